Source: an optimization exercise on an open RTL-to-GDS flow (aim: small area, a short achievable clock period and few clock cycles per item). Production flows keep margins and buffers that such runs may drop.
Function was checked by simulation only, so behaviour that the tests miss may differ from the original.
Runs are listed by start time; runs that overlapped did not see each other's results, and the first one shown may already differ from the original design.
Some runs may be left out. An edit can pass the tests and still lose a function that they never use.
Power and IR drop assume default switching activity.

<file path="constraint.sdc">
create_clock -name core_clock -period 7.0 [get_ports {aclk}]
set_input_delay 1.4000 -clock core_clock [delete_from_list [all_inputs] [get_ports {aclk}]]
set_output_delay 1.4000 -clock core_clock [all_outputs]
set_load 0.01 [all_outputs]
</file>
<file path="config.mk">
export PLATFORM = sky130hd
export DESIGN_NAME = sha1_byte_stream_hasher
export DESIGN_NICKNAME = sha1_byte_stream_hasher
export VERILOG_FILES = /design/flow/design.v
export SDC_FILE = /design/flow/constraint.sdc
export NUM_CORES = 4
export LEC_CHECK = 0
export CAP_MARGIN = 20
export CORE_MARGIN = 2
export CORE_UTILIZATION = 40
export PLACE_DENSITY = 0.6
export SLEW_MARGIN = 20
</file>
<file path="design.v">
    localparam logic KIND_ABSORB = 1'b0;
    localparam logic KIND_FINISH = 1'b1;
    localparam logic [5:0] FILL_FULL   = 6'd63;   
    localparam logic [5:0] FILL_PRELEN = 6'd55;   
    localparam logic [6:0] ROUND_LAST  = 7'd79;
    localparam logic [2:0] WORD_LAST   = 3'd4;
    localparam logic [7:0] PAD_BYTE    = 8'h80;
    localparam logic [159:0] H_INIT = {
        32'hc3d2e1f0, 32'h10325476, 32'h98badcfe, 32'hefcdab89, 32'h67452301
    };
    localparam logic [2:0] ST_IDLE  = 3'd0;
    localparam logic [2:0] ST_PADZ  = 3'd1;
    localparam logic [2:0] ST_LEN   = 3'd2;
    localparam logic [2:0] ST_LOAD  = 3'd3;
    localparam logic [2:0] ST_ROUND = 3'd4;
    localparam logic [2:0] ST_ADD   = 3'd5;
    localparam logic [2:0] ST_EMIT  = 3'd6;
    localparam logic [3:0] DP_NOP    = 4'd0;
    localparam logic [3:0] DP_ABSORB = 4'd1;
    localparam logic [3:0] DP_PAD80  = 4'd2;
    localparam logic [3:0] DP_ZERO   = 4'd3;
    localparam logic [3:0] DP_LEN    = 4'd4;
    localparam logic [3:0] DP_LOAD   = 4'd5;
    localparam logic [3:0] DP_ROUND  = 4'd6;
    localparam logic [3:0] DP_ADD    = 4'd7;
    localparam logic [3:0] DP_NEXT   = 4'd8;
    localparam logic [3:0] DP_INIT   = 4'd9;
    function automatic logic [31:0] round_k(input logic [6:0] r);
        if (r <= 7'd19) begin
            round_k = 32'h5a827999;
        end else if (r <= 7'd39) begin
            round_k = 32'h6ed9eba1;
        end else if (r <= 7'd59) begin
            round_k = 32'h8f1bbcdc;
        end else begin
            round_k = 32'hca62c1d6;
        end
    endfunction
    function automatic logic [31:0] round_f(input logic [6:0] r, input logic [31:0] b,
                                            input logic [31:0] c, input logic [31:0] d);
        if (r <= 7'd19) begin
            round_f = d ^ (b & (c ^ d));
        end else if (r >= 7'd40 && r <= 7'd59) begin
            round_f = (b & c) | (d & (b | c));
        end else begin
            round_f = b ^ c ^ d;
        end
    endfunction
`default_nettype none
module sha1bs_datapath (
    input  logic                aclk,
    input  logic                aresetn,
    input  logic [3:0]          cmd_op,
    output logic [5:0]          stat_fill,
    output logic                stat_round_last,
    output logic                stat_word_last,
    input  logic [7:0]          in_byte,
    output logic [31:0]         digest_word,
    output logic [2:0]          word_index
);
    localparam logic KIND_ABSORB = 1'b0;
    localparam logic KIND_FINISH = 1'b1;
    localparam logic [5:0] FILL_FULL   = 6'd63;   
    localparam logic [5:0] FILL_PRELEN = 6'd55;   
    localparam logic [6:0] ROUND_LAST  = 7'd79;
    localparam logic [2:0] WORD_LAST   = 3'd4;
    localparam logic [7:0] PAD_BYTE    = 8'h80;
    localparam logic [159:0] H_INIT = {
        32'hc3d2e1f0, 32'h10325476, 32'h98badcfe, 32'hefcdab89, 32'h67452301
    };
    localparam logic [2:0] ST_IDLE  = 3'd0;
    localparam logic [2:0] ST_PADZ  = 3'd1;
    localparam logic [2:0] ST_LEN   = 3'd2;
    localparam logic [2:0] ST_LOAD  = 3'd3;
    localparam logic [2:0] ST_ROUND = 3'd4;
    localparam logic [2:0] ST_ADD   = 3'd5;
    localparam logic [2:0] ST_EMIT  = 3'd6;
    localparam logic [3:0] DP_NOP    = 4'd0;
    localparam logic [3:0] DP_ABSORB = 4'd1;
    localparam logic [3:0] DP_PAD80  = 4'd2;
    localparam logic [3:0] DP_ZERO   = 4'd3;
    localparam logic [3:0] DP_LEN    = 4'd4;
    localparam logic [3:0] DP_LOAD   = 4'd5;
    localparam logic [3:0] DP_ROUND  = 4'd6;
    localparam logic [3:0] DP_ADD    = 4'd7;
    localparam logic [3:0] DP_NEXT   = 4'd8;
    localparam logic [3:0] DP_INIT   = 4'd9;
    function automatic logic [31:0] round_k(input logic [6:0] r);
        if (r <= 7'd19) begin
            round_k = 32'h5a827999;
        end else if (r <= 7'd39) begin
            round_k = 32'h6ed9eba1;
        end else if (r <= 7'd59) begin
            round_k = 32'h8f1bbcdc;
        end else begin
            round_k = 32'hca62c1d6;
        end
    endfunction
    function automatic logic [31:0] round_f(input logic [6:0] r, input logic [31:0] b,
                                            input logic [31:0] c, input logic [31:0] d);
        if (r <= 7'd19) begin
            round_f = d ^ (b & (c ^ d));
        end else if (r >= 7'd40 && r <= 7'd59) begin
            round_f = (b & c) | (d & (b | c));
        end else begin
            round_f = b ^ c ^ d;
        end
    endfunction
    logic [511:0] blk_reg, blk_next;
    logic [31:0]  a_reg, b_reg, c_reg, d_reg, e_reg;
    logic [31:0]  a_next, b_next, c_next, d_next, e_next;
    logic [4:0][31:0] h_reg;
    logic [4:0][31:0] h_next;
    logic [4:0][31:0] work_vec;
    logic [6:0]   round_reg, round_next;
    logic [5:0]   fill_reg, fill_next;
    logic [60:0]  bcnt_reg, bcnt_next;    
    logic [2:0]   idx_reg, idx_next;
    logic [63:0]  len_bits;
    logic [7:0]   len_byte;
    logic [31:0]  w0, w2, w8, w13, w_new, t_sum;
    assign len_bits = {bcnt_reg, 3'b000};
    assign len_byte = len_bits[{~fill_reg[2:0], 3'b000} +: 8];
    assign w0    = blk_reg[511:480];
    assign w2    = blk_reg[447:416];
    assign w8    = blk_reg[255:224];
    assign w13   = blk_reg[95:64];
    assign w_new = {w13[30:0] ^ w8[30:0] ^ w2[30:0] ^ w0[30:0],
                    w13[31] ^ w8[31] ^ w2[31] ^ w0[31]};
    assign t_sum = {a_reg[26:0], a_reg[31:27]} + round_f(round_reg, b_reg, c_reg, d_reg)
                 + e_reg + w0 + round_k(round_reg);
    assign work_vec[0] = a_reg;
    assign work_vec[1] = b_reg;
    assign work_vec[2] = c_reg;
    assign work_vec[3] = d_reg;
    assign work_vec[4] = e_reg;
    always_comb begin
        blk_next   = blk_reg;
        a_next     = a_reg;
        b_next     = b_reg;
        c_next     = c_reg;
        d_next     = d_reg;
        e_next     = e_reg;
        round_next = round_reg;
        fill_next  = fill_reg;
        bcnt_next  = bcnt_reg;
        idx_next   = idx_reg;
        for (int i = 0; i < 5; i++) begin
            h_next[i] = h_reg[i];
        end
        case (cmd_op)
            DP_ABSORB: begin
                blk_next  = {blk_reg[503:0], in_byte};
                fill_next = fill_reg + 6'd1;
                bcnt_next = bcnt_reg + 61'd1;
            end
            DP_PAD80: begin
                blk_next  = {blk_reg[503:0], PAD_BYTE};
                fill_next = fill_reg + 6'd1;
            end
            DP_ZERO: begin
                blk_next  = {blk_reg[503:0], 8'h00};
                fill_next = fill_reg + 6'd1;
            end
            DP_LEN: begin
                blk_next  = {blk_reg[503:0], len_byte};
                fill_next = fill_reg + 6'd1;
            end
            DP_LOAD: begin
                a_next     = h_reg[0];
                b_next     = h_reg[1];
                c_next     = h_reg[2];
                d_next     = h_reg[3];
                e_next     = h_reg[4];
                round_next = '0;
            end
            DP_ROUND: begin
                a_next     = t_sum;
                b_next     = a_reg;
                c_next     = {b_reg[1:0], b_reg[31:2]};
                d_next     = c_reg;
                e_next     = d_reg;
                blk_next   = {blk_reg[479:0], w_new};
                round_next = round_reg + 7'd1;
            end
            DP_ADD: begin
                for (int i = 0; i < 5; i++) begin
                    h_next[i] = h_reg[i] + work_vec[i];
                end
            end
            DP_NEXT: begin
                idx_next = idx_reg + 3'd1;
            end
            DP_INIT: begin
                for (int i = 0; i < 5; i++) begin
                    h_next[i] = H_INIT[32*i +: 32];
                end
                fill_next = '0;
                bcnt_next = '0;
                idx_next  = '0;
            end
            default: begin
            end
        endcase
    end
    always_ff @(posedge aclk) begin
        if (!aresetn) begin
            round_reg <= '0;
            fill_reg  <= '0;
            bcnt_reg  <= '0;
            idx_reg   <= '0;
            for (int i = 0; i < 5; i++) begin
                h_reg[i] <= H_INIT[32*i +: 32];
            end
        end else begin
            round_reg <= round_next;
            fill_reg  <= fill_next;
            bcnt_reg  <= bcnt_next;
            idx_reg   <= idx_next;
            for (int i = 0; i < 5; i++) begin
                h_reg[i] <= h_next[i];
            end
        end
    end
    always_ff @(posedge aclk) begin
        blk_reg <= blk_next;
        a_reg   <= a_next;
        b_reg   <= b_next;
        c_reg   <= c_next;
        d_reg   <= d_next;
        e_reg   <= e_next;
    end
    assign stat_fill       = fill_reg;
    assign stat_round_last = (round_reg == ROUND_LAST);
    assign stat_word_last  = (idx_reg == WORD_LAST);
    assign digest_word     = h_reg[idx_reg];
    assign word_index      = idx_reg;
endmodule
`default_nettype wire
`default_nettype none
module sha1bs_ctrl (
    input  logic                 aclk,
    input  logic                 aresetn,
    input  logic                 s_tvalid,
    output logic                 s_tready,
    input  logic                 s_tuser,
    output logic                 m_tvalid,
    input  logic                 m_tready,
    output logic [3:0]           cmd_op,
    input  logic [5:0]           stat_fill,
    input  logic                 stat_round_last,
    input  logic                 stat_word_last
);
    localparam logic KIND_ABSORB = 1'b0;
    localparam logic KIND_FINISH = 1'b1;
    localparam logic [5:0] FILL_FULL   = 6'd63;   
    localparam logic [5:0] FILL_PRELEN = 6'd55;   
    localparam logic [6:0] ROUND_LAST  = 7'd79;
    localparam logic [2:0] WORD_LAST   = 3'd4;
    localparam logic [7:0] PAD_BYTE    = 8'h80;
    localparam logic [159:0] H_INIT = {
        32'hc3d2e1f0, 32'h10325476, 32'h98badcfe, 32'hefcdab89, 32'h67452301
    };
    localparam logic [2:0] ST_IDLE  = 3'd0;
    localparam logic [2:0] ST_PADZ  = 3'd1;
    localparam logic [2:0] ST_LEN   = 3'd2;
    localparam logic [2:0] ST_LOAD  = 3'd3;
    localparam logic [2:0] ST_ROUND = 3'd4;
    localparam logic [2:0] ST_ADD   = 3'd5;
    localparam logic [2:0] ST_EMIT  = 3'd6;
    localparam logic [3:0] DP_NOP    = 4'd0;
    localparam logic [3:0] DP_ABSORB = 4'd1;
    localparam logic [3:0] DP_PAD80  = 4'd2;
    localparam logic [3:0] DP_ZERO   = 4'd3;
    localparam logic [3:0] DP_LEN    = 4'd4;
    localparam logic [3:0] DP_LOAD   = 4'd5;
    localparam logic [3:0] DP_ROUND  = 4'd6;
    localparam logic [3:0] DP_ADD    = 4'd7;
    localparam logic [3:0] DP_NEXT   = 4'd8;
    localparam logic [3:0] DP_INIT   = 4'd9;
    function automatic logic [31:0] round_k(input logic [6:0] r);
        if (r <= 7'd19) begin
            round_k = 32'h5a827999;
        end else if (r <= 7'd39) begin
            round_k = 32'h6ed9eba1;
        end else if (r <= 7'd59) begin
            round_k = 32'h8f1bbcdc;
        end else begin
            round_k = 32'hca62c1d6;
        end
    endfunction
    function automatic logic [31:0] round_f(input logic [6:0] r, input logic [31:0] b,
                                            input logic [31:0] c, input logic [31:0] d);
        if (r <= 7'd19) begin
            round_f = d ^ (b & (c ^ d));
        end else if (r >= 7'd40 && r <= 7'd59) begin
            round_f = (b & c) | (d & (b | c));
        end else begin
            round_f = b ^ c ^ d;
        end
    endfunction
    logic [2:0] state_reg;
    logic [2:0] state_next;
    logic   fin_reg, fin_next;    
    logic   len_reg, len_next;    
    always_ff @(posedge aclk) begin
        if (!aresetn) begin
            state_reg <= ST_IDLE;
            fin_reg   <= 1'b0;
            len_reg   <= 1'b0;
        end else begin
            state_reg <= state_next;
            fin_reg   <= fin_next;
            len_reg   <= len_next;
        end
    end
    always_comb begin
        state_next = state_reg;
        case (state_reg)
            ST_IDLE: begin
                if (s_tvalid) begin
                    if (stat_fill == FILL_FULL) begin
                        state_next = ST_LOAD;
                    end else if (s_tuser == KIND_FINISH && stat_fill == FILL_PRELEN) begin
                        state_next = ST_LEN;
                    end else if (s_tuser == KIND_FINISH) begin
                        state_next = ST_PADZ;
                    end
                end
            end
            ST_PADZ: begin
                if (stat_fill == FILL_FULL) begin
                    state_next = ST_LOAD;
                end else if (stat_fill == FILL_PRELEN) begin
                    state_next = ST_LEN;
                end
            end
            ST_LEN: begin
                if (stat_fill == FILL_FULL) begin
                    state_next = ST_LOAD;
                end
            end
            ST_LOAD: begin
                state_next = ST_ROUND;
            end
            ST_ROUND: begin
                if (stat_round_last) begin
                    state_next = ST_ADD;
                end
            end
            ST_ADD: begin
                if (!fin_reg) begin
                    state_next = ST_IDLE;
                end else if (!len_reg) begin
                    state_next = ST_PADZ;
                end else begin
                    state_next = ST_EMIT;
                end
            end
            ST_EMIT: begin
                if (m_tready && stat_word_last) begin
                    state_next = ST_IDLE;
                end
            end
            default: begin
                state_next = ST_IDLE;
            end
        endcase
    end
    always_comb begin
        cmd_op   = DP_NOP;
        s_tready = 1'b0;
        m_tvalid = 1'b0;
        fin_next = fin_reg;
        len_next = len_reg;
        case (state_reg)
            ST_IDLE: begin
                s_tready = 1'b1;
                if (s_tvalid) begin
                    if (s_tuser == KIND_FINISH) begin
                        cmd_op   = DP_PAD80;
                        fin_next = 1'b1;
                    end else begin
                        cmd_op = DP_ABSORB;
                    end
                end
            end
            ST_PADZ: begin
                cmd_op = DP_ZERO;
            end
            ST_LEN: begin
                cmd_op = DP_LEN;
                if (stat_fill == FILL_FULL) begin
                    len_next = 1'b1;
                end
            end
            ST_LOAD: begin
                cmd_op = DP_LOAD;
            end
            ST_ROUND: begin
                cmd_op = DP_ROUND;
            end
            ST_ADD: begin
                cmd_op = DP_ADD;
            end
            ST_EMIT: begin
                m_tvalid = 1'b1;
                if (m_tready) begin
                    if (stat_word_last) begin
                        cmd_op   = DP_INIT;
                        fin_next = 1'b0;
                        len_next = 1'b0;
                    end else begin
                        cmd_op = DP_NEXT;
                    end
                end
            end
            default: begin
            end
        endcase
    end
endmodule
`default_nettype wire
`default_nettype none
module sha1_byte_stream_hasher (
    input  logic        aclk,
    input  logic        aresetn,
    input  logic        s_tvalid,
    output logic        s_tready,
    input  logic [7:0]  s_tdata,    
    input  logic        s_tuser,    
    output logic        m_tvalid,
    input  logic        m_tready,
    output logic [39:0] m_tdata,    
    output logic        m_tlast     
);
    localparam logic KIND_ABSORB = 1'b0;
    localparam logic KIND_FINISH = 1'b1;
    localparam logic [5:0] FILL_FULL   = 6'd63;   
    localparam logic [5:0] FILL_PRELEN = 6'd55;   
    localparam logic [6:0] ROUND_LAST  = 7'd79;
    localparam logic [2:0] WORD_LAST   = 3'd4;
    localparam logic [7:0] PAD_BYTE    = 8'h80;
    localparam logic [159:0] H_INIT = {
        32'hc3d2e1f0, 32'h10325476, 32'h98badcfe, 32'hefcdab89, 32'h67452301
    };
    localparam logic [2:0] ST_IDLE  = 3'd0;
    localparam logic [2:0] ST_PADZ  = 3'd1;
    localparam logic [2:0] ST_LEN   = 3'd2;
    localparam logic [2:0] ST_LOAD  = 3'd3;
    localparam logic [2:0] ST_ROUND = 3'd4;
    localparam logic [2:0] ST_ADD   = 3'd5;
    localparam logic [2:0] ST_EMIT  = 3'd6;
    localparam logic [3:0] DP_NOP    = 4'd0;
    localparam logic [3:0] DP_ABSORB = 4'd1;
    localparam logic [3:0] DP_PAD80  = 4'd2;
    localparam logic [3:0] DP_ZERO   = 4'd3;
    localparam logic [3:0] DP_LEN    = 4'd4;
    localparam logic [3:0] DP_LOAD   = 4'd5;
    localparam logic [3:0] DP_ROUND  = 4'd6;
    localparam logic [3:0] DP_ADD    = 4'd7;
    localparam logic [3:0] DP_NEXT   = 4'd8;
    localparam logic [3:0] DP_INIT   = 4'd9;
    function automatic logic [31:0] round_k(input logic [6:0] r);
        if (r <= 7'd19) begin
            round_k = 32'h5a827999;
        end else if (r <= 7'd39) begin
            round_k = 32'h6ed9eba1;
        end else if (r <= 7'd59) begin
            round_k = 32'h8f1bbcdc;
        end else begin
            round_k = 32'hca62c1d6;
        end
    endfunction
    function automatic logic [31:0] round_f(input logic [6:0] r, input logic [31:0] b,
                                            input logic [31:0] c, input logic [31:0] d);
        if (r <= 7'd19) begin
            round_f = d ^ (b & (c ^ d));
        end else if (r >= 7'd40 && r <= 7'd59) begin
            round_f = (b & c) | (d & (b | c));
        end else begin
            round_f = b ^ c ^ d;
        end
    endfunction
    logic [3:0]  cmd_op;
    logic [5:0]  stat_fill;
    logic        stat_round_last;
    logic        stat_word_last;
    logic [31:0] digest_word;
    logic [2:0]  word_index;
    sha1bs_ctrl u_ctrl (
        .aclk     (aclk),
        .aresetn  (aresetn),
        .s_tvalid (s_tvalid),
        .s_tready (s_tready),
        .s_tuser  (s_tuser),
        .m_tvalid (m_tvalid),
        .m_tready (m_tready),
        .cmd_op          (cmd_op),
        .stat_fill       (stat_fill),
        .stat_round_last (stat_round_last),
        .stat_word_last  (stat_word_last)
    );
    sha1bs_datapath u_datapath (
        .aclk        (aclk),
        .aresetn     (aresetn),
        .cmd_op          (cmd_op),
        .stat_fill       (stat_fill),
        .stat_round_last (stat_round_last),
        .stat_word_last  (stat_word_last),
        .in_byte     (s_tdata),
        .digest_word (digest_word),
        .word_index  (word_index)
    );
    assign m_tdata = {5'b00000, word_index, digest_word};
    assign m_tlast = stat_word_last;
endmodule
`default_nettype wire
</file>
<file path="run.sh">
#!/bin/bash
# synth_recipe.tcl (not shown) runs the flow's synth.tcl, then flattens the netlist and writes it again
# the make line also repeats each setting of config.mk as NAME=value (left out here)
make -C /OpenROAD-flow-scripts/flow DESIGN_CONFIG=/design/flow/config.mk WORK_HOME=/design/flow/orfs CLKGATE_MAP_FILE= SYNTH_SCRIPT=/design/flow/synth_recipe.tcl finish
</file>
==> results of run 1 <==
report_power, final:
group	internal, W	switching [W]	leakage, nW
registers	0.00795	0.000994	8.37
clock network	0.00301	0.00236	1.62
logic	0.00183	0.00297	13.9
total	0.0128	0.00632	23.9
layout make-up:
type,instances,area (um2),area share (%)
clock buffer,143,2850,4.90
clock inverter,52,474,0.816
inverter,255,965,1.66
multi-input combinational,4321,25600,44.1
sequential,914,25000,43.0
tap,1742,2180,3.75
timing repair buffer,95,1000,1.72
per-stage QoR:
stage,cells,area [um2],setup slack (ns),utilization [%],total power [W]
2_1_floorplan,5750,52600,0.469,-,0.0123
3_5_place_dp,7326,54800,0.432,42.2,0.0138
4_1_cts,7521,58100,0.393,44.7,0.0192
3_3_place_gp,7326,54800,0.459,42.2,0.0137
6_report,7522,58100,0.558,44.7,0.0191
5_1_grt,7522,58100,0.0394,44.7,0.0202
routing by layer:
| layer | vias to the layer above | routed length, um | track usage, % | share of wire [%] |
|---|---|---|---|---|
| met4 | 2 | 3470 | 5.49 | 2.4 |
| li1 | 19400 | - | - | - |
| met2 | 989 | 65400 | 32.9 | 46 |
| met3 | 207 | 8090 | 3.05 | 5.6 |
| met1 | 19500 | 66500 | 29.9 | 46 |
| met5 | - | 20 | 0 | 0.014 |
timing repair:
item                       CTS  global route
gates resized for setup      0             8
setup endpoints to repair    0             5
hold endpoints to repair     0             0
setup buffers                0             1
Yosys cell counts (7+ instances only):
cell type,number,area share (%)
mux2_2,13,0.28
o21ai_0,269,2.6
nand2b_1,30,0.36
a21o_1,85,1.2
and2_1,13,0.15
xor2_1,109,1.8
o21ai_1,29,0.28
buf_1,13,0.093
nand4_1,26,0.31
edfxtp_1,672,38
nand2_1,2155,15
o21a_1,22,0.31
inv_1,254,1.8
o22ai_1,11,0.13
a21oi_1,236,2.2
a31oi_1,28,0.33
a211oi_1,46,0.66
clkbuf_1,242,1.7
ha_1,198,4.7
o211ai_1,39,0.56
or2_2,7,0.083
nor2b_1,43,0.51
a22oi_1,25,0.36
mux4_2,45,1.9
fa_1,124,4.7
nor3_1,41,0.39
and3_1,19,0.23
dfxtp_1,242,9.2
nor2_1,216,1.5
nand3_1,105,1.0
mux2i_1,14,0.27
xnor2_1,183,3.1
o21bai_1,21,0.30
or3_1,32,0.38
worst min-delay path by stage:
stage	from	slack [ns]	cells after the start	end
6_report	u_ctrl.len_reg$_SDFFE_PN0P_	0.49	2	u_ctrl.len_reg$_SDFFE_PN0P_
2_1_floorplan	u_datapath.h_reg[28]$_SDFFE_PN0P_	0.45	2	u_datapath.h_reg[28]$_SDFFE_PN0P_
4_1_cts	u_ctrl.fin_reg$_SDFFE_PN0P_	0.49	2	u_ctrl.fin_reg$_SDFFE_PN0P_
3_5_place_dp	u_ctrl.fin_reg$_SDFFE_PN0P_	0.48	2	u_ctrl.fin_reg$_SDFFE_PN0P_
3_3_place_gp	u_ctrl.fin_reg$_SDFFE_PN0P_	0.47	2	u_ctrl.fin_reg$_SDFFE_PN0P_
5_1_grt	u_ctrl.fin_reg$_SDFFE_PN0P_	0.52	2	u_ctrl.fin_reg$_SDFFE_PN0P_
tightest hold or removal path, stage by stage, from the launching register on:
cell,delay [ns]
dfxtp_1,0.32
inv_1,0.07
a21oi_1,0.05
logic make-up (layout without fill, tap and decap cells):
logic type	count (synthesis)	in the layout	synth area share (%)
DFF	914	914	47.6
AOI/OAI and AO/OA	900	900	10.7
buffers and inverters	515	545	3.72
and+or+nand+nor	2730	2730	21.1
muxes	72	72	2.47
xor gates and xnor gates	292	292	4.87
adders and majority gates	322	322	9.44
other	1	5	0.00714
cells in the final DEF, fill, tap and decap left out, types with 26 or more instances in the layout:
master and n:
nand3_1 105, a211oi_1 46, or3_1 32, clkdlybuf4s50_1 50, o21ai_0 268, nand2_1 2151
o211ai_1 39, nor2b_1 43, clkbuf_1 28, a21o_1 85, a31oi_1 28, mux4_2 45
xnor2_1 183, o21ai_1 30, fa_1 124, buf_4 30, nor3_1 41, a21oi_1 235
nor2_1 212, nand4_1 26, clkbuf_16 103, xor2_1 109, nand2b_1 30, ha_1 198
inv_1 252, edfxtp_1 672, dfxtp_1 240
==> results_dict.tcl, run 1 <==
set metrics [dict create \
    grtUsageTotal_pct 20.8 \
    clockBufferDepth 3 \
    grt_pass1_vias 37800 \
    ys_seq_elements 914 \
    start_util_pct 40.4 \
    dr.pass1.iters 6 \
    wl_per_cell_um 19.1 \
    drv_slew 0 \
    rsz0062_at_grt "false" \
    criticalPathCategory "register to register" \
    ant_nets 0 \
    setup_viol 0 \
    powerDensity_mw_per_mm2 328 \
    worstReg2RegStart "u_datapath.round_reg[0]$_SDFFE_PN0P_" \
    synth-main-ff-cell "edfxtp_1" \
    yosysWarningCount 2 \
    area_growth_pct 10.7 \
    numCtsBuffers 103 \
    cts_hold_buf 0 \
    worst_slew_pin_slew_ns 1.11 \
    finalCritPeriodShare_pct 92.0 \
    gr-total-overflow 0 \
    crit_slowest_cell "fa_1" \
    largest_reg_flops 512 \
    cp_num_cells 28 \
    crit_path_max_fanout 13 \
    synthCells 5746 \
    finClkSkew_ns 0.0643 \
    critical_path.endpoint "u_datapath.a_reg[23]$_DFFE_PP_" \
    r2r_setup_slack_ns 0.56 \
    hp-class "register to register" \
    setup-tns-final_ns 0 \
    n_antenna_cell 0 \
    finalWirelength_um 143000 \
    gp_congestion 0.923 \
    portBuffers 50 \
    ir_worst_vdd_mv 0.247 \
    hold_viol_final 0 \
    p_leak_nw 23.9 \
    max_freq_mhz 155 \
    grt_max_degree 239 \
    syn_area_mm2 0.0525 \
    remaining_drc_errors 0 \
    dpl.hpwl_um 97700 \
    die_w_um 366 \
    ios 56 \
    max_stage_delay_ns 0.46 \
    dieArea_mm2 0.134 \
    cts.sinks 914 \
    status "no timing/DRC/antenna violations" \
    rr_endpoint "u_datapath.a_reg[23]$_DFFE_PP_" \
    ys_types 106 \
    min_period_ns 6.44 \
    num_rows 132 \
    die_h_um 366 \
    reg2reg_depth 28 \
    syn_area_per_cell_um2 9.14 \
    antenna_found_initial 1 \
    synth-edff-count 672 \
    hold_ws_ns 0.489 \
    via_per_inst 5.32 \
    yosysSeqAreaShare_pct 47.6 \
    clk_pin_slew_ns 0.07 \
    cts-root-buf "clkbuf_16" \
    cp.arrival_ns 6.92 \
    fillers 12600 \
    end_kind "register" \
    slew_headroom_pct 25.8 \
    async_flop_share_pct 0 \
    initialDrtViolationCount 3602 \
    grt_pass1_wl_um 221000 \
    cap_violations 0 \
    cp.buffers_inverters 5 \
    crit_family "compound AO/OA/AOI/OAI gates" \
    cp-start-kind "register" \
    final_nets 6025 \
    startpoint "u_datapath.round_reg[0]$_SDFFE_PN0P_" \
    coreArea_mm2 0.130 \
    htree_levels 3 \
    required_ns 7.47 \
    cts_tree "done" \
    clkLatencyLatePin_ns 0.73 \
    drive_above_1_share_pct 5.61 \
    vias 40000 \
]
Testbench counts, summed over its fixed seeds: cycles 140,682, bytes 53,936.
==> run 2, diff against run 1 <==
==> design.v (replaced) <==
    localparam logic [159:0] H_INIT = {
        32'hc3d2e1f0, 32'h10325476, 32'h98badcfe, 32'hefcdab89, 32'h67452301
    };
    localparam logic [31:0] K_0 = 32'h5a827999;
    localparam logic [31:0] K_1 = 32'h6ed9eba1;
    localparam logic [31:0] K_2 = 32'h8f1bbcdc;
    localparam logic [31:0] K_3 = 32'hca62c1d6;
    function automatic logic [1:0] round_grp(input logic [6:0] r);
        if (r < 7'd20)      round_grp = 2'd0;
        else if (r < 7'd40) round_grp = 2'd1;
        else if (r < 7'd60) round_grp = 2'd2;
        else                round_grp = 2'd3;
    endfunction
`default_nettype none
module sha1bs_datapath (
    input  logic        aclk,
    input  logic        aresetn,
    input  logic        blk_full,
    input  logic [31:0] blk_top,
    input  logic        blk_first,
    input  logic        blk_last,
    output logic        drain,
    output logic        drain_end,
    output logic        m_tvalid,
    input  logic        m_tready,
    output logic [39:0] m_tdata,
    output logic        m_tlast
);
    localparam logic [159:0] H_INIT = {
        32'hc3d2e1f0, 32'h10325476, 32'h98badcfe, 32'hefcdab89, 32'h67452301
    };
    localparam logic [31:0] K_0 = 32'h5a827999;
    localparam logic [31:0] K_1 = 32'h6ed9eba1;
    localparam logic [31:0] K_2 = 32'h8f1bbcdc;
    localparam logic [31:0] K_3 = 32'hca62c1d6;
    function automatic logic [1:0] round_grp(input logic [6:0] r);
        if (r < 7'd20)      round_grp = 2'd0;
        else if (r < 7'd40) round_grp = 2'd1;
        else if (r < 7'd60) round_grp = 2'd2;
        else                round_grp = 2'd3;
    endfunction
    logic [511:0] w_q;                  
    logic [31:0]  a_q, b_q, c_q, d_q, e_q, p_q;
    logic [4:0][31:0] h_q;
    logic [6:0]   r_q;                  
    logic         real_q;               
    logic         drn_q;                
    logic         first_q, last_q;      
    logic [1:0]   fg_q, kg_q;           
    logic         ob_q;                 
    logic [2:0]   oi_q;
    logic         r64, r79, ok, start, adv;
    logic [6:0]   r_next, r_succ;
    logic [31:0]  w_x, w_new, f, t, cs_s, cs_c;
    logic [31:0]  h_op, h_x, h_sum;
    logic [31:0]  k_n, a2, pa1, ps1, pc1, ps2, pc2;
    assign r64   = (r_q == 7'd64);
    assign r79   = (r_q == 7'd79);
    assign ok    = !ob_q && !(real_q && last_q);
    assign drain = (r64 && blk_full && ok) || (r_q[6] && !r64 && drn_q);
    assign start = r79 && drain;
    assign drain_end = start;
    assign adv   = real_q || drain;
    always_comb begin
        r_next = r_q;
        if (adv) begin
            if (r79) r_next = drain ? 7'd0 : 7'd64;
            else     r_next = r_q + 7'd1;
        end
        r_succ = (r_next == 7'd79) ? 7'd0 : r_next + 7'd1;
    end
    assign w_x   = w_q[95:64] ^ w_q[255:224] ^ w_q[447:416] ^ w_q[511:480];
    assign w_new = {w_x[30:0], w_x[31]};
    always_comb begin
        case (fg_q)
            2'd0:    f = d_q ^ (b_q & (c_q ^ d_q));
            2'd2:    f = (b_q & c_q) | (d_q & (b_q | c_q));
            default: f = b_q ^ c_q ^ d_q;
        endcase
    end
    assign cs_s = {a_q[26:0], a_q[31:27]} ^ f ^ p_q;
    assign cs_c = ({a_q[26:0], a_q[31:27]} & f) | (p_q & ({a_q[26:0], a_q[31:27]} | f));
    assign t    = cs_s + {cs_c[30:0], 1'b0};
    always_comb begin
        case (r_q[1:0])
            2'd0:    h_op = first_q ? H_INIT[4*32 +: 32] : h_q[4];
            2'd1:    h_op = first_q ? H_INIT[3*32 +: 32] : h_q[3];
            2'd2:    h_op = first_q ? H_INIT[2*32 +: 32] : h_q[2];
            default: h_op = first_q ? H_INIT[1*32 +: 32] : h_q[1];
        endcase
    end
    assign h_x   = (r_q[1:0] == 2'd3) ? a_q : {a_q[1:0], a_q[31:2]};
    assign h_sum = h_op + h_x;
    always_comb begin
        case (kg_q)
            2'd0:    k_n = K_0;
            2'd1:    k_n = K_1;
            2'd2:    k_n = K_2;
            default: k_n = K_3;
        endcase
        if (r_q == 7'd78)   a2 = first_q ? H_INIT[31:0] : h_q[0];
        else if (r79)       a2 = blk_first ? H_INIT[4*32 +: 32] : h_q[4];
        else                a2 = 32'h0;
        pa1 = r79 ? 32'h0 : d_q;
    end
    assign ps1 = pa1 ^ a2 ^ k_n;
    assign pc1 = ((pa1 & a2) | (k_n & (pa1 | a2))) << 1;
    assign ps2 = ps1 ^ pc1 ^ w_q[479:448];
    assign pc2 = ((ps1 & pc1) | (w_q[479:448] & (ps1 | pc1))) << 1;
    always_ff @(posedge aclk) begin
        w_q <= {w_q[479:0], r_q[6] ? blk_top : w_new};
        p_q <= ps2 + pc2;
        if (start && blk_first) begin
            a_q <= H_INIT[0*32 +: 32];
            b_q <= H_INIT[1*32 +: 32];
            c_q <= H_INIT[2*32 +: 32];
            d_q <= H_INIT[3*32 +: 32];
            e_q <= H_INIT[4*32 +: 32];
        end else if (start) begin
            a_q <= real_q ? t : h_q[0];
            b_q <= real_q ? h_sum : h_q[1];
            c_q <= h_q[2];
            d_q <= h_q[3];
            e_q <= h_q[4];
        end else begin
            a_q <= t;
            b_q <= a_q;
            c_q <= {b_q[1:0], b_q[31:2]};
            d_q <= c_q;
            e_q <= d_q;
        end
        if (real_q && r_q >= 7'd76) begin
            case (r_q[1:0])
                2'd0: h_q[4] <= h_sum;
                2'd1: h_q[3] <= h_sum;
                2'd2: h_q[2] <= h_sum;
                default: begin
                    h_q[1] <= h_sum;
                    h_q[0] <= t;
                end
            endcase
        end
    end
    always_ff @(posedge aclk) begin
        if (!aresetn) begin
            r_q     <= 7'd64;
            real_q  <= 1'b0;
            drn_q   <= 1'b0;
            first_q <= 1'b0;
            last_q  <= 1'b0;
            fg_q    <= 2'd3;
            kg_q    <= 2'd3;
            ob_q    <= 1'b0;
            oi_q    <= 3'd0;
        end else begin
            r_q    <= r_next;
            fg_q   <= round_grp(r_next);
            kg_q   <= round_grp(r_succ);
            if (adv && r79) real_q <= drain;
            drn_q  <= drain && !r79;
            if (start) begin
                first_q <= blk_first;
                last_q  <= blk_last;
            end
            if (real_q && r79 && last_q) begin
                ob_q <= 1'b1;
                oi_q <= 3'd0;
            end else if (ob_q && m_tready) begin
                if (oi_q == 3'd4) ob_q <= 1'b0;
                oi_q <= oi_q + 3'd1;
            end
        end
    end
    assign m_tvalid = ob_q;
    assign m_tlast  = (oi_q == 3'd4);
    assign m_tdata  = {5'b00000, oi_q, h_q[oi_q]};
endmodule
`default_nettype wire
`default_nettype none
module sha1bs_ctrl (
    input  logic        aclk,
    input  logic        aresetn,
    input  logic        s_tvalid,
    output logic        s_tready,
    input  logic [7:0]  s_tdata,
    input  logic        s_tuser,
    input  logic        drain,       
    input  logic        drain_end,   
    output logic        blk_full,    
    output logic [31:0] blk_top,     
    output logic        blk_first,   
    output logic        blk_last     
);
    localparam logic [159:0] H_INIT = {
        32'hc3d2e1f0, 32'h10325476, 32'h98badcfe, 32'hefcdab89, 32'h67452301
    };
    localparam logic [31:0] K_0 = 32'h5a827999;
    localparam logic [31:0] K_1 = 32'h6ed9eba1;
    localparam logic [31:0] K_2 = 32'h8f1bbcdc;
    localparam logic [31:0] K_3 = 32'hca62c1d6;
    function automatic logic [1:0] round_grp(input logic [6:0] r);
        if (r < 7'd20)      round_grp = 2'd0;
        else if (r < 7'd40) round_grp = 2'd1;
        else if (r < 7'd60) round_grp = 2'd2;
        else                round_grp = 2'd3;
    endfunction
    logic [3:0][127:0] lane_q;
    logic [6:0]  cnt_q;      
    logic        pad_q;      
    logic        zf_q;       
    logic        first_q;
    logic        last_q;
    logic [60:0] bcnt_q;     
    logic        fire;
    logic        full;
    logic        byte_op;    
    logic        word_op;    
    logic [7:0]  byte_in;
    logic [31:0] word_in;
    logic [63:0] len_bits;
    assign full     = cnt_q[6];
    assign s_tready = !pad_q && !full;
    assign fire     = s_tvalid && s_tready;
    assign len_bits = {bcnt_q, 3'b000};
    always_comb begin
        byte_op = 1'b0;
        word_op = 1'b0;
        byte_in = 8'h00;
        word_in = 32'h0;
        if (drain) begin
            word_op = 1'b1;
        end else if (fire) begin
            byte_op = 1'b1;
            byte_in = s_tuser ? 8'h80 : s_tdata;
        end else if (pad_q && !full) begin
            if (cnt_q[1:0] != 2'd0) begin
                byte_op = 1'b1;
            end else begin
                word_op = 1'b1;
                if (!zf_q && cnt_q[5:3] == 3'b111) begin
                    word_in = cnt_q[2] ? len_bits[31:0] : len_bits[63:32];
                end
            end
        end
    end
    always_ff @(posedge aclk) begin
        for (int j = 0; j < 4; j++) begin
            if (word_op) begin
                lane_q[j] <= {lane_q[j][119:0], word_in[31-8*j -: 8]};
            end else if (byte_op && cnt_q[1:0] == 2'(j)) begin
                lane_q[j] <= {lane_q[j][119:0], byte_in};
            end
        end
    end
    always_ff @(posedge aclk) begin
        if (!aresetn) begin
            cnt_q   <= '0;
            pad_q   <= 1'b0;
            zf_q    <= 1'b0;
            first_q <= 1'b1;
            last_q  <= 1'b0;
            bcnt_q  <= '0;
        end else begin
            if (drain_end) begin
                cnt_q   <= '0;
                first_q <= last_q;
                last_q  <= 1'b0;
            end else if (byte_op) begin
                cnt_q <= cnt_q + 7'd1;
                if (cnt_q == 7'd63) zf_q <= 1'b0;
            end else if (word_op && !drain) begin
                cnt_q <= cnt_q + 7'd4;
                if (cnt_q == 7'd60) begin
                    zf_q <= 1'b0;
                    if (!zf_q) begin
                        pad_q  <= 1'b0;
                        last_q <= 1'b1;
                        bcnt_q <= '0;
                    end
                end
            end
            if (fire && !s_tuser) bcnt_q <= bcnt_q + 61'd1;
            if (fire && s_tuser) begin
                pad_q <= 1'b1;
                zf_q  <= (cnt_q[5:3] == 3'b111) && (cnt_q[2:0] != 3'b111);
            end
        end
    end
    assign blk_full  = full;
    assign blk_top   = {lane_q[0][127:120], lane_q[1][127:120], lane_q[2][127:120], lane_q[3][127:120]};
    assign blk_first = first_q;
    assign blk_last  = last_q;
endmodule
`default_nettype wire
`default_nettype none
module sha1_byte_stream_hasher (
    input  logic        aclk,
    input  logic        aresetn,
    input  logic        s_tvalid,
    output logic        s_tready,
    input  logic [7:0]  s_tdata,    
    input  logic        s_tuser,    
    output logic        m_tvalid,
    input  logic        m_tready,
    output logic [39:0] m_tdata,    
    output logic        m_tlast     
);
    logic        drain, drain_end;
    logic        blk_full, blk_first, blk_last;
    logic [31:0] blk_top;
    sha1bs_ctrl u_ctrl (
        .aclk      (aclk),
        .aresetn   (aresetn),
        .s_tvalid  (s_tvalid),
        .s_tready  (s_tready),
        .s_tdata   (s_tdata),
        .s_tuser   (s_tuser),
        .drain     (drain),
        .drain_end (drain_end),
        .blk_full  (blk_full),
        .blk_top   (blk_top),
        .blk_first (blk_first),
        .blk_last  (blk_last)
    );
    sha1bs_datapath u_datapath (
        .aclk      (aclk),
        .aresetn   (aresetn),
        .blk_full  (blk_full),
        .blk_top   (blk_top),
        .blk_first (blk_first),
        .blk_last  (blk_last),
        .drain     (drain),
        .drain_end (drain_end),
        .m_tvalid  (m_tvalid),
        .m_tready  (m_tready),
        .m_tdata   (m_tdata),
        .m_tlast   (m_tlast)
    );
endmodule
`default_nettype wire
==> results_dict.tcl, run 2 <==
set metrics [dict create \
    numCtsBuffers 143 \
    drive_above_1_share_pct 7.95 \
    cp.arrival_ns 6.54 \
    ios 56 \
    initialDrtViolationCount 3406 \
    synth.most_common_cell "dfxtp_1" \
    stdcell_area_mm2 0.0621 \
    path_cells "ha_2 -> and3_1 -> nand3_2 -> nor2_1 -> buf_4 -> nand3_1 -> o21ai_0 -> fa_1 -> inv_1 -> fa_1 -> inv_1 -> ha_1 -> a21o_1 -> a21o_1 -> a2111oi_0 -> o211ai_1 -> o221ai_1 -> o21ai_0 -> a221oi_1 -> o21bai_1 -> xnor2_1" \
    final_nets 4742 \
    crit_path_max_fanout 21 \
    die_h_um 373 \
    ir_worst_vdd_mv 0.393 \
    clk_pin_slew_ns 0.06 \
    crit_slowest_cell "a2111oi_0" \
    required_ns 7.64 \
    grt_max_degree 129 \
    grtUsageTotal_pct 19.1 \
    powerDensity_mw_per_mm2 518 \
    vias 33000 \
    synth_top_cells_by_area "edfxtp_1 37%, dfxtp_1 28%, ha_1 4.1%" \
    cts-root-buf "clkbuf_16" \
    finalCritPeriodShare_pct 84.4 \
    cts_hold_buf 0 \
    num_rows 135 \
    hold_viol_final 0 \
    hold_depth 0 \
    clkLatencyLatePin_ns 0.78 \
    synthCells 4358 \
    drv_slew 0 \
    async_flop_share_pct 0 \
    yosysTopAreaCell "edfxtp_1" \
    postCtsSetupBuffers 0 \
    htree_levels 4 \
    mostFrequentLayoutCell "dfxtp_1" \
    antenna_found_initial 5 \
    finalWirelength_um 135000 \
    dieArea_mm2 0.139 \
    criticalPathCategory "register to register" \
    end_kind "register" \
    rr_endpoint "u_datapath.p_q[31]$_DFF_P_" \
    die_w_um 373 \
    worst_slew_pin_slew_ns 1.16 \
    max_stage_delay_ns 0.66 \
    clock_power_share_pct 24.2 \
    syn_area_per_cell_um2 12.5 \
    grt_pass1_wl_um 202000 \
    max_freq_mhz 169 \
    ant_nets 0 \
    synth-edff-count 672 \
    area_growth_pct 13.9 \
    portBuffers 50 \
    power.share.sequential_pct 36.4 \
    ys_seq_elements 1435 \
    placed_cell_area_mm2 0.0572 \
    dpl.hpwl_um 94900 \
    worstHoldStart "u_datapath.w_q[339]$_DFF_P_" \
    syn_area_mm2 0.0545 \
    coreArea_mm2 0.135 \
    slew_headroom_pct 22.1 \
    gp_congestion 0.952 \
    synthTopCellsByCount "763 x dfxtp_1, 672 x edfxtp_1, 370 x inv_1" \
    p_sw_w 0.0117 \
    status "no timing/DRC/antenna violations" \
    min_period_ns 5.91 \
    regArea_mm2 0.0355 \
    cts.sinks 1435 \
    fillers 12000 \
    cts_resized 0 \
    grt_pass1_vias 31600 \
    grt_use_met2_pct 28.5 \
    top_usage_layer "met2" \
    remaining_drc_errors 0 \
    reg2reg_depth 21 \
    rsz0062_at_grt "false" \
    min_to "u_datapath.w_q[371]$_DFF_P_" \
    ys_types 84 \
    yosysSeqAreaShare_pct 65.0 \
    multiInputGateArea_mm2 0.0171 \
    combPwrFrac_pct 39.4 \
    clockBufferDepth 3 \
    synth_top_cell_area_share_pct 37.0 \
    r2r_setup_slack_ns 1.09 \
    hp-class "register to register" \
    p_leak_nw 23.9 \
    dr.pass1.iters 6 \
    gr-total-overflow 0 \
    yosysWarningCount 2 \
    worstReg2RegStart "u_datapath.r_q[0]$_SDFF_PN0_" \
    final_cell_mix "755 x dfxtp_1, 672 x edfxtp_1, 370 x inv_1, 361 x o21ai_0, 343 x nand2_1" \
    cts_tree "done" \
    use_met1_pct 27.2 \
    p_int_w 0.0205 \
    p_sw_share_pct 36.3 \
    cap_violations 0 \
    via_per_inst 5.19 \
    synth-main-ff-cell "dfxtp_1" \
    start_util_pct 40.3 \
    wl_per_cell_um 21.2 \
    setup_viol 0 \
    cp-start-kind "register" \
    finClkSkew_ns 0.0476 \
    grt_use_met3_pct 3.94 \
    setup-tns-final_ns 0 \
]
## run 2: cell types whose count changed after synthesis, sizes merged, moves of 34 or more
cell / delta
nand2: -1811
xor2: -72
mux2i: +61
a21o: -50
inv: +115
a211oi: -34
o21ai: +65
clkbuf: -104
dfxtp: +521
## run 2: stage by stage
| step | util (%) | hold WS [ns] | instances | worst slack, ns | total power, W |
|---|---|---|---|---|---|
| final | 45.9 | 0.303 | 6361 | 1.09 | 0.0321 |
| after global routing | 45.9 | 0.308 | 6359 | 0.691 | 0.0342 |
| after CTS | 45.9 | 0.303 | 6359 | 1.16 | 0.0320 |
| after detailed placement | 42.3 | 0.312 | 6095 | 1.18 | 0.0241 |
| after global placement | 42.3 | 0.310 | 6094 | 1.24 | 0.0240 |
| after floorplan | - | 0.310 | 4362 | -0.732 | 0.0208 |
## run 2: logic make-up (layout without fill, tap and decap cells)
logic type	Yosys count	count (layout)	share of synthesized area, %
other cells	1	7	0.00688
buf+inv	531	747	3.75
fa+ha+maj	271	271	7.47
simple gates	913	913	7.88
flops	1435	1435	65.0
xor+xnor	200	200	3.21
mux	113	113	2.82
compound gates	894	894	9.83
## run 2: power by group through the flow
stage          registers, W  logic (W)  clock network [W]
2_1_floorplan        0.0116    0.00927                  0
3_3_place_gp         0.0118     0.0122                  0
3_5_place_dp         0.0118     0.0122                  0
4_1_cts              0.0117     0.0124            0.00797
5_1_grt              0.0118     0.0140            0.00831
6_report             0.0117     0.0127            0.00778
## run 2: routing by layer
metal	up-vias	routed length, um
li1	15500	-
met1	16000	60900
met2	1296	58400
met3	254	10400
met4	6	4950
met5	-	31
## run 2: critical path, delay by kind of cell, from the launching register on
| kind | cells | cell delay, ns |
|---|---|---|
| compound gates | 9 | 2.29 |
| xor+xnor | 1 | 0.13 |
| simple gates | 4 | 1.09 |
| buf+inv | 3 | 0.36 |
| fa+ha+maj | 4 | 1.38 |
| flops | 1 | 0.51 |
## run 2: how the worst max path moves through the flow
stage | cells past startpoint | slack [ns] | to | startpoint
floorplan | 2 | -0.73 | u_ctrl.lane_q[128]$_DFFE_PP_ | s_tvalid
CTS | 21 | 1.16 | u_datapath.p_q[31]$_DFF_P_ | u_datapath.r_q[0]$_SDFF_PN0_
global route | 18 | 0.69 | u_datapath.p_q[31]$_DFF_P_ | u_datapath.r_q[0]$_SDFF_PN0_
global placement | 21 | 1.24 | u_datapath.p_q[31]$_DFF_P_ | u_datapath.r_q[0]$_SDFF_PN0_
detailed placement | 21 | 1.18 | u_datapath.p_q[31]$_DFF_P_ | u_datapath.r_q[0]$_SDFF_PN0_
finish | 21 | 1.09 | u_datapath.p_q[31]$_DFF_P_ | u_datapath.r_q[0]$_SDFF_PN0_
## run 2: final cells by class
class / count / share of cell area (%)
well taps: 1781 / 3.59
clock buffers: 202 / 6.55
inverters: 370 / 2.24
multi-input cells: 2396 / 27.6
repair buffers: 113 / 1.65
diodes: 2 / 0.00806
clock inverters: 62 / 1.30
flip-flops and latches: 1435 / 57.1
Testbench counts for the RTL of run 2, summed over its fixed seeds: cycles 81,053, bytes 53,936.
==> run 3, diff against run 2 <==
--- a/config.mk
+++ b/config.mk
@@ -6,4 +6,5 @@
 export NUM_CORES = 4
 export LEC_CHECK = 0
+export ABC_CLOCK_PERIOD_IN_PS = 3000
 export CAP_MARGIN = 20
 export CORE_MARGIN = 2
==> results_dict.tcl, run 3 <==
set metrics [dict create \
    grtUsageTotal_pct 19.1 \
    postCtsSetupBuffers 0 \
    fin_ws_ns 1.09 \
    setup-tns-final_ns 0 \
    cts_resized 0 \
    powerDensity_mw_per_mm2 518 \
    synth.most_common_cell "dfxtp_1" \
    grt_pass1_wl_um 202000 \
    crit_slowest_cell "a2111oi_0" \
    gr-total-overflow 0 \
    yosysWarningCount 2 \
    worst_slew_pin_slew_ns 1.16 \
    required_ns 7.64 \
    dp_cells 6095 \
    syn_area_per_cell_um2 12.5 \
    synth_top_cells_by_area "edfxtp_1 37%, dfxtp_1 28%, ha_1 4.1%" \
    fin_cells 6361 \
    hold_depth 0 \
    dp_slack_ns 1.18 \
    ios 56 \
    initialDrtViolationCount 3406 \
    grt_pass1_vias 31600 \
    htree_levels 4 \
    via_per_inst 5.19 \
    placed_cell_area_mm2 0.0572 \
    num_rows 135 \
    hold_viol_final 0 \
    worstHoldStart "u_datapath.w_q[339]$_DFF_P_" \
    drive_above_1_share_pct 7.95 \
    drv_slew 0 \
    path_cells "ha_2 -> and3_1 -> nand3_2 -> nor2_1 -> buf_4 -> nand3_1 -> o21ai_0 -> fa_1 -> inv_1 -> fa_1 -> inv_1 -> ha_1 -> a21o_1 -> a21o_1 -> a2111oi_0 -> o211ai_1 -> o221ai_1 -> o21ai_0 -> a221oi_1 -> o21bai_1 -> xnor2_1" \
    cp-start-kind "register" \
    dieArea_mm2 0.139 \
    dpl.hpwl_um 94900 \
    fillers 12000 \
    coreArea_mm2 0.135 \
    antenna_found_initial 5 \
    post-route-util_pct 45.9 \
    ys_seq_elements 1435 \
    grt_max_degree 129 \
    syn_area_mm2 0.0545 \
    multiInputGateArea_mm2 0.0171 \
    finClkSkew_ns 0.0476 \
    regArea_mm2 0.0355 \
    synthTopCellsByCount "763 x dfxtp_1, 672 x edfxtp_1, 370 x inv_1" \
    synth-edff-count 672 \
    worstReg2RegStart "u_datapath.r_q[0]$_SDFF_PN0_" \
    max_stage_delay_ns 0.66 \
    die_w_um 373 \
    crit_path_max_fanout 21 \
    max_freq_mhz 169 \
    finalWirelength_um 135000 \
    numCtsBuffers 143 \
    status "no timing/DRC/antenna violations" \
    cts_tree "done" \
    final_cell_mix "755 x dfxtp_1, 672 x edfxtp_1, 370 x inv_1, 361 x o21ai_0, 343 x nand2_1" \
    die_h_um 373 \
    yosysSeqAreaShare_pct 65.0 \
    min_to "u_datapath.w_q[371]$_DFF_P_" \
    area_growth_pct 13.9 \
    ant_nets 0 \
    cp.arrival_ns 6.54 \
    crit_family "compound AO/OA/AOI/OAI gates" \
    hp-class "register to register" \
    slew_headroom_pct 22.1 \
    clockBufferDepth 3 \
    vias 33000 \
    stdcell_area_mm2 0.0621 \
    rsz0062_at_grt "false" \
    mostFrequentLayoutCell "dfxtp_1" \
    cts-root-buf "clkbuf_16" \
    end_kind "register" \
    ir_worst_vdd_mv 0.393 \
    remaining_drc_errors 0 \
    cp.buffers_inverters 3 \
    synthCells 4358 \
    synth_top_cell_area_share_pct 37.0 \
    rr_endpoint "u_datapath.p_q[31]$_DFF_P_" \
    ys_types 84 \
    gp_congestion 0.952 \
    p_leak_nw 23.9 \
    criticalPathCategory "register to register" \
    clk_pin_slew_ns 0.06 \
    finalCritPeriodShare_pct 84.4 \
    min_period_ns 5.91 \
    synth-main-ff-cell "dfxtp_1" \
    async_flop_share_pct 0 \
    r2r_setup_slack_ns 1.09 \
    reg2reg_depth 21 \
    wl_per_cell_um 21.2 \
    cts.sinks 1435 \
    setup_viol 0 \
    final_nets 4742 \
    cts_hold_buf 0 \
    cap_violations 0 \
    portBuffers 50 \
    dr.pass1.iters 6 \
    clkLatencyLatePin_ns 0.78 \
    start_util_pct 40.3 \
    yosysTopAreaCell "edfxtp_1" \
]
==> run 3: how the worst max path moves through the flow <==
stage | start | endpoint | cells after the start
after global placement | u_datapath.r_q[0]$_SDFF_PN0_ | u_datapath.p_q[31]$_DFF_P_ | 21
after detailed placement | u_datapath.r_q[0]$_SDFF_PN0_ | u_datapath.p_q[31]$_DFF_P_ | 21
after floorplan | s_tvalid | u_ctrl.lane_q[128]$_DFFE_PP_ | 2
after global routing | u_datapath.r_q[0]$_SDFF_PN0_ | u_datapath.p_q[31]$_DFF_P_ | 18
after CTS | u_datapath.r_q[0]$_SDFF_PN0_ | u_datapath.p_q[31]$_DFF_P_ | 21
final | u_datapath.r_q[0]$_SDFF_PN0_ | u_datapath.p_q[31]$_DFF_P_ | 21
==> run 3: layout make-up <==
| type | count | share of cell area (%) |
|---|---|---|
| sequential | 1435 | 57.1 |
| multi-input combinational | 2396 | 27.6 |
| clock buffer | 202 | 6.55 |
| tap | 1781 | 3.59 |
| inverter | 370 | 2.24 |
| timing repair buffer | 113 | 1.65 |
| clock inverter | 62 | 1.30 |
| antenna | 2 | 0.00806 |
==> run 3: worst reg2reg max path, cell delays in order (launching register included) <==
cell and delay, ns:
dfxtp_1 0.51, ha_2 0.24, and3_1 0.27, nand3_2 0.45, nor2_1 0.30, buf_4 0.21
nand3_1 0.08, o21ai_0 0.13, fa_1 0.45, inv_1 0.08, fa_1 0.42, inv_1 0.07
ha_1 0.27, a21o_1 0.18, a21o_1 0.19, a2111oi_0 0.66, o211ai_1 0.15, o221ai_1 0.28
o21ai_0 0.25, a221oi_1 0.33, o21bai_1 0.12, xnor2_1 0.13
==> run 3: kinds of logic (layout without fill, tap and decap cells) <==
kind of cell	count (synthesis)	after routing	share of synthesized area (%)
compound gates	894	894	9.83
flops	1435	1435	65.0
mux	113	113	2.82
simple gates	913	913	7.88
fa+ha+maj	271	271	7.47
other cells	1	7	0.00688
xor+xnor	200	200	3.21
buf+inv	531	747	3.75
==> run 3: metrics by stage <==
step / hold WS [ns] / power, W
2_1_floorplan: 0.310 / 0.0208
3_3_place_gp: 0.310 / 0.0240
4_1_cts: 0.303 / 0.0320
3_5_place_dp: 0.312 / 0.0241
6_report: 0.303 / 0.0321
5_1_grt: 0.308 / 0.0342
==> run 3: routing by layer <==
metal | vias up | wire length, um | GRT usage (%) | share of wire [%]
met2 | 1296 | 58400 | 28.5 | 43
li1 | 15500 | - | - | -
met3 | 254 | 10400 | 3.94 | 7.7
met5 | - | 31 | 0 | 0.023
met1 | 16000 | 60900 | 27.2 | 45
met4 | 6 | 4950 | 7.78 | 3.7
==> run 3: power by group <==
group	total (W)	switching (W)	internal, W
clock	0.00778	0.00326	0.00452
sequential	0.0117	0.000728	0.0110
combinational	0.0127	0.00768	0.00498
total	0.0321	0.0117	0.0205
==> run 4, diff against run 3 <==
--- a/config.mk
+++ b/config.mk
@@ -11,3 +11,4 @@
 export CORE_UTILIZATION = 40
 export PLACE_DENSITY = 0.6
+export SETUP_SLACK_MARGIN = 3.0
 export SLEW_MARGIN = 20
==> results_dict.tcl, run 4 <==
set metrics [dict create \
    cp.arrival_ns 5.25 \
    portBuffers 50 \
    grt_max_degree 129 \
    synth-edff-count 672 \
    p_leak_nw 25.7 \
    via_per_inst 5.28 \
    vias 34800 \
    max_freq_mhz 220 \
    synth_top_cells_by_area "edfxtp_1 37%, dfxtp_1 28%, ha_1 4.1%" \
    cts_tree "done" \
    grtUsageTotal_pct 20.4 \
    final_nets 4965 \
    gp_congestion 0.947 \
    r2r_setup_slack_ns 2.46 \
    gr-total-overflow 0 \
    slew_headroom_pct 25.7 \
    htree_levels 4 \
    finalCritPeriodShare_pct 64.9 \
    initialDrtViolationCount 3608 \
    synthTopCellsByCount "763 x dfxtp_1, 672 x edfxtp_1, 370 x inv_1" \
    start_util_pct 40.3 \
    crit_family "compound AO/OA/AOI/OAI gates" \
    dp_slack_ns 1.06 \
    grt_pass1_wl_um 214000 \
    syn_area_per_cell_um2 12.5 \
    synthCells 4358 \
    ios 56 \
    mostFrequentLayoutCell "dfxtp_1" \
    post-route-util_pct 49.4 \
    setup_viol 0 \
    finalWirelength_um 147000 \
    ir_worst_vdd_mv 0.594 \
    fillers 11600 \
    remaining_drc_errors 0 \
    grt_pass1_vias 33400 \
    yosysSeqAreaShare_pct 65.0 \
    fin_ws_ns 2.46 \
    synth-main-ff-cell "dfxtp_1" \
    drv_slew 0 \
    clkLatencyLatePin_ns 0.79 \
    finClkSkew_ns 0.0585 \
    coreArea_mm2 0.135 \
    rsz0062_at_grt "true" \
    antenna_found_initial 5 \
    ant_nets 0 \
    cp.buffers_inverters 4 \
    final_cell_mix "745 x dfxtp_1, 672 x edfxtp_1, 352 x inv_1, 328 x nand2_1, 290 x o21ai_0" \
    wl_per_cell_um 22.3 \
    ys_seq_elements 1435 \
    die_h_um 373 \
    cp_num_cells 21 \
    yosysTopAreaCell "edfxtp_1" \
    worstReg2RegStart "u_datapath.b_q[1]$_SDFF_PP0_" \
    synth.most_common_cell "dfxtp_1" \
    clockBufferDepth 3 \
    criticalPathCategory "register to register" \
    dpl.hpwl_um 95300 \
    drive_above_1_share_pct 19.3 \
    die_w_um 373 \
    dr.pass1.iters 7 \
    cp-start-kind "register" \
    crit_slowest_cell "fa_1" \
    required_ns 7.71 \
    reg2reg_depth 21 \
    cts_hold_buf 0 \
    clk_pin_slew_ns 0.06 \
    hold_viol_final 0 \
    yosysWarningCount 2 \
    cts-root-buf "clkbuf_16" \
    startpoint "u_datapath.b_q[1]$_SDFF_PP0_" \
    end_kind "register" \
    path_cells "clkinv_4 -> ha_4 -> inv_2 -> a21oi_2 -> o22ai_2 -> o21ai_1 -> o311ai_2 -> fa_1 -> inv_2 -> ha_4 -> fa_2 -> a211oi_4 -> o211ai_1 -> a221o_2 -> buf_6 -> a31oi_4 -> o21ai_2 -> a31oi_1 -> xnor2_1 -> nand2_1 -> a21oi_2" \
    rr_endpoint "u_datapath.a_q[19]$_SDFF_PP0_" \
    async_flop_share_pct 0 \
    cap_violations 0 \
    dieArea_mm2 0.139 \
    num_rows 135 \
    min_period_ns 4.54 \
    status "no timing/DRC/antenna violations" \
    area_growth_pct 22.5 \
    cts.sinks 1435 \
    critical_path.endpoint "u_datapath.a_q[19]$_SDFF_PP0_" \
    syn_area_mm2 0.0545 \
    numCtsBuffers 145 \
    worst_slew_pin_slew_ns 1.11 \
    ys_types 84 \
    hp-class "register to register" \
    max_stage_delay_ns 0.52 \
    worstHoldStart "u_datapath.w_q[378]$_DFF_P_" \
    powerDensity_mw_per_mm2 583 \
    setup-tns-final_ns 0 \
    hold_ws_ns 0.297 \
    crit_path_max_fanout 3 \
    synth_top_cell_area_share_pct 37.0 \
]
[run 4: kinds of logic (layout without fill, tap and decap cells)]
kind of cell	after synthesis	in the layout	synth area share (%)
AND/OR/NAND/NOR	913	914	7.88
AO/OA/AOI/OAI	894	894	9.83
flip-flops	1435	1435	65.0
other	1	7	0.00688
multiplexers	113	113	2.82
XOR/XNOR	200	200	3.21
adder cells (fa/ha/maj)	271	271	7.47
buffers and inverters	531	973	3.75
[run 4: layout make-up]
| cell class | count | area [um2] | share of cell area (%) |
|---|---|---|---|
| Sequential cell | 1435 | 35500 | 53.1 |
| Inverter | 370 | 1400 | 2.10 |
| Tap cell | 1781 | 2230 | 3.34 |
| Antenna cell | 2 | 5.00 | 0.00749 |
| Timing Repair Buffer | 333 | 3430 | 5.14 |
| Clock buffer | 215 | 4210 | 6.31 |
| Multi-Input combinational cell | 2397 | 19400 | 29.0 |
| Clock inverter | 55 | 656 | 0.981 |
[run 4: repair_timing]
item,4_1_cts,5_1_grt
pin swaps,141,193
setup endpoints to repair,308,151
gates resized for setup,396,271
setup buffers,123,92
cloned,9,4
[run 4: layer usage]
metal / track usage, % / routed length (um)
met1: 28.0 / 62300
met2: 30.4 / 63400
met3: 4.73 / 12900
met4: 10.2 / 8070
met5: 0 / 41
[run 4: how the worst min path moves through the flow]
stage | endpoint | cells past startpoint
after floorplan | u_datapath.w_q[128]$_DFF_P_ | 0
after global placement | u_datapath.w_q[42]$_DFF_P_ | 0
after detailed placement | u_datapath.w_q[421]$_DFF_P_ | 0
after CTS | u_datapath.w_q[410]$_DFF_P_ | 0
after global routing | u_datapath.w_q[445]$_DFF_P_ | 0
final | u_datapath.w_q[410]$_DFF_P_ | 0
[run 4: stage by stage]
| stage | cells | cell area (um2) | total power (W) |
|---|---|---|---|
| after floorplan | 4362 | 54900 | 0.0211 |
| after global placement | 6088 | 57500 | 0.0247 |
| after detailed placement | 6088 | 57500 | 0.0248 |
| after CTS | 6490 | 64900 | 0.0357 |
| after global routing | 6587 | 66800 | 0.0409 |
| final | 6588 | 66800 | 0.0389 |
[run 4: report_power, final]
part	total [W]	internal [W]	switching, W
clock network	0.00776	0.00452	0.00324
logic	0.0194	0.00881	0.0106
registers	0.0118	0.0110	0.000785
total	0.0389	0.0243	0.0146
==> run 5, diff against run 4 <==
--- a/design.v
+++ b/design.v
@@ -44,29 +44,32 @@
     logic [4:0][31:0] h_q;
     logic [6:0]   r_q;                  
+    logic         is64_q, is75_q, is76_q, is77_q, is78_q, is79_q, hi_q;   
     logic         real_q;               
     logic         drn_q;                
     logic         first_q, last_q;      
     logic [1:0]   fg_q, kg_q;           
+    logic [31:0]  q_q;                  
+    logic         pk_q;                 
+    logic         pk0_q;                
+    logic         upk_q;                
     logic         ob_q;                 
     logic [2:0]   oi_q;
-    logic         r64, r79, ok, start, adv;
-    logic [6:0]   r_next, r_succ;
-    logic [31:0]  w_x, w_new, f, t, cs_s, cs_c;
-    logic [31:0]  h_op, h_x, h_sum;
-    logic [31:0]  k_n, a2, pa1, ps1, pc1, ps2, pc2;
-    assign r64   = (r_q == 7'd64);
-    assign r79   = (r_q == 7'd79);
-    assign ok    = !ob_q && !(real_q && last_q);
-    assign drain = (r64 && blk_full && ok) || (r_q[6] && !r64 && drn_q);
-    assign start = r79 && drain;
+    logic         ok, start, adv, hwr;
+    logic [6:0]   r_next, r_succ2;
+    logic [31:0]  w_x, w_new, w_in, f, t, cs_s, cs_c, rol5a;
+    logic [31:0]  h_op, h_x, h_sum, h_d;
+    logic [31:0]  k_n, a2, pa1, qs, qc;
+    assign ok    = !ob_q && !pk_q;
+    assign drain = (is64_q && blk_full && ok) || (r_q[6] && !is64_q && drn_q);
+    assign start = is79_q && drain;
     assign drain_end = start;
-    assign adv   = real_q || drain;
+    assign adv   = real_q || drain || pk_q;
     always_comb begin
         r_next = r_q;
         if (adv) begin
-            if (r79) r_next = drain ? 7'd0 : 7'd64;
-            else     r_next = r_q + 7'd1;
+            if (is79_q) r_next = (drain && !pk_q) ? 7'd0 : 7'd64;
+            else        r_next = r_q + 7'd1;
         end
-        r_succ = (r_next == 7'd79) ? 7'd0 : r_next + 7'd1;
+        r_succ2 = (r_next >= 7'd78) ? r_next - 7'd78 : r_next + 7'd2;
     end
     assign w_x   = w_q[95:64] ^ w_q[255:224] ^ w_q[447:416] ^ w_q[511:480];
@@ -79,17 +82,23 @@
         endcase
     end
-    assign cs_s = {a_q[26:0], a_q[31:27]} ^ f ^ p_q;
-    assign cs_c = ({a_q[26:0], a_q[31:27]} & f) | (p_q & ({a_q[26:0], a_q[31:27]} | f));
-    assign t    = cs_s + {cs_c[30:0], 1'b0};
+    assign rol5a = {a_q[26:0], a_q[31:27]};
+    assign cs_s  = rol5a ^ f ^ p_q;
+    assign cs_c  = (rol5a & f) | (p_q & (rol5a | f));
+    assign t     = cs_s + {cs_c[30:0], 1'b0};
+    assign h_op  = ({32{is76_q}} & (first_q ? H_INIT[4*32 +: 32] : h_q[4]))
+                 | ({32{is77_q}} & (first_q ? H_INIT[3*32 +: 32] : h_q[3]))
+                 | ({32{is78_q}} & (first_q ? H_INIT[2*32 +: 32] : h_q[2]))
+                 | ({32{is79_q}} & (first_q ? H_INIT[1*32 +: 32] : h_q[1]));
+    assign h_x   = is79_q ? a_q : {a_q[1:0], a_q[31:2]};
+    assign h_sum = h_op + h_x;
+    assign hwr   = (real_q && !pk_q && hi_q) || upk_q;
+    assign h_d   = upk_q ? w_q[511:480] : h_sum;
     always_comb begin
-        case (r_q[1:0])
-            2'd0:    h_op = first_q ? H_INIT[4*32 +: 32] : h_q[4];
-            2'd1:    h_op = first_q ? H_INIT[3*32 +: 32] : h_q[3];
-            2'd2:    h_op = first_q ? H_INIT[2*32 +: 32] : h_q[2];
-            default: h_op = first_q ? H_INIT[1*32 +: 32] : h_q[1];
-        endcase
+        if (!r_q[6])              w_in = w_new;
+        else if (pk_q && real_q)  w_in = h_sum;
+        else if (pk0_q)           w_in = a_q;
+        else if (pk_q)            w_in = w_q[511:480];
+        else                      w_in = blk_top;
     end
-    assign h_x   = (r_q[1:0] == 2'd3) ? a_q : {a_q[1:0], a_q[31:2]};
-    assign h_sum = h_op + h_x;
     always_comb begin
         case (kg_q)
@@ -99,16 +108,15 @@
             default: k_n = K_3;
         endcase
-        if (r_q == 7'd78)   a2 = first_q ? H_INIT[31:0] : h_q[0];
-        else if (r79)       a2 = blk_first ? H_INIT[4*32 +: 32] : h_q[4];
-        else                a2 = 32'h0;
-        pa1 = r79 ? 32'h0 : d_q;
-    end
-    assign ps1 = pa1 ^ a2 ^ k_n;
-    assign pc1 = ((pa1 & a2) | (k_n & (pa1 | a2))) << 1;
-    assign ps2 = ps1 ^ pc1 ^ w_q[479:448];
-    assign pc2 = ((ps1 & pc1) | (w_q[479:448] & (ps1 | pc1))) << 1;
+        a2 = 32'h0;
+        if (is77_q) a2 = first_q ? H_INIT[31:0] : h_q[0];
+        if (is78_q) a2 = blk_first ? H_INIT[4*32 +: 32] : h_q[4];
+        pa1 = is79_q ? 32'h0 : d_q;
+    end
+    assign qs = w_q[447:416] ^ a2 ^ k_n;
+    assign qc = (w_q[447:416] & a2) | (k_n & (w_q[447:416] | a2));
     always_ff @(posedge aclk) begin
-        w_q <= {w_q[479:0], r_q[6] ? blk_top : w_new};
-        p_q <= ps2 + pc2;
+        w_q <= {w_q[479:0], w_in};
+        q_q <= qs + {qc[30:0], 1'b0};
+        p_q <= pa1 + q_q;
         if (start && blk_first) begin
             a_q <= H_INIT[0*32 +: 32];
@@ -130,14 +138,14 @@
             e_q <= d_q;
         end
-        if (real_q && r_q >= 7'd76) begin
-            case (r_q[1:0])
-                2'd0: h_q[4] <= h_sum;
-                2'd1: h_q[3] <= h_sum;
-                2'd2: h_q[2] <= h_sum;
-                default: begin
-                    h_q[1] <= h_sum;
-                    h_q[0] <= t;
-                end
+        if (hwr) begin
+            case ({r_q[6] && !hi_q, r_q[1:0]})
+                3'b000:  h_q[4] <= h_d;
+                3'b001:  h_q[3] <= h_d;
+                3'b010:  h_q[2] <= h_d;
+                3'b011:  h_q[1] <= h_d;
+                default: ;
             endcase
+            if (hi_q && r_q[1:0] == 2'd3 && !upk_q) h_q[0] <= t;
+            if (upk_q && is64_q)                    h_q[0] <= w_q[511:480];
         end
     end
@@ -145,4 +153,11 @@
         if (!aresetn) begin
             r_q     <= 7'd64;
+            is64_q  <= 1'b1;
+            is75_q  <= 1'b0;
+            is76_q  <= 1'b0;
+            is77_q  <= 1'b0;
+            is78_q  <= 1'b0;
+            is79_q  <= 1'b0;
+            hi_q    <= 1'b0;
             real_q  <= 1'b0;
             drn_q   <= 1'b0;
@@ -151,17 +166,34 @@
             fg_q    <= 2'd3;
             kg_q    <= 2'd3;
+            pk_q    <= 1'b0;
+            pk0_q   <= 1'b0;
+            upk_q   <= 1'b0;
             ob_q    <= 1'b0;
             oi_q    <= 3'd0;
         end else begin
             r_q    <= r_next;
+            is64_q <= (r_next == 7'd64);
+            is75_q <= (r_next == 7'd75);
+            is76_q <= (r_next == 7'd76);
+            is77_q <= (r_next == 7'd77);
+            is78_q <= (r_next == 7'd78);
+            is79_q <= (r_next == 7'd79);
+            hi_q   <= (r_next >= 7'd76);
             fg_q   <= round_grp(r_next);
-            kg_q   <= round_grp(r_succ);
-            if (adv && r79) real_q <= drain;
-            drn_q  <= drain && !r79;
+            kg_q   <= round_grp(r_succ2);
+            if (adv && is79_q) real_q <= drain && !pk_q;
+            drn_q  <= drain && !is79_q;
             if (start) begin
                 first_q <= blk_first;
                 last_q  <= blk_last;
             end
-            if (real_q && r79 && last_q) begin
+            if (real_q && is75_q && ob_q) pk_q <= 1'b1;
+            pk0_q <= real_q && is79_q && pk_q;
+            if (pk_q && !real_q && is75_q && !ob_q) upk_q <= 1'b1;
+            if (upk_q && is64_q) begin
+                upk_q <= 1'b0;
+                pk_q  <= 1'b0;
+            end
+            if ((real_q && is79_q && last_q && !pk_q) || (upk_q && is64_q && last_q)) begin
                 ob_q <= 1'b1;
                 oi_q <= 3'd0;
@@ -212,4 +244,5 @@
     logic        last_q;
     logic [60:0] bcnt_q;     
+    logic        inc_q;      
     logic        fire;
     logic        full;
@@ -261,5 +294,8 @@
             last_q  <= 1'b0;
             bcnt_q  <= '0;
+            inc_q   <= 1'b0;
         end else begin
+            inc_q <= fire && !s_tuser;
+            if (inc_q) bcnt_q <= bcnt_q + 61'd1;
             if (drain_end) begin
                 cnt_q   <= '0;
@@ -280,5 +316,4 @@
                 end
             end
-            if (fire && !s_tuser) bcnt_q <= bcnt_q + 61'd1;
             if (fire && s_tuser) begin
                 pad_q <= 1'b1;
--- a/config.mk
+++ b/config.mk
@@ -6,9 +6,8 @@
 export NUM_CORES = 4
 export LEC_CHECK = 0
-export ABC_CLOCK_PERIOD_IN_PS = 3000
 export CAP_MARGIN = 20
 export CORE_MARGIN = 2
 export CORE_UTILIZATION = 40
 export PLACE_DENSITY = 0.6
-export SETUP_SLACK_MARGIN = 3.0
+export SETUP_SLACK_MARGIN = 4.0
 export SLEW_MARGIN = 20
==> results_dict.tcl, run 5 <==
set metrics [dict create \
    status "no timing/DRC/antenna violations" \
    dpl.hpwl_um 109000 \
    powerDensity_mw_per_mm2 577 \
    drv_slew 0 \
    crit_family "compound AO/OA/AOI/OAI gates" \
    dp_cells 6455 \
    ant_nets 0 \
    ys_seq_elements 1478 \
    finClkSkew_ns 0.0525 \
    synth-main-ff-cell "dfxtp_1" \
    r2r_setup_slack_ns 2.73 \
    grt_max_degree 129 \
    top_layer "met5" \
    power.share.sequential_pct 28.7 \
    worst_slew_pin_slew_ns 1.08 \
    die_h_um 383 \
    synthTopCellsByCount "806 x dfxtp_1, 672 x edfxtp_1, 407 x nand2_1" \
    grtUsageTotal_pct 22.4 \
    setup_viol 0 \
    yosysTopAreaCell "edfxtp_1" \
    clockBufferDepth 3 \
    criticalPathCategory "register to register" \
    stdcell_area_mm2 0.0732 \
    hp-class "register to register" \
    required_ns 7.52 \
    synthCells 4677 \
    synth-edff-count 672 \
    final_nets 5358 \
    dp_slack_ns 1.98 \
    cp.buffers_inverters 2 \
    wl_per_cell_um 23.9 \
    wl_met2_um 72400 \
    fin_cells 7089 \
    p_int_w 0.0260 \
    yosysWarningCount 2 \
    ir_worst_vdd_mv 0.683 \
    path_cells "buf_12 -> mux2i_1 -> o211ai_1 -> o211ai_1 -> fa_1 -> ha_4 -> nand3_4 -> o22ai_4 -> a211oi_4 -> o41ai_4 -> buf_4 -> a31oi_4 -> a211oi_2 -> a31o_2 -> a31oi_4 -> xor2_2 -> o21ai_1" \
    min_period_ns 4.27 \
    cts_hold_buf 0 \
    worstHoldStart "u_datapath.w_q[288]$_DFF_P_" \
    combPwrFrac_pct 52.2 \
    finalWirelength_um 170000 \
    p_sw_w 0.0162 \
    grt_pass1_wl_um 243000 \
    clk_pin_slew_ns 0.06 \
    remaining_drc_errors 0 \
    rsz0062_at_grt "true" \
    drive_above_1_share_pct 26.7 \
    max_stage_delay_ns 0.52 \
    rr_endpoint "u_datapath.h_q[30]$_DFFE_PP_" \
    clkLatencyLatePin_ns 0.79 \
    cp.arrival_ns 4.79 \
    end_kind "register" \
    ios 56 \
    max_freq_mhz 234 \
    p_leak_nw 27.7 \
    htree_levels 4 \
    vias 38700 \
    syn_area_per_cell_um2 12.3 \
    min_to "u_datapath.w_q[320]$_DFF_P_" \
    initialDrtViolationCount 4533 \
    worstReg2RegStart "u_datapath.fg_q[1]$_SDFF_PN1_" \
    syn_area_mm2 0.0574 \
    placed_cell_area_mm2 0.0605 \
    reg2reg_depth 17 \
    clock_power_share_pct 19.1 \
    portBuffers 50 \
    dieArea_mm2 0.146 \
    num_rows 138 \
    area_growth_pct 27.6 \
    hold_depth 0 \
    ys_types 83 \
    p_sw_share_pct 38.3 \
    hold_viol_final 0 \
    cap_violations 0 \
    wl_met3_um 17100 \
    crit_path_max_fanout 8 \
    dr.pass1.iters 8 \
    synth.most_common_cell "dfxtp_1" \
    finalCritPeriodShare_pct 61.0 \
    mostFrequentLayoutCell "dfxtp_1" \
    yosysSeqAreaShare_pct 63.3 \
    grt_pass1_vias 36800 \
    m1WireLength_um 70900 \
    n_antenna_cell 0 \
    slew_headroom_pct 27.8 \
    numCtsBuffers 152 \
    setup-tns-final_ns 0 \
    final_cell_mix "774 x dfxtp_1, 672 x edfxtp_1, 349 x nand2_1, 287 x o21ai_0, 219 x nor2_1" \
    start_util_pct 40.4 \
    async_flop_share_pct 0 \
    synth_top_cells_by_area "edfxtp_1 35%, dfxtp_1 28%, ha_1 4.6%" \
    via_per_inst 5.46 \
    cp-start-kind "register" \
    die_w_um 383 \
    post-route-util_pct 51.6 \
    crit_slowest_cell "fa_1" \
    gp_congestion 0.956 \
    antenna_found_initial 3 \
    synth_top_cell_area_share_pct 35.2 \
    gr-total-overflow 0 \
    cts_tree "done" \
    cts.sinks 1478 \
    cts-root-buf "clkbuf_16" \
    coreArea_mm2 0.142 \
    fin_ws_ns 2.73 \
]
-- run 5: through the flow --
step	hold WS (ns)	total power, W
after global placement	0.310	0.0258
after CTS	0.297	0.0387
after global routing	0.307	0.0442
after detailed placement	0.312	0.0260
after floorplan	0.310	0.0219
final	0.289	0.0422
-- run 5: worst max-delay path by stage --
stage / to / slack [ns] / depth (start not counted) / startpoint
floorplan: u_datapath.a_q[28]$_SDFF_PP0_ / 3.07 / 18 / u_datapath.fg_q[1]$_SDFF_PN1_
detailed placement: u_datapath.h_q[30]$_DFFE_PP_ / 1.98 / 15 / u_datapath.fg_q[0]$_SDFF_PN1_
CTS: u_datapath.h_q[28]$_DFFE_PP_ / 2.81 / 18 / u_datapath.fg_q[1]$_SDFF_PN1_
global route: u_datapath.h_q[30]$_DFFE_PP_ / 2.66 / 18 / u_datapath.fg_q[1]$_SDFF_PN1_
finish: u_datapath.h_q[30]$_DFFE_PP_ / 2.73 / 17 / u_datapath.fg_q[1]$_SDFF_PN1_
global placement: u_datapath.h_q[30]$_DFFE_PP_ / 2.14 / 15 / u_datapath.fg_q[0]$_SDFF_PN1_
-- run 5: layout make-up --
cell class / count / area [um2]
Fill cell: 12000 / 68700
Inverter: 252 / 965
Tap cell: 1890 / 2360
Sequential cell: 1478 / 36400
Clock buffer: 213 / 4360
Timing Repair Buffer: 437 / 4840
Clock inverter: 68 / 627
Multi-Input combinational cell: 2751 / 23600
-- run 5: kinds of logic after synthesis --
logic type	count (synthesis)	share of synthesized area, %
other	1	0.00654
multiplexers	153	3.44
adder cells (fa/ha/maj)	274	6.78
flip-flops	1478	63.3
AO/OA/AOI/OAI	1029	11.1
XOR/XNOR	266	4.06
AND/OR/NAND/NOR	1019	8.22
buffers and inverters	457	3.04
-- run 5: worst reg2reg max path, cell delays in order, from the launching register on --
cell      delay [ns]
dfxtp_4         0.45
buf_12          0.17
mux2i_1         0.22
o211ai_1        0.10
o211ai_1        0.18
fa_1            0.52
ha_4            0.33
nand3_4         0.08
o22ai_4         0.24
a211oi_4        0.14
o41ai_4         0.39
buf_4           0.20
a31oi_4         0.08
a211oi_2        0.27
a31o_2          0.25
a31oi_4         0.11
xor2_2          0.21
o21ai_1         0.07
-- run 5: per-layer routing --
layer  vias up  GRT usage [%]
met4         4           11.1
met2      1875           33.0
met3       460           6.14
met1     18900           30.4
met5         -              0
li1      17500              -
-- run 5: what timing repair did --
item | in CTS | in global routing
pin swaps | 226 | 244
setup endpoints to repair | 915 | 738
endpoints found under the hold margin | 0 | 0
resized for setup | 793 | 386
gates cloned | 18 | 3
setup buffers | 229 | 103
-- run 5: power groups by stage --
stage	sequential [W]	combinational [W]	clock (W)
floorplan	0.0117	0.0102	0
global placement	0.0122	0.0136	0
detailed placement	0.0122	0.0138	0
CTS	0.0121	0.0184	0.00822
global route	0.0122	0.0234	0.00857
finish	0.0121	0.0221	0.00805
Testbench counts for the RTL of run 5, summed over its fixed seeds: cycles 77,189, bytes 53,936.
==> run 6, diff against run 5 <==
--- a/config.mk
+++ b/config.mk
@@ -10,4 +10,4 @@
 export CORE_UTILIZATION = 40
 export PLACE_DENSITY = 0.6
-export SETUP_SLACK_MARGIN = 4.0
+export SETUP_SLACK_MARGIN = 3.0
 export SLEW_MARGIN = 20
==> results_dict.tcl, run 6 <==
set metrics [dict create \
    status "no timing/DRC/antenna violations" \
    yosysWarningCount 2 \
    final_cell_mix "785 x dfxtp_1, 672 x edfxtp_1, 397 x nand2_1, 344 x o21ai_0, 241 x inv_1" \
    vias 37500 \
    gr-total-overflow 0 \
    clock_power_share_pct 21.6 \
    grt_pass1_vias 35400 \
    grt_pass1_wl_um 239000 \
    die_h_um 383 \
    hold_viol_final 0 \
    cp-start-kind "register" \
    start_util_pct 40.4 \
    r2r_setup_slack_ns 2.75 \
    rr_endpoint "u_datapath.h_q[27]$_DFFE_PP_" \
    die_w_um 383 \
    cts_tree "done" \
    worst_slew_pin_slew_ns 1.12 \
    synth-main-ff-cell "dfxtp_1" \
    placed_cell_area_mm2 0.0599 \
    cp_num_cells 18 \
    finClkSkew_ns 0.0383 \
    clkLatencyLatePin_ns 0.80 \
    rsz0062_at_grt "true" \
    p_sw_w 0.0146 \
    ys_seq_elements 1478 \
    setup_viol 0 \
    crit_path_max_fanout 13 \
    power.share.sequential_pct 31.9 \
    cp.arrival_ns 4.79 \
    ios 56 \
    post-route-util_pct 48.1 \
    crit_slowest_cell "fa_1" \
    async_flop_share_pct 0 \
    dr.pass1.iters 6 \
    min_period_ns 4.25 \
    numCtsBuffers 152 \
    criticalPathCategory "register to register" \
    yosysTopAreaCell "edfxtp_1" \
    synth.most_common_cell "dfxtp_1" \
    hold_ws_ns 0.306 \
    required_ns 7.53 \
    syn_area_mm2 0.0574 \
    drv_slew 0 \
    clk_pin_slew_ns 0.06 \
    remaining_drc_errors 0 \
    synth-simple-area-share_pct 8.22 \
    synthCells 4677 \
    max_stage_delay_ns 0.49 \
    dieArea_mm2 0.146 \
    synth_compound_area_share_pct 11.1 \
    cap_violations 0 \
    ir_worst_vdd_mv 0.640 \
    cp.buffers_inverters 3 \
    via_per_inst 5.44 \
    cts.sinks 1478 \
    finalWirelength_um 167000 \
    synth-edff-count 672 \
    stdcell_area_mm2 0.0683 \
    max_freq_mhz 235 \
    area_growth_pct 19.2 \
    worstReg2RegStart "u_datapath.fg_q[1]$_SDFF_PN1_" \
    p_int_w 0.0234 \
    hp-class "register to register" \
    path_cells "buf_12 -> buf_4 -> nor3_1 -> a21oi_1 -> o221ai_1 -> fa_1 -> ha_4 -> a21o_1 -> a21o_1 -> a21oi_2 -> o22ai_1 -> o21a_1 -> o41a_1 -> o41ai_4 -> buf_4 -> xnor2_4 -> nand2_1 -> nand2_1" \
    synthAdderAreaFrac_pct 6.78 \
    combPwrFrac_pct 46.5 \
    final_nets 5170 \
    setup-tns-final_ns 0 \
    htree_levels 4 \
    fin_cells 6904 \
    ys_types 83 \
    synth_top_cells_by_area "edfxtp_1 35%, dfxtp_1 28%, ha_1 4.6%" \
    wl_per_cell_um 24.1 \
    p_sw_share_pct 38.5 \
    mostFrequentLayoutCell "dfxtp_1" \
    end_kind "register" \
    p_leak_nw 26.1 \
    yosys.area_share.xor_xnor_pct 4.06 \
    yosysSeqAreaShare_pct 63.3 \
    initialDrtViolationCount 4232 \
    startpoint "u_datapath.fg_q[1]$_SDFF_PN1_" \
    synth_comb_area_leader "compound AO/OA/AOI/OAI gates" \
    worstHoldStart "u_datapath.w_q[106]$_DFF_P_" \
    antenna_found_initial 11 \
    critical_path.endpoint "u_datapath.h_q[27]$_DFFE_PP_" \
    synth_top_cell_area_share_pct 35.2 \
    syn_area_per_cell_um2 12.3 \
    crit_family "compound AO/OA/AOI/OAI gates" \
    grtUsageTotal_pct 22.2 \
    slew_headroom_pct 25.3 \
    dpl.hpwl_um 114000 \
    muxShareOfSynthArea_pct 3.44 \
    gp_congestion 0.989 \
    ant_nets 0 \
    clockBufferDepth 3 \
    powerDensity_mw_per_mm2 556 \
    drive_above_1_share_pct 15.9 \
    reg2reg_depth 18 \
    synthTopCellsByCount "806 x dfxtp_1, 672 x edfxtp_1, 407 x nand2_1" \
    grt_max_degree 129 \
    cts-root-buf "clkbuf_16" \
    portBuffers 50 \
    finalCritPeriodShare_pct 60.7 \
    num_rows 138 \
    dp_cells 6458 \
    coreArea_mm2 0.142 \
]
==> run 6: layout make-up <==
cell class | count | area [um2]
fill | 12600 | 73600
sequential | 1478 | 36400
multi-input combinational | 2746 | 20800
clock buffer | 204 | 4280
timing repair buffer | 254 | 2700
tap | 1890 | 2360
inverter | 252 | 950
clock inverter | 79 | 841
antenna | 1 | 2.50
==> run 6: power groups by stage <==
| stage | logic (W) | registers, W | clock network [W] |
|---|---|---|---|
| final | 0.0177 | 0.0121 | 0.00820 |
| after global routing | 0.0190 | 0.0122 | 0.00874 |
| after CTS | 0.0156 | 0.0121 | 0.00839 |
| after detailed placement | 0.0136 | 0.0123 | 0 |
| after global placement | 0.0135 | 0.0122 | 0 |
| after floorplan | 0.00962 | 0.0117 | 0 |
==> run 6: cells by family (layout without fill, tap and decap cells) <==
logic type,after synthesis,in the layout
simple gates,1019,1019
fa+ha+maj,274,274
flops,1478,1478
xor+xnor,266,266
mux,153,153
compound gates,1029,1029
other cells,1,6
buf+inv,457,789
==> run 6: how the worst min path moves through the flow <==
stage	to	cells after the start
after global placement	u_datapath.w_q[380]$_DFF_P_	0
after CTS	u_datapath.w_q[64]$_DFF_P_	0
final	u_datapath.w_q[138]$_DFF_P_	0
after detailed placement	u_datapath.w_q[139]$_DFF_P_	0
after floorplan	u_datapath.w_q[128]$_DFF_P_	0
after global routing	u_datapath.w_q[173]$_DFF_P_	0
==> run 6: per-layer routing <==
layer / up-vias / routed length [um] / global-route usage, %
met5: - / 36 / 0
met4: 6 / 7920 / 9.59
met3: 385 / 15400 / 5.16
met2: 1720 / 71300 / 32.9
met1: 18300 / 71900 / 31.0
li1: 17100 / - / -
==> run 6: timing repair <==
action                                  4_1_cts  5_1_grt
resized for setup                           273      197
endpoints found under the setup margin      236      132
setup buffers                                87       65
pin swaps                                    69      115
hold buffers                                  0        0
cloned                                        9        1
==> run 6: metrics by stage <==
stage | power, W | setup slack, ns
after floorplan | 0.0213 | 3.00
after global placement | 0.0257 | 1.84
after detailed placement | 0.0258 | 1.76
after CTS | 0.0361 | 2.72
after global routing | 0.0400 | 2.59
final | 0.0380 | 2.75
==> run 7, diff against run 6 <==
--- a/config.mk
+++ b/config.mk
@@ -8,6 +8,6 @@
 export CAP_MARGIN = 20
 export CORE_MARGIN = 2
-export CORE_UTILIZATION = 40
-export PLACE_DENSITY = 0.6
+export CORE_UTILIZATION = 55
+export PLACE_DENSITY = 0.72
 export SETUP_SLACK_MARGIN = 3.0
 export SLEW_MARGIN = 20
==> results_dict.tcl, run 7 <==
set metrics [dict create \
    syn_area_per_cell_um2 12.3 \
    synth.most_common_cell "dfxtp_1" \
    setup_viol 0 \
    synthTopCellsByCount "806 x dfxtp_1, 672 x edfxtp_1, 407 x nand2_1" \
    status "no timing/DRC/antenna violations" \
    synthCells 4677 \
    async_flop_share_pct 0 \
    gp_congestion 1.01 \
    yosysSeqAreaShare_pct 63.3 \
    clk_pin_slew_ns 0.07 \
    fillers 7572 \
    yosysWarningCount 2 \
    synth_top_cells_by_area "edfxtp_1 35%, dfxtp_1 28%, ha_1 4.6%" \
    max_freq_mhz 226 \
    dr.pass1.iters 17 \
    grt_pass1_vias 36500 \
    portBuffers 50 \
    area_growth_pct 18.8 \
    antenna_found_initial 9 \
    clkLatencyLatePin_ns 0.79 \
    dieArea_mm2 0.107 \
    cts-root-buf "clkbuf_16" \
    die_w_um 327 \
    remaining_drc_errors 0 \
    initialDrtViolationCount 5081 \
    hp-class "register to register" \
    drive_above_1_share_pct 16.5 \
    ys_seq_elements 1478 \
    min_period_ns 4.42 \
    synth-main-ff-cell "dfxtp_1" \
    finalCritPeriodShare_pct 63.1 \
    ir_worst_vdd_mv 0.693 \
    worstReg2RegStart "u_datapath.fg_q[1]$_SDFF_PN1_" \
    ant_nets 0 \
    cp-start-kind "register" \
    worstHoldStart "u_datapath.w_q[284]$_DFF_P_" \
    crit_path_max_fanout 7 \
    syn_area_mm2 0.0574 \
    hold_viol_final 0 \
    coreArea_mm2 0.103 \
    final_nets 5179 \
    cts_tree "done" \
    via_per_inst 6.01 \
    placed_cell_area_mm2 0.0593 \
    powerDensity_mw_per_mm2 560 \
    clockBufferDepth 3 \
    cap_violations 0 \
    required_ns 7.66 \
    rsz0062_at_grt "true" \
    synth_top_cell_area_share_pct 35.2 \
    drv_slew 0 \
    wl_met3_um 19900 \
    dp_cells 5946 \
    mostFrequentLayoutCell "dfxtp_1" \
    stdcell_area_mm2 0.0681 \
    grtUsageTotal_pct 29.1 \
    numCtsBuffers 144 \
    wl_met2_um 68200 \
    top_layer "met5" \
    htree_levels 4 \
    cts.sinks 1478 \
    criticalPathCategory "register to register" \
    yosysTopAreaCell "edfxtp_1" \
    slew_headroom_pct 28.7 \
    gr-total-overflow 0 \
    start_util_pct 55.4 \
    setup-tns-final_ns 0 \
    final_cell_mix "779 x dfxtp_1, 672 x edfxtp_1, 394 x nand2_1, 342 x o21ai_0, 241 x inv_1" \
    ios 56 \
    p_leak_nw 26.1 \
    vias 38500 \
    hold_ws_ns 0.315 \
    die_h_um 327 \
    grt_pass1_wl_um 230000 \
    fin_cells 6397 \
    finClkSkew_ns 0.0363 \
    power_w 0.0382 \
    wl_per_cell_um 25.1 \
    m1WireLength_um 62700 \
    num_rows 118 \
    cp.arrival_ns 5.08 \
    startpoint "u_datapath.fg_q[1]$_SDFF_PN1_" \
    worst_slew_pin_slew_ns 1.07 \
    synth-edff-count 672 \
    ys_types 83 \
    finalWirelength_um 161000 \
    dpl.hpwl_um 104000 \
    grt_max_degree 129 \
    end_kind "register" \
]
[run 7: worst paths after layout]
| check | to | slack (ns) | cells past startpoint |
|---|---|---|---|
| worst min register to register | u_datapath.w_q[316]$_DFF_P_ | 0.32 | 0 |
| worst max-delay path | u_datapath.a_q[28]$_SDFF_PP0_ | 2.58 | 19 |
| worst max register to register | u_datapath.a_q[28]$_SDFF_PP0_ | 2.58 | 19 |
| worst min-delay path | u_datapath.w_q[316]$_DFF_P_ | 0.32 | 0 |
[run 7: timing repair]
action                                 in CTS  in global routing
pin swaps                                  65                112
cloned                                     11                  7
hold buffers                                0                  0
setup endpoints to repair                 225                143
setup buffers                              77                 86
gates resized for setup                   265                214
endpoints found under the hold margin       0                  0
[run 7: area by class of cell]
class | instances | area (um2) | share of cell area [%]
Antenna cell | 3 | 7.51 | 0.0110
Clock buffer | 196 | 4210 | 6.18
Clock inverter | 71 | 801 | 1.18
Inverter | 252 | 957 | 1.41
Multi-Input combinational cell | 2747 | 21100 | 30.9
Sequential cell | 1478 | 36400 | 53.4
Tap cell | 1380 | 1730 | 2.53
Timing Repair Buffer | 270 | 2970 | 4.36
[run 7: worst max-delay path, stage by stage, from the launching register on]
cell and delay, ns:
dfxtp_4 0.42, buf_6 0.15, buf_12 0.11, buf_16 0.14, mux2i_1 0.31, o211ai_1 0.14
o211ai_1 0.13, fa_1 0.49, ha_4 0.21, a211oi_4 0.21, o21ai_2 0.12, a221oi_2 0.31
o41ai_4 0.17, buf_4 0.17, a311o_1 0.32, a2111oi_4 0.33, o21ai_2 0.11, xnor2_2 0.19
o21ai_1 0.10, and2_1 0.17
[run 7: layer usage]
| metal | up-vias | global-route usage, % |
|---|---|---|
| li1 | 17100 | - |
| met1 | 18400 | 38.9 |
| met4 | 4 | 13.9 |
| met2 | 2404 | 43.4 |
| met5 | - | 0 |
| met3 | 595 | 8.86 |
[run 7: through the flow]
step / setup slack, ns / utilization [%]
2_1_floorplan: 3.00 / -
3_3_place_gp: 1.91 / 57.2
3_5_place_dp: 1.81 / 57.3
4_1_cts: 2.77 / 64.1
5_1_grt: 2.48 / 65.8
6_report: 2.58 / 65.8
[run 7: power by group]
group	internal [W]	switching, W
sequential	0.0111	0.00102
clock	0.00453	0.00343
combinational	0.00783	0.0102
[run 7: logic make-up (layout without fill, tap and decap cells)]
logic type / count (synthesis) / in the layout / synth area share, %
AOI/OAI and AO/OA: 1029 / 1029 / 11.1
xor gates and xnor gates: 266 / 266 / 4.06
and+or+nand+nor: 1019 / 1020 / 8.22
buffers and inverters: 457 / 789 / 3.04
adders and majority gates: 274 / 274 / 6.78
other: 1 / 8 / 0.00654
muxes: 153 / 153 / 3.44
DFF: 1478 / 1478 / 63.3
==> run 8, diff against run 7 <==
--- a/design.v
+++ b/design.v
@@ -53,6 +53,9 @@
     logic         pk0_q;                
     logic         upk_q;                
+    logic         obp_q;                
     logic         ob_q;                 
-    logic [2:0]   oi_q;
+    logic [2:0]   oi_q, oi_next;
+    logic [31:0]  od_q;                 
+    logic         ol_q;                 
     logic         ok, start, adv, hwr;
     logic [6:0]   r_next, r_succ2;
@@ -60,5 +63,5 @@
     logic [31:0]  h_op, h_x, h_sum, h_d;
     logic [31:0]  k_n, a2, pa1, qs, qc;
-    assign ok    = !ob_q && !pk_q;
+    assign ok    = !ob_q && !obp_q && !pk_q;
     assign drain = (is64_q && blk_full && ok) || (r_q[6] && !is64_q && drn_q);
     assign start = is79_q && drain;
@@ -169,6 +172,8 @@
             pk0_q   <= 1'b0;
             upk_q   <= 1'b0;
+            obp_q   <= 1'b0;
             ob_q    <= 1'b0;
             oi_q    <= 3'd0;
+            ol_q    <= 1'b0;
         end else begin
             r_q    <= r_next;
@@ -188,5 +193,5 @@
                 last_q  <= blk_last;
             end
-            if (real_q && is75_q && ob_q) pk_q <= 1'b1;
+            if (real_q && is75_q && (ob_q || obp_q)) pk_q <= 1'b1;
             pk0_q <= real_q && is79_q && pk_q;
             if (pk_q && !real_q && is75_q && !ob_q) upk_q <= 1'b1;
@@ -195,16 +200,25 @@
                 pk_q  <= 1'b0;
             end
-            if ((real_q && is79_q && last_q && !pk_q) || (upk_q && is64_q && last_q)) begin
+            obp_q <= (real_q && is79_q && last_q && !pk_q) || (upk_q && is64_q && last_q);
+            if (obp_q) begin
                 ob_q <= 1'b1;
-                oi_q <= 3'd0;
-            end else if (ob_q && m_tready) begin
-                if (oi_q == 3'd4) ob_q <= 1'b0;
-                oi_q <= oi_q + 3'd1;
+            end else if (ob_q && m_tready && oi_q == 3'd4) begin
+                ob_q <= 1'b0;
             end
+            oi_q <= oi_next;
+            ol_q <= (oi_next == 3'd4);
         end
     end
+    always_comb begin
+        if (obp_q)                 oi_next = 3'd0;
+        else if (ob_q && m_tready) oi_next = (oi_q == 3'd4) ? 3'd0 : oi_q + 3'd1;
+        else                       oi_next = oi_q;
+    end
+    always_ff @(posedge aclk) begin
+        od_q <= h_q[oi_next];
+    end
     assign m_tvalid = ob_q;
-    assign m_tlast  = (oi_q == 3'd4);
-    assign m_tdata  = {5'b00000, oi_q, h_q[oi_q]};
+    assign m_tlast  = ol_q;
+    assign m_tdata  = {5'b00000, oi_q, od_q};
 endmodule
 `default_nettype wire
--- a/config.mk
+++ b/config.mk
@@ -6,8 +6,9 @@
 export NUM_CORES = 4
 export LEC_CHECK = 0
+export ABC_AREA = 1
 export CAP_MARGIN = 20
 export CORE_MARGIN = 2
-export CORE_UTILIZATION = 55
-export PLACE_DENSITY = 0.72
-export SETUP_SLACK_MARGIN = 3.0
+export CORE_UTILIZATION = 40
+export PLACE_DENSITY = 0.6
+export SETUP_SLACK_MARGIN = 3.4
 export SLEW_MARGIN = 20
==> results_dict.tcl, run 8 <==
set metrics [dict create \
    status "no timing/DRC/antenna violations" \
    grtUsageTotal_pct 25.1 \
    p_sw_w 0.0162 \
    final_nets 6231 \
    cp.arrival_ns 4.25 \
    power_w 0.0397 \
    num_rows 142 \
    worstHoldStart "u_datapath.w_q[139]$_DFF_P_" \
    die_w_um 392 \
    grt_max_degree 129 \
    cts-root-buf "clkbuf_16" \
    syn_area_mm2 0.0601 \
    rsz0062_at_grt "true" \
    clockBufferDepth 3 \
    synth-simple-area-share_pct 12.5 \
    start_util_pct 40.2 \
    cts_tree "done" \
    coreArea_mm2 0.149 \
    required_ns 7.52 \
    async_flop_share_pct 0 \
    p_sw_share_pct 40.7 \
    clock_power_share_pct 20.8 \
    drive_above_1_share_pct 15.4 \
    yosys.area_share.xor_xnor_pct 3.02 \
    via_per_inst 5.35 \
    yosysSeqAreaShare_pct 61.6 \
    finClkSkew_ns 0.0326 \
    crit_path_max_fanout 6 \
    max_freq_mhz 268 \
    cts_hold_buf 0 \
    max_stage_delay_ns 0.46 \
    remaining_drc_errors 0 \
    vias 43300 \
    synth_top_cell_area_share_pct 33.6 \
    muxShareOfSynthArea_pct 0.0167 \
    combPwrFrac_pct 48.9 \
    stdcell_area_mm2 0.0721 \
    finalCritPeriodShare_pct 53.3 \
    power.share.sequential_pct 30.3 \
    setup_viol 0 \
    dpl.hpwl_um 143000 \
    worst_slew_pin_slew_ns 1.24 \
    initialDrtViolationCount 4321 \
    grt_pass1_vias 41500 \
    worstReg2RegStart "u_datapath.fg_q[0]$_SDFF_PN1_" \
    slew_headroom_pct 17.4 \
    cp.buffers_inverters 7 \
    end_kind "register" \
    p_int_w 0.0236 \
    synth-edff-count 672 \
    placed_cell_area_mm2 0.0630 \
    powerDensity_mw_per_mm2 551 \
    ys_seq_elements 1512 \
    area_growth_pct 20.0 \
    mostFrequentLayoutCell "dfxtp_1" \
    drv_slew 0 \
    gr-total-overflow 0 \
    synthAdderAreaFrac_pct 6.46 \
    crit_family "buffers and inverters" \
    synth-main-ff-cell "dfxtp_1" \
    synthTopCellsByCount "862 x nand2_1, 840 x dfxtp_1, 672 x edfxtp_1" \
    dieArea_mm2 0.153 \
    p_leak_nw 28.4 \
    hold_ws_ns 0.314 \
    cap_violations 0 \
    ant_nets 0 \
    die_h_um 392 \
    portBuffers 50 \
    cts.sinks 1512 \
    min_period_ns 3.73 \
    finalWirelength_um 197000 \
    cp-start-kind "register" \
    htree_levels 4 \
    startpoint "u_datapath.fg_q[0]$_SDFF_PN1_" \
    synth_comb_area_leader "simple AND/OR/NAND/NOR gates" \
    antenna_found_initial 6 \
    criticalPathCategory "register to register" \
    clkLatencyLatePin_ns 0.80 \
    path_cells "clkinv_8 -> nand2_8 -> clkinvlp_4 -> buf_12 -> buf_16 -> o41ai_4 -> fa_1 -> inv_2 -> ha_4 -> nand2_4 -> buf_6 -> nor2_4 -> buf_4 -> nand4_1 -> o211ai_1 -> or2_4 -> nand3_2 -> o21ai_1" \
    final_cell_mix "816 x dfxtp_1, 791 x nand2_1, 672 x edfxtp_1, 585 x inv_1, 427 x o21ai_0" \
    ir_worst_vdd_mv 0.502 \
    hold_viol_final 0 \
    yosysTopAreaCell "edfxtp_1" \
    syn_area_per_cell_um2 10.5 \
    synth.most_common_cell "nand2_1" \
    numCtsBuffers 154 \
    grt_pass1_wl_um 279000 \
    hp-class "register to register" \
    wl_per_cell_um 24.3 \
    synthCells 5724 \
    gp_congestion 0.975 \
    yosysWarningCount 2 \
    synth_compound_area_share_pct 11.2 \
    ios 56 \
    dr.pass1.iters 6 \
    fillers 13600 \
    crit_slowest_cell "fa_1" \
    clk_pin_slew_ns 0.06 \
    synth_top_cells_by_area "edfxtp_1 34%, dfxtp_1 28%, nand2_1 5.4%" \
    setup-tns-final_ns 0 \
    ys_types 70 \
]
-- run 8: worst paths after layout --
kind                                       end  slack [ns]  cells after the start
setup reg to reg  u_datapath.h_q[22]$_DFFE_PP_        3.27                     18
hold reg to reg    u_datapath.w_q[171]$_DFF_P_        0.31                      0
setup / recovery  u_datapath.h_q[22]$_DFFE_PP_        3.27                     18
hold / removal     u_datapath.w_q[171]$_DFF_P_        0.31                      0
-- run 8: per-stage QoR --
| stage | utilization (%) | std cells | setup slack, ns |
|---|---|---|---|
| 2_1_floorplan | - | 5728 | 2.75 |
| 3_3_place_gp | 42.1 | 7681 | 1.65 |
| 3_5_place_dp | 42.1 | 7681 | 1.67 |
| 4_1_cts | 46.9 | 8027 | 3.31 |
| 5_1_grt | 48.2 | 8088 | 3.23 |
| 6_report | 48.2 | 8091 | 3.27 |
-- run 8: what timing repair did --
item	CTS	global route
setup buffers	60	56
pin swaps	57	125
endpoints found under the setup margin	281	176
resized for setup	359	330
gates cloned	3	5
-- run 8: power by group through the flow --
stage / Combinational (W) / Clock, W / Sequential, W
CTS: 0.0159 / 0.00845 / 0.0120
finish: 0.0194 / 0.00826 / 0.0120
floorplan: 0.00910 / 0 / 0.0117
detailed placement: 0.0134 / 0 / 0.0121
global route: 0.0209 / 0.00881 / 0.0121
global placement: 0.0134 / 0 / 0.0121
-- run 8: cells by family (layout without fill, tap and decap cells) --
kind of cell / after synthesis / in the layout
simple gates: 1753 / 1756
mux: 1 / 1
buf+inv: 808 / 1149
compound gates: 1169 / 1169
other cells: 1 / 8
flops: 1512 / 1512
fa+ha+maj: 273 / 273
xor+xnor: 207 / 207
-- run 8: per-layer routing --
metal | GRT usage [%] | vias to the layer above | share of wire [%]
met4 | 10.8 | 2 | 4.9
met2 | 40.0 | 1890 | 46
met1 | 33.3 | 21000 | 41
met5 | 0 | - | 0.0066
met3 | 4.69 | 393 | 8.2
li1 | - | 20000 | -
-- run 8: area by class of cell --
class	count	area (um2)	share of cell area, %
clock inverter	72	811	1.12
sequential	1512	37000	51.4
inverter	636	2450	3.40
multi-input combinational	3411	22600	31.4
tap	2016	2520	3.50
timing repair buffer	230	2280	3.16
clock buffer	211	4320	6.00
antenna	3	7.51	0.0104
Testbench counts for the RTL of run 8, summed over its fixed seeds: cycles 77,197, bytes 53,936.
==> run 9, diff against run 8 <==
--- a/design.v
+++ b/design.v
@@ -53,5 +53,7 @@
     logic         pk0_q;                
     logic         upk_q;                
-    logic         obp_q;                
+    logic         af_q;                 
+    logic         h0w_q;                
+    logic         obp_q, obp2_q;        
     logic         ob_q;                 
     logic [2:0]   oi_q, oi_next;
@@ -63,5 +65,5 @@
     logic [31:0]  h_op, h_x, h_sum, h_d;
     logic [31:0]  k_n, a2, pa1, qs, qc;
-    assign ok    = !ob_q && !obp_q && !pk_q;
+    assign ok    = !ob_q && !obp_q && !obp2_q && !pk_q;
     assign drain = (is64_q && blk_full && ok) || (r_q[6] && !is64_q && drn_q);
     assign start = is79_q && drain;
@@ -85,16 +87,16 @@
         endcase
     end
-    assign rol5a = {a_q[26:0], a_q[31:27]};
+    assign rol5a = af_q ? {H_INIT[26:0], H_INIT[31:27]} : {a_q[26:0], a_q[31:27]};
     assign cs_s  = rol5a ^ f ^ p_q;
     assign cs_c  = (rol5a & f) | (p_q & (rol5a | f));
     assign t     = cs_s + {cs_c[30:0], 1'b0};
-    assign h_op  = ({32{is76_q}} & (first_q ? H_INIT[4*32 +: 32] : h_q[4]))
-                 | ({32{is77_q}} & (first_q ? H_INIT[3*32 +: 32] : h_q[3]))
-                 | ({32{is78_q}} & (first_q ? H_INIT[2*32 +: 32] : h_q[2]))
-                 | ({32{is79_q}} & (first_q ? H_INIT[1*32 +: 32] : h_q[1]));
-    assign h_x   = is79_q ? a_q : {a_q[1:0], a_q[31:2]};
+    assign h_op  = ({32{is76_q && !upk_q}} & (first_q ? H_INIT[4*32 +: 32] : h_q[4]))
+                 | ({32{is77_q && !upk_q}} & (first_q ? H_INIT[3*32 +: 32] : h_q[3]))
+                 | ({32{is78_q && !upk_q}} & (first_q ? H_INIT[2*32 +: 32] : h_q[2]))
+                 | ({32{is79_q && !upk_q}} & (first_q ? H_INIT[1*32 +: 32] : h_q[1]));
+    assign h_x   = upk_q ? w_q[511:480] : is79_q ? a_q : {a_q[1:0], a_q[31:2]};
     assign h_sum = h_op + h_x;
     assign hwr   = (real_q && !pk_q && hi_q) || upk_q;
-    assign h_d   = upk_q ? w_q[511:480] : h_sum;
+    assign h_d   = h_sum;
     always_comb begin
         if (!r_q[6])              w_in = w_new;
@@ -123,5 +125,5 @@
         p_q <= pa1 + q_q;
         if (start && blk_first) begin
-            a_q <= H_INIT[0*32 +: 32];
+            a_q <= real_q ? t : H_INIT[0*32 +: 32];
             b_q <= H_INIT[1*32 +: 32];
             c_q <= H_INIT[2*32 +: 32];
@@ -136,5 +138,5 @@
         end else begin
             a_q <= t;
-            b_q <= a_q;
+            b_q <= af_q ? H_INIT[0*32 +: 32] : a_q;
             c_q <= {b_q[1:0], b_q[31:2]};
             d_q <= c_q;
@@ -149,7 +151,7 @@
                 default: ;
             endcase
-            if (hi_q && r_q[1:0] == 2'd3 && !upk_q) h_q[0] <= t;
-            if (upk_q && is64_q)                    h_q[0] <= w_q[511:480];
+            if (upk_q && is64_q) h_q[0] <= h_sum;
         end
+        if (h0w_q) h_q[0] <= a_q;
     end
     always_ff @(posedge aclk) begin
@@ -172,5 +174,8 @@
             pk0_q   <= 1'b0;
             upk_q   <= 1'b0;
+            af_q    <= 1'b0;
+            h0w_q   <= 1'b0;
             obp_q   <= 1'b0;
+            obp2_q  <= 1'b0;
             ob_q    <= 1'b0;
             oi_q    <= 3'd0;
@@ -193,5 +198,7 @@
                 last_q  <= blk_last;
             end
-            if (real_q && is75_q && (ob_q || obp_q)) pk_q <= 1'b1;
+            if (real_q && is75_q && (ob_q || obp_q || obp2_q)) pk_q <= 1'b1;
+            af_q  <= start && blk_first && real_q;
+            h0w_q <= real_q && is79_q && !pk_q;
             pk0_q <= real_q && is79_q && pk_q;
             if (pk_q && !real_q && is75_q && !ob_q) upk_q <= 1'b1;
@@ -200,6 +207,7 @@
                 pk_q  <= 1'b0;
             end
-            obp_q <= (real_q && is79_q && last_q && !pk_q) || (upk_q && is64_q && last_q);
-            if (obp_q) begin
+            obp_q  <= (real_q && is79_q && last_q && !pk_q) || (upk_q && is64_q && last_q);
+            obp2_q <= obp_q;
+            if (obp2_q) begin
                 ob_q <= 1'b1;
             end else if (ob_q && m_tready && oi_q == 3'd4) begin
@@ -211,5 +219,5 @@
     end
     always_comb begin
-        if (obp_q)                 oi_next = 3'd0;
+        if (obp2_q)                oi_next = 3'd0;
         else if (ob_q && m_tready) oi_next = (oi_q == 3'd4) ? 3'd0 : oi_q + 3'd1;
         else                       oi_next = oi_q;
==> results_dict.tcl, run 9 <==
set metrics [dict create \
    status "no timing/DRC/antenna violations" \
    synth.most_common_cell "nand2_1" \
    yosysWarningCount 2 \
    max_freq_mhz 271 \
    wl_met3_um 15000 \
    powerDensity_mw_per_mm2 501 \
    p_sw_w 0.0144 \
    cp-start-kind "register" \
    ant_nets 0 \
    portBuffers 50 \
    syn_area_per_cell_um2 10.5 \
    cts_tree "done" \
    path_cells "clkinvlp_4 -> buf_12 -> nor2_4 -> buf_6 -> clkinvlp_4 -> buf_12 -> buf_6 -> o32ai_4 -> fa_1 -> ha_4 -> a21o_4 -> a31oi_4 -> nand3_4 -> a21oi_4 -> buf_4 -> o21ai_2 -> xor2_1" \
    finalWirelength_um 183000 \
    clk_pin_slew_ns 0.06 \
    wl_per_cell_um 22.9 \
    m1WireLength_um 75500 \
    crit_family "buffers and inverters" \
    synth_top_cells_by_area "edfxtp_1 34%, dfxtp_1 28%, nand2_1 5.3%" \
    required_ns 7.62 \
    ir_worst_vdd_mv 0.491 \
    dpl.hpwl_um 130000 \
    gr-total-overflow 0 \
    setup_viol 0 \
    synthTopCellsByCount "844 x nand2_1, 843 x dfxtp_1, 672 x edfxtp_1" \
    criticalPathCategory "register to register" \
    cp_num_cells 17 \
    start_util_pct 40.4 \
    wl_met2_um 82900 \
    synthCells 5691 \
    worst_slew_pin_slew_ns 1.04 \
    numCtsBuffers 156 \
    top_layer "met5" \
    end_kind "register" \
    grt_max_degree 129 \
    dieArea_mm2 0.153 \
    num_rows 141 \
    htree_levels 4 \
    cp.buffers_inverters 7 \
    hold_depth 0 \
    grt_pass1_vias 40700 \
    dr.pass1.iters 6 \
    mostFrequentLayoutCell "dfxtp_1" \
    min_period_ns 3.70 \
    synth_top_cell_area_share_pct 33.8 \
    ys_types 66 \
    p_int_w 0.0217 \
    cts.sinks 1515 \
    final_cell_mix "833 x dfxtp_1, 768 x nand2_1, 672 x edfxtp_1, 568 x inv_1, 420 x o21ai_0" \
    rsz0062_at_grt "true" \
    synth-edff-count 672 \
    clockBufferDepth 3 \
    via_per_inst 5.34 \
    die_w_um 391 \
    grtUsageTotal_pct 23.3 \
    clock_power_share_pct 23.6 \
    yosysTopAreaCell "edfxtp_1" \
    die_h_um 391 \
    synth-main-ff-cell "dfxtp_1" \
    combPwrFrac_pct 44.1 \
    power.share.sequential_pct 32.3 \
    p_leak_nw 28.6 \
    setup-tns-final_ns 0 \
    cp.arrival_ns 4.31 \
    p_sw_share_pct 40.0 \
    slew_headroom_pct 30.6 \
    grt_pass1_wl_um 264000 \
    max_stage_delay_ns 0.49 \
    ios 56 \
    cts_hold_buf 0 \
    drive_above_1_share_pct 15.8 \
    area_growth_pct 20.6 \
    cts-root-buf "clkbuf_16" \
    reg2reg_depth 17 \
    cap_violations 0 \
    finalCritPeriodShare_pct 52.8 \
    syn_area_mm2 0.0598 \
    yosysSeqAreaShare_pct 62.0 \
    finClkSkew_ns 0.0508 \
    ys_seq_elements 1515 \
    dp_slack_ns 2.21 \
    hold_viol_final 0 \
    final_nets 6196 \
    hp-class "register to register" \
    coreArea_mm2 0.148 \
    clkLatencyLatePin_ns 0.80 \
    fin_ws_ns 3.30 \
    drv_slew 0 \
    initialDrtViolationCount 4334 \
    crit_slowest_cell "fa_1" \
    async_flop_share_pct 0 \
    antenna_found_initial 4 \
    crit_path_max_fanout 7 \
    gp_congestion 0.996 \
    vias 42600 \
    remaining_drc_errors 0 \
]
[run 9: cell types whose count changed after synthesis, moves of 19 or more]
cell / delta
nand4_1: +29
o21ai_0: -19
inv_1: -29
a21oi_1: +36
o22ai_1: +29
o31ai_1: -22
a221oi_1: -19
o2111ai_1: -19
[run 9: repair_timing]
action / in CTS / in global routing
endpoints found under the setup margin: 312 / 422
gates cloned: 8 / 3
pin swaps: 55 / 147
setup buffers: 49 / 66
resized for setup: 331 / 382
[run 9: area by class of cell]
type	instances	area, um2
fill	13200	75900
sequential	1515	37100
multi-input combinational	3387	22500
clock buffer	209	4470
tap	1930	2410
inverter	613	2390
timing repair buffer	234	2320
clock inverter	82	935
timing repair inverter	4	46.3
antenna	3	7.51
[run 9: worst paths after layout]
| path | from | to | slack [ns] |
|---|---|---|---|
| max | u_datapath.is77_q$_SDFF_PN0_ | u_datapath.q_q[31]$_DFF_P_ | 3.30 |
| min | u_datapath.w_q[478]$_DFF_P_ | u_datapath.w_q[510]$_DFF_P_ | 0.32 |
| max reg2reg | u_datapath.is77_q$_SDFF_PN0_ | u_datapath.q_q[31]$_DFF_P_ | 3.30 |
| min reg2reg | u_datapath.w_q[478]$_DFF_P_ | u_datapath.w_q[510]$_DFF_P_ | 0.32 |
[run 9: cell families after synthesis]
logic type / Yosys count / share of synthesized area (%)
DFF: 1515 / 62.0
buffers and inverters: 794 / 5.09
and+or+nand+nor: 1739 / 12.5
adders and majority gates: 272 / 6.47
other: 1 / 0.00627
AOI/OAI and AO/OA: 1152 / 10.8
muxes: 3 / 0.0502
xor gates and xnor gates: 215 / 3.15
[run 9: routing by layer]
layer / vias to the layer above / track usage, %
met5: - / 0
met4: 4 / 10.5
met3: 451 / 4.54
met2: 1818 / 37.0
met1: 20500 / 30.8
li1: 19800 / -
[run 9: power by group through the flow]
stage	registers, W	clock network, W	logic (W)
floorplan	0.0114	0	0.00813
global placement	0.0118	0	0.0118
detailed placement	0.0118	0	0.0119
CTS	0.0116	0.00873	0.0135
global route	0.0117	0.00910	0.0172
finish	0.0117	0.00854	0.0159
[run 9: metrics by stage]
step / cell area (um2) / util (%) / power, W / cells / hold slack, ns
after floorplan: 59900 / - / 0.0195 / 5695 / 0.310
after global placement: 62600 / 42.3 / 0.0236 / 7557 / 0.310
after detailed placement: 62600 / 42.3 / 0.0237 / 7557 / 0.312
after CTS: 70000 / 47.3 / 0.0338 / 7905 / 0.319
after global routing: 72100 / 48.7 / 0.0380 / 7974 / 0.321
final: 72100 / 48.7 / 0.0361 / 7977 / 0.317
Testbench counts for the RTL of run 9, summed over its fixed seeds: cycles 77,205, bytes 53,936.
==> run 10, diff against run 9 <==
--- a/design.v
+++ b/design.v
@@ -41,5 +41,7 @@
     endfunction
     logic [511:0] w_q;                  
-    logic [31:0]  a_q, b_q, c_q, d_q, e_q, p_q;
+    logic [31:0]  a_q, b_q, c_q, d_q, p_q;    
+    logic [31:0]  tl_q;                 
+    logic [31:0]  a2_q;                 
     logic [4:0][31:0] h_q;
     logic [6:0]   r_q;                  
@@ -48,10 +50,10 @@
     logic         drn_q;                
     logic         first_q, last_q;      
-    logic [1:0]   fg_q, kg_q;           
+    logic [1:0]   gn_q, kg_q;           
+    logic [31:0]  fx_q, fy_q;           
     logic [31:0]  q_q;                  
     logic         pk_q;                 
     logic         pk0_q;                
     logic         upk_q;                
-    logic         af_q;                 
     logic         h0w_q;                
     logic         obp_q, obp2_q;        
@@ -62,6 +64,7 @@
     logic         ok, start, adv, hwr;
     logic [6:0]   r_next, r_succ2;
+    logic [31:0]  c_n, d_n, fx_n, fy_n;
     logic [31:0]  w_x, w_new, w_in, f, t, cs_s, cs_c, rol5a;
-    logic [31:0]  h_op, h_x, h_sum, h_d;
+    logic [31:0]  h_op, h_op_n, h_op_q, h_x, h_sum, h_d;
     logic [31:0]  k_n, a2, pa1, qs, qc;
     assign ok    = !ob_q && !obp_q && !obp2_q && !pk_q;
@@ -81,18 +84,40 @@
     assign w_new = {w_x[30:0], w_x[31]};
     always_comb begin
-        case (fg_q)
-            2'd0:    f = d_q ^ (b_q & (c_q ^ d_q));
-            2'd2:    f = (b_q & c_q) | (d_q & (b_q | c_q));
-            default: f = b_q ^ c_q ^ d_q;
+        case (gn_q)
+            2'd0:    begin fx_n = c_n;            fy_n = d_n;         end
+            2'd2:    begin fx_n = c_n | d_n;      fy_n = c_n & d_n;   end
+            default: begin fx_n = ~(c_n ^ d_n);   fy_n = c_n ^ d_n;   end
         endcase
     end
-    assign rol5a = af_q ? {H_INIT[26:0], H_INIT[31:27]} : {a_q[26:0], a_q[31:27]};
+    assign f = (b_q & fx_q) | (~b_q & fy_q);
+    always_comb begin
+        if (start && blk_first) begin
+            c_n = H_INIT[2*32 +: 32];
+            d_n = H_INIT[3*32 +: 32];
+        end else if (start) begin
+            c_n = h_q[2];
+            d_n = h_q[3];
+        end else begin
+            c_n = {b_q[1:0], b_q[31:2]};
+            d_n = c_q;
+        end
+    end
+    assign rol5a = {a_q[26:0], a_q[31:27]};
     assign cs_s  = rol5a ^ f ^ p_q;
     assign cs_c  = (rol5a & f) | (p_q & (rol5a | f));
     assign t     = cs_s + {cs_c[30:0], 1'b0};
-    assign h_op  = ({32{is76_q && !upk_q}} & (first_q ? H_INIT[4*32 +: 32] : h_q[4]))
-                 | ({32{is77_q && !upk_q}} & (first_q ? H_INIT[3*32 +: 32] : h_q[3]))
-                 | ({32{is78_q && !upk_q}} & (first_q ? H_INIT[2*32 +: 32] : h_q[2]))
-                 | ({32{is79_q && !upk_q}} & (first_q ? H_INIT[1*32 +: 32] : h_q[1]));
+    always_comb begin
+        h_op_n = 32'h0;
+        if (real_q) begin
+            case (r_next)
+                7'd76:   h_op_n = first_q ? H_INIT[4*32 +: 32] : h_q[4];
+                7'd77:   h_op_n = first_q ? H_INIT[3*32 +: 32] : h_q[3];
+                7'd78:   h_op_n = first_q ? H_INIT[2*32 +: 32] : h_q[2];
+                7'd79:   h_op_n = first_q ? H_INIT[1*32 +: 32] : h_q[1];
+                default: h_op_n = 32'h0;
+            endcase
+        end
+    end
+    assign h_op  = h_op_q;
     assign h_x   = upk_q ? w_q[511:480] : is79_q ? a_q : {a_q[1:0], a_q[31:2]};
     assign h_sum = h_op + h_x;
@@ -114,33 +139,27 @@
         endcase
         a2 = 32'h0;
-        if (is77_q) a2 = first_q ? H_INIT[31:0] : h_q[0];
-        if (is78_q) a2 = blk_first ? H_INIT[4*32 +: 32] : h_q[4];
+        if (is76_q) a2 = first_q ? H_INIT[31:0] : h_q[0];
+        if (is77_q) a2 = blk_first ? H_INIT[4*32 +: 32] : h_q[4];
         pa1 = is79_q ? 32'h0 : d_q;
     end
-    assign qs = w_q[447:416] ^ a2 ^ k_n;
-    assign qc = (w_q[447:416] & a2) | (k_n & (w_q[447:416] | a2));
+    assign qs = w_q[447:416] ^ a2_q ^ k_n;
+    assign qc = (w_q[447:416] & a2_q) | (k_n & (w_q[447:416] | a2_q));
     always_ff @(posedge aclk) begin
         w_q <= {w_q[479:0], w_in};
         q_q <= qs + {qc[30:0], 1'b0};
         p_q <= pa1 + q_q;
-        if (start && blk_first) begin
-            a_q <= real_q ? t : H_INIT[0*32 +: 32];
-            b_q <= H_INIT[1*32 +: 32];
-            c_q <= H_INIT[2*32 +: 32];
-            d_q <= H_INIT[3*32 +: 32];
-            e_q <= H_INIT[4*32 +: 32];
-        end else if (start) begin
-            a_q <= real_q ? t : h_q[0];
-            b_q <= real_q ? h_sum : h_q[1];
-            c_q <= h_q[2];
-            d_q <= h_q[3];
-            e_q <= h_q[4];
-        end else begin
-            a_q <= t;
-            b_q <= af_q ? H_INIT[0*32 +: 32] : a_q;
-            c_q <= {b_q[1:0], b_q[31:2]};
-            d_q <= c_q;
-            e_q <= d_q;
-        end
+        a2_q <= a2;
+        h_op_q <= h_op_n;
+        tl_q <= t;
+        if (start && blk_first)  a_q <= H_INIT[0*32 +: 32];
+        else if (start && !real_q) a_q <= h_q[0];
+        else                     a_q <= t;
+        if (start && blk_first)  b_q <= H_INIT[1*32 +: 32];
+        else if (start)          b_q <= real_q ? h_sum : h_q[1];
+        else                     b_q <= a_q;
+        c_q  <= c_n;
+        d_q  <= d_n;
+        fx_q <= fx_n;
+        fy_q <= fy_n;
         if (hwr) begin
             case ({r_q[6] && !hi_q, r_q[1:0]})
@@ -153,5 +172,5 @@
             if (upk_q && is64_q) h_q[0] <= h_sum;
         end
-        if (h0w_q) h_q[0] <= a_q;
+        if (h0w_q) h_q[0] <= tl_q;
     end
     always_ff @(posedge aclk) begin
@@ -169,10 +188,9 @@
             first_q <= 1'b0;
             last_q  <= 1'b0;
-            fg_q    <= 2'd3;
+            gn_q    <= 2'd3;
             kg_q    <= 2'd3;
             pk_q    <= 1'b0;
             pk0_q   <= 1'b0;
             upk_q   <= 1'b0;
-            af_q    <= 1'b0;
             h0w_q   <= 1'b0;
             obp_q   <= 1'b0;
@@ -190,5 +208,5 @@
             is79_q <= (r_next == 7'd79);
             hi_q   <= (r_next >= 7'd76);
-            fg_q   <= round_grp(r_next);
+            gn_q   <= (r_next == 7'd79) ? 2'd0 : round_grp(r_next + 7'd1);
             kg_q   <= round_grp(r_succ2);
             if (adv && is79_q) real_q <= drain && !pk_q;
@@ -199,5 +217,4 @@
             end
             if (real_q && is75_q && (ob_q || obp_q || obp2_q)) pk_q <= 1'b1;
-            af_q  <= start && blk_first && real_q;
             h0w_q <= real_q && is79_q && !pk_q;
             pk0_q <= real_q && is79_q && pk_q;
--- a/config.mk
+++ b/config.mk
@@ -11,4 +11,4 @@
 export CORE_UTILIZATION = 40
 export PLACE_DENSITY = 0.6
-export SETUP_SLACK_MARGIN = 3.4
+export SETUP_SLACK_MARGIN = 3.9
 export SLEW_MARGIN = 20
==> results_dict.tcl, run 10 <==
set metrics [dict create \
    via_per_inst 5.35 \
    async_flop_share_pct 0 \
    vias 44300 \
    drv_slew 0 \
    cts_tree "done" \
    dieArea_mm2 0.161 \
    synth_top_cell_area_share_pct 32.0 \
    clkLatencyLatePin_ns 0.83 \
    numCtsBuffers 162 \
    final_cell_mix "967 x dfxtp_1, 835 x nand2_1, 672 x edfxtp_1, 508 x inv_1, 385 x nor2_1" \
    powerDensity_mw_per_mm2 492 \
    dpl.hpwl_um 134000 \
    clockBufferDepth 3 \
    setup_viol 0 \
    remaining_drc_errors 0 \
    ir_worst_vdd_mv 0.541 \
    p_leak_nw 30.5 \
    htree_levels 4 \
    cap_violations 0 \
    required_ns 7.66 \
    yosysWarningCount 2 \
    grt_pass1_wl_um 279000 \
    synth-main-ff-cell "dfxtp_1" \
    post-route-util_pct 49.0 \
    hp-class "register to register" \
    wl_per_cell_um 23.9 \
    ant_nets 0 \
    clk_pin_slew_ns 0.06 \
    start_util_pct 40.3 \
    ios 56 \
    criticalPathCategory "register to register" \
    yosysTopAreaCell "edfxtp_1" \
    syn_area_mm2 0.0630 \
    finalCritPeriodShare_pct 46.6 \
    syn_area_per_cell_um2 10.8 \
    rsz0062_at_grt "true" \
    final_nets 6374 \
    max_freq_mhz 307 \
    die_w_um 401 \
    num_rows 145 \
    gr-total-overflow 0 \
    cts.sinks 1673 \
    portBuffers 50 \
    cts-root-buf "clkbuf_16" \
    drive_above_1_share_pct 17.3 \
    ys_types 63 \
    synth_top_cells_by_area "edfxtp_1 32%, dfxtp_1 32%, nand2_1 5.7%" \
    slew_headroom_pct 26.7 \
    grt_pass1_vias 42200 \
    synthTopCellsByCount "1001 x dfxtp_1, 951 x nand2_1, 672 x edfxtp_1" \
    synthCells 5824 \
    hold_viol_final 0 \
    synth.most_common_cell "dfxtp_1" \
    antenna_found_initial 6 \
    status "no timing/DRC/antenna violations" \
    finalWirelength_um 198000 \
    grt_max_degree 129 \
    power_w 0.0377 \
    die_h_um 401 \
    min_period_ns 3.26 \
    yosysSeqAreaShare_pct 63.8 \
    setup-tns-final_ns 0 \
    cp.arrival_ns 3.92 \
    ys_seq_elements 1673 \
    fillers 14000 \
    coreArea_mm2 0.156 \
    dr.pass1.iters 6 \
    worst_slew_pin_slew_ns 1.09 \
    gp_congestion 1.00 \
    cp-start-kind "register" \
    initialDrtViolationCount 4916 \
    grtUsageTotal_pct 23.5 \
    hold_ws_ns 0.298 \
    crit_path_max_fanout 15 \
    finClkSkew_ns 0.0620 \
    mostFrequentLayoutCell "dfxtp_1" \
    synth-edff-count 672 \
    end_kind "register" \
    area_growth_pct 21.5 \
]
[run 10: cell types whose count changed in the layout (fill, tap and decap cells not counted), sizes merged, moves of 29 or more]
cell / before / now
a22oi: 12 / 41
clkdlybuf4s50: 50 / 14
dlygate4sd2: 0 / 35
inv: 615 / 559
nand2: 852 / 968
o22ai: 73 / 103
dfxtp: 843 / 1001
o21ai: 508 / 417
a21oi: 354 / 325
buf: 179 / 221
[run 10: routing by layer]
metal  track usage, %  up-vias  part of all wire [%]
met5                0        -                     0
met4             11.6        0                   5.5
met3             4.28      441                   7.9
met2             34.8     1972                    43
met1             33.0    21600                    44
li1                 -    20300                     -
[run 10: kinds of logic after synthesis]
group / Yosys count / synth area share, %
compound gates: 1066 / 9.66
xor+xnor: 231 / 3.21
fa+ha+maj: 273 / 6.16
buf+inv: 743 / 4.58
flops: 1673 / 63.8
mux: 39 / 0.669
other cells: 1 / 0.00595
simple gates: 1798 / 11.9
[run 10: worst max-delay path, stage by stage (launching register included)]
cell and delay [ns]:
dfxtp_4 0.48, buf_16 0.21, a21oi_1 0.11, a22oi_2 0.19
ha_2 0.21, inv_2 0.04, fa_2 0.36, nand3b_1 0.20
nand2_2 0.12, a21oi_4 0.10, o21bai_4 0.27, buf_4 0.18
a21oi_2 0.06, inv_1 0.09, nand2_2 0.06, nand2_4 0.08
nor2_1 0.05, o21ai_1 0.19, o21ai_0 0.11
[run 10: worst paths after layout]
| check | startpoint | depth (start not counted) | slack (ns) | to |
|---|---|---|---|---|
| worst max-delay path | u_datapath.is79_q$_SDFF_PN0_ | 18 | 3.74 | u_datapath.w_q[16]$_DFF_P_ |
| worst min-delay path | u_datapath.w_q[466]$_DFF_P_ | 0 | 0.30 | u_datapath.w_q[498]$_DFF_P_ |
| worst max register to register | u_datapath.is79_q$_SDFF_PN0_ | 18 | 3.74 | u_datapath.w_q[16]$_DFF_P_ |
| worst min register to register | u_datapath.w_q[466]$_DFF_P_ | 0 | 0.30 | u_datapath.w_q[498]$_DFF_P_ |
[run 10: metrics by stage]
stage / area, um2 / std cells / setup slack (ns)
final: 76600 / 8286 / 3.74
after CTS: 74200 / 8198 / 3.73
after detailed placement: 65900 / 7802 / 2.33
after floorplan: 63100 / 5828 / 2.99
after global placement: 65900 / 7802 / 2.43
after global routing: 76600 / 8285 / 3.65
[run 10: cell type report]
cell class                      count  area, um2  share of cell area (%)
Sequential cell                  1673      40300                    52.6
Inverter                          554       2160                    2.82
Antenna cell                        1       2.50                 0.00327
Timing Repair inverter              2       17.5                  0.0229
Clock buffer                      231       4670                    6.09
Multi-Input combinational cell   3418      23200                    30.3
Clock inverter                     72        881                    1.15
Tap cell                         2058       2570                    3.36
Timing Repair Buffer              277       2790                    3.65
[run 10: what timing repair did]
| action | in CTS | in global routing |
|---|---|---|
| resized for setup | 468 | 416 |
| hold buffers | 0 | 0 |
| endpoints found under the setup margin | 690 | 522 |
| setup buffers | 85 | 77 |
| gates cloned | 8 | 10 |
| pin swaps | 77 | 149 |
[run 10: report_power, final]
group          internal, W  switching (W)
sequential          0.0121        0.00106
combinational      0.00623        0.00933
clock              0.00512        0.00383
total               0.0235         0.0142
Testbench counts for the RTL of run 10, summed over its fixed seeds: cycles 77,205, bytes 53,936.
==> run 11, diff against run 10 <==
--- a/design.v
+++ b/design.v
@@ -104,7 +104,5 @@
     end
     assign rol5a = {a_q[26:0], a_q[31:27]};
-    assign cs_s  = rol5a ^ f ^ p_q;
-    assign cs_c  = (rol5a & f) | (p_q & (rol5a | f));
-    assign t     = cs_s + {cs_c[30:0], 1'b0};
+    assign t     = rol5a + f + p_q;
     always_comb begin
         h_op_n = 32'h0;
==> results_dict.tcl, run 11 <==
set metrics [dict create \
    htree_levels 4 \
    synthCells 5996 \
    crit_slowest_cell "fa_2" \
    cp_num_cells 17 \
    num_rows 146 \
    cts_tree "done" \
    cts.sinks 1673 \
    multiInputGateArea_mm2 0.0231 \
    synth-edff-count 672 \
    vias 45400 \
    via_per_inst 5.36 \
    grtUsageTotal_pct 25.2 \
    cts-root-buf "clkbuf_16" \
    clockBufferDepth 3 \
    antenna_found_initial 9 \
    ys_types 62 \
    die_w_um 403 \
    post-route-util_pct 48.5 \
    p_leak_nw 30.7 \
    remaining_drc_errors 0 \
    yosysSeqAreaShare_pct 63.2 \
    slew_headroom_pct 20.9 \
    syn_area_per_cell_um2 10.6 \
    criticalPathCategory "register to register" \
    regArea_mm2 0.0403 \
    initialDrtViolationCount 4994 \
    synth_top_cell_area_share_pct 31.7 \
    clk_pin_slew_ns 0.06 \
    gr-total-overflow 0 \
    die_h_um 403 \
    drive_above_1_share_pct 16.0 \
    numCtsBuffers 168 \
    ios 56 \
    drv_slew 0 \
    start_util_pct 40.2 \
    max_freq_mhz 317 \
    finalCritPeriodShare_pct 45.1 \
    required_ns 7.69 \
    crit_path_max_fanout 5 \
    ir_worst_vdd_mv 0.481 \
    grt_max_degree 129 \
    rsz0062_at_grt "true" \
    mostFrequentLayoutCell "nand2_1" \
    end_kind "register" \
    cp-start-kind "register" \
    finalWirelength_um 212000 \
    powerDensity_mw_per_mm2 494 \
    hold_viol_final 0 \
    portBuffers 50 \
    final_nets 6526 \
    grt_pass1_vias 43300 \
    cap_violations 0 \
    final_cell_mix "1016 x nand2_1, 965 x dfxtp_1, 672 x edfxtp_1, 515 x inv_1, 456 x nor2_1" \
    area_growth_pct 20.6 \
    coreArea_mm2 0.158 \
    cp.arrival_ns 3.85 \
    crit_family "simple AND/OR/NAND/NOR gates" \
    setup_viol 0 \
    fillers 14300 \
    synthTopCellsByCount "1096 x nand2_1, 1001 x dfxtp_1, 672 x edfxtp_1" \
    cp.buffers_inverters 3 \
    async_flop_share_pct 0 \
    max_stage_delay_ns 0.61 \
    ant_nets 0 \
    grt_pass1_wl_um 297000 \
    ys_seq_elements 1673 \
    min_period_ns 3.16 \
    dpl.hpwl_um 147000 \
    finClkSkew_ns 0.0736 \
    synth-main-ff-cell "dfxtp_1" \
    hold_depth 0 \
    hp-class "register to register" \
    dr.pass1.iters 6 \
    synth_top_cells_by_area "edfxtp_1 32%, dfxtp_1 32%, nand2_1 6.5%" \
    yosysWarningCount 2 \
    wl_per_cell_um 25.1 \
    yosysTopAreaCell "edfxtp_1" \
    path_cells "mux2_4 -> fa_2 -> ha_4 -> nand2_1 -> nand2_1 -> nand2_1 -> nand2_1 -> inv_1 -> nor2_1 -> nor2_4 -> inv_1 -> a31oi_2 -> nand2_1 -> nand2_1 -> nand2_1 -> o21bai_1 -> inv_1" \
    setup-tns-final_ns 0 \
    crit_path_frequent_cell "nand2_1" \
    status "no timing/DRC/antenna violations" \
    synth.most_common_cell "nand2_1" \
    dieArea_mm2 0.162 \
    reg2reg_depth 17 \
    clkLatencyLatePin_ns 0.82 \
    gp_congestion 1.01 \
    syn_area_mm2 0.0636 \
    worst_slew_pin_slew_ns 1.17 \
]
[run 11: cell types whose count changed after synthesis, moves of 6 or more]
cell,change
nand2_1,+145
nor2_1,+84
nand3_1,-48
o21ai_1,-17
o21ai_0,-16
o21bai_1,+11
buf_1,+10
mux2i_1,-9
nand4_1,+9
xor2_1,-9
a22oi_1,-7
nor3_1,-6
[run 11: worst reg2reg max path: stages, from the launching register on]
cell	delay, ns
dfxtp_4	0.40
mux2_4	0.38
fa_2	0.61
ha_4	0.24
nand2_1	0.07
nand2_1	0.11
nand2_1	0.08
nand2_1	0.05
inv_1	0.07
nor2_1	0.06
nor2_4	0.22
inv_1	0.10
a31oi_2	0.15
nand2_1	0.08
nand2_1	0.06
nand2_1	0.15
o21bai_1	0.17
inv_1	0.05
[run 11: power breakdown]
group          switching (W)  total (W)  internal (W)
clock network        0.00393    0.00937       0.00543
logic                0.00936     0.0152       0.00587
registers            0.00115     0.0133        0.0121
[run 11: repair_timing]
action | in CTS | in global routing
gates resized for setup | 363 | 404
endpoints found under the setup margin | 798 | 448
hold buffers | 0 | 0
gates cloned | 5 | 12
pin swaps | 50 | 125
setup buffers | 61 | 78
[run 11: final timing paths]
kind | start | end | slack (ns)
max | u_datapath.b_q[13]$_SDFF_PP1_ | u_datapath.a_q[28]$_SDFF_PP0_ | 3.84
min | u_datapath.w_q[273]$_DFF_P_ | u_datapath.w_q[305]$_DFF_P_ | 0.30
max reg2reg | u_datapath.b_q[13]$_SDFF_PP1_ | u_datapath.a_q[28]$_SDFF_PP0_ | 3.84
min reg2reg | u_datapath.w_q[273]$_DFF_P_ | u_datapath.w_q[305]$_DFF_P_ | 0.30
[run 11: kinds of logic (layout without fill, tap and decap cells)]
family,count (synthesis),after routing,share of synthesized area (%)
buf+inv,758,1138,4.64
other cells,1,8,0.00590
mux,25,25,0.433
compound gates,1058,1059,9.60
simple gates,1982,1987,12.9
flops,1673,1673,63.2
fa+ha+maj,273,273,6.10
xor+xnor,226,226,3.11
[run 11: layout make-up]
class / count / share of cell area [%]
Inverter: 563 / 2.86
Clock inverter: 73 / 1.33
Clock buffer: 243 / 6.35
Timing Repair inverter: 2 / 0.0196
Sequential cell: 1673 / 52.5
Multi-Input combinational cell: 3575 / 30.1
Antenna cell: 3 / 0.00979
Timing Repair Buffer: 257 / 3.39
Tap cell: 2072 / 3.38
[run 11: stage by stage]
| step | worst slack (ns) | total power (W) | instance area, um2 | hold slack (ns) | instances |
|---|---|---|---|---|---|
| 2_1_floorplan | 2.99 | 0.0202 | 63700 | 0.310 | 6000 |
| 3_3_place_gp | 2.19 | 0.0245 | 66400 | 0.310 | 7985 |
| 3_5_place_dp | 2.17 | 0.0245 | 66400 | 0.312 | 7985 |
| 4_1_cts | 3.71 | 0.0353 | 74200 | 0.293 | 8367 |
| 5_1_grt | 3.73 | 0.0395 | 76700 | 0.301 | 8458 |
| 6_report | 3.84 | 0.0379 | 76700 | 0.301 | 8461 |
[run 11: routing by layer]
| layer | track usage [%] | wire length (um) | vias to the layer above |
|---|---|---|---|
| li1 | - | - | 20800 |
| met1 | 33.5 | 88100 | 21900 |
| met2 | 37.8 | 91600 | 2134 |
| met3 | 6.17 | 18700 | 558 |
| met4 | 14.1 | 13700 | 4 |
| met5 | 0 | 30 | - |
Testbench counts for the RTL of run 11, summed over its fixed seeds: cycles 77,205, bytes 53,936.
==> run 12, diff against run 11 <==
--- a/config.mk
+++ b/config.mk
@@ -10,4 +10,6 @@
 export CORE_MARGIN = 2
 export CORE_UTILIZATION = 40
+export CTS_CLUSTER_DIAMETER = 100
+export CTS_CLUSTER_SIZE = 24
 export PLACE_DENSITY = 0.6
 export SETUP_SLACK_MARGIN = 3.9
==> results_dict.tcl, run 12 <==
set metrics [dict create \
    status "no timing/DRC/antenna violations" \
    setup-tns-final_ns 0 \
    async_flop_share_pct 0 \
    hp-class "register to register" \
    antenna_found_initial 8 \
    via_per_inst 5.40 \
    clock_power_share_pct 16.3 \
    final_cell_mix "999 x nand2_1, 960 x dfxtp_1, 672 x edfxtp_1, 506 x inv_1, 449 x nor2_1" \
    power.share.sequential_pct 39.2 \
    use_met1_pct 33.7 \
    start_util_pct 40.2 \
    dr.pass1.iters 6 \
    final_nets 6454 \
    clkLatencyLatePin_ns 0.76 \
    synthTopCellsByCount "1096 x nand2_1, 1001 x dfxtp_1, 672 x edfxtp_1" \
    worstReg2RegStart "u_datapath.is79_q$_SDFF_PN0_" \
    ys_types 62 \
    cts.sinks 1673 \
    grt_pass1_vias 42400 \
    die_h_um 403 \
    vias 44800 \
    clockBufferDepth 3 \
    grt_use_met3_pct 5.62 \
    top_usage_layer "met2" \
    coreArea_mm2 0.158 \
    finalWirelength_um 210000 \
    p_sw_share_pct 40.2 \
    hold_ws_ns 0.310 \
    ys_seq_elements 1673 \
    slew_headroom_pct 22.3 \
    gr-total-overflow 0 \
    p_sw_w 0.0136 \
    synth-edff-count 672 \
    fillers 14600 \
    remaining_drc_errors 0 \
    numCtsBuffers 82 \
    min_period_ns 3.19 \
    ios 56 \
    cap_violations 0 \
    cts_tree "done" \
    hold_viol_final 0 \
    required_ns 7.51 \
    crit_slowest_cell "dfxtp_4" \
    yosysSeqAreaShare_pct 63.2 \
    crit_path_max_fanout 8 \
    dpl.hpwl_um 147000 \
    worst_slew_pin_slew_ns 1.15 \
    cts-root-buf "clkbuf_16" \
    ant_nets 0 \
    yosysWarningCount 2 \
    drive_above_1_share_pct 14.9 \
    grt_pass1_wl_um 295000 \
    synthCells 5996 \
    grt_use_met2_pct 38.3 \
    worstHoldStart "u_datapath.w_q[135]$_DFF_P_" \
    finClkSkew_ns 0.0784 \
    max_stage_delay_ns 0.44 \
    die_w_um 403 \
    rsz0062_at_grt "true" \
    rr_endpoint "u_datapath.h_q[50]$_DFFE_PP_" \
    mostFrequentLayoutCell "nand2_1" \
    gp_congestion 1.01 \
    drv_slew 0 \
    criticalPathCategory "register to register" \
    area_growth_pct 15.8 \
    finalCritPeriodShare_pct 45.5 \
    syn_area_mm2 0.0636 \
    power_w 0.0338 \
    setup_viol 0 \
    synth_top_cells_by_area "edfxtp_1 32%, dfxtp_1 32%, nand2_1 6.5%" \
    synth_top_cell_area_share_pct 31.7 \
    wl_per_cell_um 25.3 \
    reg2reg_depth 18 \
    dieArea_mm2 0.162 \
    htree_levels 3 \
    max_freq_mhz 314 \
    portBuffers 50 \
    grt_max_degree 129 \
    min_to "u_datapath.w_q[167]$_DFF_P_" \
    synth-main-ff-cell "dfxtp_1" \
    yosysTopAreaCell "edfxtp_1" \
    ir_worst_vdd_mv 0.466 \
    synth.most_common_cell "nand2_1" \
    combPwrFrac_pct 44.5 \
    num_rows 146 \
    syn_area_per_cell_um2 10.6 \
    hold_depth 0 \
    cp.arrival_ns 3.69 \
    powerDensity_mw_per_mm2 459 \
    p_int_w 0.0202 \
    grtUsageTotal_pct 25.1 \
    end_kind "register" \
    startpoint "u_datapath.is79_q$_SDFF_PN0_" \
    path_cells "buf_12 -> buf_16 -> a21oi_4 -> a22oi_2 -> ha_2 -> inv_2 -> fa_2 -> inv_2 -> nand3_2 -> nand2_4 -> nand2_2 -> nand2_2 -> nand2_1 -> o211ai_1 -> a21oi_2 -> xnor2_2 -> buf_6 -> buf_4" \
    initialDrtViolationCount 4722 \
    p_leak_nw 29.1 \
    cp-start-kind "register" \
    r2r_setup_slack_ns 3.81 \
    clk_pin_slew_ns 0.10 \
]
-- run 12: cell counts after synthesis --
Identical to the previous run, type by type.
-- run 12: layer usage --
layer	share of wire, %	wire length, um	vias up
met5	0.033	69	-
met4	6.1	12800	10
met3	8.6	18100	450
met2	43	91100	1938
met1	42	87600	21900
li1	-	-	20500
-- run 12: layout make-up --
class | count | area [um2] | area share, %
antenna | 2 | 5.00 | 0.00679
clock buffer | 130 | 2240 | 3.04
clock inverter | 14 | 308 | 0.418
inverter | 563 | 2180 | 2.96
multi-input combinational | 3574 | 23300 | 31.7
sequential | 1673 | 40300 | 54.7
tap | 2072 | 2590 | 3.52
timing repair buffer | 272 | 2700 | 3.66
timing repair inverter | 2 | 16.3 | 0.0221
-- run 12: worst max-delay path by stage --
stage,endpoint,slack (ns),cells after the start
after floorplan,u_ctrl.lane_q[0]$_DFFE_PP_,2.99,2
after global placement,u_datapath.w_q[26]$_DFF_P_,2.19,17
after detailed placement,u_datapath.w_q[26]$_DFF_P_,2.17,17
after CTS,u_datapath.h_q[18]$_DFFE_PP_,3.70,19
after global routing,u_datapath.h_q[18]$_DFFE_PP_,3.68,19
final,u_datapath.h_q[50]$_DFFE_PP_,3.81,18
-- run 12: metrics by stage --
step	instance area, um2	setup WS [ns]	util (%)	std cells
after floorplan	63700	2.99	-	6000
after global placement	66400	2.19	42.0	7985
after detailed placement	66400	2.17	42.0	7985
after CTS	71100	3.70	44.9	8209
after global routing	73700	3.68	46.6	8300
final	73700	3.81	46.6	8302
-- run 12: logic make-up (layout without fill, tap and decap cells) --
kind of cell,Yosys count,in the layout,share of synthesized area [%]
buffers and inverters,758,981,4.64
AND/OR/NAND/NOR,1982,1986,12.9
other,1,7,0.00590
XOR/XNOR,226,226,3.11
flip-flops,1673,1673,63.2
multiplexers,25,25,0.433
adder cells (fa/ha/maj),273,273,6.10
AO/OA/AOI/OAI,1058,1059,9.60
-- run 12: power by group through the flow --
stage / clock network, W / logic (W) / registers, W
6_report: 0.00552 / 0.0150 / 0.0132
5_1_grt: 0.00601 / 0.0161 / 0.0133
4_1_cts: 0.00567 / 0.0126 / 0.0132
3_5_place_dp: 0 / 0.0111 / 0.0134
3_3_place_gp: 0 / 0.0111 / 0.0134
2_1_floorplan: 0 / 0.00747 / 0.0127
-- run 12: critical path: cells and delay by family (launching register included) --
family	cells	cell delay, ns
buf+inv	6	0.71
compound gates	4	0.55
fa+ha+maj	2	0.58
simple gates	5	0.44
flops	1	0.44
xor+xnor	1	0.19
-- run 12: repair_timing --
action / 4_1_cts / 5_1_grt
gates cloned: 11 / 4
endpoints found under the setup margin: 791 / 333
hold buffers: 0 / 0
setup buffers: 69 / 86
pin swaps: 54 / 137
gates resized for setup: 384 / 451
==> run 13, diff against run 12 <==
--- a/design.v
+++ b/design.v
@@ -107,5 +107,5 @@
     always_comb begin
         h_op_n = 32'h0;
-        if (real_q) begin
+        if (real_q || pk_q) begin
             case (r_next)
                 7'd76:   h_op_n = first_q ? H_INIT[4*32 +: 32] : h_q[4];
@@ -124,5 +124,5 @@
     always_comb begin
         if (!r_q[6])              w_in = w_new;
-        else if (pk_q && real_q)  w_in = h_sum;
+        else if (pk_q && real_q)  w_in = h_x;
         else if (pk0_q)           w_in = a_q;
         else if (pk_q)            w_in = w_q[511:480];
@@ -168,5 +168,5 @@
                 default: ;
             endcase
-            if (upk_q && is64_q) h_q[0] <= h_sum;
+            if (upk_q && is64_q) h_q[0] <= w_q[511:480];
         end
         if (h0w_q) h_q[0] <= tl_q;
==> results_dict.tcl, run 13 <==
set metrics [dict create \
    die_h_um 401 \
    clock_power_share_pct 16.3 \
    cts_tree "done" \
    dp_cells 7795 \
    required_ns 7.62 \
    synthCells 5817 \
    min_to "u_datapath.w_q[445]$_DFF_P_" \
    grt_max_degree 69 \
    htree_levels 3 \
    die_w_um 401 \
    synth.most_common_cell "dfxtp_1" \
    cts.sinks 1673 \
    drive_above_1_share_pct 14.1 \
    clockBufferDepth 3 \
    powerDensity_mw_per_mm2 462 \
    path_cells "mux2_2 -> fa_1 -> ha_4 -> a21oi_2 -> o21ai_0 -> a21oi_2 -> buf_4 -> nand3_2 -> nand2_1 -> nand2_2 -> xor2_4 -> o21bai_1 -> inv_1" \
    min_period_ns 3.19 \
    initialDrtViolationCount 4508 \
    slew_headroom_pct 22.7 \
    finalCritPeriodShare_pct 45.6 \
    syn_area_per_cell_um2 10.8 \
    gr-total-overflow 0 \
    via_per_inst 5.36 \
    placed_cell_area_mm2 0.0659 \
    grt_pass1_wl_um 277000 \
    cp-start-kind "register" \
    clk_pin_slew_ns 0.10 \
    power.share.sequential_pct 38.7 \
    worst_slew_pin_slew_ns 1.15 \
    setup-tns-final_ns 0 \
    combPwrFrac_pct 45.0 \
    portBuffers 50 \
    synth_top_cell_area_share_pct 32.0 \
    num_rows 145 \
    final_cell_mix "954 x dfxtp_1, 844 x nand2_1, 672 x edfxtp_1, 525 x inv_1, 409 x nor2_1" \
    antenna_found_initial 2 \
    dpl.hpwl_um 137000 \
    ys_seq_elements 1673 \
    yosysSeqAreaShare_pct 63.8 \
    yosysTopAreaCell "edfxtp_1" \
    syn_area_mm2 0.0630 \
    rr_endpoint "u_datapath.a_q[27]$_SDFF_PP0_" \
    hold_ws_ns 0.311 \
    grtUsageTotal_pct 23.3 \
    synthTopCellsByCount "1001 x dfxtp_1, 920 x nand2_1, 672 x edfxtp_1" \
    max_stage_delay_ns 0.56 \
    wl_per_cell_um 24.1 \
    synth_top_cells_by_area "edfxtp_1 32%, dfxtp_1 32%, nand2_1 5.5%" \
    start_util_pct 40.3 \
    stdcell_area_mm2 0.0730 \
    status "no timing/DRC/antenna violations" \
    rsz0062_at_grt "true" \
    worstReg2RegStart "u_datapath.b_q[22]$_SDFF_PP1_" \
    dieArea_mm2 0.161 \
    p_int_w 0.0203 \
    ant_nets 0 \
    fin_cells 8102 \
    r2r_setup_slack_ns 3.81 \
    cap_violations 0 \
    mostFrequentLayoutCell "dfxtp_1" \
    vias 43400 \
    synth-edff-count 672 \
    p_sw_share_pct 39.7 \
    max_freq_mhz 313 \
    grt_pass1_vias 41000 \
    criticalPathCategory "register to register" \
    cp.arrival_ns 3.82 \
    dr.pass1.iters 8 \
    hp-class "register to register" \
    cts-root-buf "clkbuf_16" \
    drv_slew 0 \
    worstHoldStart "u_datapath.w_q[413]$_DFF_P_" \
    hold_depth 0 \
    finClkSkew_ns 0.0382 \
    crit_slowest_cell "fa_1" \
    synth-main-ff-cell "dfxtp_1" \
    crit_path_frequent_cell "a21oi_2" \
    async_flop_share_pct 0 \
    end_kind "register" \
    reg2reg_depth 13 \
    ir_worst_vdd_mv 0.464 \
    crit_path_max_fanout 5 \
    setup_viol 0 \
    coreArea_mm2 0.156 \
    hold_viol_final 0 \
    finalWirelength_um 195000 \
    gp_congestion 1.01 \
    ys_types 62 \
    fillers 14400 \
    clkLatencyLatePin_ns 0.75 \
    ios 56 \
    yosysWarningCount 2 \
    remaining_drc_errors 0 \
    numCtsBuffers 82 \
    final_nets 6261 \
    p_sw_w 0.0134 \
    p_leak_nw 28.4 \
    area_growth_pct 15.8 \
]
## run 13: worst max path at each step
| stage | start | endpoint | cells after the start |
|---|---|---|---|
| 6_report | u_datapath.b_q[22]$_SDFF_PP1_ | u_datapath.a_q[27]$_SDFF_PP0_ | 13 |
| 5_1_grt | u_datapath.is79_q$_SDFF_PN0_ | u_datapath.h_q[95]$_DFFE_PP_ | 19 |
| 2_1_floorplan | s_tvalid | u_ctrl.lane_q[0]$_DFFE_PP_ | 2 |
| 3_5_place_dp | m_tready | u_datapath.od_q[26]$_DFF_P_ | 14 |
| 3_3_place_gp | m_tready | u_datapath.od_q[6]$_DFF_P_ | 14 |
| 4_1_cts | u_datapath.a_q[6]$_SDFF_PP0_ | u_datapath.h_q[147]$_DFFE_PP_ | 15 |
## run 13: per-stage QoR
| stage | power, W | setup slack, ns | util, % |
|---|---|---|---|
| after floorplan | 0.0201 | 2.99 | - |
| after global placement | 0.0242 | 2.22 | 42.1 |
| after detailed placement | 0.0242 | 2.10 | 42.2 |
| after CTS | 0.0314 | 3.80 | 45.1 |
| after global routing | 0.0354 | 3.72 | 46.7 |
| final | 0.0337 | 3.81 | 46.7 |
## run 13: layout make-up
class	count	area, um2	share of cell area [%]
multi-input combinational	3403	22900	31.3
tap	2058	2570	3.53
timing repair buffer	250	2530	3.47
sequential	1673	40300	55.2
timing repair inverter	1	20.0	0.0274
clock buffer	138	2310	3.17
clock inverter	12	200	0.274
antenna	3	7.51	0.0103
inverter	564	2170	2.98
## run 13: worst max-delay path, delay by kind of cell (launching register included)
| family | cells | cell delay, ns |
|---|---|---|
| adder cells (fa/ha/maj) | 2 | 0.80 |
| AND/OR/NAND/NOR | 3 | 0.30 |
| buffers and inverters | 2 | 0.21 |
| XOR/XNOR | 1 | 0.21 |
| AO/OA/AOI/OAI | 4 | 0.66 |
| flip-flops | 1 | 0.44 |
| multiplexers | 1 | 0.46 |
## run 13: cells by family (layout without fill, tap and decap cells)
group           after synthesis  in the layout  synth area share (%)
xor+xnor                    246            246                  3.42
simple gates               1765           1773                  11.6
buf+inv                     754            965                  4.58
mux                          33             33                 0.584
other cells                   1              8               0.00595
compound gates             1072           1073                  9.80
flops                      1673           1673                  63.8
fa+ha+maj                   273            273                  6.16
## run 13: metal layers
| metal | up-vias | wire length [um] | track usage [%] | share of wire [%] |
|---|---|---|---|---|
| met2 | 1883 | 86300 | 35.8 | 44 |
| met1 | 21200 | 83700 | 32.6 | 43 |
| met4 | 0 | 8960 | 9.92 | 4.6 |
| met5 | - | 0 | 0 | 0 |
| met3 | 360 | 16400 | 4.01 | 8.4 |
| li1 | 20000 | - | - | - |
## run 13: timing repair
item                                    4_1_cts  5_1_grt
pin swaps                                    57      136
endpoints found under the setup margin      947      614
resized for setup                           400      371
hold buffers                                  0        0
gates cloned                                 10        9
setup buffers                                64       71
## run 13: power groups by stage
stage / combinational, W / clock, W / sequential (W)
finish: 0.0152 / 0.00549 / 0.0130
global route: 0.0162 / 0.00596 / 0.0131
detailed placement: 0.0110 / 0 / 0.0132
global placement: 0.0111 / 0 / 0.0132
CTS: 0.0127 / 0.00563 / 0.0130
floorplan: 0.00741 / 0 / 0.0127
Testbench counts for the RTL of run 13, summed over its fixed seeds: cycles 77,205, bytes 53,936.
==> run 14, diff against run 13 <==
--- a/design.v
+++ b/design.v
@@ -62,5 +62,5 @@
     logic [31:0]  od_q;                 
     logic         ol_q;                 
-    logic         ok, start, adv, hwr;
+    logic         ok, ok_q, ok_n, start, adv, hwr;    
     logic [6:0]   r_next, r_succ2;
     logic [31:0]  c_n, d_n, fx_n, fy_n;
@@ -68,5 +68,5 @@
     logic [31:0]  h_op, h_op_n, h_op_q, h_x, h_sum, h_d;
     logic [31:0]  k_n, a2, pa1, qs, qc;
-    assign ok    = !ob_q && !obp_q && !obp2_q && !pk_q;
+    assign ok    = ok_q;
     assign drain = (is64_q && blk_full && ok) || (r_q[6] && !is64_q && drn_q);
     assign start = is79_q && drain;
@@ -193,4 +193,5 @@
             h0w_q   <= 1'b0;
             obp_q   <= 1'b0;
+            ok_q    <= 1'b1;
             obp2_q  <= 1'b0;
             ob_q    <= 1'b0;
@@ -224,4 +225,5 @@
             obp_q  <= (real_q && is79_q && last_q && !pk_q) || (upk_q && is64_q && last_q);
             obp2_q <= obp_q;
+            ok_q   <= ok_n;
             if (obp2_q) begin
                 ob_q <= 1'b1;
@@ -233,4 +235,7 @@
         end
     end
+    assign ok_n = !(((pk_q || (real_q && is75_q && (ob_q || obp_q || obp2_q))) && !(upk_q && is64_q))
+                   || (real_q && is79_q && last_q && !pk_q) || (upk_q && is64_q && last_q)
+                   || obp_q || obp2_q || (ob_q && !(m_tready && oi_q == 3'd4)));
     always_comb begin
         if (obp2_q)                oi_next = 3'd0;
==> results_dict.tcl, run 14 <==
set metrics [dict create \
    status "no timing/DRC/antenna violations" \
    area_growth_pct 13.9 \
    power.share.sequential_pct 39.9 \
    hp-class "register to register" \
    dpl.hpwl_um 154000 \
    finalWirelength_um 213000 \
    finalCritPeriodShare_pct 44.4 \
    cts-root-buf "clkbuf_16" \
    ys_types 67 \
    dr.pass1.iters 6 \
    rsz0062_at_grt "true" \
    gp_congestion 0.988 \
    clockBufferDepth 3 \
    die_h_um 404 \
    drv_slew 0 \
    synth-edff-count 672 \
    synth_top_cells_by_area "edfxtp_1 31%, dfxtp_1 31%, nand2_1 5.9%" \
    criticalPathCategory "register to register" \
    start_util_pct 40.4 \
    clock_power_share_pct 16.7 \
    async_flop_share_pct 0 \
    synth-main-ff-cell "dfxtp_1" \
    worst_slew_pin_slew_ns 1.22 \
    cts.sinks 1674 \
    finClkSkew_ns 0.0590 \
    power_w 0.0331 \
    clk_pin_slew_ns 0.11 \
    setup_viol 0 \
    die_w_um 404 \
    gr-total-overflow 0 \
    ant_nets 0 \
    combPwrFrac_pct 43.4 \
    num_rows 146 \
    syn_area_per_cell_um2 10.6 \
    hold_viol_final 0 \
    grt_pass1_wl_um 300000 \
    powerDensity_mw_per_mm2 453 \
    crit_path_max_fanout 34 \
    placed_cell_area_mm2 0.0669 \
    ios 56 \
    final_cell_mix "957 x nand2_1, 945 x dfxtp_1, 672 x edfxtp_1, 654 x inv_1, 406 x nor2_1" \
    synthCells 6069 \
    cap_violations 0 \
    ir_worst_vdd_mv 0.409 \
    fin_ws_ns 3.89 \
    remaining_drc_errors 0 \
    syn_area_mm2 0.0641 \
    r2r_setup_slack_ns 3.89 \
    end_kind "register" \
    mostFrequentLayoutCell "nand2_1" \
    cts_hold_buf 0 \
    dp_slack_ns 2.50 \
    drive_above_1_share_pct 12.7 \
    cts_tree "done" \
    yosysTopAreaCell "edfxtp_1" \
    setup-tns-final_ns 0 \
    htree_levels 3 \
    synthTopCellsByCount "1013 x nand2_1, 1002 x dfxtp_1, 676 x inv_1" \
    synth.most_common_cell "nand2_1" \
    ys_seq_elements 1674 \
    antenna_found_initial 10 \
    via_per_inst 5.33 \
    p_int_w 0.0196 \
    synth_top_cell_area_share_pct 31.5 \
    clkLatencyLatePin_ns 0.75 \
    grt_pass1_vias 42200 \
    numCtsBuffers 83 \
    vias 44400 \
    yosysSeqAreaShare_pct 62.8 \
    coreArea_mm2 0.159 \
    initialDrtViolationCount 4922 \
    p_leak_nw 29.1 \
    p_sw_share_pct 40.7 \
    yosysWarningCount 2 \
    slew_headroom_pct 17.9 \
    fin_cells 8331 \
    dp_cells 8054 \
    fillers 14700 \
    cp.arrival_ns 3.63 \
    cp-start-kind "register" \
    grt_max_degree 129 \
    stdcell_area_mm2 0.0730 \
    min_period_ns 3.11 \
    p_sw_w 0.0135 \
    max_freq_mhz 322 \
    final_nets 6480 \
    wl_per_cell_um 25.6 \
    portBuffers 50 \
    dieArea_mm2 0.163 \
    required_ns 7.53 \
    grtUsageTotal_pct 25.5 \
]
## run 14: repair_timing
| action | in CTS | in global routing |
|---|---|---|
| resized for setup | 375 | 273 |
| gates cloned | 9 | 4 |
| pin swaps | 43 | 69 |
| endpoints found under the setup margin | 586 | 518 |
| setup buffers | 51 | 62 |
## run 14: critical path: stages, from the launching register on
cell	delay, ns
dfxtp_4	0.42
clkinvlp_4	0.14
buf_12	0.19
o21ai_0	0.21
a21oi_1	0.08
a21oi_2	0.23
ha_4	0.28
a21oi_4	0.23
o21ai_0	0.18
a21oi_1	0.30
nand3_2	0.20
xor2_4	0.24
buf_4	0.16
## run 14: cell type report
type	instances	area, um2	area share (%)
multi-input combinational	3523	22700	31.1
timing repair buffer	222	2200	3.02
inverter	690	2640	3.61
clock buffer	128	2250	3.07
antenna	6	15.0	0.0206
sequential	1674	40300	55.2
tap	2072	2590	3.55
clock inverter	16	315	0.432
## run 14: logic make-up after synthesis
logic type	share of synthesized area (%)
compound gates	9.58
xor+xnor	3.29
fa+ha+maj	6.05
buf+inv	5.35
flops	62.8
mux	0.285
other cells	0.00585
simple gates	12.7
## run 14: per-stage QoR
| step | util (%) | hold slack [ns] |
|---|---|---|
| 2_1_floorplan | - | 0.310 |
| 3_3_place_gp | 42.2 | 0.310 |
| 3_5_place_dp | 42.2 | 0.312 |
| 4_1_cts | 44.9 | 0.316 |
| 5_1_grt | 46.0 | 0.315 |
| 6_report | 46.0 | 0.312 |
## run 14: metal layers
| layer | track usage, % | wire length [um] |
|---|---|---|
| met5 | 0 | 27 |
| met4 | 13.7 | 14300 |
| met3 | 4.21 | 15900 |
| met2 | 40.1 | 95300 |
| met1 | 33.7 | 87500 |
## run 14: final timing paths
path	start	endpoint	depth (start not counted)
max	u_datapath.is79_q$_SDFF_PN0_	u_datapath.h_q[88]$_DFFE_PP_	12
min	u_datapath.w_q[321]$_DFF_P_	u_datapath.w_q[353]$_DFF_P_	0
max reg2reg	u_datapath.is79_q$_SDFF_PN0_	u_datapath.h_q[88]$_DFFE_PP_	12
min reg2reg	u_datapath.w_q[321]$_DFF_P_	u_datapath.w_q[353]$_DFF_P_	0
## run 14: power groups by stage
stage	clock [W]	combinational, W	sequential (W)
floorplan	0	0.00751	0.0127
CTS	0.00567	0.0127	0.0131
finish	0.00552	0.0144	0.0132
global route	0.00599	0.0155	0.0133
global placement	0	0.0115	0.0133
detailed placement	0	0.0115	0.0133
Testbench counts for the RTL of run 14, summed over its fixed seeds: cycles 77,205, bytes 53,936.
==> run 15, diff against run 14 <==
--- a/config.mk
+++ b/config.mk
@@ -13,4 +13,4 @@
 export CTS_CLUSTER_SIZE = 24
 export PLACE_DENSITY = 0.6
-export SETUP_SLACK_MARGIN = 3.9
+export SETUP_SLACK_MARGIN = 4.05
 export SLEW_MARGIN = 20
==> results_dict.tcl, run 15 <==
set metrics [dict create \
    status "no timing/DRC/antenna violations" \
    yosysWarningCount 2 \
    numCtsBuffers 82 \
    final_nets 6543 \
    power.share.sequential_pct 38.3 \
    cp.buffers_inverters 0 \
    area_growth_pct 16.7 \
    dr.pass1.iters 6 \
    via_per_inst 5.30 \
    p_sw_w 0.0138 \
    grtUsageTotal_pct 24.5 \
    combPwrFrac_pct 45.7 \
    htree_levels 3 \
    crit_path_max_fanout 18 \
    ys_seq_elements 1674 \
    slew_headroom_pct 19.6 \
    synth.most_common_cell "nand2_1" \
    antenna_found_initial 11 \
    powerDensity_mw_per_mm2 459 \
    crit_family "flip-flops" \
    fin_ws_ns 3.90 \
    cp-start-kind "register" \
    ys_types 67 \
    grt_pass1_wl_um 291000 \
    portBuffers 50 \
    crit_slowest_cell "dfxtp_1" \
    synthCells 6069 \
    synthTopCellsByCount "1013 x nand2_1, 1002 x dfxtp_1, 676 x inv_1" \
    hp-class "register to register" \
    synth_top_cell_area_share_pct 31.5 \
    gr-total-overflow 0 \
    clkLatencyLatePin_ns 0.75 \
    dieArea_mm2 0.163 \
    yosysSeqAreaShare_pct 62.8 \
    min_period_ns 3.10 \
    finalWirelength_um 208000 \
    ios 56 \
    ir_worst_vdd_mv 0.448 \
    p_int_w 0.0206 \
    finClkSkew_ns 0.0509 \
    clockBufferDepth 3 \
    drive_above_1_share_pct 15.6 \
    max_freq_mhz 323 \
    grt_pass1_vias 41800 \
    dp_slack_ns 2.51 \
    yosysTopAreaCell "edfxtp_1" \
    cts-root-buf "clkbuf_16" \
    criticalPathCategory "register to register" \
    finalCritPeriodShare_pct 44.2 \
    p_sw_share_pct 40.1 \
    clk_pin_slew_ns 0.10 \
    hold_viol_final 0 \
    cap_violations 0 \
    post-route-util_pct 47.1 \
    grt_max_degree 129 \
    p_leak_nw 29.8 \
    mostFrequentLayoutCell "dfxtp_1" \
    syn_area_mm2 0.0641 \
    die_w_um 404 \
    clock_power_share_pct 16.1 \
    worst_slew_pin_slew_ns 1.19 \
    synth_top_cells_by_area "edfxtp_1 31%, dfxtp_1 31%, nand2_1 5.9%" \
    initialDrtViolationCount 4381 \
    fin_cells 8391 \
    dpl.hpwl_um 148000 \
    start_util_pct 40.4 \
    max_stage_delay_ns 1.00 \
    synth-main-ff-cell "dfxtp_1" \
    ant_nets 0 \
    syn_area_per_cell_um2 10.6 \
    rsz0062_at_grt "true" \
    end_kind "register" \
    cp.arrival_ns 3.64 \
    required_ns 7.54 \
    coreArea_mm2 0.159 \
    final_cell_mix "941 x dfxtp_1, 934 x nand2_1, 672 x edfxtp_1, 648 x inv_1, 400 x nor2_1" \
    num_rows 146 \
    cts.sinks 1674 \
    synth-edff-count 672 \
    async_flop_share_pct 0 \
    setup-tns-final_ns 0 \
    die_h_um 404 \
    drv_slew 0 \
    dp_cells 8054 \
    setup_viol 0 \
    path_cells "nand2_1 -> o22ai_1" \
    power_w 0.0343 \
    remaining_drc_errors 0 \
    wl_per_cell_um 24.8 \
    cts_tree "done" \
    vias 44500 \
    gp_congestion 1.02 \
]
==> run 15: layer usage <==
layer	vias to the layer above	share of wire (%)	GRT usage (%)
met5	-	0.013	0
met4	4	6.8	12.6
met3	468	7.8	4.51
met2	1823	44	38.7
met1	21600	41	32.3
li1	20600	-	-
==> run 15: through the flow <==
stage	cell area (um2)	hold slack (ns)
finish	74800	0.311
global route	74800	0.328
CTS	71900	0.317
detailed placement	66900	0.312
global placement	66900	0.310
floorplan	64200	0.310
==> run 15: cell type report <==
type                    instances  area, um2
fillers                     14500      84000
flip-flops and latches       1674      40300
multi-input cells            3522      23700
repair buffers                287       2930
inverters                     690       2640
well taps                    2072       2590
clock buffers                 130       2300
clock inverters                13        250
diodes                          3       7.51
==> run 15: logic make-up (layout without fill, tap and decap cells) <==
logic type                 after synthesis  in the layout  share of synthesized area [%]
xor gates and xnor gates               241            241                           3.29
DFF                                   1674           1674                           62.8
adders and majority gates              273            273                           6.05
muxes                                   17             17                          0.285
and+or+nand+nor                       1900           1907                           12.7
buffers and inverters                  884           1120                           5.35
other                                    1              8                        0.00585
AOI/OAI and AO/OA                     1079           1079                           9.58
==> run 15: final timing paths <==
check                          startpoint                          end  slack [ns]  cells past startpoint
max          u_datapath.is77_q$_SDFF_PN0_  u_datapath.a2_q[29]$_DFF_P_        3.90                      2
min           u_datapath.w_q[137]$_DFF_P_  u_datapath.w_q[169]$_DFF_P_        0.31                      0
max reg2reg  u_datapath.is77_q$_SDFF_PN0_  u_datapath.a2_q[29]$_DFF_P_        3.90                      2
min reg2reg   u_datapath.w_q[137]$_DFF_P_  u_datapath.w_q[169]$_DFF_P_        0.31                      0
==> run 15: what timing repair did <==
| action | 4_1_cts | 5_1_grt |
|---|---|---|
| pin swaps | 48 | 128 |
| setup buffers | 63 | 110 |
| hold buffers | 0 | 0 |
| gates resized for setup | 504 | 411 |
| cloned | 6 | 11 |
| setup endpoints to repair | 618 | 534 |
==> run 15: power groups by stage <==
stage	logic (W)	registers (W)	clock network, W
3_3_place_gp	0.0114	0.0133	0
5_1_grt	0.0169	0.0132	0.00598
4_1_cts	0.0135	0.0131	0.00566
6_report	0.0157	0.0131	0.00551
3_5_place_dp	0.0114	0.0133	0
2_1_floorplan	0.00751	0.0127	0
==> run 15: worst register-to-register path, stage by stage, from the launching register on <==
cell and delay (ns):
dfxtp_1 1.00, nand2_1 0.91, o22ai_1 1.00
==> run 16, diff against run 15 <==
--- a/config.mk
+++ b/config.mk
@@ -10,7 +10,7 @@
 export CORE_MARGIN = 2
 export CORE_UTILIZATION = 40
-export CTS_CLUSTER_DIAMETER = 100
-export CTS_CLUSTER_SIZE = 24
-export PLACE_DENSITY = 0.6
-export SETUP_SLACK_MARGIN = 4.05
+export CTS_CLUSTER_DIAMETER = 90
+export CTS_CLUSTER_SIZE = 20
+export PLACE_DENSITY = 0.65
+export SETUP_SLACK_MARGIN = 3.9
 export SLEW_MARGIN = 20
==> results_dict.tcl, run 16 <==
set metrics [dict create \
    cp.arrival_ns 3.72 \
    vias 45400 \
    placed_cell_area_mm2 0.0670 \
    cts_tree "done" \
    finClkSkew_ns 0.0584 \
    syn_area_mm2 0.0641 \
    regArea_mm2 0.0403 \
    grt_pass1_wl_um 305000 \
    powerDensity_mw_per_mm2 466 \
    num_rows 146 \
    rsz0062_at_grt "true" \
    grt_max_degree 129 \
    max_freq_mhz 311 \
    yosysSeqAreaShare_pct 62.8 \
    hp-class "register to register" \
    status "no timing/DRC/antenna violations" \
    required_ns 7.50 \
    antenna_found_initial 16 \
    cp-start-kind "register" \
    slew_headroom_pct 18.2 \
    syn_area_per_cell_um2 10.6 \
    remaining_drc_errors 0 \
    synthTopCellsByCount "1013 x nand2_1, 1002 x dfxtp_1, 676 x inv_1" \
    ir_worst_vdd_mv 0.477 \
    crit_path_max_fanout 15 \
    area_growth_pct 15.0 \
    grt_pass1_vias 42800 \
    clockBufferDepth 3 \
    gp_congestion 1.06 \
    yosysTopAreaCell "edfxtp_1" \
    ys_types 67 \
    ant_nets 0 \
    startpoint "u_datapath.is79_q$_SDFF_PN0_" \
    finalWirelength_um 218000 \
    worstHoldStart "u_datapath.w_q[285]$_DFF_P_" \
    multiInputGateArea_mm2 0.0230 \
    mostFrequentLayoutCell "dfxtp_1" \
    finalCritPeriodShare_pct 46.0 \
    grtUsageTotal_pct 25.9 \
    end_kind "register" \
    fillers 14600 \
    min_period_ns 3.22 \
    async_flop_share_pct 0 \
    synthCells 6069 \
    worst_slew_pin_slew_ns 1.21 \
    dr.pass1.iters 6 \
    worstReg2RegStart "u_datapath.is79_q$_SDFF_PN0_" \
    clk_pin_slew_ns 0.09 \
    hold_viol_final 0 \
    cts-root-buf "clkbuf_16" \
    stdcell_area_mm2 0.0737 \
    ios 56 \
    via_per_inst 5.41 \
    cap_violations 0 \
    synth_top_cell_area_share_pct 31.5 \
    p_leak_nw 29.4 \
    htree_levels 3 \
    portBuffers 50 \
    final_cell_mix "951 x dfxtp_1, 945 x nand2_1, 672 x edfxtp_1, 655 x inv_1, 396 x nor2_1" \
    dpl.hpwl_um 154000 \
    setup_viol 0 \
    dieArea_mm2 0.163 \
    start_util_pct 40.4 \
    gr-total-overflow 0 \
    die_h_um 404 \
    ys_seq_elements 1674 \
    setup-tns-final_ns 0 \
    drv_slew 0 \
    final_nets 6512 \
    yosysWarningCount 2 \
    drive_above_1_share_pct 13.5 \
    synth-edff-count 672 \
    cts.sinks 1674 \
    criticalPathCategory "register to register" \
    wl_per_cell_um 26.0 \
    synth.most_common_cell "nand2_1" \
    synth_top_cells_by_area "edfxtp_1 31%, dfxtp_1 31%, nand2_1 5.9%" \
    numCtsBuffers 96 \
    initialDrtViolationCount 5598 \
    coreArea_mm2 0.159 \
    die_w_um 404 \
    clkLatencyLatePin_ns 0.78 \
    synth-main-ff-cell "dfxtp_1" \
]
run 16: changes by cell type in the layout (fill, tap and decap cells not counted), moves of 17 or more:
cell,change
a21oi_1,+22
buf_12,-21
ha_1,+21
ha_4,-22
o21ai_0,+17
run 16: area by class of cell:
cell class	instances	area share [%]
antenna	10	0.0339
clock buffer	153	3.59
clock inverter	16	0.321
inverter	690	3.59
multi-input combinational	3523	31.2
sequential	1674	54.7
tap	2072	3.52
timing repair buffer	240	3.04
timing repair inverter	1	0.0102
run 16: path summary, 6_finish.rpt:
kind                                                       to  slack [ns]  cells after the start
worst max register to register  u_datapath.h_q[155]$_DFFE_PP_        3.78                     14
worst max-delay path            u_datapath.h_q[155]$_DFFE_PP_        3.78                     14
worst min-delay path              u_datapath.w_q[317]$_DFF_P_        0.32                      0
worst min register to register    u_datapath.w_q[317]$_DFF_P_        0.32                      0
run 16: logic make-up (layout without fill, tap and decap cells):
family | Yosys count | after routing | share of synthesized area (%)
xor gates and xnor gates | 241 | 241 | 3.29
muxes | 17 | 17 | 0.285
and+or+nand+nor | 1900 | 1908 | 12.7
buffers and inverters | 884 | 1100 | 5.35
other | 1 | 15 | 0.00585
DFF | 1674 | 1674 | 62.8
AOI/OAI and AO/OA | 1079 | 1079 | 9.58
adders and majority gates | 273 | 273 | 6.05
run 16: per-stage QoR:
stage / hold slack (ns) / total power, W / utilization, % / std cells / worst slack, ns
2_1_floorplan: 0.310 / 0.0202 / - / 6073 / 2.99
3_3_place_gp: 0.310 / 0.0249 / 42.2 / 8061 / 2.45
3_5_place_dp: 0.312 / 0.0250 / 42.2 / 8061 / 2.35
4_1_cts: 0.320 / 0.0323 / 45.1 / 8290 / 3.77
5_1_grt: 0.327 / 0.0359 / 46.4 / 8373 / 3.73
6_report: 0.317 / 0.0344 / 46.5 / 8379 / 3.78
run 16: repair_timing:
action,in CTS,in global routing
cloned,10,4
hold buffers,0,0
pin swaps,36,98
gates resized for setup,361,353
setup endpoints to repair,731,606
setup buffers,50,75
run 16: worst max-delay path, cell delays in order (launching register included):
cell	delay, ns
dfxtp_4	0.41
clkinvlp_4	0.21
buf_6	0.22
o21ai_0	0.16
a21oi_1	0.07
a21oi_2	0.31
ha_4	0.28
nand2_1	0.14
inv_1	0.09
a21oi_2	0.25
o21ai_0	0.14
a21oi_1	0.23
o21ai_2	0.11
xor2_2	0.17
buf_4	0.18
run 16: report_power, final:
part / internal [W] / switching [W]
clock: 0.00269 / 0.00324
sequential: 0.0121 / 0.00111
combinational: 0.00549 / 0.00975
total: 0.0203 / 0.0141
run 16: metal layers:
| layer | vias to the layer above | part of all wire (%) | routed length (um) | track usage [%] |
|---|---|---|---|---|
| met3 | 508 | 8.5 | 18600 | 4.56 |
| met5 | - | 0.013 | 29 | 0 |
| met1 | 22100 | 41 | 88300 | 34.6 |
| met2 | 2200 | 43 | 94500 | 39.2 |
| li1 | 20600 | - | - | - |
| met4 | 4 | 7.4 | 16100 | 16.2 |

## port drivers added, routing unchanged
The results above use ideal ports. As a check the final layouts listed here were re-extracted and re-timed, cells and wires unchanged.
Step 1 assumes that a clkbuf_16 drives the clock port and a buf_2 every other input.
Step 2 times the ports against the registers' clock, not the clock port: input delays grow and output delays shrink by t, the midpoint of the rising clock arrivals with the driver on.
Three values: ideal ports, drivers, drivers and shift; two values: the first two.
run | t (ns) | setup WS [ns] | worst setup path at the end | clock arrival spread, ns | cell pins on the clock port's net
run 1 | 0.778 | 0.558 / 0.558 / 0.558 | register to register | 0.079 / 0.080 | 1
run 2 | 0.822 | 1.094 / 1.094 / 1.094 | register to register | 0.048 / 0.048 | 1
run 3 | 0.822 | 1.094 / 1.094 / 1.094 | register to register | 0.048 / 0.048 | 1
run 4 | 0.831 | 2.460 / 2.460 / 2.422 | input to register | 0.058 / 0.058 | 1
run 5 | 0.839 | 2.732 / 2.732 / 2.732 | register to register | 0.054 / 0.054 | 1
run 6 | 0.849 | 2.749 / 2.749 / 2.749 | register to register | 0.042 / 0.041 | 1
run 7 | 0.837 | 2.581 / 2.581 / 2.581 | register to register | 0.037 / 0.037 | 1
run 8 | 0.859 | 3.270 / 3.270 / 2.719 | input to register | 0.038 / 0.037 | 1
run 9 | 0.857 | 3.304 / 3.304 / 2.716 | input to register | 0.053 / 0.054 | 1
run 10 | 0.875 | 3.740 / 3.740 / 3.156 | input to register | 0.064 / 0.065 | 1
run 11 | 0.865 | 3.844 / 3.844 / 3.236 | input to register | 0.076 / 0.077 | 1
run 12 | 0.800 | 3.813 / 3.813 / 3.144 | input to register | 0.079 / 0.079 | 1
run 13 | 0.808 | 3.808 / 3.808 / 3.215 | input to register | 0.042 / 0.043 | 1
run 14 | 0.799 | 3.895 / 3.861 / 3.254 | input to register | 0.072 / 0.071 | 1
run 15 | 0.805 | 3.903 / 3.903 / 3.233 | input to register | 0.052 / 0.051 | 1
run 16 | 0.829 | 3.782 / 3.782 / 3.120 | input to register | 0.059 / 0.059 | 1
After both steps setup and hold are still met in every run listed. For run 15, which loses most, drivers alone change the setup slack by 0.000 ns; drivers and shift together by -0.670 ns.
